What follows belongs to an exercise in optimizing a design on an open flow for a short achievable clock period and few clock cycles; a production flow would make more cautious choices.
At most, simulation tests tie the RTL to the original design; equivalence was not proved.
Runs are listed by start time; runs that overlapped did not see each other's results, and the first one shown may already differ from the original design.
Some runs may be left out. An edit can pass the tests and still lose a function that they never use.
No functional check of the RTL was part of run 1.
The clock port is modelled as an ideal driver; clocking choices that lean on that would not hold on a real chip.
Power is estimated from default activity; no workload was simulated.

==> flow/design.v <==
`timescale 1ns/1ps
`default_nettype none
package mips_pkg;
  typedef logic [31:0] word_t;       
  typedef logic [4:0]  reg_addr_t;   
  localparam int c_write_reg   = 13;
  localparam int c_write_mem   = 12;
  localparam int c_alu_or_mem  = 11;
  localparam int c_mem_partial = 10;
  localparam int c_mem_op_hi   = 9;
  localparam int c_mem_op_lo   = 8;
  localparam int c_alu_src_b   = 7;
  localparam int c_alu_op_hi   = 6;
  localparam int c_alu_op_lo   = 3;
  localparam int c_reg_dst     = 2;
  localparam int c_imm_ext_hi  = 1;
  localparam int c_imm_ext_lo  = 0;
endpackage
`default_nettype wire
`timescale 1ns/1ps
`default_nettype none
module alu (
  input  logic [10:0] sel,      
  input  logic [31:0] a,
  input  logic [31:0] b,
  input  logic [4:0]  shamt,
  output logic [31:0] result
);
  logic [31:0] sum;
  logic [31:0] diff;
  logic        lt_signed;
  logic        lt_unsigned;
  logic [31:0] shl;
  logic [31:0] shr;
  logic [31:0] sha;
  assign sum         = a + b;
  assign diff        = a - b;
  assign lt_signed   = $signed(a) < $signed(b);
  assign lt_unsigned = a < b;
  assign shl         = b << shamt;
  assign shr         = b >> shamt;
  assign sha         = $signed(b) >>> shamt;
  assign result = ({32{sel[0]}}  & sum)
                | ({32{sel[1]}}  & diff)
                | ({32{sel[2]}}  & (a & b))
                | ({32{sel[3]}}  & (a | b))
                | ({32{sel[4]}}  & (a ^ b))
                | ({32{sel[5]}}  & ~(a | b))
                | {31'd0, (sel[6] & lt_signed) | (sel[7] & lt_unsigned)}
                | ({32{sel[8]}}  & shl)
                | ({32{sel[9]}}  & shr)
                | ({32{sel[10]}} & sha);
endmodule
`default_nettype wire
`timescale 1ns/1ps
`default_nettype none
module regfile (
  input  logic        clk,
  input  logic [4:0]  wr_addr,    
  input  logic [31:0] wr_data,
  input  logic [4:0]  rd_addr_1,
  input  logic [4:0]  rd_addr_2,
  output logic [31:0] rd_data_1,
  output logic [31:0] rd_data_2
);
  logic [31:0] regs [1:31];
  always_ff @(posedge clk) begin
    if (wr_addr != 5'd0) begin
      regs[wr_addr] <= wr_data;
    end
  end
  assign rd_data_1 = (rd_addr_1 == 5'd0) ? 32'd0 : regs[rd_addr_1];
  assign rd_data_2 = (rd_addr_2 == 5'd0) ? 32'd0 : regs[rd_addr_2];
endmodule
`default_nettype wire
`timescale 1ns/1ps
`default_nettype none
module fetch_stage (
  input  logic        clk,
  input  logic        rst_n,
  input  logic        run,
  input  logic        stall,
  output logic [29:0] inst_mem_addr,
  input  logic [31:0] inst_mem_data,
  output logic [31:0] ir              
);
  logic [29:0] pc;        
  logic        advance;
  assign advance       = run && !stall;   
  assign inst_mem_addr = pc;
  always_ff @(posedge clk) begin
    if (!rst_n) begin
      pc <= '0;                     
    end else if (advance) begin
      pc <= pc + 30'd1;
    end
  end
  always_ff @(posedge clk) begin
    if (!rst_n) begin
      ir <= '0;                     
    end else if (advance) begin
      ir <= inst_mem_data;
    end
  end
endmodule
`default_nettype wire
`timescale 1ns/1ps
`default_nettype none
module decode_stage (
  input  logic        clk,
  input  logic        rst_n,
  input  logic        run,
  input  logic [31:0] ir,
  input  logic [13:0] ctrl,
  output logic [5:0]  opcode,
  output logic [5:0]  fcode,
  input  logic [4:0]  m_dst,       
  input  logic [31:0] m_value,     
  input  logic [4:0]  w_dst,       
  input  logic [31:0] w_value,
  output logic        stall,
  output logic [4:0]  e_dst,
  output logic        e_is_load,
  output logic        e_is_store,
  output logic        e_partial,
  output logic [1:0]  e_mem_op,
  output logic [10:0] e_sel,
  output logic [4:0]  e_shamt,
  output logic [31:0] e_a,
  output logic [31:0] e_b,
  output logic [31:0] e_sd,
  output logic        e_fa,        
  output logic        e_fb,
  output logic        e_fsd_alu,   
  output logic        e_fsd_ld     
);
  logic [4:0]  rs, rt, rd;
  logic [15:0] imm;
  logic        c_write_reg, c_write_mem, c_alu_or_mem, c_alu_src_b, c_reg_dst;
  logic [3:0]  c_alu_op;
  logic [1:0]  c_imm_ext;
  logic [31:0] rf_1, rf_2;
  logic [31:0] rv_1, rv_2;
  logic [31:0] imm_ext;
  logic [4:0]  dst;
  logic        active;
  logic        uses_rs, uses_rt;
  logic        e_hit_rs, e_hit_rt;
  logic [10:0] sel;
  assign opcode = ir[31:26];
  assign fcode  = ir[5:0];
  assign rs     = ir[25:21];
  assign rt     = ir[20:16];
  assign rd     = ir[15:11];
  assign imm    = ir[15:0];
  assign c_write_reg  = ctrl[mips_pkg::c_write_reg];
  assign c_write_mem  = ctrl[mips_pkg::c_write_mem];
  assign c_alu_or_mem = ctrl[mips_pkg::c_alu_or_mem];
  assign c_alu_src_b  = ctrl[mips_pkg::c_alu_src_b];
  assign c_alu_op     = ctrl[mips_pkg::c_alu_op_hi:mips_pkg::c_alu_op_lo];
  assign c_reg_dst    = ctrl[mips_pkg::c_reg_dst];
  assign c_imm_ext    = ctrl[mips_pkg::c_imm_ext_hi:mips_pkg::c_imm_ext_lo];
  regfile rf_unit (
    .clk,
    .wr_addr   (w_dst),
    .wr_data   (w_value),
    .rd_addr_1 (rs),
    .rd_addr_2 (rt),
    .rd_data_1 (rf_1),
    .rd_data_2 (rf_2)
  );
  assign rv_1 = (rs != 5'd0 && rs == m_dst) ? m_value :
                (rs != 5'd0 && rs == w_dst) ? w_value : rf_1;
  assign rv_2 = (rt != 5'd0 && rt == m_dst) ? m_value :
                (rt != 5'd0 && rt == w_dst) ? w_value : rf_2;
  always_comb begin
    case (c_imm_ext)
      2'd1:    imm_ext = {16'h0000, imm};
      2'd2:    imm_ext = {imm, 16'h0000};         
      default: imm_ext = {{16{imm[15]}}, imm};
    endcase
  end
  assign dst = !c_write_reg ? 5'd0 : c_reg_dst ? rd : rt;
  always_comb begin
    for (int k = 0; k < 11; k++) sel[k] = (c_alu_op == 4'(k));
  end
  assign active   = c_write_reg || c_write_mem;
  assign uses_rs  = active && !c_alu_op[3];       
  assign uses_rt  = active && !c_alu_src_b;
  assign e_hit_rs = (e_dst != 5'd0) && (rs == e_dst);
  assign e_hit_rt = (e_dst != 5'd0) && (rt == e_dst);
  assign stall    = e_is_load && ((e_hit_rs && uses_rs) || (e_hit_rt && uses_rt));
  always_ff @(posedge clk) begin
    if (!rst_n) begin
      e_dst      <= '0;                       
      e_is_load  <= 1'b0;
      e_is_store <= 1'b0;
    end else if (run) begin
      e_dst      <= stall ? 5'd0 : dst;
      e_is_load  <= !stall && c_alu_or_mem && (dst != 5'd0);
      e_is_store <= !stall && c_write_mem;
    end
  end
  always_ff @(posedge clk) begin
    if (run) begin
      e_partial <= ctrl[mips_pkg::c_mem_partial];
      e_mem_op  <= ctrl[mips_pkg::c_mem_op_hi:mips_pkg::c_mem_op_lo];
      e_sel     <= sel;
      e_shamt   <= ir[10:6];
      e_a       <= rv_1;
      e_b       <= c_alu_src_b ? imm_ext : rv_2;
      e_sd      <= rv_2;
      e_fa      <= e_hit_rs;
      e_fb      <= e_hit_rt && !c_alu_src_b;
      e_fsd_alu <= e_hit_rt && !e_is_load;
      e_fsd_ld  <= e_hit_rt && e_is_load;
    end
  end
endmodule
`default_nettype wire
`timescale 1ns/1ps
`default_nettype none
module execute_stage (
  input  logic        clk,
  input  logic        rst_n,
  input  logic        run,
  input  logic [4:0]  e_dst,
  input  logic        e_is_load,
  input  logic        e_is_store,
  input  logic        e_partial,
  input  logic [1:0]  e_mem_op,
  input  logic [10:0] e_sel,
  input  logic [4:0]  e_shamt,
  input  logic [31:0] e_a,
  input  logic [31:0] e_b,
  input  logic [31:0] e_sd,
  input  logic        e_fa,
  input  logic        e_fb,
  input  logic        e_fsd_alu,
  input  logic        e_fsd_ld,
  input  logic [31:0] load_data,    
  output logic [4:0]  m_dst,
  output logic        m_is_load,
  output logic        m_is_store,
  output logic        m_partial,
  output logic [1:0]  m_mem_op,
  output logic [31:0] m_result,
  output logic [31:0] m_sd
);
  logic [31:0] src_a;
  logic [31:0] src_b;
  logic [31:0] sd;
  logic [31:0] alu_result;
  assign src_a = e_fa ? m_result : e_a;
  assign src_b = e_fb ? m_result : e_b;
  assign sd    = e_fsd_ld ? load_data : e_fsd_alu ? m_result : e_sd;
  alu alu_unit (
    .sel    (e_sel),
    .a      (src_a),
    .b      (src_b),
    .shamt  (e_shamt),
    .result (alu_result)
  );
  always_ff @(posedge clk) begin
    if (!rst_n) begin
      m_dst      <= '0;            
      m_is_load  <= 1'b0;
      m_is_store <= 1'b0;
    end else if (run) begin
      m_dst      <= e_dst;
      m_is_load  <= e_is_load;
      m_is_store <= e_is_store;
    end
  end
  always_ff @(posedge clk) begin
    if (run) begin
      m_partial <= e_partial;
      m_mem_op  <= e_mem_op;
      m_result  <= alu_result;
      m_sd      <= sd;
    end
  end
endmodule
`default_nettype wire
`timescale 1ns/1ps
`default_nettype none
module memory_stage (
  input  logic        clk,
  input  logic        rst_n,
  input  logic        run,
  input  logic [4:0]  m_dst,
  input  logic        m_is_load,
  input  logic        m_is_store,
  input  logic        m_partial,
  input  logic [1:0]  m_mem_op,
  input  logic [31:0] m_result,
  input  logic [31:0] m_sd,
  output logic        data_mem_we,
  output logic [3:0]  data_mem_be,
  output logic [29:0] data_mem_addr,
  output logic [31:0] data_mem_wdata,
  input  logic [31:0] data_mem_rdata,
  output logic [31:0] load_data,
  output logic [31:0] m_value,      
  output logic [4:0]  w_dst,
  output logic [31:0] w_value
);
  logic [1:0]  lo_addr;
  logic [7:0]  load_byte;
  logic [15:0] load_half;
  assign lo_addr       = m_result[1:0];
  assign data_mem_we   = run && m_is_store;   
  assign data_mem_addr = m_result[31:2];
  always_comb begin
    data_mem_be    = 4'b1111;                       
    data_mem_wdata = m_sd;
    if (m_partial) begin
      if (!m_mem_op[0]) begin
        data_mem_be    = 4'b0001 << lo_addr;      
        data_mem_wdata = {4{m_sd[7:0]}};
      end else begin
        data_mem_be    = lo_addr[1] ? 4'b1100 : 4'b0011;
        data_mem_wdata = {2{m_sd[15:0]}};
      end
    end
  end
  assign load_byte = data_mem_rdata[8*lo_addr +: 8];
  assign load_half = lo_addr[1] ? data_mem_rdata[31:16] : data_mem_rdata[15:0];
  always_comb begin
    load_data = data_mem_rdata;                     
    if (m_partial) begin
      case (m_mem_op)
        2'b00: load_data = {24'd0, load_byte};
        2'b01: load_data = {16'd0, load_half};
        2'b10: load_data = {{24{load_byte[7]}}, load_byte};
        2'b11: load_data = {{16{load_half[15]}}, load_half};
      endcase
    end
  end
  assign m_value = m_is_load ? load_data : m_result;
  always_ff @(posedge clk) begin
    if (!rst_n) begin
      w_dst <= '0;
    end else if (run) begin
      w_dst <= m_dst;
    end
  end
  always_ff @(posedge clk) begin
    if (run) begin
      w_value <= m_value;
    end
  end
endmodule
`default_nettype wire
`timescale 1ns/1ps
`default_nettype none
module mips_datapath (
  input  logic             clk,
  input  logic             rst_n,
  input  logic             run,
  output logic [29:0]      inst_mem_addr,
  input  logic [31:0]      inst_mem_data,
  output logic [5:0]       opcode,
  output logic [5:0]       fcode,
  input  logic [13:0]      ctrl,
  output logic             data_mem_we,
  output logic [3:0]       data_mem_be,
  output logic [29:0]      data_mem_addr,
  output logic [31:0]      data_mem_wdata,
  input  logic [31:0]      data_mem_rdata
);
  logic [31:0] ir;
  logic        stall;
  logic [4:0]  e_dst;
  logic        e_is_load, e_is_store, e_partial;
  logic [1:0]  e_mem_op;
  logic [10:0] e_sel;
  logic [4:0]  e_shamt;
  logic [31:0] e_a, e_b, e_sd;
  logic        e_fa, e_fb, e_fsd_alu, e_fsd_ld;
  logic [4:0]  m_dst;
  logic        m_is_load, m_is_store, m_partial;
  logic [1:0]  m_mem_op;
  logic [31:0] m_result, m_sd;
  logic [31:0] load_data, m_value;
  logic [4:0]  w_dst;
  logic [31:0] w_value;
  fetch_stage fetch_unit (
    .clk, .rst_n, .run, .stall,
    .inst_mem_addr, .inst_mem_data, .ir
  );
  decode_stage decode_unit (
    .clk, .rst_n, .run, .ir, .ctrl, .opcode, .fcode,
    .m_dst, .m_value, .w_dst, .w_value, .stall,
    .e_dst, .e_is_load, .e_is_store, .e_partial, .e_mem_op, .e_sel, .e_shamt,
    .e_a, .e_b, .e_sd, .e_fa, .e_fb, .e_fsd_alu, .e_fsd_ld
  );
  execute_stage execute_unit (
    .clk, .rst_n, .run,
    .e_dst, .e_is_load, .e_is_store, .e_partial, .e_mem_op, .e_sel, .e_shamt,
    .e_a, .e_b, .e_sd, .e_fa, .e_fb, .e_fsd_alu, .e_fsd_ld, .load_data,
    .m_dst, .m_is_load, .m_is_store, .m_partial, .m_mem_op, .m_result, .m_sd
  );
  memory_stage memory_unit (
    .clk, .rst_n, .run,
    .m_dst, .m_is_load, .m_is_store, .m_partial, .m_mem_op, .m_result, .m_sd,
    .data_mem_we, .data_mem_be, .data_mem_addr, .data_mem_wdata, .data_mem_rdata,
    .load_data, .m_value, .w_dst, .w_value
  );
endmodule
`default_nettype wire
==> flow/run.sh <==
#!/bin/bash
# synth_recipe.tcl (not shown) runs the flow's synth.tcl, then flattens the netlist and writes it again
# the make line also repeats each setting of config.mk as NAME=value (left out here)
make -C /OpenROAD-flow-scripts/flow DESIGN_CONFIG=/design/flow/config.mk WORK_HOME=/design/flow/orfs CLKGATE_MAP_FILE= SYNTH_SCRIPT=/design/flow/synth_recipe.tcl finish
==> flow/config.mk <==
export PLATFORM = sky130hd
export DESIGN_NAME = mips_datapath
export DESIGN_NICKNAME = mips_datapath
export VERILOG_FILES = /design/flow/design.v
export SDC_FILE = /design/flow/constraint.sdc
export NUM_CORES = 4
export LEC_CHECK = 0
export CAP_MARGIN = 20
export CORE_MARGIN = 2
export CORE_UTILIZATION = 40
export SETUP_SLACK_MARGIN = 3.4
export SLEW_MARGIN = 20
export TNS_END_PERCENT = 100
==> flow/constraint.sdc <==
create_clock -name core_clock -period 6.0 [get_ports {clk}]
set_input_delay 1.2000 -clock core_clock [delete_from_list [all_inputs] [get_ports {clk}]]
set_output_delay 1.2000 -clock core_clock [all_outputs]
set_load 0.01 [all_outputs]
==> qor.txt, run 1 <==
========================================================================================================
Seq/Total Area, Yosys                                                                              53.7%
Max VDD drop                                                                                    0.307 mV
Max Root-Sink Buffers                                                                                  3
Cells after Synth                                                                                   5028
TritonCTS clock tree                                                                               built
Count of input and output buffers                                                                    189
Met1 Resource Use GR                                                                               38.0%
Setup crit start kind                                                                           register
Post-placement setup slack                                                                       1150 ps
Number of CTS-inserted buffers                                                                       146
Number of global-route vias before repair                                                          51300
Initial antenna violation count                                                                       13
Count of placed standard cells including taps                                                       7237
Main flop type after synthesis                                                                  edfxtp_1
Type of element capturing the critical path                                                     register
Die boundary height                                                                               426 µm
Global Route met2 Usage                                                                            49.4%
Mapped cell area                                                                              0.0711 mm²
Final instance area                                                                           0.0917 mm²
Die area                                                                                       0.181 mm²
Crit path time final                                                                             4030 ps
Nets                                                                                                5805
Clock Skew                                                                                       36.1 ps
Total wirelength of the detailed-routed design                                                    282 mm
Number of enable-type register cells in the synthesized netlist                                     1210
Average footprint of a synthesized cell                                                         14.1 µm²
Detailed placer's ending HPWL                                                                     170 mm
Max_slew headroom                                                                                  3.72%
Required time at the endpoint of the critical path                                               6660 ps
Run status                                                                                  finished clean
Router iterations before antenna repair                                                                6
Count of vias placed by the detailed router                                                        52100
Final Hold Fails                                                                                       0
Maximum number of pins on one net before global-route repair                                         142
Final Worst Setup Slack                                                                          1970 ps
Worst EP arrival                                                                                 4690 ps
Root buffer cell                                                                               clkbuf_16
Post-Syn Nets                                                                                       5210
Class of the most critical setup path                                                            reg2reg
M3 GR Usage                                                                                        5.61%
Number of I/O pins                                                                                   190
Commonest non-fill, non-tap cell in the layout                                                  edfxtp_1
Count of synthesis-stage warnings from yosys                                                           5
Slew at the pin closest to its max-slew limit                                                    1440 ps
GR Util All Layers                                                                                 30.5%
Num rows                                                                                             154
Number of max-slew violations in the final report                                                      0
Proportion of layout cells with a drive suffix above 1                                             40.9%
Clk Latency, worst-skew pair                                                                      810 ps
Global-route layer with the greatest usage                                                          met2
Fin crit share                                                                                     67.2%
Area post-placement                                                                           0.0760 mm²
Leading cell types in the layout, fill and taps excluded                                    edfxtp_1, mux4_2, buf_4
Setup repair after global routing missed its margin                                                 true
Async set-reset flop share out of synthesis                                                           0%
Iteration-0 DRC count of the detailed router                                                        6691
Total negative slack for setup checks                                                               0 ps
Maximum level of the CTS H-tree                                                                        4
Yosys reg bits                                                                                      1301
Netlist cell types                                                                                    80
Hold buffers post-CTS                                                                                  0
Class of the tightest hold or removal check                                                      reg2reg
Setup-failing EPs final                                                                                0
Total chip power                                                                                26300 µW
Post-CTS clock slew at the launch and capture registers of the worst setup and hold paths          70 ps
Weighted congestion at the end of routability-driven global placement                              0.978
Core Box Area                                                                                  0.176 mm²
Average wire length per cell after detail routing                                                34.9 µm
Highest fanout seen on the critical path                                                               7
Highest Clock Rate                                                                               248 MHz
Total power density per cell area                                                             286 mW/mm²
Max-cap violation count                                                                                0
Number of antenna-violating nets in the routed design                                                  0
Chip width                                                                                        426 µm
Sink Count                                                                                          1301
Aggregate global routing overflow                                                                      0
Mean number of vias per cell                                                                        6.45
Filler Cell Count                                                                                  14300
Starting density of the core                                                                       40.3%
Drt drc                                                                                                0
Final instance count without filler cells                                                           8078
Static leakage                                                                                 0.0306 µW
Global-route wire length before repair                                                            391 mm
Layout-stage area growth over the synthesis result                                                 28.9%
========================================================================================================
==> cell usage after synthesis, types with 15 or more instances <==
library cell,number,area [µm²]
a211oi_1,119,893
a21boi_0,56,420
a21o_1,36,270
a21oi_1,291,1460
a221o_1,37,370
a221oi_1,63,552
a22o_1,45,394
a22oi_1,28,210
a31oi_1,19,119
and2_1,34,213
buf_1,75,282
buf_2,41,205
buf_4,53,398
clkbuf_1,294,1100
dfxtp_1,91,1820
edfxtp_1,1210,36300
ha_1,99,1240
inv_1,150,563
mux2_2,138,1550
mux2i_1,284,2840
mux4_2,572,12900
nand2_1,266,998
nand2b_1,22,138
nand3_1,55,275
nand4_1,17,106
nor2_1,296,1110
nor2b_1,65,407
nor3_1,76,380
o211ai_1,15,113
o21ai_0,129,646
o22ai_1,53,332
or3_1,19,119
xnor2_1,52,455
xor2_1,17,149
==> flip-flops by register name, summed over array words and instances (netlist names), 2 cells and up, named ones only <==
register,count
execute_unit.m_mem_op,2
execute_unit.m_sd,32
decode_unit.e_mem_op,2
decode_unit.e_a,32
execute_unit.m_dst,5
decode_unit.rf_unit.regs,992
decode_unit.e_dst,5
memory_unit.w_value,32
decode_unit.e_shamt,5
fetch_unit.ir,32
fetch_unit.pc,30
execute_unit.m_result,32
decode_unit.e_sd,32
decode_unit.e_sel,11
decode_unit.e_b,32
memory_unit.w_dst,5
==> final cells by class <==
cell class	instances	area (µm²)	share of cell area (%)
Sequential cell	1301	38300	41.8
Multi-Input combinational cell	3104	34600	37.7
Timing Repair Buffer	910	10700	11.7
Clock buffer	188	3960	4.32
Tap cell	2340	2930	3.19
Inverter	160	633	0.691
Clock inverter	67	577	0.629
Antenna cell	8	20.0	0.0218
==> where the power goes <==
part           leakage [µW]  switching [µW]  total (µW)  internal (µW)
Clock               0.00219            3800        8680           4880
Combinational        0.0168            3910        6980           3080
Sequential           0.0116             356       10600          10200
Total                0.0306            8060       26300          18200
==> worst max-delay path: stages (launching register included) <==
cell       delay [ps]
edfxtp_1          450
buf_4             170
buf_6             110
buf_12            140
buf_12            150
mux2i_4           200
inv_2             120
ha_4              150
inv_2              40
fa_2              410
nor2b_4           140
o2111ai_2         160
and4_4            240
buf_12            130
or3_4             380
a21oi_4           280
o21ai_2            90
a21o_1            190
and3_1            170
o21ai_0           140
==> stage by stage <==
step | util, % | hold WS, ps
2_1_floorplan | - | 400
6_report | 52.0 | 419
3_3_place_gp | 43.1 | 406
4_1_cts | 50.6 | 418
3_5_place_dp | 43.1 | 406
5_1_grt | 52.0 | 429
==> routing by layer <==
| metal | share of wire [%] | routed length [µm] |
|---|---|---|
| met1 | 36 | 102000 |
| met4 | 7.6 | 21400 |
| met2 | 47 | 134000 |
| met5 | 0.013 | 38 |
| met3 | 8.6 | 24300 |
==> final timing paths <==
kind              slack (ps)               startpoint                         to  depth (start not counted)
hold reg to reg          420  decode_unit.e_mem_op[1]   execute_unit.m_mem_op[1]                          0
hold / removal           420  decode_unit.e_mem_op[1]   execute_unit.m_mem_op[1]                          0
setup reg to reg        1970         decode_unit.e_fb  execute_unit.m_result[28]                         19
setup / recovery        1970         decode_unit.e_fb  execute_unit.m_result[28]                         19
==> logic make-up (layout without fill, tap and decap cells) <==
| kind of cell | count (synthesis) | count (layout) | share of synthesized area (%) |
|---|---|---|---|
| compound gates | 1026 | 1026 | 9.78 |
| simple gates | 910 | 912 | 5.87 |
| xor+xnor | 69 | 69 | 0.850 |
| buf+inv | 625 | 1325 | 3.67 |
| other cells | 0 | 8 | 0 |
| flops | 1301 | 1301 | 53.7 |
| fa+ha+maj | 101 | 101 | 1.80 |
| mux | 996 | 996 | 24.4 |
==> timing repair <==
action | CTS | global route
gates cloned | 59 | 2
resized for setup | 1320 | 278
endpoints found under the setup margin | 1047 | 300
pin swaps | 186 | 148
setup buffers | 383 | 116
==> run 2: changes to the inputs <==
==> flow/design.v (replaced) <==
`timescale 1ns/1ps
`default_nettype none
package mips_pkg;
  typedef logic [31:0] word_t;       
  typedef logic [4:0]  reg_addr_t;   
  localparam int c_write_reg   = 13;
  localparam int c_write_mem   = 12;
  localparam int c_alu_or_mem  = 11;
  localparam int c_mem_partial = 10;
  localparam int c_mem_op_hi   = 9;
  localparam int c_mem_op_lo   = 8;
  localparam int c_alu_src_b   = 7;
  localparam int c_alu_op_hi   = 6;
  localparam int c_alu_op_lo   = 3;
  localparam int c_reg_dst     = 2;
  localparam int c_imm_ext_hi  = 1;
  localparam int c_imm_ext_lo  = 0;
endpackage
`default_nettype wire
`timescale 1ns/1ps
`default_nettype none
module ks_adder #(
  parameter bit SUB = 1'b0
) (
  input  logic [31:0] a,
  input  logic [31:0] b,
  output logic [31:0] sum,
  output logic        cout
);
  logic [31:0] bb;
  logic [31:0] p0;
  logic [31:0] g [0:5];
  logic [31:0] p [0:5];
  assign bb = SUB ? ~b : b;
  assign p0 = a ^ bb;
  always_comb begin
    g[0] = a & bb;
    if (SUB) g[0][0] = a[0] | bb[0];   
    p[0] = p0;
    for (int l = 1; l <= 5; l++) begin
      for (int i = 0; i < 32; i++) begin
        if (i >= (1 << (l - 1))) begin
          g[l][i] = g[l-1][i] | (p[l-1][i] & g[l-1][i - (1 << (l - 1))]);
          p[l][i] = p[l-1][i] & p[l-1][i - (1 << (l - 1))];
        end else begin
          g[l][i] = g[l-1][i];
          p[l][i] = p[l-1][i];
        end
      end
    end
  end
  assign sum  = p0 ^ {g[5][30:0], SUB};
  assign cout = g[5][31];
endmodule
module alu (
  input  logic        op_slt,
  input  logic        op_sltu,
  input  logic [3:0]  tt,          
  input  logic        sr_arith,
  input  logic [31:0] a,
  input  logic [31:0] b,
  input  logic [4:0]  shamt,
  output logic [31:0] sum,
  output logic [31:0] diff,
  output logic [31:0] lg,
  output logic        lt,          
  output logic [31:0] shl,
  output logic [31:0] shr
);
  logic c_add;
  logic c_sub;                     
  logic lt_signed;
  ks_adder #(.SUB(1'b0)) add_unit (.a, .b, .sum (sum),  .cout (c_add));
  ks_adder #(.SUB(1'b1)) sub_unit (.a, .b, .sum (diff), .cout (c_sub));
  always_comb begin
    for (int i = 0; i < 32; i++) lg[i] = tt[{a[i], b[i]}];
  end
  assign lt_signed = (a[31] ^ b[31]) ? a[31] : !c_sub;
  assign lt        = (op_slt & lt_signed) | (op_sltu & !c_sub);
  assign shl = b << shamt;
  assign shr = $signed({sr_arith & b[31], b}) >>> shamt;
endmodule
module result_pick (
  input  logic [5:0]  sel,         
  input  logic [31:0] sum,
  input  logic [31:0] diff,
  input  logic [31:0] lg,
  input  logic        lt,
  input  logic [31:0] shl,
  input  logic [31:0] shr,
  input  logic        other_sel,
  input  logic [31:0] other,
  input  logic        hold_sel,
  input  logic [31:0] hold,
  output logic [31:0] result
);
  assign result = ({32{sel[5]}} & sum)
                | ({32{sel[4]}} & diff)
                | ({32{sel[3]}} & lg)
                | {31'd0, sel[2] & lt}
                | ({32{sel[1]}} & shl)
                | ({32{sel[0]}} & shr)
                | ({32{other_sel}} & other)
                | ({32{hold_sel}} & hold);
endmodule
`default_nettype wire
`timescale 1ns/1ps
`default_nettype none
module regfile (
  input  logic        clk,
  input  logic [4:0]  wr_addr,    
  input  logic [31:0] wr_data,
  input  logic [4:0]  rd_addr_1,
  input  logic [4:0]  rd_addr_2,
  output logic [31:0] rd_data_1,
  output logic [31:0] rd_data_2
);
  logic [31:0] regs [1:31];
  always_ff @(posedge clk) begin
    if (wr_addr != 5'd0) begin
      regs[wr_addr] <= wr_data;
    end
  end
  assign rd_data_1 = (rd_addr_1 == 5'd0) ? 32'd0 : regs[rd_addr_1];
  assign rd_data_2 = (rd_addr_2 == 5'd0) ? 32'd0 : regs[rd_addr_2];
endmodule
module hold_reg #(
  parameter int W = 1
) (
  input  logic         clk,
  input  logic         en,
  input  logic [W-1:0] d,
  output logic [W-1:0] q
);
  always_ff @(posedge clk) begin
    q <= ({W{en}} & d) | ({W{!en}} & q);
  end
endmodule
module hold_reg_r #(
  parameter int W = 1
) (
  input  logic         clk,
  input  logic         rst_n,
  input  logic         en,
  input  logic [W-1:0] d,
  output logic [W-1:0] q
);
  always_ff @(posedge clk) begin
    if (!rst_n) begin
      q <= '0;
    end else begin
      q <= ({W{en}} & d) | ({W{!en}} & q);
    end
  end
endmodule
`default_nettype wire
`timescale 1ns/1ps
`default_nettype none
module fetch_stage (
  input  logic        clk,
  input  logic        rst_n,
  input  logic        run,
  input  logic        stall,
  output logic [29:0] inst_mem_addr,
  input  logic [31:0] inst_mem_data,
  output logic [31:0] ir              
);
  logic [29:0] pc;        
  logic        advance;
  assign advance       = run && !stall;   
  assign inst_mem_addr = pc;
  hold_reg_r #(.W(30)) pc_r (.clk, .rst_n, .en (advance), .d (pc + 30'd1),   .q (pc));
  hold_reg_r #(.W(32)) ir_r (.clk, .rst_n, .en (advance), .d (inst_mem_data), .q (ir));
endmodule
`default_nettype wire
`timescale 1ns/1ps
`default_nettype none
module decode_stage (
  input  logic        clk,
  input  logic        rst_n,
  input  logic        run,
  input  logic [31:0] ir,
  input  logic [13:0] ctrl,
  output logic [5:0]  opcode,
  output logic [5:0]  fcode,
  input  logic [4:0]  m_dst,       
  input  logic [31:0] m_value,     
  input  logic [4:0]  w_dst,       
  input  logic [31:0] w_value,
  output logic        stall,
  output logic [4:0]  e_dst,
  output logic        e_is_load,
  output logic        e_is_store,
  output logic        e_partial,
  output logic [1:0]  e_mem_op,
  output logic [11:0] e_sel,       
  output logic [4:0]  e_shamt,
  output logic        e_fsd_ld,    
  output logic [31:0] d_a,
  output logic [31:0] d_b,
  output logic [31:0] d_sd,
  output logic        d_fa,
  output logic        d_fb,
  output logic        d_fsd
);
  logic [4:0]  rs, rt, rd;
  logic [15:0] imm;
  logic        c_write_reg, c_write_mem, c_alu_or_mem, c_alu_src_b, c_reg_dst;
  logic [3:0]  c_alu_op;
  logic [1:0]  c_imm_ext;
  logic [31:0] rf_1, rf_2;
  logic [31:0] rv_1, rv_2;
  logic [31:0] imm_ext;
  logic [4:0]  dst;
  logic        active;
  logic        uses_rs, uses_rt;
  logic        e_hit_rs, e_hit_rt;
  logic [11:0] sel;
  logic [3:0]  tt;
  assign opcode = ir[31:26];
  assign fcode  = ir[5:0];
  assign rs     = ir[25:21];
  assign rt     = ir[20:16];
  assign rd     = ir[15:11];
  assign imm    = ir[15:0];
  assign c_write_reg  = ctrl[mips_pkg::c_write_reg];
  assign c_write_mem  = ctrl[mips_pkg::c_write_mem];
  assign c_alu_or_mem = ctrl[mips_pkg::c_alu_or_mem];
  assign c_alu_src_b  = ctrl[mips_pkg::c_alu_src_b];
  assign c_alu_op     = ctrl[mips_pkg::c_alu_op_hi:mips_pkg::c_alu_op_lo];
  assign c_reg_dst    = ctrl[mips_pkg::c_reg_dst];
  assign c_imm_ext    = ctrl[mips_pkg::c_imm_ext_hi:mips_pkg::c_imm_ext_lo];
  regfile rf_unit (
    .clk,
    .wr_addr   (w_dst),
    .wr_data   (w_value),
    .rd_addr_1 (rs),
    .rd_addr_2 (rt),
    .rd_data_1 (rf_1),
    .rd_data_2 (rf_2)
  );
  assign rv_1 = (rs != 5'd0 && rs == m_dst) ? m_value :
                (rs != 5'd0 && rs == w_dst) ? w_value : rf_1;
  assign rv_2 = (rt != 5'd0 && rt == m_dst) ? m_value :
                (rt != 5'd0 && rt == w_dst) ? w_value : rf_2;
  always_comb begin
    case (c_imm_ext)
      2'd1:    imm_ext = {16'h0000, imm};
      2'd2:    imm_ext = {imm, 16'h0000};         
      default: imm_ext = {{16{imm[15]}}, imm};
    endcase
  end
  assign dst = !c_write_reg ? 5'd0 : c_reg_dst ? rd : rt;
  always_comb begin
    case (c_alu_op)
      4'd2:    tt = 4'b1000;    
      4'd3:    tt = 4'b1110;    
      4'd4:    tt = 4'b0110;    
      default: tt = 4'b0001;    
    endcase
  end
  assign sel = {c_alu_op == 4'd0,
                c_alu_op == 4'd1,
                c_alu_op >= 4'd2 && c_alu_op <= 4'd5,
                tt,
                c_alu_op == 4'd6,
                c_alu_op == 4'd7,
                c_alu_op == 4'd8,
                c_alu_op == 4'd9 || c_alu_op == 4'd10,
                c_alu_op == 4'd10};
  assign active   = c_write_reg || c_write_mem;
  assign uses_rs  = active && !c_alu_op[3];       
  assign uses_rt  = active && !c_alu_src_b;
  assign e_hit_rs = (e_dst != 5'd0) && (rs == e_dst);
  assign e_hit_rt = (e_dst != 5'd0) && (rt == e_dst);
  assign stall    = e_is_load && ((e_hit_rs && uses_rs) || (e_hit_rt && uses_rt));
  assign d_a   = rv_1;
  assign d_b   = c_alu_src_b ? imm_ext : rv_2;
  assign d_sd  = rv_2;
  assign d_fa  = e_hit_rs;
  assign d_fb  = e_hit_rt && !c_alu_src_b;
  assign d_fsd = e_hit_rt;
  hold_reg_r #(.W(7)) e_ctl_r (
    .clk, .rst_n, .en (run),
    .d ({stall ? 5'd0 : dst,
         !stall && c_alu_or_mem && (dst != 5'd0),
         !stall && c_write_mem}),
    .q ({e_dst, e_is_load, e_is_store})
  );
  hold_reg #(.W(21)) e_op_r (
    .clk, .en (run),
    .d ({ctrl[mips_pkg::c_mem_partial],
         ctrl[mips_pkg::c_mem_op_hi:mips_pkg::c_mem_op_lo],
         sel,
         ir[10:6],
         e_hit_rt && e_is_load}),
    .q ({e_partial, e_mem_op, e_sel, e_shamt, e_fsd_ld})
  );
endmodule
`default_nettype wire
`timescale 1ns/1ps
`default_nettype none
module execute_stage (
  input  logic        clk,
  input  logic        rst_n,
  input  logic        run,
  input  logic [4:0]  e_dst,
  input  logic        e_is_load,
  input  logic        e_is_store,
  input  logic        e_partial,
  input  logic [1:0]  e_mem_op,
  input  logic [11:0] e_sel,
  input  logic [4:0]  e_shamt,
  input  logic        e_fsd_ld,
  input  logic [31:0] d_a,
  input  logic [31:0] d_b,
  input  logic [31:0] d_sd,
  input  logic        d_fa,
  input  logic        d_fb,
  input  logic        d_fsd,
  input  logic [31:0] m_value,      
  output logic [4:0]  m_dst,
  output logic        m_is_load,
  output logic        m_is_store,
  output logic [31:0] m_result,
  output logic [3:0]  m_be,
  output logic [31:0] m_wdata,
  output logic [14:0] m_vsel        
);
  logic [31:0] e_a;
  logic [31:0] e_b;
  logic [31:0] e_sd;
  logic [31:0] sd;
  logic [31:0] sum, diff, lg, shl, shr;
  logic        lt;
  logic [5:0]  sel;                  
  logic [31:0] e_a_d, e_b_d, e_sd_d, m_result_d;
  logic [1:0]  lo;                   
  logic        byte_op, half_op, word_op, sgn, ld;
  logic [3:0]  be;
  logic [31:0] wdata;
  logic [14:0] vsel;
  assign sel = {e_sel[11], e_sel[10], e_sel[9], 1'b1, e_sel[2], e_sel[1]};
  alu alu_unit (
    .op_slt   (e_sel[4]),
    .op_sltu  (e_sel[3]),
    .tt       (e_sel[8:5]),
    .sr_arith (e_sel[0]),
    .a        (e_a),
    .b        (e_b),
    .shamt    (e_shamt),
    .sum, .diff, .lg, .lt, .shl, .shr
  );
  result_pick pick_a (
    .sel (sel & {6{run && d_fa}}), .sum, .diff, .lg, .lt, .shl, .shr,
    .other_sel (run && !d_fa), .other (d_a),
    .hold_sel (!run), .hold (e_a), .result (e_a_d)
  );
  result_pick pick_b (
    .sel (sel & {6{run && d_fb}}), .sum, .diff, .lg, .lt, .shl, .shr,
    .other_sel (run && !d_fb), .other (d_b),
    .hold_sel (!run), .hold (e_b), .result (e_b_d)
  );
  result_pick pick_sd (
    .sel (sel & {6{run && d_fsd}}), .sum, .diff, .lg, .lt, .shl, .shr,
    .other_sel (run && !d_fsd), .other (d_sd),
    .hold_sel (!run), .hold (e_sd), .result (e_sd_d)
  );
  result_pick pick_m (
    .sel (sel & {6{run}}), .sum, .diff, .lg, .lt, .shl, .shr,
    .other_sel (1'b0), .other (32'd0),
    .hold_sel (!run), .hold (m_result), .result (m_result_d)
  );
  always_ff @(posedge clk) begin
    e_a      <= e_a_d;
    e_b      <= e_b_d;
    e_sd     <= e_sd_d;
    m_result <= m_result_d;
  end
  assign lo      = e_a[1:0] + e_b[1:0];
  assign word_op = !e_partial;
  assign byte_op = e_partial && !e_mem_op[0];
  assign half_op = e_partial && e_mem_op[0];
  assign sgn     = e_mem_op[1];
  assign ld      = e_is_load;
  assign sd = e_fsd_ld ? m_value : e_sd;
  always_comb begin
    be    = 4'b1111;
    wdata = sd;
    if (byte_op) begin
      be    = 4'b0001 << lo;
      wdata = {4{sd[7:0]}};
    end else if (half_op) begin
      be    = lo[1] ? 4'b1100 : 4'b0011;
      wdata = {2{sd[15:0]}};
    end
  end
  assign vsel = {
    !ld,                                                         
    ld && (word_op || (byte_op && lo == 2'd0) || (half_op && !lo[1])),  
    ld && byte_op && lo == 2'd1,                                 
    ld && ((byte_op && lo == 2'd2) || (half_op && lo[1])),       
    ld && byte_op && lo == 2'd3,                                 
    ld && (word_op || (half_op && !lo[1])),                      
    ld && half_op && lo[1],                                      
    ld && byte_op && sgn,                                        
    ld && word_op,                                               
    ld && e_partial && sgn,                                      
    byte_op && lo == 2'd0,                                       
    (byte_op && lo == 2'd1) || (half_op && !lo[1]),              
    byte_op && lo == 2'd2,                                       
    (byte_op && lo == 2'd3) || (half_op && lo[1]),               
    1'b0
  };
  hold_reg_r #(.W(7)) m_ctl_r (
    .clk, .rst_n, .en (run),
    .d ({e_dst, e_is_load, e_is_store}),
    .q ({m_dst, m_is_load, m_is_store})
  );
  hold_reg #(.W(51)) m_mem_r (
    .clk, .en (run),
    .d ({be, wdata, vsel}),
    .q ({m_be, m_wdata, m_vsel})
  );
endmodule
`default_nettype wire
`timescale 1ns/1ps
`default_nettype none
module memory_stage (
  input  logic        clk,
  input  logic        rst_n,
  input  logic        run,
  input  logic [4:0]  m_dst,
  input  logic        m_is_store,
  input  logic [31:0] m_result,
  input  logic [3:0]  m_be,
  input  logic [31:0] m_wdata,
  input  logic [14:0] m_vsel,
  output logic        data_mem_we,
  output logic [3:0]  data_mem_be,
  output logic [29:0] data_mem_addr,
  output logic [31:0] data_mem_wdata,
  input  logic [31:0] data_mem_rdata,
  output logic [31:0] m_value,      
  output logic [4:0]  w_dst,
  output logic [31:0] w_value
);
  logic [31:0] r;
  logic        sign;
  assign data_mem_we    = run && m_is_store;   
  assign data_mem_be    = m_be;
  assign data_mem_addr  = m_result[31:2];
  assign data_mem_wdata = m_wdata;
  assign r    = data_mem_rdata;
  assign sign = (m_vsel[4] & r[7]) | (m_vsel[3] & r[15]) | (m_vsel[2] & r[23]) | (m_vsel[1] & r[31]);
  assign m_value[7:0]   = ({8{m_vsel[14]}} & m_result[7:0])
                        | ({8{m_vsel[13]}} & r[7:0])
                        | ({8{m_vsel[12]}} & r[15:8])
                        | ({8{m_vsel[11]}} & r[23:16])
                        | ({8{m_vsel[10]}} & r[31:24]);
  assign m_value[15:8]  = ({8{m_vsel[14]}} & m_result[15:8])
                        | ({8{m_vsel[9]}}  & r[15:8])
                        | ({8{m_vsel[8]}}  & r[31:24])
                        | {8{m_vsel[7] & sign}};
  assign m_value[31:16] = ({16{m_vsel[14]}} & m_result[31:16])
                        | ({16{m_vsel[6]}}  & r[31:16])
                        | {16{m_vsel[5] & sign}};
  hold_reg_r #(.W(5)) w_dst_r (.clk, .rst_n, .en (run), .d (m_dst), .q (w_dst));
  hold_reg #(.W(32)) w_value_r (.clk, .en (run), .d (m_value), .q (w_value));
endmodule
`default_nettype wire
`timescale 1ns/1ps
`default_nettype none
module mips_datapath (
  input  logic             clk,
  input  logic             rst_n,
  input  logic             run,
  output logic [29:0]      inst_mem_addr,
  input  logic [31:0]      inst_mem_data,
  output logic [5:0]       opcode,
  output logic [5:0]       fcode,
  input  logic [13:0]      ctrl,
  output logic             data_mem_we,
  output logic [3:0]       data_mem_be,
  output logic [29:0]      data_mem_addr,
  output logic [31:0]      data_mem_wdata,
  input  logic [31:0]      data_mem_rdata
);
  logic [31:0] ir;
  logic        stall;
  logic [4:0]  e_dst;
  logic        e_is_load, e_is_store, e_partial;
  logic [1:0]  e_mem_op;
  logic [11:0] e_sel;
  logic [4:0]  e_shamt;
  logic        e_fsd_ld;
  logic [31:0] d_a, d_b, d_sd;
  logic        d_fa, d_fb, d_fsd;
  logic [4:0]  m_dst;
  logic        m_is_load, m_is_store;
  logic [31:0] m_result;
  logic [3:0]  m_be;
  logic [31:0] m_wdata;
  logic [14:0] m_vsel;
  logic [31:0] m_value;
  logic [4:0]  w_dst;
  logic [31:0] w_value;
  fetch_stage fetch_unit (
    .clk, .rst_n, .run, .stall,
    .inst_mem_addr, .inst_mem_data, .ir
  );
  decode_stage decode_unit (
    .clk, .rst_n, .run, .ir, .ctrl, .opcode, .fcode,
    .m_dst, .m_value, .w_dst, .w_value, .stall,
    .e_dst, .e_is_load, .e_is_store, .e_partial, .e_mem_op, .e_sel, .e_shamt, .e_fsd_ld,
    .d_a, .d_b, .d_sd, .d_fa, .d_fb, .d_fsd
  );
  execute_stage execute_unit (
    .clk, .rst_n, .run,
    .e_dst, .e_is_load, .e_is_store, .e_partial, .e_mem_op, .e_sel, .e_shamt, .e_fsd_ld,
    .d_a, .d_b, .d_sd, .d_fa, .d_fb, .d_fsd, .m_value,
    .m_dst, .m_is_load, .m_is_store, .m_result, .m_be, .m_wdata, .m_vsel
  );
  memory_stage memory_unit (
    .clk, .rst_n, .run,
    .m_dst, .m_is_store, .m_result, .m_be, .m_wdata, .m_vsel,
    .data_mem_we, .data_mem_be, .data_mem_addr, .data_mem_wdata, .data_mem_rdata,
    .m_value, .w_dst, .w_value
  );
endmodule
`default_nettype wire
--- a/flow/config.mk
+++ b/flow/config.mk
@@ -8,6 +8,6 @@
 export CAP_MARGIN = 20
 export CORE_MARGIN = 2
 export CORE_UTILIZATION = 40
-export SETUP_SLACK_MARGIN = 3.4
+export SETUP_SLACK_MARGIN = 3.3
 export SLEW_MARGIN = 20
 export TNS_END_PERCENT = 100
==> run 2 against run 1 <==
Highest routed layer unchanged. Core utilization shrank 1.8 points. Total power grew 10%. Count of clock-buffer cells in the layout shrank 10. Via count shrank 3.4%. Still clean.
==> qor.txt, run 2 <==
========================================================================================================
Run status                                                                                  finished clean
Drt drc                                                                                                0   unchanged
Final Worst Setup Slack                                                                          2590 ps   +625 ps
Global-route wire length before repair                                                            367 mm   -6.3%
Metal3 WL                                                                                        27.2 mm   +12%
Clock Skew                                                                                       25.3 ps   -10.8 ps
Design internal power                                                                           19200 µW   +5.4%
CP cell instances                                                                           buf_6 -> ha_4 -> fa_2 -> nor2b_4 -> o221ai_4 -> a31oi_4 -> a211oi_4 -> buf_6 -> o31ai_4 -> a2111o_1 -> a221oi_2 -> xor2_1 -> a21oi_4 -> o221ai_2
Iteration-0 DRC count of the detailed router                                                        7356   +9.9%
Detailed placer's ending HPWL                                                                     157 mm   -7.9%
Highest fanout seen on the critical path                                                               5   -2
Count of input and output buffers                                                                    189   unchanged
Max Root-Sink Buffers                                                                                  3   unchanged
Total wirelength of the detailed-routed design                                                    264 mm   -6.5%
Number of max-slew violations in the final report                                                      0   unchanged
Average footprint of a synthesized cell                                                         14.1 µm²   -0.50%
Top delay family on crit path                                                               compound AO/OA/AOI/OAI gates
Hold buffers post-CTS                                                                                  0   unchanged
Maximum number of pins on one net before global-route repair                                         100   -30%
Static leakage                                                                                 0.0282 µW   -7.8%
Total negative slack for setup checks                                                               0 ps   unchanged
Post-Syn Nets                                                                                       5042   -3.2%
Filler Cell Count                                                                                  14300   -0.056%
Weighted congestion at the end of routability-driven global placement                              0.989   +1.2%
Layout-stage area growth over the synthesis result                                                 24.8%
Async set-reset flop share out of synthesis                                                           0%   unchanged
Router iterations before antenna repair                                                                8   +2
Switching share of power                                                                           33.7%   +3.0 points
Number of I/O pins                                                                                   190   unchanged
Clock share of power                                                                               29.2%   -3.9 points
Core Box Area                                                                                  0.171 mm²   -2.8%
Most repeated cell in the gate-level netlist after synthesis                                    edfxtp_1
Worst EP arrival                                                                                 4040 ps   -650 ps
Most area-hungry cell type in the Yosys netlist                                                 edfxtp_1
Die boundary height                                                                               419 µm   -1.6%
Class of the tightest hold or removal check                                                      reg2reg
Most instantiated cells after synthesis                                                     edfxtp_1, mux4_2, nor2_1, nand2_1, clkbuf_1
Fin crit share                                                                                     56.8%   -10 points
Initial antenna violation count                                                                       10   -3
Top metal layer carrying routed signals                                                             met5
Maximum level of the CTS H-tree                                                                        4   unchanged
Leading cell types in the layout, fill and taps excluded                                    edfxtp_1, mux4_2, buf_4
Mean number of vias per cell                                                                        6.53   +1.2%
Netlist cell types                                                                                   101   +26%
Number of antenna-violating nets in the routed design                                                  0   unchanged
Seq/Total Area, Yosys                                                                              53.8%   +0.10 points
Routed length on met2                                                                             124 mm   -7.6%
Main flop type after synthesis                                                                  edfxtp_1
Yosys reg bits                                                                                      1302   +0.077%
Starting density of the core                                                                       40.2%   -0.15 points
Count of synthesis-stage warnings from yosys                                                          17   +12
Register share of total power                                                                      40.0%   -0.4 points
Post-CTS clock slew at the launch and capture registers of the worst setup and hold paths          70 ps   about the same
Slew at the pin closest to its max-slew limit                                                    1110 ps   -322 ps
Cells after Synth                                                                                   4893   -2.7%
Average wire length per cell after detail routing                                                34.2 µm   -2.1%
Aggregate global routing overflow                                                                      0   unchanged
Switching pwr                                                                                    9760 µW   +21%
Number of global-route vias before repair                                                          48400   -5.7%
Ranking of synthesized cells by area                                                        edfxtp_1, mux4_2, dfxtp_1
Clk Latency, worst-skew pair                                                                      800 ps   about the same
Post-placement setup slack                                                                       1610 ps   +462 ps
Max VDD drop                                                                                    0.291 mV   -5.3%
Max_slew headroom                                                                                  25.6%   +22 points
Total chip power                                                                                28900 µW   +10%
Required time at the endpoint of the critical path                                               6630 ps   -30 ps
Crit path time final                                                                             3410 ps   -625 ps
Highest Clock Rate                                                                               294 MHz   +18%
TritonCTS clock tree                                                                               built
Proportion of layout cells with a drive suffix above 1                                             37.4%   -3.5 points
Sink Count                                                                                          1302   +0.077%
Total power density per cell area                                                             337 mW/mm²   +18%
Count of vias placed by the detailed router                                                        50300   -3.4%
Mapped cell area                                                                              0.0688 mm²   -3.2%
Final Hold Fails                                                                                       0   unchanged
Area of the multi-input gates                                                                 0.0323 mm²   -6.6%
Footprint of the flip-flops and latches                                                       0.0373 mm²   -2.6%
Most common cell on crit path                                                                      buf_6
Num rows                                                                                             152   -1.3%
Class of the most critical setup path                                                            reg2reg
Metal-1 WL                                                                                       93.9 mm   -8.2%
Highest cell delay on the worst timing path                                                       490 ps   +40 ps
Nets                                                                                                5436   -6.4%
Setup repair after global routing missed its margin                                                 true
Max-cap violation count                                                                                0   unchanged
Critical path buffers and inverters                                                                    2   -5
Comb power frac                                                                                    30.8%   +4.2 points
Number of enable-type register cells in the synthesized netlist                                     1094   -9.6%
Setup-failing EPs final                                                                                0   unchanged
Top cell type's share of synthesized area                                                          47.7%   -3.4 points
GR Util All Layers                                                                                 29.4%   -1.1 points
Root buffer cell                                                                               clkbuf_16
Slowest cell on the critical path                                                               a2111o_1
Type of element capturing the critical path                                                     register
Number of CTS-inserted buffers                                                                       138   -5.5%
Commonest non-fill, non-tap cell in the layout                                                  edfxtp_1
Chip width                                                                                        419 µm   -1.6%
Setup crit start kind                                                                           register
Die area                                                                                       0.175 mm²   -3.1%
========================================================================================================
==> run 2: cell types whose count changed after synthesis, sizes merged, moves of 37 or more <==
cell | before | now
o21ai | 132 | 229
dfxtp | 91 | 208
nand2 | 266 | 316
edfxtp | 1210 | 1094
mux2i | 286 | 202
a21oi | 291 | 249
o221ai | 13 | 53
nor3 | 76 | 39
buf | 171 | 234
mux2 | 138 | 43
==> run 2: metrics by stage <==
step,instances,instance area (µm²),util [%],hold slack (ps)
after floorplan,4893,69700,-,419
after global placement,7025,73100,42.7,436
after detailed placement,7033,73300,42.7,440
after CTS,7590,83900,48.9,454
after global routing,7709,85900,50.1,481
final,7712,85900,50.2,454
==> run 2: power groups by stage <==
stage          sequential [µW]  clock (µW)  combinational, µW
3_5_place_dp             11800           0               6150
5_1_grt                  11600        8850               9270
2_1_floorplan            11100           0               4460
6_report                 11600        8450               8900
4_1_cts                  11700        8520               7830
3_3_place_gp             11900           0               6120
==> run 2: worst register-to-register path: stages (launching register included) <==
cell	delay, ps
dfxtp_4	370
buf_6	130
ha_4	150
fa_2	360
nor2b_4	150
o221ai_4	170
a31oi_4	140
a211oi_4	180
buf_6	160
o31ai_4	110
a2111o_1	500
a221oi_2	280
xor2_1	140
a21oi_4	280
o221ai_2	120
==> run 2: final cells by class <==
type / count / area share [%]
diodes: 4 / 0.0116
clock buffers: 178 / 4.30
clock inverters: 73 / 0.801
inverters: 131 / 0.614
multi-input cells: 2969 / 37.6
flip-flops and latches: 1302 / 43.4
well taps: 2310 / 3.36
repair buffers: 744 / 9.93
repair inverters: 1 / 0.00874
==> run 2: logic make-up after synthesis <==
| kind of cell | after synthesis | synth area share (%) |
|---|---|---|
| mux | 843 | 23.2 |
| simple gates | 910 | 5.95 |
| flops | 1302 | 53.8 |
| fa+ha+maj | 68 | 1.26 |
| buf+inv | 624 | 4.24 |
| compound gates | 1072 | 10.6 |
| xor+xnor | 74 | 0.941 |
==> run 2: repair_timing <==
item | 4_1_cts | 5_1_grt
setup buffers | 260 | 98
gates resized for setup | 906 | 223
setup endpoints to repair | 709 | 191
cloned | 46 | 4
pin swaps | 169 | 130
==> run 2: per-layer routing <==
metal	vias up	GRT usage (%)
met5	-	0
met4	2	16.9
met3	714	5.77
met2	3349	47.2
met1	25900	37.3
li1	20400	-
==> run 2: path summary, 6_finish.rpt <==
path                                            start                     to  slack (ps)  cells past startpoint
worst min-delay path            execute_unit.e_sd[14]  execute_unit.e_sd[14]         450                      2
worst max register to register    execute_unit.e_a[0]   execute_unit.e_b[30]        2590                     14
worst min register to register  execute_unit.e_sd[14]  execute_unit.e_sd[14]         450                      2
worst max-delay path              execute_unit.e_a[0]   execute_unit.e_b[30]        2590                     14
Testbench counts for the RTL of run 2, summed over its fixed seeds: cycles 138,825.
==> run 3: changes to the inputs <==
--- a/flow/design.v
+++ b/flow/design.v
@@ -70,8 +70,9 @@
   logic c_add;
   logic c_sub;                     
   logic lt_signed;
-  ks_adder #(.SUB(1'b0)) add_unit (.a, .b, .sum (sum),  .cout (c_add));
-  ks_adder #(.SUB(1'b1)) sub_unit (.a, .b, .sum (diff), .cout (c_sub));
+  assign sum           = a + b;
+  assign diff          = a - b;
+  assign c_sub         = !(a < b);
   always_comb begin
     for (int i = 0; i < 32; i++) lg[i] = tt[{a[i], b[i]}];
   end
==> run 3 against run 2 <==
Clock power grew 5.7%. Critical path depth shrank 2. Fmax shrank 0.30%. Global-route usage grew 2.1 points. Cell area grew 2.8%. Non-clock buffer count grew 71. Sequential power is essentially flat. Critical path type unchanged. Worst hold slack lost 7.3 ps. Highest routed layer unchanged. Largest cell class unchanged.
==> qor.txt, run 3 <==
========================================================================================================
Run status                                                                                  finished clean
TritonCTS clock tree                                                                               built
Slew at the pin closest to its max-slew limit                                                    1220 ps   +102 ps
Main flop type after synthesis                                                                  edfxtp_1
Seq/Total Area, Yosys                                                                              53.5%   -0.31 points
Maximum number of pins on one net before global-route repair                                          82   -18%
Proportion of layout cells with a drive suffix above 1                                             40.5%   +3.1 points
FF-to-FF End                                                                                execute_unit.e_sd[17]
Worst EP arrival                                                                                 4110 ps   +70 ps
Total wirelength of the detailed-routed design                                                    283 mm   +7.5%
Die boundary height                                                                               420 µm   +0.28%
Layout Utilization                                                                                 51.4%   +1.3 points
Static leakage                                                                                 0.0291 µW   +3.0%
Final Hold Fails                                                                                       0   unchanged
Router iterations before antenna repair                                                               12   +4
Design internal power                                                                           19800 µW   +3.3%
Detailed placer's ending HPWL                                                                     174 mm   +11%
Cells after Synth                                                                                   4965   +1.5%
Maximum level of the CTS H-tree                                                                        4   unchanged
Number of max-slew violations in the final report                                                      0   unchanged
Die area                                                                                       0.176 mm²   +0.57%
Global-route wire length before repair                                                            390 mm   +6.4%
Number of CTS-inserted buffers                                                                       142   +2.9%
Async set-reset flop share out of synthesis                                                           0%   unchanged
Leading cell types in the layout, fill and taps excluded                                    edfxtp_1, mux4_2, buf_4
Max VDD drop                                                                                    0.235 mV   -19%
Weighted congestion at the end of routability-driven global placement                               1.06   +6.7%
Sink Count                                                                                          1302   unchanged
Count of placed standard cells including taps                                                       7148   +1.6%
Hold wc startpoint                                                                          execute_unit.e_sd[7]
Root buffer cell                                                                               clkbuf_16
Hold buffers post-CTS                                                                                  0   unchanged
Most instantiated cells after synthesis                                                     edfxtp_1, mux4_2, nand2_1, a21oi_1, nor2_1
Register-to-register path setup slack                                                            2580 ps   about the same
Mean number of vias per cell                                                                        6.63   +1.6%
Worst r2r path cells                                                                                  12   -2
Post-Syn Nets                                                                                       5114   +1.4%
Required time at the endpoint of the critical path                                               6690 ps   +60 ps
Commonest non-fill, non-tap cell in the layout                                                  edfxtp_1
Most area-hungry cell type in the Yosys netlist                                                 edfxtp_1
Clock share of power                                                                               29.3%   about the same
Core Box Area                                                                                  0.172 mm²   +0.22%
Max-cap violation count                                                                                0   unchanged
Highest fanout seen on the critical path                                                               6   +1
Number of enable-type register cells in the synthesized netlist                                     1094   unchanged
Top cell type's share of synthesized area                                                          47.4%   -0.27 points
Fin crit share                                                                                     56.9%   +0.17 points
Num rows                                                                                             152   unchanged
Final instance count without filler cells                                                           7879   +2.2%
Clk Latency, worst-skew pair                                                                      830 ps   +30 ps
Total chip power                                                                                30500 µW   +5.4%
Most repeated cell in the gate-level netlist after synthesis                                    edfxtp_1
Nets                                                                                                5591   +2.9%
Iteration-0 DRC count of the detailed router                                                        6871   -6.6%
Setup-failing EPs final                                                                                0   unchanged
Filler Cell Count                                                                                  14100   -1.2%
Netlist cell types                                                                                    93   -7.9%
Number of I/O pins                                                                                   190   unchanged
Max_slew headroom                                                                                  18.6%   -7.0 points
Area of the multi-input gates                                                                 0.0337 mm²   +4.3%
Register share of total power                                                                      37.8%   -2.2 points
Initial antenna violation count                                                                       17   +7
Average footprint of a synthesized cell                                                         13.9 µm²   -0.88%
Switching share of power                                                                           35.1%   +1.3 points
Class of the most critical setup path                                                            reg2reg
Number of global-route vias before repair                                                          50300   +4.0%
Crit path time final                                                                             3420 ps   +10.1 ps
Setup repair after global routing missed its margin                                                 true
Number of stages on the worst hold path                                                                2   unchanged
Comb power frac                                                                                    32.9%   +2.1 points
Ranking of synthesized cells by area                                                        edfxtp_1, mux4_2, dfxtp_1
Yosys reg bits                                                                                      1302   unchanged
Footprint of the flip-flops and latches                                                       0.0373 mm²   about the same
Setup crit start kind                                                                           register
Drt drc                                                                                                0   unchanged
Chip width                                                                                        420 µm   +0.28%
Highest Clock Rate                                                                               293 MHz   -0.30%
Total negative slack for setup checks                                                               0 ps   unchanged
Post-CTS clock slew at the launch and capture registers of the worst setup and hold paths          60 ps   about the same
GR Util All Layers                                                                                 31.5%   +2.1 points
Type of element capturing the critical path                                                     register
Clock Skew                                                                                       64.8 ps   +39.4 ps
Class of the tightest hold or removal check                                                      reg2reg
Count of input and output buffers                                                                    189   unchanged
Switching pwr                                                                                   10700 µW   +9.6%
Worst Hold Endpoint                                                                         execute_unit.e_sd[7]
Count of vias placed by the detailed router                                                        52200   +3.8%
Max Root-Sink Buffers                                                                                  3   unchanged
Average wire length per cell after detail routing                                                36.0 µm   +5.2%
Layout-stage area growth over the synthesis result                                                 27.6%
Count of synthesis-stage warnings from yosys                                                          11   -6
Total power density per cell area                                                             345 mW/mm²   +2.6%
Starting density of the core                                                                       40.3%   +0.14 points
Aggregate global routing overflow                                                                      0   unchanged
Number of antenna-violating nets in the routed design                                                  0   unchanged
Mapped cell area                                                                              0.0692 mm²   +0.57%
========================================================================================================
==> run 3: metal layers <==
| layer | share of wire [%] | wire length, µm | track usage (%) | up-vias |
|---|---|---|---|---|
| met3 | 10 | 29000 | 7.08 | 914 |
| met2 | 46 | 131000 | 49.7 | 3472 |
| met4 | 8.7 | 24800 | 22.4 | 8 |
| li1 | - | - | - | 20900 |
| met5 | 0.017 | 47 | 0 | - |
| met1 | 35 | 98300 | 38.3 | 26900 |
==> run 3: kinds of logic (layout without fill, tap and decap cells) <==
logic type	after synthesis	after routing	synth area share, %
other	0	10	0
xor gates and xnor gates	79	79	0.999
muxes	861	861	23.5
AOI/OAI and AO/OA	1112	1112	10.7
DFF	1302	1302	53.5
buffers and inverters	593	1185	3.85
adders and majority gates	68	68	1.25
and+or+nand+nor	950	952	6.31
==> run 3: timing repair <==
| item | 4_1_cts | 5_1_grt |
|---|---|---|
| setup buffers | 301 | 98 |
| resized for setup | 1080 | 369 |
| gates cloned | 36 | 9 |
| endpoints found under the setup margin | 771 | 259 |
| pin swaps | 181 | 202 |
==> run 3: worst max path at each step <==
stage | slack (ps) | cells after the start | from | to
2_1_floorplan | 2350 | 4 | register | decode_unit.rf_unit.regs[14][0]
5_1_grt | 2590 | 12 | register | execute_unit.e_sd[17]
3_3_place_gp | 1670 | 7 | run | execute_unit.e_sd[5]
3_5_place_dp | 1710 | 8 | run | execute_unit.e_b[15]
6_report | 2580 | 12 | register | execute_unit.e_sd[17]
4_1_cts | 2790 | 14 | execute_unit.e_a[0] | execute_unit.m_result[28]
==> run 3: critical path: stages (launching register included) <==
cell and delay, ps:
edfxtp_1 370, buf_6 150, buf_12 120, buf_8 120, mux4_2 460, nor2_4 150
nor2_2 50, mux2_4 280, o21ai_2 120, o211ai_1 490, a221oi_4 550, nor2_1 120
a221o_1 290
==> run 3: final cells by class <==
class                   count  area share, %
well taps                2310           3.27
clock buffers             178           4.24
repair buffers            815           10.4
multi-input cells        3072           38.1
diodes                     10         0.0283
inverters                 109          0.541
clock inverters            83           1.09
flip-flops and latches   1302           42.2
==> run 3: power groups by stage <==
stage | Combinational (µW) | Clock [µW] | Sequential [µW]
5_1_grt | 10300 | 9380 | 11500
3_5_place_dp | 6690 | 0 | 11800
3_3_place_gp | 6690 | 0 | 11800
4_1_cts | 8690 | 9020 | 11600
6_report | 10000 | 8930 | 11500
2_1_floorplan | 4480 | 0 | 11200
==> run 3: through the flow <==
| step | area, µm² | worst slack, ps | hold WS (ps) |
|---|---|---|---|
| final | 88300 | 2580 | 447 |
| after global routing | 88300 | 2590 | 455 |
| after CTS | 85700 | 2790 | 448 |
| after detailed placement | 74000 | 1710 | 441 |
| after global placement | 74000 | 1670 | 437 |
| after floorplan | 70100 | 2350 | 419 |
Testbench counts for the RTL of run 3, summed over its fixed seeds: cycles 138,825.
==> run 4: changes to the inputs <==
--- a/flow/design.v
+++ b/flow/design.v
@@ -67,12 +67,10 @@
   output logic [31:0] shl,
   output logic [31:0] shr
 );
-  logic c_add;
   logic c_sub;                     
   logic lt_signed;
   assign sum           = a + b;
-  assign diff          = a - b;
-  assign c_sub         = !(a < b);
+  assign {c_sub, diff} = {1'b0, a} + {1'b0, ~b} + 33'd1;
   always_comb begin
     for (int i = 0; i < 32; i++) lg[i] = tt[{a[i], b[i]}];
   end
@@ -104,6 +102,35 @@
                 | ({32{other_sel}} & other)
                 | ({32{hold_sel}} & hold);
 endmodule
+module result_pick3 (
+  input  logic [5:0]  sel,
+  input  logic [31:0] sum,
+  input  logic [31:0] diff,
+  input  logic [31:0] lg,
+  input  logic        lt,
+  input  logic [31:0] shl,
+  input  logic [31:0] shr,
+  input  logic        o1_sel,
+  input  logic [31:0] o1,
+  input  logic        o2_sel,
+  input  logic [31:0] o2,
+  input  logic        o3_sel,
+  input  logic [31:0] o3,
+  input  logic        hold_sel,
+  input  logic [31:0] hold,
+  output logic [31:0] result
+);
+  assign result = ({32{sel[5]}} & sum)
+                | ({32{sel[4]}} & diff)
+                | ({32{sel[3]}} & lg)
+                | {31'd0, sel[2] & lt}
+                | ({32{sel[1]}} & shl)
+                | ({32{sel[0]}} & shr)
+                | ({32{o1_sel}} & o1)
+                | ({32{o2_sel}} & o2)
+                | ({32{o3_sel}} & o3)
+                | ({32{hold_sel}} & hold);
+endmodule
 `default_nettype wire
 `timescale 1ns/1ps
 `default_nettype none
@@ -185,6 +212,7 @@
   output logic [5:0]  opcode,
   output logic [5:0]  fcode,
   input  logic [4:0]  m_dst,       
+  input  logic        m_late,      
   input  logic [31:0] m_value,     
   input  logic [4:0]  w_dst,       
   input  logic [31:0] w_value,
@@ -196,7 +224,8 @@
   output logic [1:0]  e_mem_op,
   output logic [11:0] e_sel,       
   output logic [4:0]  e_shamt,
-  output logic        e_fsd_ld,    
+  output logic        e_late,      
+  output logic [4:0]  e_lsrc,      
   output logic [31:0] d_a,
   output logic [31:0] d_b,
   output logic [31:0] d_sd,
@@ -216,6 +245,8 @@
   logic        active;
   logic        uses_rs, uses_rt;
   logic        e_hit_rs, e_hit_rt;
+  logic        m_hit_rs, m_hit_rt;
+  logic        is_alu, e_slow, a_m, a_w, b_m, b_w, sd_w, late;
   logic [11:0] sel;
   logic [3:0]  tt;
   assign opcode = ir[31:26];
@@ -272,30 +303,44 @@
   assign active   = c_write_reg || c_write_mem;
   assign uses_rs  = active && !c_alu_op[3];       
   assign uses_rt  = active && !c_alu_src_b;
+  assign is_alu   = c_write_reg && !c_alu_or_mem && !c_write_mem;
   assign e_hit_rs = (e_dst != 5'd0) && (rs == e_dst);
   assign e_hit_rt = (e_dst != 5'd0) && (rt == e_dst);
-  assign stall    = e_is_load && ((e_hit_rs && uses_rs) || (e_hit_rt && uses_rt));
+  assign m_hit_rs = (m_dst != 5'd0) && (rs == m_dst);
+  assign m_hit_rt = (m_dst != 5'd0) && (rt == m_dst);
+  assign e_slow   = e_is_load || e_late;
+  assign a_m      = uses_rs && e_hit_rs && e_slow;
+  assign a_w      = uses_rs && !e_hit_rs && m_hit_rs && m_late;
+  assign b_m      = uses_rt && e_hit_rt && e_slow;
+  assign b_w      = uses_rt && !e_hit_rt && m_hit_rt && m_late;
+  assign sd_w     = c_write_mem && !e_hit_rt && m_hit_rt && m_late;
+  assign late     = is_alu && (a_m || a_w || b_m || b_w);
+  assign stall    = (!is_alu && (a_m || a_w || b_m || b_w)) ||
+                    (c_write_mem && e_hit_rt && e_late);
   assign d_a   = rv_1;
   assign d_b   = c_alu_src_b ? imm_ext : rv_2;
   assign d_sd  = rv_2;
   assign d_fa  = e_hit_rs;
   assign d_fb  = e_hit_rt && !c_alu_src_b;
   assign d_fsd = e_hit_rt;
-  hold_reg_r #(.W(7)) e_ctl_r (
+  hold_reg_r #(.W(8)) e_ctl_r (
     .clk, .rst_n, .en (run),
     .d ({stall ? 5'd0 : dst,
          !stall && c_alu_or_mem && (dst != 5'd0),
-         !stall && c_write_mem}),
-    .q ({e_dst, e_is_load, e_is_store})
+         !stall && c_write_mem,
+         !stall && late}),
+    .q ({e_dst, e_is_load, e_is_store, e_late})
   );
-  hold_reg #(.W(21)) e_op_r (
+  hold_reg #(.W(5)) e_lsrc_r (
+    .clk, .en (run), .d ({a_m, a_w, b_m, b_w, sd_w}), .q (e_lsrc)
+  );
+  hold_reg #(.W(20)) e_op_r (
     .clk, .en (run),
     .d ({ctrl[mips_pkg::c_mem_partial],
          ctrl[mips_pkg::c_mem_op_hi:mips_pkg::c_mem_op_lo],
          sel,
-         ir[10:6],
-         e_hit_rt && e_is_load}),
-    .q ({e_partial, e_mem_op, e_sel, e_shamt, e_fsd_ld})
+         ir[10:6]}),
+    .q ({e_partial, e_mem_op, e_sel, e_shamt})
   );
 endmodule
 `default_nettype wire
@@ -312,7 +357,8 @@
   input  logic [1:0]  e_mem_op,
   input  logic [11:0] e_sel,
   input  logic [4:0]  e_shamt,
-  input  logic        e_fsd_ld,
+  input  logic        e_late,
+  input  logic [4:0]  e_lsrc,       
   input  logic [31:0] d_a,
   input  logic [31:0] d_b,
   input  logic [31:0] d_sd,
@@ -320,13 +366,21 @@
   input  logic        d_fb,
   input  logic        d_fsd,
   input  logic [31:0] m_value,      
+  input  logic [31:0] w_value,      
+  input  logic [31:0] l_sum, l_diff, l_lg, l_shl, l_shr,
+  input  logic        l_lt,
   output logic [4:0]  m_dst,
   output logic        m_is_load,
   output logic        m_is_store,
   output logic [31:0] m_result,
   output logic [3:0]  m_be,
   output logic [31:0] m_wdata,
-  output logic [14:0] m_vsel        
+  output logic [14:0] m_vsel,       
+  output logic        m_late,
+  output logic [31:0] m_a,          
+  output logic [31:0] m_b,
+  output logic [11:0] m_sel,
+  output logic [4:0]  m_shamt
 );
   logic [31:0] e_a;
   logic [31:0] e_b;
@@ -335,7 +389,11 @@
   logic [31:0] sum, diff, lg, shl, shr;
   logic        lt;
   logic [5:0]  sel;                  
-  logic [31:0] e_a_d, e_b_d, e_sd_d, m_result_d;
+  logic [31:0] e_a_d, e_b_d, m_result_d;
+  logic        e_fsd;
+  logic        a_m, a_w, b_m, b_w, sd_w;
+  logic [5:0]  l_sel;                
+  logic [31:0] m_a_d, m_b_d;
   logic [1:0]  lo;                   
   logic        byte_op, half_op, word_op, sgn, ld;
   logic [3:0]  be;
@@ -362,11 +420,8 @@
     .other_sel (run && !d_fb), .other (d_b),
     .hold_sel (!run), .hold (e_b), .result (e_b_d)
   );
-  result_pick pick_sd (
-    .sel (sel & {6{run && d_fsd}}), .sum, .diff, .lg, .lt, .shl, .shr,
-    .other_sel (run && !d_fsd), .other (d_sd),
-    .hold_sel (!run), .hold (e_sd), .result (e_sd_d)
-  );
+  hold_reg #(.W(32)) e_sd_r (.clk, .en (run), .d (d_sd), .q (e_sd));
+  hold_reg #(.W(1))  e_fsd_r (.clk, .en (run), .d (d_fsd), .q (e_fsd));
   result_pick pick_m (
     .sel (sel & {6{run}}), .sum, .diff, .lg, .lt, .shl, .shr,
     .other_sel (1'b0), .other (32'd0),
@@ -375,7 +430,6 @@
   always_ff @(posedge clk) begin
     e_a      <= e_a_d;
     e_b      <= e_b_d;
-    e_sd     <= e_sd_d;
     m_result <= m_result_d;
   end
   assign lo      = e_a[1:0] + e_b[1:0];
@@ -384,7 +438,7 @@
   assign half_op = e_partial && e_mem_op[0];
   assign sgn     = e_mem_op[1];
   assign ld      = e_is_load;
-  assign sd = e_fsd_ld ? m_value : e_sd;
+  assign sd = e_fsd ? m_value : sd_w ? w_value : e_sd;
   always_comb begin
     be    = 4'b1111;
     wdata = sd;
@@ -413,11 +467,36 @@
     (byte_op && lo == 2'd3) || (half_op && lo[1]),               
     1'b0
   };
-  hold_reg_r #(.W(7)) m_ctl_r (
+  hold_reg_r #(.W(8)) m_ctl_r (
     .clk, .rst_n, .en (run),
-    .d ({e_dst, e_is_load, e_is_store}),
-    .q ({m_dst, m_is_load, m_is_store})
+    .d ({e_dst, e_is_load, e_is_store, e_late}),
+    .q ({m_dst, m_is_load, m_is_store, m_late})
+  );
+  hold_reg #(.W(17)) m_op_r (
+    .clk, .en (run), .d ({e_sel, e_shamt}), .q ({m_sel, m_shamt})
   );
+  assign {a_m, a_w, b_m, b_w, sd_w} = e_lsrc;
+  assign l_sel = {m_sel[11], m_sel[10], m_sel[9], 1'b1, m_sel[2], m_sel[1]};
+  result_pick3 pick_la (
+    .sel (l_sel & {6{run && a_m && m_late}}),
+    .sum (l_sum), .diff (l_diff), .lg (l_lg), .lt (l_lt), .shl (l_shl), .shr (l_shr),
+    .o1_sel (run && a_m && !m_late), .o1 (m_value),
+    .o2_sel (run && a_w),            .o2 (w_value),
+    .o3_sel (run && !a_m && !a_w),   .o3 (e_a),
+    .hold_sel (!run), .hold (m_a), .result (m_a_d)
+  );
+  result_pick3 pick_lb (
+    .sel (l_sel & {6{run && b_m && m_late}}),
+    .sum (l_sum), .diff (l_diff), .lg (l_lg), .lt (l_lt), .shl (l_shl), .shr (l_shr),
+    .o1_sel (run && b_m && !m_late), .o1 (m_value),
+    .o2_sel (run && b_w),            .o2 (w_value),
+    .o3_sel (run && !b_m && !b_w),   .o3 (e_b),
+    .hold_sel (!run), .hold (m_b), .result (m_b_d)
+  );
+  always_ff @(posedge clk) begin
+    m_a <= m_a_d;
+    m_b <= m_b_d;
+  end
   hold_reg #(.W(51)) m_mem_r (
     .clk, .en (run),
     .d ({be, wdata, vsel}),
@@ -437,6 +516,13 @@
   input  logic [3:0]  m_be,
   input  logic [31:0] m_wdata,
   input  logic [14:0] m_vsel,
+  input  logic        m_late,
+  input  logic [31:0] m_a,
+  input  logic [31:0] m_b,
+  input  logic [11:0] m_sel,
+  input  logic [4:0]  m_shamt,
+  output logic [31:0] l_sum, l_diff, l_lg, l_shl, l_shr,
+  output logic        l_lt,
   output logic        data_mem_we,
   output logic [3:0]  data_mem_be,
   output logic [29:0] data_mem_addr,
@@ -467,7 +553,28 @@
                         | ({16{m_vsel[6]}}  & r[31:16])
                         | {16{m_vsel[5] & sign}};
   hold_reg_r #(.W(5)) w_dst_r (.clk, .rst_n, .en (run), .d (m_dst), .q (w_dst));
-  hold_reg #(.W(32)) w_value_r (.clk, .en (run), .d (m_value), .q (w_value));
+  logic [5:0]  l_sel;
+  logic [31:0] w_value_d;
+  assign l_sel = {m_sel[11], m_sel[10], m_sel[9], 1'b1, m_sel[2], m_sel[1]};
+  alu late_alu_unit (
+    .op_slt   (m_sel[4]),
+    .op_sltu  (m_sel[3]),
+    .tt       (m_sel[8:5]),
+    .sr_arith (m_sel[0]),
+    .a        (m_a),
+    .b        (m_b),
+    .shamt    (m_shamt),
+    .sum (l_sum), .diff (l_diff), .lg (l_lg), .lt (l_lt), .shl (l_shl), .shr (l_shr)
+  );
+  result_pick pick_w (
+    .sel (l_sel & {6{run && m_late}}),
+    .sum (l_sum), .diff (l_diff), .lg (l_lg), .lt (l_lt), .shl (l_shl), .shr (l_shr),
+    .other_sel (run && !m_late), .other (m_value),
+    .hold_sel (!run), .hold (w_value), .result (w_value_d)
+  );
+  always_ff @(posedge clk) begin
+    w_value <= w_value_d;
+  end
 endmodule
 `default_nettype wire
 `timescale 1ns/1ps
@@ -494,7 +601,6 @@
   logic [1:0]  e_mem_op;
   logic [11:0] e_sel;
   logic [4:0]  e_shamt;
-  logic        e_fsd_ld;
   logic [31:0] d_a, d_b, d_sd;
   logic        d_fa, d_fb, d_fsd;
   logic [4:0]  m_dst;
@@ -506,25 +612,36 @@
   logic [31:0] m_value;
   logic [4:0]  w_dst;
   logic [31:0] w_value;
+  logic        e_late, m_late;
+  logic [4:0]  e_lsrc;
+  logic [31:0] m_a, m_b;
+  logic [11:0] m_sel;
+  logic [4:0]  m_shamt;
+  logic [31:0] l_sum, l_diff, l_lg, l_shl, l_shr;
+  logic        l_lt;
   fetch_stage fetch_unit (
     .clk, .rst_n, .run, .stall,
     .inst_mem_addr, .inst_mem_data, .ir
   );
   decode_stage decode_unit (
     .clk, .rst_n, .run, .ir, .ctrl, .opcode, .fcode,
-    .m_dst, .m_value, .w_dst, .w_value, .stall,
-    .e_dst, .e_is_load, .e_is_store, .e_partial, .e_mem_op, .e_sel, .e_shamt, .e_fsd_ld,
+    .m_dst, .m_late, .m_value, .w_dst, .w_value, .stall,
+    .e_dst, .e_is_load, .e_is_store, .e_partial, .e_mem_op, .e_sel, .e_shamt, .e_late, .e_lsrc,
     .d_a, .d_b, .d_sd, .d_fa, .d_fb, .d_fsd
   );
   execute_stage execute_unit (
     .clk, .rst_n, .run,
-    .e_dst, .e_is_load, .e_is_store, .e_partial, .e_mem_op, .e_sel, .e_shamt, .e_fsd_ld,
-    .d_a, .d_b, .d_sd, .d_fa, .d_fb, .d_fsd, .m_value,
+    .e_dst, .e_is_load, .e_is_store, .e_partial, .e_mem_op, .e_sel, .e_shamt, .e_late, .e_lsrc,
+    .d_a, .d_b, .d_sd, .d_fa, .d_fb, .d_fsd, .m_value, .w_value,
+    .l_sum, .l_diff, .l_lg, .l_shl, .l_shr, .l_lt,
+    .m_late, .m_a, .m_b, .m_sel, .m_shamt,
     .m_dst, .m_is_load, .m_is_store, .m_result, .m_be, .m_wdata, .m_vsel
   );
   memory_stage memory_unit (
     .clk, .rst_n, .run,
     .m_dst, .m_is_store, .m_result, .m_be, .m_wdata, .m_vsel,
+    .m_late, .m_a, .m_b, .m_sel, .m_shamt,
+    .l_sum, .l_diff, .l_lg, .l_shl, .l_shr, .l_lt,
     .data_mem_we, .data_mem_be, .data_mem_addr, .data_mem_wdata, .data_mem_rdata,
     .m_value, .w_dst, .w_value
   );
==> run 4 against run 3 <==
First-iteration DRC count up 58%. Count of clock-buffer cells in the layout grew 20. Clock power grew 13%. Fmax is 2.3% higher. Critical path depth is 1 higher. Worst hold slack improved by 9.5 ps. Sequential cell count grew 87. Critical path type unchanged. Critical endpoint is now execute_unit.m_a[24]. Largest power group is now combinational logic.
==> qor.txt, run 4 <==
========================================================================================================
Run status                                                                                  finished clean
Worst reg2reg path startpoint                                                               execute_unit.m_b[1]
Top delay family on crit path                                                               compound AO/OA/AOI/OAI gates
Worst r2r path cells                                                                                  13   +1
CP cell instances                                                                           buf_6 -> fa_2 -> nor2b_4 -> o211ai_1 -> buf_4 -> a211oi_4 -> o21a_2 -> or3_4 -> a31oi_4 -> xnor2_2 -> a221oi_2 -> o21ai_2 -> a221o_1
Required time at the endpoint of the critical path                                               6700 ps   about the same
Maximum level of the CTS H-tree                                                                        4   unchanged
Max-cap violation count                                                                                0   unchanged
Highest Clock Rate                                                                               300 MHz   +2.3%
Num rows                                                                                             166   +9.2%
Type of element capturing the critical path                                                     register
Most area-hungry cell type in the Yosys netlist                                                 edfxtp_1
Clk Latency, worst-skew pair                                                                      870 ps   +40 ps
Dominant combinational cell family by area after synthesis                                  multiplexers
Number of global-route vias before repair                                                          66200   +31%
Core Box Area                                                                                  0.204 mm²   +19%
Max Root-Sink Buffers                                                                                  3   unchanged
Setup crit start kind                                                                           register
TritonCTS clock tree                                                                               built
Class of the most critical setup path                                                            reg2reg
Register-to-register path setup slack                                                            2660 ps   +80 ps
Global-route wire length before repair                                                            521 mm   +33%
Post-CTS clock slew at the launch and capture registers of the worst setup and hold paths          70 ps   about the same
Main flop type after synthesis                                                                  edfxtp_1
Die area                                                                                       0.209 mm²   +18%
Total negative slack for setup checks                                                               0 ps   unchanged
Setup-failing EPs final                                                                                0   unchanged
Highest cell delay on the worst timing path                                                       390 ps   -160 ps
Top cell type's share of synthesized area                                                          40.8%   -6.6 points
Switching share of power                                                                           40.0%   +4.9 points
Parity-gate share of the synthesized area counting xor and xnor cells                              1.32%   +0.32 points
Slew at the pin closest to its max-slew limit                                                    1210 ps   -4.41 ps
Seq/Total Area, Yosys                                                                              47.5%   -6.0 points
Clock share of power                                                                               24.5%   -4.8 points
Final Hold Fails                                                                                       0   unchanged
Initial antenna violation count                                                                       18   +1
Netlist cell types                                                                                    99   +6.5%
Area post-placement                                                                           0.0871 mm²   +18%
Proportion of layout cells with a drive suffix above 1                                             40.1%   -0.43 points
Switching pwr                                                                                   16500 µW   +54%
Worst EP arrival                                                                                 4040 ps   -70 ps
Clock Skew                                                                                       87.0 ps   +22.3 ps
Comb power frac                                                                                    44.0%   +11 points
Final instance area                                                                            0.107 mm²   +21%
Die boundary height                                                                               457 µm   +8.8%
Simple logic cell fraction of the synthesized area                                                 8.51%   +2.2 points
Number of stages on the worst hold path                                                                2   unchanged
Count of synthesis-stage warnings from yosys                                                          15   +4
Commonest non-fill, non-tap cell in the layout                                                  edfxtp_1
Cells after Synth                                                                                   6789   +37%
Async set-reset flop share out of synthesis                                                           0%   unchanged
Fin crit share                                                                                     55.6%   -1.3 points
Adder and majority gate portion of the synthesized area                                            2.06%   +0.81 points
Ranking of synthesized cells by area                                                        edfxtp_1, mux4_2, dfxtp_1
Register share of total power                                                                      31.6%   -6.2 points
Class of the tightest hold or removal check                                                      reg2reg
Iteration-0 DRC count of the detailed router                                                       10800   +58%
Root buffer cell                                                                               clkbuf_16
Sink Count                                                                                          1389   +6.7%
Starting density of the core                                                                       40.2%   -0.13 points
Leading cell types in the layout, fill and taps excluded                                    edfxtp_1, mux4_2, buf_4
Setup repair after global routing missed its margin                                                 true
Synthesized-area fraction occupied by ao, oa, aoi and oai cells                                    14.2%   +3.6 points
Maximum number of pins on one net before global-route repair                                          83   +1.2%
Average footprint of a synthesized cell                                                         12.1 µm²   -13%
Total wirelength of the detailed-routed design                                                    377 mm   +33%
Share of synthesized area spent on multiplexers                                                    21.6%   -1.9 points
Slowest cell on the critical path                                                                   fa_2
Design internal power                                                                           24800 µW   +25%
Most instantiated cells after synthesis                                                     edfxtp_1, mux4_2, nor2_1, a21oi_1, nand2_1
Yosys reg bits                                                                                      1389   +6.7%
Max VDD drop                                                                                    0.306 mV   +30%
Mean number of vias per cell                                                                        6.81   +2.7%
Drt drc                                                                                                0   unchanged
Most repeated cell in the gate-level netlist after synthesis                                    edfxtp_1
Number of max-slew violations in the final report                                                      0   unchanged
Max_slew headroom                                                                                  18.6%   +0.029 points
Number of enable-type register cells in the synthesized netlist                                     1115   +1.9%
Detailed placer's ending HPWL                                                                     235 mm   +35%
Aggregate global routing overflow                                                                      0   unchanged
Total power density per cell area                                                             385 mW/mm²   +12%
Router iterations before antenna repair                                                               10   -2
Number of I/O pins                                                                                   190   unchanged
Static leakage                                                                                 0.0364 µW   +25%
GR Util All Layers                                                                                 35.1%   +3.6 points
Count of vias placed by the detailed router                                                        69500   +33%
Count of input and output buffers                                                                    189   unchanged
Average wire length per cell after detail routing                                                36.9 µm   +2.7%
Hold buffers post-CTS                                                                                  0   unchanged
Weighted congestion at the end of routability-driven global placement                               1.03   -2.0%
FF-to-FF End                                                                                execute_unit.m_a[24]
Number of antenna-violating nets in the routed design                                                  0   unchanged
Highest fanout seen on the critical path                                                               3   -3
Layout-stage area growth over the synthesis result                                                 30.5%
Worst hold slack after final layout                                                               457 ps   +9.52 ps
Nets                                                                                                7597   +36%
Number of CTS-inserted buffers                                                                       157   +11%
Post-Syn Nets                                                                                       7003   +37%
Critical path buffers and inverters                                                                    2   -1
Chip width                                                                                        457 µm   +8.8%
Crit path time final                                                                             3340 ps   -77.9 ps
Mapped cell area                                                                              0.0820 mm²   +18%
========================================================================================================
-- run 4: changes by cell type after synthesis, moves of 63 or more --
cell	before	now
dfxtp_1	208	274
nand2_1	329	449
a21oi_1	284	501
inv_1	105	198
o21ai_0	245	334
ha_1	66	129
nor2_1	275	583
clkbuf_1	259	379
mux2i_1	214	298
-- run 4: repair_timing --
action | 4_1_cts | 5_1_grt
endpoints found under the setup margin | 692 | 350
resized for setup | 1661 | 409
setup buffers | 468 | 176
pin swaps | 372 | 305
gates cloned | 50 | 4
-- run 4: per-stage QoR --
step	total power [µW]	std cells	setup WS, ps	util [%]
after floorplan	20500	6789	2890	-
after global placement	25500	9211	1200	42.6
after detailed placement	25600	9214	1270	42.7
after CTS	39200	10000	2700	50.9
after global routing	42200	10200	2620	52.4
final	41200	10200	2660	52.5
-- run 4: power by group through the flow --
| stage | Combinational [µW] | Sequential, µW | Clock (µW) |
|---|---|---|---|
| finish | 18100 | 13000 | 10100 |
| global route | 18600 | 13000 | 10500 |
| CTS | 16200 | 12900 | 10100 |
| detailed placement | 12400 | 13200 | 0 |
| global placement | 12300 | 13200 | 0 |
| floorplan | 7660 | 12900 | 0 |
-- run 4: worst max path at each step --
stage / start / end / cells after the start
after global placement: data_mem_rdata[23] / execute_unit.e_b[26] / 9
after CTS: execute_unit.m_b[1] / execute_unit.m_a[24] / 13
after floorplan: data_mem_rdata[7] / execute_unit.m_a[27] / 9
after detailed placement: data_mem_rdata[31] / execute_unit.e_b[26] / 9
final: execute_unit.m_b[1] / execute_unit.m_a[24] / 13
after global routing: execute_unit.m_b[3] / execute_unit.m_a[25] / 13
-- run 4: layout make-up --
type / instances / area [µm²]
clock inverters: 91 / 1110
fillers: 17100 / 97100
flip-flops and latches: 1389 / 39400
well taps: 2688 / 3360
repair buffers: 1113 / 12400
multi-input cells: 4520 / 45800
inverters: 202 / 843
clock buffers: 198 / 4210
diodes: 13 / 32.5
-- run 4: worst reg2reg max path: cells and delay by family (launching register included) --
kind / cells / cell delay, ps
AOI/OAI and AO/OA: 7 / 1460
DFF: 1 / 380
buffers and inverters: 2 / 310
xor gates and xnor gates: 1 / 150
adders and majority gates: 1 / 390
and+or+nand+nor: 2 / 520
-- run 4: kinds of logic (layout without fill, tap and decap cells) --
| group | count (synthesis) | count (layout) |
|---|---|---|
| AO/OA/AOI/OAI | 1741 | 1741 |
| AND/OR/NAND/NOR | 1552 | 1552 |
| flip-flops | 1389 | 1389 |
| multiplexers | 970 | 970 |
| buffers and inverters | 880 | 1604 |
| adder cells (fa/ha/maj) | 133 | 133 |
| XOR/XNOR | 124 | 124 |
| other | 0 | 13 |
-- run 4: layer usage --
layer	wire (µm)	vias up	track usage, %
met1	132000	35000	43.0
met5	51	-	0
met2	165000	5202	53.5
met3	43600	1494	9.52
li1	-	27800	-
met4	36100	8	25.4
Testbench counts for the RTL of run 4, summed over its fixed seeds: cycles 135,911.
==> run 5: changes to the inputs <==
--- a/flow/design.v
+++ b/flow/design.v
@@ -187,18 +187,33 @@
 module fetch_stage (
   input  logic        clk,
   input  logic        rst_n,
-  input  logic        run,
   input  logic        stall,
+  input  logic        flush,
+  input  logic [29:0] restart_pc,     
   output logic [29:0] inst_mem_addr,
   input  logic [31:0] inst_mem_data,
-  output logic [31:0] ir              
+  output logic [31:0] ir,             
+  output logic [29:0] d_pc            
 );
   logic [29:0] pc;        
-  logic        advance;
-  assign advance       = run && !stall;   
   assign inst_mem_addr = pc;
-  hold_reg_r #(.W(30)) pc_r (.clk, .rst_n, .en (advance), .d (pc + 30'd1),   .q (pc));
-  hold_reg_r #(.W(32)) ir_r (.clk, .rst_n, .en (advance), .d (inst_mem_data), .q (ir));
+  always_ff @(posedge clk) begin
+    if (!rst_n) begin
+      pc <= '0;                       
+      ir <= '0;                       
+    end else if (flush) begin
+      pc <= restart_pc;
+      ir <= '0;
+    end else if (!stall) begin
+      pc <= pc + 30'd1;
+      ir <= inst_mem_data;
+    end
+  end
+  always_ff @(posedge clk) begin
+    if (!stall) begin
+      d_pc <= pc;
+    end
+  end
 endmodule
 `default_nettype wire
 `timescale 1ns/1ps
@@ -206,8 +221,9 @@
 module decode_stage (
   input  logic        clk,
   input  logic        rst_n,
-  input  logic        run,
+  input  logic        flush,       
   input  logic [31:0] ir,
+  input  logic [29:0] d_pc,
   input  logic [13:0] ctrl,
   output logic [5:0]  opcode,
   output logic [5:0]  fcode,
@@ -224,6 +240,7 @@
   output logic [1:0]  e_mem_op,
   output logic [11:0] e_sel,       
   output logic [4:0]  e_shamt,
+  output logic [29:0] e_pc,
   output logic        e_late,      
   output logic [4:0]  e_lsrc,      
   output logic [31:0] d_a,
@@ -323,25 +340,27 @@
   assign d_fa  = e_hit_rs;
   assign d_fb  = e_hit_rt && !c_alu_src_b;
   assign d_fsd = e_hit_rt;
-  hold_reg_r #(.W(8)) e_ctl_r (
-    .clk, .rst_n, .en (run),
-    .d ({stall ? 5'd0 : dst,
-         !stall && c_alu_or_mem && (dst != 5'd0),
-         !stall && c_write_mem,
-         !stall && late}),
-    .q ({e_dst, e_is_load, e_is_store, e_late})
-  );
-  hold_reg #(.W(5)) e_lsrc_r (
-    .clk, .en (run), .d ({a_m, a_w, b_m, b_w, sd_w}), .q (e_lsrc)
-  );
-  hold_reg #(.W(20)) e_op_r (
-    .clk, .en (run),
-    .d ({ctrl[mips_pkg::c_mem_partial],
-         ctrl[mips_pkg::c_mem_op_hi:mips_pkg::c_mem_op_lo],
-         sel,
-         ir[10:6]}),
-    .q ({e_partial, e_mem_op, e_sel, e_shamt})
-  );
+  always_ff @(posedge clk) begin
+    if (!rst_n || stall || flush) begin
+      e_dst      <= '0;
+      e_is_load  <= 1'b0;
+      e_is_store <= 1'b0;
+      e_late     <= 1'b0;
+    end else begin
+      e_dst      <= dst;
+      e_is_load  <= c_alu_or_mem && (dst != 5'd0);
+      e_is_store <= c_write_mem;
+      e_late     <= late;
+    end
+  end
+  always_ff @(posedge clk) begin
+    e_lsrc    <= {a_m, a_w, b_m, b_w, sd_w};
+    e_partial <= ctrl[mips_pkg::c_mem_partial];
+    e_mem_op  <= ctrl[mips_pkg::c_mem_op_hi:mips_pkg::c_mem_op_lo];
+    e_sel     <= sel;
+    e_shamt   <= ir[10:6];
+    e_pc      <= d_pc;
+  end
 endmodule
 `default_nettype wire
 `timescale 1ns/1ps
@@ -349,7 +368,7 @@
 module execute_stage (
   input  logic        clk,
   input  logic        rst_n,
-  input  logic        run,
+  input  logic        flush,
   input  logic [4:0]  e_dst,
   input  logic        e_is_load,
   input  logic        e_is_store,
@@ -357,6 +376,7 @@
   input  logic [1:0]  e_mem_op,
   input  logic [11:0] e_sel,
   input  logic [4:0]  e_shamt,
+  input  logic [29:0] e_pc,
   input  logic        e_late,
   input  logic [4:0]  e_lsrc,       
   input  logic [31:0] d_a,
@@ -373,9 +393,11 @@
   output logic        m_is_load,
   output logic        m_is_store,
   output logic [31:0] m_result,
+  output logic [29:0] m_addr,       
   output logic [3:0]  m_be,
   output logic [31:0] m_wdata,
   output logic [14:0] m_vsel,       
+  output logic [29:0] m_pc,
   output logic        m_late,
   output logic [31:0] m_a,          
   output logic [31:0] m_b,
@@ -411,21 +433,23 @@
     .sum, .diff, .lg, .lt, .shl, .shr
   );
   result_pick pick_a (
-    .sel (sel & {6{run && d_fa}}), .sum, .diff, .lg, .lt, .shl, .shr,
-    .other_sel (run && !d_fa), .other (d_a),
-    .hold_sel (!run), .hold (e_a), .result (e_a_d)
+    .sel (sel & {6{d_fa}}), .sum, .diff, .lg, .lt, .shl, .shr,
+    .other_sel (!d_fa), .other (d_a),
+    .hold_sel (1'b0), .hold (32'd0), .result (e_a_d)
   );
   result_pick pick_b (
-    .sel (sel & {6{run && d_fb}}), .sum, .diff, .lg, .lt, .shl, .shr,
-    .other_sel (run && !d_fb), .other (d_b),
-    .hold_sel (!run), .hold (e_b), .result (e_b_d)
+    .sel (sel & {6{d_fb}}), .sum, .diff, .lg, .lt, .shl, .shr,
+    .other_sel (!d_fb), .other (d_b),
+    .hold_sel (1'b0), .hold (32'd0), .result (e_b_d)
   );
-  hold_reg #(.W(32)) e_sd_r (.clk, .en (run), .d (d_sd), .q (e_sd));
-  hold_reg #(.W(1))  e_fsd_r (.clk, .en (run), .d (d_fsd), .q (e_fsd));
+  always_ff @(posedge clk) begin
+    e_sd  <= d_sd;
+    e_fsd <= d_fsd;
+  end
   result_pick pick_m (
-    .sel (sel & {6{run}}), .sum, .diff, .lg, .lt, .shl, .shr,
+    .sel (sel), .sum, .diff, .lg, .lt, .shl, .shr,
     .other_sel (1'b0), .other (32'd0),
-    .hold_sel (!run), .hold (m_result), .result (m_result_d)
+    .hold_sel (1'b0), .hold (32'd0), .result (m_result_d)
   );
   always_ff @(posedge clk) begin
     e_a      <= e_a_d;
@@ -467,41 +491,58 @@
     (byte_op && lo == 2'd3) || (half_op && lo[1]),               
     1'b0
   };
-  hold_reg_r #(.W(8)) m_ctl_r (
-    .clk, .rst_n, .en (run),
-    .d ({e_dst, e_is_load, e_is_store, e_late}),
-    .q ({m_dst, m_is_load, m_is_store, m_late})
-  );
-  hold_reg #(.W(17)) m_op_r (
-    .clk, .en (run), .d ({e_sel, e_shamt}), .q ({m_sel, m_shamt})
-  );
+  always_ff @(posedge clk) begin
+    if (!rst_n) begin
+      m_dst      <= '0;            
+      m_is_load  <= 1'b0;
+      m_is_store <= 1'b0;
+      m_late     <= 1'b0;
+    end else if (flush) begin
+      m_dst      <= '0;
+      m_is_load  <= 1'b0;
+      m_late     <= 1'b0;
+    end else begin
+      m_dst      <= e_dst;
+      m_is_load  <= e_is_load;
+      m_is_store <= e_is_store;
+      m_late     <= e_late;
+    end
+  end
+  always_ff @(posedge clk) begin
+    if (!flush) begin
+      m_addr  <= sum[31:2];
+      m_be    <= be;
+      m_wdata <= wdata;
+      m_pc    <= e_pc;
+    end
+  end
+  always_ff @(posedge clk) begin
+    m_vsel  <= vsel;
+    m_sel   <= e_sel;
+    m_shamt <= e_shamt;
+  end
   assign {a_m, a_w, b_m, b_w, sd_w} = e_lsrc;
   assign l_sel = {m_sel[11], m_sel[10], m_sel[9], 1'b1, m_sel[2], m_sel[1]};
   result_pick3 pick_la (
-    .sel (l_sel & {6{run && a_m && m_late}}),
+    .sel (l_sel & {6{a_m && m_late}}),
     .sum (l_sum), .diff (l_diff), .lg (l_lg), .lt (l_lt), .shl (l_shl), .shr (l_shr),
-    .o1_sel (run && a_m && !m_late), .o1 (m_value),
-    .o2_sel (run && a_w),            .o2 (w_value),
-    .o3_sel (run && !a_m && !a_w),   .o3 (e_a),
-    .hold_sel (!run), .hold (m_a), .result (m_a_d)
+    .o1_sel (a_m && !m_late),  .o1 (m_value),
+    .o2_sel (a_w),             .o2 (w_value),
+    .o3_sel (!a_m && !a_w),    .o3 (e_a),
+    .hold_sel (1'b0), .hold (32'd0), .result (m_a_d)
   );
   result_pick3 pick_lb (
-    .sel (l_sel & {6{run && b_m && m_late}}),
+    .sel (l_sel & {6{b_m && m_late}}),
     .sum (l_sum), .diff (l_diff), .lg (l_lg), .lt (l_lt), .shl (l_shl), .shr (l_shr),
-    .o1_sel (run && b_m && !m_late), .o1 (m_value),
-    .o2_sel (run && b_w),            .o2 (w_value),
-    .o3_sel (run && !b_m && !b_w),   .o3 (e_b),
-    .hold_sel (!run), .hold (m_b), .result (m_b_d)
+    .o1_sel (b_m && !m_late),  .o1 (m_value),
+    .o2_sel (b_w),             .o2 (w_value),
+    .o3_sel (!b_m && !b_w),    .o3 (e_b),
+    .hold_sel (1'b0), .hold (32'd0), .result (m_b_d)
   );
   always_ff @(posedge clk) begin
     m_a <= m_a_d;
     m_b <= m_b_d;
   end
-  hold_reg #(.W(51)) m_mem_r (
-    .clk, .en (run),
-    .d ({be, wdata, vsel}),
-    .q ({m_be, m_wdata, m_vsel})
-  );
 endmodule
 `default_nettype wire
 `timescale 1ns/1ps
@@ -513,6 +554,7 @@
   input  logic [4:0]  m_dst,
   input  logic        m_is_store,
   input  logic [31:0] m_result,
+  input  logic [29:0] m_addr,
   input  logic [3:0]  m_be,
   input  logic [31:0] m_wdata,
   input  logic [14:0] m_vsel,
@@ -523,6 +565,7 @@
   input  logic [4:0]  m_shamt,
   output logic [31:0] l_sum, l_diff, l_lg, l_shl, l_shr,
   output logic        l_lt,
+  output logic        flush,        
   output logic        data_mem_we,
   output logic [3:0]  data_mem_be,
   output logic [29:0] data_mem_addr,
@@ -535,8 +578,9 @@
   logic [31:0] r;
   logic        sign;
   assign data_mem_we    = run && m_is_store;   
+  assign flush          = !run && m_is_store;
   assign data_mem_be    = m_be;
-  assign data_mem_addr  = m_result[31:2];
+  assign data_mem_addr  = m_addr;
   assign data_mem_wdata = m_wdata;
   assign r    = data_mem_rdata;
   assign sign = (m_vsel[4] & r[7]) | (m_vsel[3] & r[15]) | (m_vsel[2] & r[23]) | (m_vsel[1] & r[31]);
@@ -552,7 +596,13 @@
   assign m_value[31:16] = ({16{m_vsel[14]}} & m_result[31:16])
                         | ({16{m_vsel[6]}}  & r[31:16])
                         | {16{m_vsel[5] & sign}};
-  hold_reg_r #(.W(5)) w_dst_r (.clk, .rst_n, .en (run), .d (m_dst), .q (w_dst));
+  always_ff @(posedge clk) begin
+    if (!rst_n) begin
+      w_dst <= '0;
+    end else begin
+      w_dst <= m_dst;               
+    end
+  end
   logic [5:0]  l_sel;
   logic [31:0] w_value_d;
   assign l_sel = {m_sel[11], m_sel[10], m_sel[9], 1'b1, m_sel[2], m_sel[1]};
@@ -567,10 +617,10 @@
     .sum (l_sum), .diff (l_diff), .lg (l_lg), .lt (l_lt), .shl (l_shl), .shr (l_shr)
   );
   result_pick pick_w (
-    .sel (l_sel & {6{run && m_late}}),
+    .sel (l_sel & {6{m_late}}),
     .sum (l_sum), .diff (l_diff), .lg (l_lg), .lt (l_lt), .shl (l_shl), .shr (l_shr),
-    .other_sel (run && !m_late), .other (m_value),
-    .hold_sel (!run), .hold (w_value), .result (w_value_d)
+    .other_sel (!m_late), .other (m_value),
+    .hold_sel (1'b0), .hold (32'd0), .result (w_value_d)
   );
   always_ff @(posedge clk) begin
     w_value <= w_value_d;
@@ -595,6 +645,9 @@
   input  logic [31:0]      data_mem_rdata
 );
   logic [31:0] ir;
+  logic [29:0] d_pc, e_pc, m_pc;
+  logic        flush;
+  logic [29:0] m_addr;
   logic        stall;
   logic [4:0]  e_dst;
   logic        e_is_load, e_is_store, e_partial;
@@ -620,29 +673,29 @@
   logic [31:0] l_sum, l_diff, l_lg, l_shl, l_shr;
   logic        l_lt;
   fetch_stage fetch_unit (
-    .clk, .rst_n, .run, .stall,
-    .inst_mem_addr, .inst_mem_data, .ir
+    .clk, .rst_n, .stall, .flush, .restart_pc (m_pc + 30'd1),
+    .inst_mem_addr, .inst_mem_data, .ir, .d_pc
   );
   decode_stage decode_unit (
-    .clk, .rst_n, .run, .ir, .ctrl, .opcode, .fcode,
+    .clk, .rst_n, .flush, .ir, .d_pc, .ctrl, .opcode, .fcode,
     .m_dst, .m_late, .m_value, .w_dst, .w_value, .stall,
-    .e_dst, .e_is_load, .e_is_store, .e_partial, .e_mem_op, .e_sel, .e_shamt, .e_late, .e_lsrc,
+    .e_dst, .e_is_load, .e_is_store, .e_partial, .e_mem_op, .e_sel, .e_shamt, .e_pc, .e_late, .e_lsrc,
     .d_a, .d_b, .d_sd, .d_fa, .d_fb, .d_fsd
   );
   execute_stage execute_unit (
-    .clk, .rst_n, .run,
-    .e_dst, .e_is_load, .e_is_store, .e_partial, .e_mem_op, .e_sel, .e_shamt, .e_late, .e_lsrc,
+    .clk, .rst_n, .flush,
+    .e_dst, .e_is_load, .e_is_store, .e_partial, .e_mem_op, .e_sel, .e_shamt, .e_pc, .e_late, .e_lsrc,
     .d_a, .d_b, .d_sd, .d_fa, .d_fb, .d_fsd, .m_value, .w_value,
     .l_sum, .l_diff, .l_lg, .l_shl, .l_shr, .l_lt,
     .m_late, .m_a, .m_b, .m_sel, .m_shamt,
-    .m_dst, .m_is_load, .m_is_store, .m_result, .m_be, .m_wdata, .m_vsel
+    .m_dst, .m_is_load, .m_is_store, .m_result, .m_addr, .m_pc, .m_be, .m_wdata, .m_vsel
   );
   memory_stage memory_unit (
     .clk, .rst_n, .run,
-    .m_dst, .m_is_store, .m_result, .m_be, .m_wdata, .m_vsel,
+    .m_dst, .m_is_store, .m_result, .m_addr, .m_be, .m_wdata, .m_vsel,
     .m_late, .m_a, .m_b, .m_sel, .m_shamt,
     .l_sum, .l_diff, .l_lg, .l_shl, .l_shr, .l_lt,
-    .data_mem_we, .data_mem_be, .data_mem_addr, .data_mem_wdata, .data_mem_rdata,
+    .flush, .data_mem_we, .data_mem_be, .data_mem_addr, .data_mem_wdata, .data_mem_rdata,
     .m_value, .w_dst, .w_value
   );
 endmodule
==> run 5 against run 4 <==
Via count decreased by 2.3%. Synthesized area increased by 2.1%. Synthesized cell count decreased by 4.2%. Cell count decreased by 1.0%. Combinational power decreased by 5%. Sequential share of layout area increased by 1.9 points. Register-to-register slack got worse by 170 ps. Worst setup slack got worse by 170 ps. Clock skew decreased by 32 ps. Cell area increased by 1.6%. Clock power increased by 4%. Fmax decreased by 4.9%. Largest cell class unchanged. Largest power group unchanged. Highest routed layer unchanged.
==> qor.txt, run 5 <==
========================================================================================================
Maximum level of the CTS H-tree                                                                        4   unchanged
Largest Register                                                                            decode_unit.rf_unit.regs
Number of I/O pins                                                                                   190   unchanged
Average wire length per cell after detail routing                                                36.4 µm   -1.4%
Sink Count                                                                                          1519   +9.4%
Main flop type after synthesis                                                                  edfxtp_1
Number of enable-type register cells in the synthesized netlist                                     1118   +0.27%
Total wirelength of the detailed-routed design                                                    368 mm   -2.4%
Post-Syn Nets                                                                                       6716   -4.1%
Metal3 WL                                                                                        41.9 mm   -3.9%
Switching share of power                                                                           38.4%   -1.6 points
Seq/Total Area, Yosys                                                                              49.7%   +2.2 points
Post-CTS clock slew at the launch and capture registers of the worst setup and hold paths          70 ps   about the same
Class of the tightest hold or removal check                                                      reg2reg
Share of synthesized area spent on multiplexers                                                    23.3%   +1.7 points
Adder and majority gate portion of the synthesized area                                            2.02%   -0.042 points
Register share of total power                                                                      34.2%   +2.6 points
Root buffer cell                                                                               clkbuf_16
Count of synthesis-stage warnings from yosys                                                           6   -9
Leading cell types in the layout, fill and taps excluded                                    edfxtp_1, mux4_2, buf_4
Comb power frac                                                                                    40.9%   -3.1 points
Iteration-0 DRC count of the detailed router                                                        9434   -13%
Mapped cell area                                                                              0.0838 mm²   +2.1%
Setup repair after global routing missed its margin                                                 true
TritonCTS clock tree                                                                               built
Number of global-route vias before repair                                                          64700   -2.1%
Yosys reg bits                                                                                      1519   +9.4%
FF-to-FF End                                                                                execute_unit.m_b[30]
Dominant combinational cell family by area after synthesis                                  multiplexers
Clock Skew                                                                                       55.3 ps   -31.7 ps
Area post-placement                                                                           0.0901 mm²   +3.4%
Cells after Synth                                                                                   6502   -4.2%
Footprint of the flip-flops and latches                                                       0.0420 mm²   +6.8%
Worst reg2reg path startpoint                                                               execute_unit.m_b[0]
Number of max-slew violations in the final report                                                      0   unchanged
Number of antenna-violating nets in the routed design                                                  0   unchanged
Starting density of the core                                                                       40.3%   +0.14 points
Num rows                                                                                             167   +0.60%
Routed length on met2                                                                             166 mm   +0.20%
Max FFs per register                                                                                 992
Total negative slack for setup checks                                                               0 ps   unchanged
Max-cap violation count                                                                                0   unchanged
Area of the multi-input gates                                                                 0.0451 mm²   -1.5%
Netlist cell types                                                                                   106   +7.1%
Final Hold Fails                                                                                       0   unchanged
Count of input and output buffers                                                                    189   unchanged
Highest Clock Rate                                                                               285 MHz   -4.9%
Initial antenna violation count                                                                       38   +20
Top cell type's share of synthesized area                                                          40.1%   -0.73 points
Design internal power                                                                           25900 µW   +4.8%
Max_slew headroom                                                                                  20.4%   +1.8 points
Count of placed standard cells including taps                                                       9133   -0.88%
Run status                                                                                  finished clean
Fin crit share                                                                                     58.5%   +2.9 points
GR Util All Layers                                                                                 33.4%   -1.7 points
Weighted congestion at the end of routability-driven global placement                               1.04   +0.64%
Worst EP arrival                                                                                 4200 ps   +160 ps
Average footprint of a synthesized cell                                                         12.9 µm²   +6.6%
Drt drc                                                                                                0   unchanged
Total power density per cell area                                                             387 mW/mm²   +0.39%
Register-to-register path setup slack                                                            2490 ps   -170 ps
Synthesized-area fraction occupied by ao, oa, aoi and oai cells                                    12.8%   -1.4 points
Setup crit start kind                                                                           register
Filler Cell Count                                                                                  17200   +0.50%
Detailed placer's ending HPWL                                                                     228 mm   -2.9%
Final instance count without filler cells                                                          10100   -1.0%
Static leakage                                                                                 0.0375 µW   +3.0%
Most area-hungry cell type in the Yosys netlist                                                 edfxtp_1
Parity-gate share of the synthesized area counting xor and xnor cells                              1.30%   -0.027 points
Nets                                                                                                7385   -2.8%
Simple logic cell fraction of the synthesized area                                                 7.08%   -1.4 points
Die area                                                                                       0.213 mm²   +2.1%
Layout Utilization                                                                                 52.4%   -0.064 points
Router iterations before antenna repair                                                               10   unchanged
Commonest non-fill, non-tap cell in the layout                                                  edfxtp_1
Type of element capturing the critical path                                                     register
Most repeated cell in the gate-level netlist after synthesis                                    edfxtp_1
Count of vias placed by the detailed router                                                        67900   -2.3%
Slew at the pin closest to its max-slew limit                                                    1190 ps   -17.2 ps
Highest fanout seen on the critical path                                                               4   +1
Worst Hold Endpoint                                                                         decode_unit.e_pc[26]
Number of stages on the worst hold path                                                                0   -2
Switching pwr                                                                                   16100 µW   -2.2%
Clk Latency, worst-skew pair                                                                      850 ps   -20 ps
Metal-1 WL                                                                                        128 mm   -3.3%
Class of the most critical setup path                                                            reg2reg
Proportion of layout cells with a drive suffix above 1                                             41.3%   +1.2 points
Ranking of synthesized cells by area                                                        edfxtp_1, mux4_2, dfxtp_1
Async set-reset flop share out of synthesis                                                           0%   unchanged
Chip width                                                                                        462 µm   +1.0%
Hold wc startpoint                                                                          fetch_unit.d_pc[26]
Top metal layer carrying routed signals                                                             met5
Worst r2r path cells                                                                                  13   unchanged
Core Box Area                                                                                  0.208 mm²   +1.7%
Maximum number of pins on one net before global-route repair                                          86   +3.6%
Max VDD drop                                                                                    0.320 mV   +4.5%
Die boundary height                                                                               462 µm   +1.0%
Worst hold slack after final layout                                                               328 ps   -129 ps
Layout-stage area growth over the synthesis result                                                 29.9%
Most instantiated cells after synthesis                                                     edfxtp_1, mux4_2, nor2_1, nand2_1, dfxtp_1
Setup-failing EPs final                                                                                0   unchanged
Clock share of power                                                                               24.9%   +0.4 points
Max Root-Sink Buffers                                                                                  3   unchanged
Crit path time final                                                                             3510 ps   +173 ps
Final instance area                                                                            0.109 mm²   +1.6%
Number of CTS-inserted buffers                                                                       163   +3.8%
Aggregate global routing overflow                                                                      0   unchanged
Mean number of vias per cell                                                                        6.71   -1.3%
Global-route wire length before repair                                                            502 mm   -3.5%
Required time at the endpoint of the critical path                                               6690 ps   about the same
========================================================================================================
==> run 5: power groups by stage <==
stage,Sequential (µW),Clock (µW),Combinational [µW]
3_5_place_dp,14500,0,12300
4_1_cts,14300,10500,15100
6_report,14400,10500,17200
3_3_place_gp,14500,0,12200
5_1_grt,14400,10900,17700
2_1_floorplan,14400,0,7240
==> run 5: layout make-up <==
class                      instances  area share [%]
timing repair buffer            1071            10.8
inverter                         206           0.819
antenna                           21          0.0483
sequential                      1519            38.6
timing repair inverter             6          0.0437
clock inverter                    88           0.928
tap                             2788            3.21
multi-input combinational       4204            41.4
clock buffer                     207            4.13
==> run 5: logic make-up after synthesis <==
group	Yosys count
AO/OA/AOI/OAI	1553
XOR/XNOR	124
adder cells (fa/ha/maj)	133
buffers and inverters	781
flip-flops	1519
multiplexers	1074
AND/OR/NAND/NOR	1318
==> run 5: layer usage <==
metal | up-vias | global-route usage, %
met5 | - | 0
met4 | 18 | 24.3
met3 | 1350 | 9.73
met2 | 4697 | 51.4
met1 | 34600 | 40.1
li1 | 27200 | -
==> run 5: per-stage QoR <==
step / total power (µW) / setup WS [ps]
6_report: 42100 / 2490
5_1_grt: 43000 / 2450
4_1_cts: 39900 / 2490
3_5_place_dp: 26800 / 1290
3_3_place_gp: 26700 / 1150
2_1_floorplan: 21600 / 2310
==> run 5: timing repair <==
action	in CTS	in global routing
pin swaps	287	340
endpoints found under the setup margin	697	489
setup buffers	419	180
hold buffers	0	0
endpoints found under the hold margin	0	0
resized for setup	1411	514
cloned	43	18
==> run 5: worst max-delay path: stages, from the launching register on <==
cell and delay (ps):
dfxtp_1 300, buf_6 120, ha_4 170, fa_2 370, nor2b_4 150, o21ai_4 200
a21oi_4 100, o211ai_4 300, a2111oi_4 110, buf_4 180, a2111o_1 470, a311oi_4 410
o221ai_1 180, a221o_1 300
==> run 5: worst max path at each step <==
| stage | slack, ps | endpoint | start | depth (start not counted) |
|---|---|---|---|---|
| after floorplan | 2310 | fetch_unit.pc[22] | run | 17 |
| after global placement | 1150 | execute_unit.m_a[25] | data_mem_rdata[7] | 11 |
| after detailed placement | 1290 | execute_unit.m_b[25] | data_mem_rdata[31] | 11 |
| after CTS | 2490 | execute_unit.m_b[30] | execute_unit.m_b[0] | 13 |
| after global routing | 2450 | execute_unit.m_b[30] | execute_unit.m_b[0] | 13 |
| final | 2490 | execute_unit.m_b[30] | execute_unit.m_b[0] | 13 |
Testbench counts for the RTL of run 5, summed over its fixed seeds: cycles 135,911.
==> run 6: changes to the inputs <==
--- a/flow/design.v
+++ b/flow/design.v
@@ -102,35 +102,6 @@
                 | ({32{other_sel}} & other)
                 | ({32{hold_sel}} & hold);
 endmodule
-module result_pick3 (
-  input  logic [5:0]  sel,
-  input  logic [31:0] sum,
-  input  logic [31:0] diff,
-  input  logic [31:0] lg,
-  input  logic        lt,
-  input  logic [31:0] shl,
-  input  logic [31:0] shr,
-  input  logic        o1_sel,
-  input  logic [31:0] o1,
-  input  logic        o2_sel,
-  input  logic [31:0] o2,
-  input  logic        o3_sel,
-  input  logic [31:0] o3,
-  input  logic        hold_sel,
-  input  logic [31:0] hold,
-  output logic [31:0] result
-);
-  assign result = ({32{sel[5]}} & sum)
-                | ({32{sel[4]}} & diff)
-                | ({32{sel[3]}} & lg)
-                | {31'd0, sel[2] & lt}
-                | ({32{sel[1]}} & shl)
-                | ({32{sel[0]}} & shr)
-                | ({32{o1_sel}} & o1)
-                | ({32{o2_sel}} & o2)
-                | ({32{o3_sel}} & o3)
-                | ({32{hold_sel}} & hold);
-endmodule
 `default_nettype wire
 `timescale 1ns/1ps
 `default_nettype none
@@ -187,33 +158,18 @@
 module fetch_stage (
   input  logic        clk,
   input  logic        rst_n,
+  input  logic        run,
   input  logic        stall,
-  input  logic        flush,
-  input  logic [29:0] restart_pc,     
   output logic [29:0] inst_mem_addr,
   input  logic [31:0] inst_mem_data,
-  output logic [31:0] ir,             
-  output logic [29:0] d_pc            
+  output logic [31:0] ir              
 );
   logic [29:0] pc;        
+  logic        advance;
+  assign advance       = run && !stall;   
   assign inst_mem_addr = pc;
-  always_ff @(posedge clk) begin
-    if (!rst_n) begin
-      pc <= '0;                       
-      ir <= '0;                       
-    end else if (flush) begin
-      pc <= restart_pc;
-      ir <= '0;
-    end else if (!stall) begin
-      pc <= pc + 30'd1;
-      ir <= inst_mem_data;
-    end
-  end
-  always_ff @(posedge clk) begin
-    if (!stall) begin
-      d_pc <= pc;
-    end
-  end
+  hold_reg_r #(.W(30)) pc_r (.clk, .rst_n, .en (advance), .d (pc + 30'd1),   .q (pc));
+  hold_reg_r #(.W(32)) ir_r (.clk, .rst_n, .en (advance), .d (inst_mem_data), .q (ir));
 endmodule
 `default_nettype wire
 `timescale 1ns/1ps
@@ -221,14 +177,12 @@
 module decode_stage (
   input  logic        clk,
   input  logic        rst_n,
-  input  logic        flush,       
+  input  logic        run,
   input  logic [31:0] ir,
-  input  logic [29:0] d_pc,
   input  logic [13:0] ctrl,
   output logic [5:0]  opcode,
   output logic [5:0]  fcode,
   input  logic [4:0]  m_dst,       
-  input  logic        m_late,      
   input  logic [31:0] m_value,     
   input  logic [4:0]  w_dst,       
   input  logic [31:0] w_value,
@@ -240,9 +194,6 @@
   output logic [1:0]  e_mem_op,
   output logic [11:0] e_sel,       
   output logic [4:0]  e_shamt,
-  output logic [29:0] e_pc,
-  output logic        e_late,      
-  output logic [4:0]  e_lsrc,      
   output logic [31:0] d_a,
   output logic [31:0] d_b,
   output logic [31:0] d_sd,
@@ -262,8 +213,6 @@
   logic        active;
   logic        uses_rs, uses_rt;
   logic        e_hit_rs, e_hit_rt;
-  logic        m_hit_rs, m_hit_rt;
-  logic        is_alu, e_slow, a_m, a_w, b_m, b_w, sd_w, late;
   logic [11:0] sel;
   logic [3:0]  tt;
   assign opcode = ir[31:26];
@@ -320,47 +269,30 @@
   assign active   = c_write_reg || c_write_mem;
   assign uses_rs  = active && !c_alu_op[3];       
   assign uses_rt  = active && !c_alu_src_b;
-  assign is_alu   = c_write_reg && !c_alu_or_mem && !c_write_mem;
   assign e_hit_rs = (e_dst != 5'd0) && (rs == e_dst);
   assign e_hit_rt = (e_dst != 5'd0) && (rt == e_dst);
-  assign m_hit_rs = (m_dst != 5'd0) && (rs == m_dst);
-  assign m_hit_rt = (m_dst != 5'd0) && (rt == m_dst);
-  assign e_slow   = e_is_load || e_late;
-  assign a_m      = uses_rs && e_hit_rs && e_slow;
-  assign a_w      = uses_rs && !e_hit_rs && m_hit_rs && m_late;
-  assign b_m      = uses_rt && e_hit_rt && e_slow;
-  assign b_w      = uses_rt && !e_hit_rt && m_hit_rt && m_late;
-  assign sd_w     = c_write_mem && !e_hit_rt && m_hit_rt && m_late;
-  assign late     = is_alu && (a_m || a_w || b_m || b_w);
-  assign stall    = (!is_alu && (a_m || a_w || b_m || b_w)) ||
-                    (c_write_mem && e_hit_rt && e_late);
+  assign stall    = e_is_load && ((e_hit_rs && uses_rs) || (e_hit_rt && uses_rt));
   assign d_a   = rv_1;
   assign d_b   = c_alu_src_b ? imm_ext : rv_2;
   assign d_sd  = rv_2;
   assign d_fa  = e_hit_rs;
   assign d_fb  = e_hit_rt && !c_alu_src_b;
   assign d_fsd = e_hit_rt;
-  always_ff @(posedge clk) begin
-    if (!rst_n || stall || flush) begin
-      e_dst      <= '0;
-      e_is_load  <= 1'b0;
-      e_is_store <= 1'b0;
-      e_late     <= 1'b0;
-    end else begin
-      e_dst      <= dst;
-      e_is_load  <= c_alu_or_mem && (dst != 5'd0);
-      e_is_store <= c_write_mem;
-      e_late     <= late;
-    end
-  end
-  always_ff @(posedge clk) begin
-    e_lsrc    <= {a_m, a_w, b_m, b_w, sd_w};
-    e_partial <= ctrl[mips_pkg::c_mem_partial];
-    e_mem_op  <= ctrl[mips_pkg::c_mem_op_hi:mips_pkg::c_mem_op_lo];
-    e_sel     <= sel;
-    e_shamt   <= ir[10:6];
-    e_pc      <= d_pc;
-  end
+  hold_reg_r #(.W(7)) e_ctl_r (
+    .clk, .rst_n, .en (run),
+    .d ({stall ? 5'd0 : dst,
+         !stall && c_alu_or_mem && (dst != 5'd0),
+         !stall && c_write_mem}),
+    .q ({e_dst, e_is_load, e_is_store})
+  );
+  hold_reg #(.W(20)) e_op_r (
+    .clk, .en (run),
+    .d ({ctrl[mips_pkg::c_mem_partial],
+         ctrl[mips_pkg::c_mem_op_hi:mips_pkg::c_mem_op_lo],
+         sel,
+         ir[10:6]}),
+    .q ({e_partial, e_mem_op, e_sel, e_shamt})
+  );
 endmodule
 `default_nettype wire
 `timescale 1ns/1ps
@@ -368,7 +300,7 @@
 module execute_stage (
   input  logic        clk,
   input  logic        rst_n,
-  input  logic        flush,
+  input  logic        run,
   input  logic [4:0]  e_dst,
   input  logic        e_is_load,
   input  logic        e_is_store,
@@ -376,9 +308,6 @@
   input  logic [1:0]  e_mem_op,
   input  logic [11:0] e_sel,
   input  logic [4:0]  e_shamt,
-  input  logic [29:0] e_pc,
-  input  logic        e_late,
-  input  logic [4:0]  e_lsrc,       
   input  logic [31:0] d_a,
   input  logic [31:0] d_b,
   input  logic [31:0] d_sd,
@@ -386,23 +315,13 @@
   input  logic        d_fb,
   input  logic        d_fsd,
   input  logic [31:0] m_value,      
-  input  logic [31:0] w_value,      
-  input  logic [31:0] l_sum, l_diff, l_lg, l_shl, l_shr,
-  input  logic        l_lt,
   output logic [4:0]  m_dst,
   output logic        m_is_load,
   output logic        m_is_store,
   output logic [31:0] m_result,
-  output logic [29:0] m_addr,       
   output logic [3:0]  m_be,
   output logic [31:0] m_wdata,
-  output logic [14:0] m_vsel,       
-  output logic [29:0] m_pc,
-  output logic        m_late,
-  output logic [31:0] m_a,          
-  output logic [31:0] m_b,
-  output logic [11:0] m_sel,
-  output logic [4:0]  m_shamt
+  output logic [14:0] m_vsel        
 );
   logic [31:0] e_a;
   logic [31:0] e_b;
@@ -413,9 +332,6 @@
   logic [5:0]  sel;                  
   logic [31:0] e_a_d, e_b_d, m_result_d;
   logic        e_fsd;
-  logic        a_m, a_w, b_m, b_w, sd_w;
-  logic [5:0]  l_sel;                
-  logic [31:0] m_a_d, m_b_d;
   logic [1:0]  lo;                   
   logic        byte_op, half_op, word_op, sgn, ld;
   logic [3:0]  be;
@@ -433,23 +349,21 @@
     .sum, .diff, .lg, .lt, .shl, .shr
   );
   result_pick pick_a (
-    .sel (sel & {6{d_fa}}), .sum, .diff, .lg, .lt, .shl, .shr,
-    .other_sel (!d_fa), .other (d_a),
-    .hold_sel (1'b0), .hold (32'd0), .result (e_a_d)
+    .sel (sel & {6{run && d_fa}}), .sum, .diff, .lg, .lt, .shl, .shr,
+    .other_sel (run && !d_fa), .other (d_a),
+    .hold_sel (!run), .hold (e_a), .result (e_a_d)
   );
   result_pick pick_b (
-    .sel (sel & {6{d_fb}}), .sum, .diff, .lg, .lt, .shl, .shr,
-    .other_sel (!d_fb), .other (d_b),
-    .hold_sel (1'b0), .hold (32'd0), .result (e_b_d)
+    .sel (sel & {6{run && d_fb}}), .sum, .diff, .lg, .lt, .shl, .shr,
+    .other_sel (run && !d_fb), .other (d_b),
+    .hold_sel (!run), .hold (e_b), .result (e_b_d)
   );
-  always_ff @(posedge clk) begin
-    e_sd  <= d_sd;
-    e_fsd <= d_fsd;
-  end
+  hold_reg #(.W(32)) e_sd_r (.clk, .en (run), .d (d_sd), .q (e_sd));
+  hold_reg #(.W(1))  e_fsd_r (.clk, .en (run), .d (d_fsd), .q (e_fsd));
   result_pick pick_m (
-    .sel (sel), .sum, .diff, .lg, .lt, .shl, .shr,
+    .sel (sel & {6{run}}), .sum, .diff, .lg, .lt, .shl, .shr,
     .other_sel (1'b0), .other (32'd0),
-    .hold_sel (1'b0), .hold (32'd0), .result (m_result_d)
+    .hold_sel (!run), .hold (m_result), .result (m_result_d)
   );
   always_ff @(posedge clk) begin
     e_a      <= e_a_d;
@@ -462,7 +376,7 @@
   assign half_op = e_partial && e_mem_op[0];
   assign sgn     = e_mem_op[1];
   assign ld      = e_is_load;
-  assign sd = e_fsd ? m_value : sd_w ? w_value : e_sd;
+  assign sd = e_fsd ? m_value : e_sd;
   always_comb begin
     be    = 4'b1111;
     wdata = sd;
@@ -491,58 +405,16 @@
     (byte_op && lo == 2'd3) || (half_op && lo[1]),               
     1'b0
   };
-  always_ff @(posedge clk) begin
-    if (!rst_n) begin
-      m_dst      <= '0;            
-      m_is_load  <= 1'b0;
-      m_is_store <= 1'b0;
-      m_late     <= 1'b0;
-    end else if (flush) begin
-      m_dst      <= '0;
-      m_is_load  <= 1'b0;
-      m_late     <= 1'b0;
-    end else begin
-      m_dst      <= e_dst;
-      m_is_load  <= e_is_load;
-      m_is_store <= e_is_store;
-      m_late     <= e_late;
-    end
-  end
-  always_ff @(posedge clk) begin
-    if (!flush) begin
-      m_addr  <= sum[31:2];
-      m_be    <= be;
-      m_wdata <= wdata;
-      m_pc    <= e_pc;
-    end
-  end
-  always_ff @(posedge clk) begin
-    m_vsel  <= vsel;
-    m_sel   <= e_sel;
-    m_shamt <= e_shamt;
-  end
-  assign {a_m, a_w, b_m, b_w, sd_w} = e_lsrc;
-  assign l_sel = {m_sel[11], m_sel[10], m_sel[9], 1'b1, m_sel[2], m_sel[1]};
-  result_pick3 pick_la (
-    .sel (l_sel & {6{a_m && m_late}}),
-    .sum (l_sum), .diff (l_diff), .lg (l_lg), .lt (l_lt), .shl (l_shl), .shr (l_shr),
-    .o1_sel (a_m && !m_late),  .o1 (m_value),
-    .o2_sel (a_w),             .o2 (w_value),
-    .o3_sel (!a_m && !a_w),    .o3 (e_a),
-    .hold_sel (1'b0), .hold (32'd0), .result (m_a_d)
-  );
-  result_pick3 pick_lb (
-    .sel (l_sel & {6{b_m && m_late}}),
-    .sum (l_sum), .diff (l_diff), .lg (l_lg), .lt (l_lt), .shl (l_shl), .shr (l_shr),
-    .o1_sel (b_m && !m_late),  .o1 (m_value),
-    .o2_sel (b_w),             .o2 (w_value),
-    .o3_sel (!b_m && !b_w),    .o3 (e_b),
-    .hold_sel (1'b0), .hold (32'd0), .result (m_b_d)
+  hold_reg_r #(.W(7)) m_ctl_r (
+    .clk, .rst_n, .en (run),
+    .d ({e_dst, e_is_load, e_is_store}),
+    .q ({m_dst, m_is_load, m_is_store})
+  );
+  hold_reg #(.W(51)) m_mem_r (
+    .clk, .en (run),
+    .d ({be, wdata, vsel}),
+    .q ({m_be, m_wdata, m_vsel})
   );
-  always_ff @(posedge clk) begin
-    m_a <= m_a_d;
-    m_b <= m_b_d;
-  end
 endmodule
 `default_nettype wire
 `timescale 1ns/1ps
@@ -554,18 +426,9 @@
   input  logic [4:0]  m_dst,
   input  logic        m_is_store,
   input  logic [31:0] m_result,
-  input  logic [29:0] m_addr,
   input  logic [3:0]  m_be,
   input  logic [31:0] m_wdata,
   input  logic [14:0] m_vsel,
-  input  logic        m_late,
-  input  logic [31:0] m_a,
-  input  logic [31:0] m_b,
-  input  logic [11:0] m_sel,
-  input  logic [4:0]  m_shamt,
-  output logic [31:0] l_sum, l_diff, l_lg, l_shl, l_shr,
-  output logic        l_lt,
-  output logic        flush,        
   output logic        data_mem_we,
   output logic [3:0]  data_mem_be,
   output logic [29:0] data_mem_addr,
@@ -578,9 +441,8 @@
   logic [31:0] r;
   logic        sign;
   assign data_mem_we    = run && m_is_store;   
-  assign flush          = !run && m_is_store;
   assign data_mem_be    = m_be;
-  assign data_mem_addr  = m_addr;
+  assign data_mem_addr  = m_result[31:2];
   assign data_mem_wdata = m_wdata;
   assign r    = data_mem_rdata;
   assign sign = (m_vsel[4] & r[7]) | (m_vsel[3] & r[15]) | (m_vsel[2] & r[23]) | (m_vsel[1] & r[31]);
@@ -596,35 +458,8 @@
   assign m_value[31:16] = ({16{m_vsel[14]}} & m_result[31:16])
                         | ({16{m_vsel[6]}}  & r[31:16])
                         | {16{m_vsel[5] & sign}};
-  always_ff @(posedge clk) begin
-    if (!rst_n) begin
-      w_dst <= '0;
-    end else begin
-      w_dst <= m_dst;               
-    end
-  end
-  logic [5:0]  l_sel;
-  logic [31:0] w_value_d;
-  assign l_sel = {m_sel[11], m_sel[10], m_sel[9], 1'b1, m_sel[2], m_sel[1]};
-  alu late_alu_unit (
-    .op_slt   (m_sel[4]),
-    .op_sltu  (m_sel[3]),
-    .tt       (m_sel[8:5]),
-    .sr_arith (m_sel[0]),
-    .a        (m_a),
-    .b        (m_b),
-    .shamt    (m_shamt),
-    .sum (l_sum), .diff (l_diff), .lg (l_lg), .lt (l_lt), .shl (l_shl), .shr (l_shr)
-  );
-  result_pick pick_w (
-    .sel (l_sel & {6{m_late}}),
-    .sum (l_sum), .diff (l_diff), .lg (l_lg), .lt (l_lt), .shl (l_shl), .shr (l_shr),
-    .other_sel (!m_late), .other (m_value),
-    .hold_sel (1'b0), .hold (32'd0), .result (w_value_d)
-  );
-  always_ff @(posedge clk) begin
-    w_value <= w_value_d;
-  end
+  hold_reg_r #(.W(5)) w_dst_r (.clk, .rst_n, .en (run), .d (m_dst), .q (w_dst));
+  hold_reg #(.W(32)) w_value_r (.clk, .en (run), .d (m_value), .q (w_value));
 endmodule
 `default_nettype wire
 `timescale 1ns/1ps
@@ -645,9 +480,6 @@
   input  logic [31:0]      data_mem_rdata
 );
   logic [31:0] ir;
-  logic [29:0] d_pc, e_pc, m_pc;
-  logic        flush;
-  logic [29:0] m_addr;
   logic        stall;
   logic [4:0]  e_dst;
   logic        e_is_load, e_is_store, e_partial;
@@ -665,37 +497,26 @@
   logic [31:0] m_value;
   logic [4:0]  w_dst;
   logic [31:0] w_value;
-  logic        e_late, m_late;
-  logic [4:0]  e_lsrc;
-  logic [31:0] m_a, m_b;
-  logic [11:0] m_sel;
-  logic [4:0]  m_shamt;
-  logic [31:0] l_sum, l_diff, l_lg, l_shl, l_shr;
-  logic        l_lt;
   fetch_stage fetch_unit (
-    .clk, .rst_n, .stall, .flush, .restart_pc (m_pc + 30'd1),
-    .inst_mem_addr, .inst_mem_data, .ir, .d_pc
+    .clk, .rst_n, .run, .stall,
+    .inst_mem_addr, .inst_mem_data, .ir
   );
   decode_stage decode_unit (
-    .clk, .rst_n, .flush, .ir, .d_pc, .ctrl, .opcode, .fcode,
-    .m_dst, .m_late, .m_value, .w_dst, .w_value, .stall,
-    .e_dst, .e_is_load, .e_is_store, .e_partial, .e_mem_op, .e_sel, .e_shamt, .e_pc, .e_late, .e_lsrc,
+    .clk, .rst_n, .run, .ir, .ctrl, .opcode, .fcode,
+    .m_dst, .m_value, .w_dst, .w_value, .stall,
+    .e_dst, .e_is_load, .e_is_store, .e_partial, .e_mem_op, .e_sel, .e_shamt,
     .d_a, .d_b, .d_sd, .d_fa, .d_fb, .d_fsd
   );
   execute_stage execute_unit (
-    .clk, .rst_n, .flush,
-    .e_dst, .e_is_load, .e_is_store, .e_partial, .e_mem_op, .e_sel, .e_shamt, .e_pc, .e_late, .e_lsrc,
-    .d_a, .d_b, .d_sd, .d_fa, .d_fb, .d_fsd, .m_value, .w_value,
-    .l_sum, .l_diff, .l_lg, .l_shl, .l_shr, .l_lt,
-    .m_late, .m_a, .m_b, .m_sel, .m_shamt,
-    .m_dst, .m_is_load, .m_is_store, .m_result, .m_addr, .m_pc, .m_be, .m_wdata, .m_vsel
+    .clk, .rst_n, .run,
+    .e_dst, .e_is_load, .e_is_store, .e_partial, .e_mem_op, .e_sel, .e_shamt,
+    .d_a, .d_b, .d_sd, .d_fa, .d_fb, .d_fsd, .m_value,
+    .m_dst, .m_is_load, .m_is_store, .m_result, .m_be, .m_wdata, .m_vsel
   );
   memory_stage memory_unit (
     .clk, .rst_n, .run,
-    .m_dst, .m_is_store, .m_result, .m_addr, .m_be, .m_wdata, .m_vsel,
-    .m_late, .m_a, .m_b, .m_sel, .m_shamt,
-    .l_sum, .l_diff, .l_lg, .l_shl, .l_shr, .l_lt,
-    .flush, .data_mem_we, .data_mem_be, .data_mem_addr, .data_mem_wdata, .data_mem_rdata,
+    .m_dst, .m_is_store, .m_result, .m_be, .m_wdata, .m_vsel,
+    .data_mem_we, .data_mem_be, .data_mem_addr, .data_mem_wdata, .data_mem_rdata,
     .m_value, .w_dst, .w_value
   );
 endmodule
==> run 6 against run 5 <==
Register-to-register slack gained 240 ps. Non-clock buffer count is 270 lower. Highest routed layer unchanged. Worst setup slack improved by 51 ps.
==> qor.txt, run 6 <==
========================================================================================================
Average footprint of a synthesized cell                                                         14.1 µm²   +9.2%
Area of the multi-input gates                                                                 0.0328 mm²   -27%
Total chip power                                                                                29800 µW   -29%
Max VDD drop                                                                                    0.310 mV   -3.2%
Proportion of layout cells with a drive suffix above 1                                             38.5%   -2.8 points
Top cell type's share of synthesized area                                                          48.8%   +8.7 points
Drt drc                                                                                                0   unchanged
Mean number of vias per cell                                                                        6.62   -1.5%
Max Root-Sink Buffers                                                                                  3   unchanged
Class of the most critical setup path                                                             in2reg
Number of global-route vias before repair                                                          49600   -23%
Layout Utilization                                                                                 51.1%   -1.3 points
Setup crit start kind                                                                       primary input
Die area                                                                                       0.177 mm²   -17%
FF-to-FF End                                                                                execute_unit.e_b[16]
Setup-failing EPs final                                                                                0   unchanged
Post-placement setup slack                                                                       1460 ps   +174 ps
Slowest cell on the critical path                                                               o211ai_1
Number of stages on the worst hold path                                                                2   +2
Most repeated cell in the gate-level netlist after synthesis                                    edfxtp_1
Average wire length per cell after detail routing                                                35.5 µm   -2.4%
Router iterations before antenna repair                                                               10   unchanged
Main flop type after synthesis                                                                  edfxtp_1
Async set-reset flop share out of synthesis                                                           0%   unchanged
Nets                                                                                                5558   -25%
CP cell instances                                                                           clkdlybuf4s50_1 -> a222oi_1 -> nand2_1 -> o211ai_1 -> o221ai_1
Required time at the endpoint of the critical path                                               6590 ps   -100 ps
Number of antenna-violating nets in the routed design                                                  0   unchanged
Crit path time final                                                                             3460 ps   -51.2 ps
Most instantiated cells after synthesis                                                     edfxtp_1, mux4_2, nor2_1, a21oi_1, nand2_1
Aggregate global routing overflow                                                                      0   unchanged
Final Worst Setup Slack                                                                          2540 ps   +51.2 ps
Parity-gate share of the synthesized area counting xor and xnor cells                              1.05%   -0.25 points
Die boundary height                                                                               420 µm   -9.0%
Number of I/O pins                                                                                   190   unchanged
Number of CTS-inserted buffers                                                                       143   -12%
GR Util All Layers                                                                                 30.6%   -2.8 points
Num rows                                                                                             152   -9.0%
Count of vias placed by the detailed router                                                        51900   -24%
Cells after Synth                                                                                   4929   -24%
Maximum level of the CTS H-tree                                                                        4   unchanged
Share of synthesized area spent on multiplexers                                                    23.0%   -0.27 points
Core Box Area                                                                                  0.172 mm²   -17%
Footprint of the flip-flops and latches                                                       0.0376 mm²   -11%
Type of element capturing the critical path                                                     register
Area post-placement                                                                           0.0735 mm²   -18%
Initial antenna violation count                                                                       15   -61%
TritonCTS clock tree                                                                               built
Register-to-register path setup slack                                                            2730 ps   +240 ps
Highest fanout seen on the critical path                                                               3   -1
Class of the tightest hold or removal check                                                      reg2reg
Setup repair after global routing missed its margin                                                 true
Count of input and output buffers                                                                    189   unchanged
Synthesized-area fraction occupied by ao, oa, aoi and oai cells                                    10.6%   -2.1 points
Total power density per cell area                                                             339 mW/mm²   -12%
Fin crit share                                                                                     57.7%   -0.85 points
Worst r2r path cells                                                                                  15   +2
Chip width                                                                                        420 µm   -9.0%
Ranking of synthesized cells by area                                                        edfxtp_1, mux4_2, dfxtp_1
Commonest non-fill, non-tap cell in the layout                                                  edfxtp_1
Sink Count                                                                                          1302   -14%
Count of synthesis-stage warnings from yosys                                                          12   +6
Detailed placer's ending HPWL                                                                     162 mm   -29%
Critical path buffers and inverters                                                                    1   -1
Weighted congestion at the end of routability-driven global placement                               1.04   -0.47%
Static leakage                                                                                 0.0289 µW   -23%
Top delay family on crit path                                                               compound AO/OA/AOI/OAI gates
Run status                                                                                  finished clean
Highest Clock Rate                                                                               289 MHz   +1.5%
Worst EP arrival                                                                                 4050 ps   -150 ps
Clk Latency, worst-skew pair                                                                      810 ps   -40 ps
Final Hold Fails                                                                                       0   unchanged
Layout-stage area growth over the synthesis result                                                 26.8%
Starting density of the core                                                                       40.3%   about the same
Total negative slack for setup checks                                                               0 ps   unchanged
Highest cell delay on the worst timing path                                                      1110 ps   +640 ps
Max-cap violation count                                                                                0   unchanged
Slew at the pin closest to its max-slew limit                                                    1250 ps   +52.4 ps
Post-Syn Nets                                                                                       5078   -24%
Adder and majority gate portion of the synthesized area                                            1.25%   -0.77 points
Worst reg2reg path startpoint                                                               execute_unit.e_a[0]
Root buffer cell                                                                               clkbuf_16
Leading cell types in the layout, fill and taps excluded                                    edfxtp_1, mux4_2, buf_4
Clock Skew                                                                                       27.3 ps   -28.0 ps
Total wirelength of the detailed-routed design                                                    279 mm   -24%
Number of max-slew violations in the final report                                                      0   unchanged
Most area-hungry cell type in the Yosys netlist                                                 edfxtp_1
Global-route wire length before repair                                                            380 mm   -24%
Max_slew headroom                                                                                  16.5%   -3.9 points
Mapped cell area                                                                              0.0693 mm²   -17%
Maximum number of pins on one net before global-route repair                                          89   +3.5%
Post-CTS clock slew at the launch and capture registers of the worst setup and hold paths          60 ps   about the same
Netlist cell types                                                                                   104   -1.9%
Filler Cell Count                                                                                  14100   -18%
Yosys reg bits                                                                                      1302   -14%
Iteration-0 DRC count of the detailed router                                                        7826   -17%
Final instance area                                                                           0.0879 mm²   -19%
Seq/Total Area, Yosys                                                                              53.9%   +4.2 points
Number of enable-type register cells in the synthesized netlist                                     1126   +0.72%
Dominant combinational cell family by area after synthesis                                  multiplexers
Simple logic cell fraction of the synthesized area                                                 6.16%   -0.92 points
========================================================================================================
-- run 6: changes by cell type in the layout (fill, tap and decap cells not counted), moves of 31 or more --
cell      previous run  this run
nand2_1            343       267
a211oi_1           124        43
buf_6              131        91
nor2_1             403       263
mux2i_1            275       172
mux4_2             691       581
dfxtp_1            242        72
a21o_1              74        34
a21oi_2             92        49
a22oi_1             60        29
dfxtp_4             89        57
a21boi_0             1        41
buf_4              549       341
inv_1              143        93
-- run 6: power breakdown --
group	switching (µW)	internal, µW
Sequential	922	10600
Combinational	5450	3960
Clock	3800	5080
-- run 6: routing by layer --
metal | vias to the layer above | GRT usage (%) | share of wire (%)
li1 | 20700 | - | -
met1 | 26300 | 37.1 | 34
met2 | 3808 | 48.1 | 46
met3 | 1044 | 8.48 | 12
met4 | 8 | 20.0 | 8.5
met5 | - | 0 | 0.022
-- run 6: worst min-delay path, delay by kind of cell, from the launching register on --
kind               cells  cell delay, ps
DFF                    1             310
AOI/OAI and AO/OA      1              60
and+or+nand+nor        1              50
-- run 6: worst max path at each step --
stage	start	endpoint	cells past startpoint
global route	data_mem_rdata[26]	execute_unit.e_a[2]	5
CTS	execute_unit.e_a[0]	execute_unit.e_b[26]	13
finish	data_mem_rdata[26]	execute_unit.e_a[2]	5
global placement	register	execute_unit.e_b[23]	8
floorplan	register	decode_unit.rf_unit.regs[14][0]	4
detailed placement	data_mem_rdata[23]	execute_unit.e_b[28]	10
-- run 6: stage by stage --
| step | cells | hold WS, ps |
|---|---|---|
| 3_3_place_gp | 7082 | 453 |
| 2_1_floorplan | 4929 | 431 |
| 5_1_grt | 7837 | 478 |
| 6_report | 7839 | 465 |
| 4_1_cts | 7661 | 467 |
| 3_5_place_dp | 7084 | 461 |
-- run 6: repair_timing --
action / in CTS / in global routing
hold buffers: 0 / 0
pin swaps: 179 / 153
cloned: 53 / 16
setup endpoints to repair: 624 / 312
gates resized for setup: 969 / 279
setup buffers: 262 / 143
-- run 6: final cells by class --
cell class	count	share of cell area (%)
Timing Repair inverter	1	0.00569
Tap cell	2310	3.29
Clock inverter	85	0.949
Inverter	109	0.508
Antenna cell	3	0.00854
Sequential cell	1302	42.8
Timing Repair Buffer	801	10.8
Clock buffer	177	4.32
Multi-Input combinational cell	3051	37.4
-- run 6: logic make-up (layout without fill, tap and decap cells) --
family,Yosys count,count (layout)
other,0,3
flip-flops,1302,1302
buffers and inverters,585,1173
AO/OA/AOI/OAI,1101,1106
XOR/XNOR,83,83
adder cells (fa/ha/maj),68,68
AND/OR/NAND/NOR,931,935
multiplexers,859,859
Testbench counts for the RTL of run 6, summed over its fixed seeds: cycles 138,825.
==> run 7: changes to the inputs <==
==> flow/design.v: back to that of run 4 <==
==> flow/flow/run.sh (new file) <==
#!/bin/bash
# The standard layout through clock-tree synthesis, two more setup-repair
# passes on that layout (flow/repair.tcl), then the standard layout on to
# the end. Each tool's output goes to a log of its own here.
set -euo pipefail
bash standard.sh cts > std_to_cts.log 2>&1
openroad -exit flow/repair.tcl > extra_repair.log 2>&1
bash standard.sh > std_to_finish.log 2>&1
==> flow/flow/repair.tcl (new file) <==
# Extra setup repair passes on the clock-tree stage's layout (4_cts.odb),
# then legalisation; the standard flow continues from the result.
set results orfs/results/sky130hd/mips_datapath/base
read_liberty $::env(FLOW_HOME)/platforms/sky130hd/lib/sky130_fd_sc_hd__tt_025C_1v80.lib
read_db $results/4_cts.odb
read_sdc $results/4_cts.sdc
source $::env(FLOW_HOME)/platforms/sky130hd/setRC.tcl
set_thread_count $::env(NUM_CORES)
set_dont_use {sky130_fd_sc_hd__probe_p_8 sky130_fd_sc_hd__probec_p_8 sky130_fd_sc_hd__lpflow_bleeder_1 sky130_fd_sc_hd__lpflow_clkbufkapwr_1 sky130_fd_sc_hd__lpflow_clkbufkapwr_16 sky130_fd_sc_hd__lpflow_clkbufkapwr_2 sky130_fd_sc_hd__lpflow_clkbufkapwr_4 sky130_fd_sc_hd__lpflow_clkbufkapwr_8 sky130_fd_sc_hd__lpflow_clkinvkapwr_1 sky130_fd_sc_hd__lpflow_clkinvkapwr_16 sky130_fd_sc_hd__lpflow_clkinvkapwr_2 sky130_fd_sc_hd__lpflow_clkinvkapwr_4 sky130_fd_sc_hd__lpflow_clkinvkapwr_8 sky130_fd_sc_hd__lpflow_decapkapwr_12 sky130_fd_sc_hd__lpflow_decapkapwr_3 sky130_fd_sc_hd__lpflow_decapkapwr_4 sky130_fd_sc_hd__lpflow_decapkapwr_6 sky130_fd_sc_hd__lpflow_decapkapwr_8 sky130_fd_sc_hd__lpflow_inputiso0n_1 sky130_fd_sc_hd__lpflow_inputiso0p_1 sky130_fd_sc_hd__lpflow_inputiso1n_1 sky130_fd_sc_hd__lpflow_inputiso1p_1 sky130_fd_sc_hd__lpflow_inputisolatch_1 sky130_fd_sc_hd__lpflow_isobufsrc_1 sky130_fd_sc_hd__lpflow_isobufsrc_16 sky130_fd_sc_hd__lpflow_isobufsrc_2 sky130_fd_sc_hd__lpflow_isobufsrc_4 sky130_fd_sc_hd__lpflow_isobufsrc_8 sky130_fd_sc_hd__lpflow_isobufsrckapwr_16 sky130_fd_sc_hd__lpflow_lsbuf_lh_hl_isowell_tap_1 sky130_fd_sc_hd__lpflow_lsbuf_lh_hl_isowell_tap_2 sky130_fd_sc_hd__lpflow_lsbuf_lh_hl_isowell_tap_4 sky130_fd_sc_hd__lpflow_lsbuf_lh_isowell_4 sky130_fd_sc_hd__lpflow_lsbuf_lh_isowell_tap_1 sky130_fd_sc_hd__lpflow_lsbuf_lh_isowell_tap_2 sky130_fd_sc_hd__lpflow_lsbuf_lh_isowell_tap_4 sky130_fd_sc_hd__fill_1 sky130_fd_sc_hd__fill_2 sky130_fd_sc_hd__fill_4 sky130_fd_sc_hd__fill_8 }
estimate_parasitics -placement
report_worst_slack
repair_timing -setup -setup_margin 3.3 -repair_tns 100 -match_cell_footprint
report_worst_slack
repair_timing -setup -setup_margin 3.3 -repair_tns 100 -match_cell_footprint
report_worst_slack
detailed_placement
check_placement -verbose
estimate_parasitics -placement
report_worst_slack
write_db $results/4_cts.odb
==> flow/standard.sh (new file) <==
#!/bin/bash
# synth_recipe.tcl (not shown) runs the flow's synth.tcl, then flattens the netlist and writes it again
# the make line also repeats each setting of config.mk as NAME=value (left out here)
make -C /OpenROAD-flow-scripts/flow DESIGN_CONFIG=/design/flow/config.mk WORK_HOME=/design/flow/orfs CLKGATE_MAP_FILE= SYNTH_SCRIPT=/design/flow/synth_recipe.tcl "${@:-finish}"
removed: flow/run.sh
==> run 7 against run 6 <==
Cell count is 31% higher. Fmax is 3.5% higher. Largest cell class is now multi-input gates. Critical path type is now reg2reg. Global-route usage is 5.0 points higher. Worst setup slack better by 120 ps. Worst hold slack worse by 5.0 ps. Via count is 36% higher.
==> qor.txt, run 7 <==
========================================================================================================
Run status                                                                                  finished clean
Clock Skew                                                                                       82.0 ps   +54.7 ps
Max-cap violation count                                                                                0   unchanged
Max_slew headroom                                                                                  17.9%   +1.4 points
Ranking of synthesized cells by area                                                        edfxtp_1, mux4_2, dfxtp_1
Die area                                                                                       0.209 mm²   +18%
Main flop type after synthesis                                                                  edfxtp_1
Die boundary height                                                                               457 µm   +8.7%
Required time at the endpoint of the critical path                                               6700 ps   +110 ps
Initial antenna violation count                                                                       23   +8
CP cell instances                                                                           buf_6 -> fa_2 -> nor2b_4 -> o211ai_1 -> buf_4 -> a211oi_4 -> o21a_2 -> or3_4 -> a31oi_4 -> xnor2_2 -> a221oi_2 -> o21ai_2 -> a221o_1
Most instantiated cells after synthesis                                                     edfxtp_1, mux4_2, nor2_1, a21oi_1, nand2_1
Mapped cell area                                                                              0.0820 mm²   +18%
Most repeated cell in the gate-level netlist after synthesis                                    edfxtp_1
Max Root-Sink Buffers                                                                                  3   unchanged
Highest fanout seen on the critical path                                                               3   unchanged
Router iterations before antenna repair                                                                8   -2
Num rows                                                                                             166   +9.2%
Leading cell types in the layout, fill and taps excluded                                    edfxtp_1, mux4_2, buf_4
Top delay family on crit path                                                               compound AO/OA/AOI/OAI gates
Yosys reg bits                                                                                      1389   +6.7%
Nets                                                                                                7685   +38%
Critical path buffers and inverters                                                                    2   +1
Setup repair after global routing missed its margin                                                 true
Layout-stage area growth over the synthesis result                                                 32.3%
Mean number of vias per cell                                                                        6.83   +3.2%
Number of antenna-violating nets in the routed design                                                  0   unchanged
TritonCTS clock tree                                                                               built
Total wirelength of the detailed-routed design                                                    381 mm   +37%
Post-CTS clock slew at the launch and capture registers of the worst setup and hold paths          70 ps   about the same
Count of input and output buffers                                                                    189   unchanged
Sink Count                                                                                          1389   +6.7%
Final Hold Fails                                                                                       0   unchanged
Total negative slack for setup checks                                                               0 ps   unchanged
Top metal layer carrying routed signals                                                             met5
Detailed placer's ending HPWL                                                                     235 mm   +45%
Class of the most critical setup path                                                            reg2reg
Setup-failing EPs final                                                                                0   unchanged
Filler Cell Count                                                                                  16800   +19%
Static leakage                                                                                 0.0372 µW   +29%
Setup crit start kind                                                                           register
Slew at the pin closest to its max-slew limit                                                    1220 ps   -30.8 ps
Root buffer cell                                                                               clkbuf_16
Worst hold slack after final layout                                                               460 ps   -4.96 ps
Iteration-0 DRC count of the detailed router                                                       11100   +42%
Average footprint of a synthesized cell                                                         12.1 µm²   -14%
Number of max-slew violations in the final report                                                      0   unchanged
Async set-reset flop share out of synthesis                                                           0%   unchanged
Number of global-route vias before repair                                                          67400   +36%
Slowest cell on the critical path                                                                dfxtp_4
Count of synthesis-stage warnings from yosys                                                          15   +3
Maximum level of the CTS H-tree                                                                        4   unchanged
Total power density per cell area                                                             386 mW/mm²   +14%
Count of vias placed by the detailed router                                                        70300   +36%
Drt drc                                                                                                0   unchanged
Most area-hungry cell type in the Yosys netlist                                                 edfxtp_1
Layout Utilization                                                                                 53.2%   +2.0 points
Top cell type's share of synthesized area                                                          40.8%   -8.0 points
Starting density of the core                                                                       40.2%   -0.13 points
Register-to-register path setup slack                                                            2660 ps   -70 ps
Type of element capturing the critical path                                                     register
Seq/Total Area, Yosys                                                                              47.5%   -6.4 points
Post-Syn Nets                                                                                       7003   +38%
Number of CTS-inserted buffers                                                                       157   +9.8%
Commonest non-fill, non-tap cell in the layout                                                  edfxtp_1
Area of the multi-input gates                                                                 0.0462 mm²   +41%
Crit path time final                                                                             3340 ps   -118 ps
Class of the tightest hold or removal check                                                      reg2reg
Netlist cell types                                                                                    99   -4.8%
Metal-1 WL                                                                                        131 mm   +37%
Fin crit share                                                                                     55.7%   -2.0 points
Cells after Synth                                                                                   6789   +38%
Weighted congestion at the end of routability-driven global placement                               1.03   -0.16%
Clk Latency, worst-skew pair                                                                      870 ps   +60 ps
Proportion of layout cells with a drive suffix above 1                                             41.6%   +3.1 points
Aggregate global routing overflow                                                                      0   unchanged
Footprint of the flip-flops and latches                                                       0.0394 mm²   +4.6%
Routed length on met2                                                                             169 mm   +32%
Hold buffers post-CTS                                                                                  0   unchanged
GR Util All Layers                                                                                 35.6%   +5.0 points
Chip width                                                                                        457 µm   +8.7%
Max VDD drop                                                                                    0.315 mV   +1.7%
Highest Clock Rate                                                                               299 MHz   +3.5%
Maximum number of pins on one net before global-route repair                                          83   -6.7%
Core Box Area                                                                                  0.204 mm²   +19%
Global-route wire length before repair                                                            528 mm   +39%
Worst EP arrival                                                                                 4040 ps   about the same
Number of enable-type register cells in the synthesized netlist                                     1115   -0.98%
Metal3 WL                                                                                        45.7 mm   +42%
Average wire length per cell after detail routing                                                37.0 µm   +4.1%
Highest cell delay on the worst timing path                                                       390 ps   -720 ps
Number of I/O pins                                                                                   190   unchanged
========================================================================================================
-- run 7: worst paths after layout --
check                       from              endpoint  cells after the start
max          execute_unit.m_b[1]  execute_unit.m_a[24]                     13
min                     register              register                      2
max reg2reg  execute_unit.m_b[1]  execute_unit.m_a[24]                     13
min reg2reg             register              register                      2
-- run 7: per-stage QoR --
| step | cells | cell area [µm²] | setup slack, ps | power (µW) |
|---|---|---|---|---|
| floorplan | 6789 | 83300 | 2890 | 20500 |
| global placement | 9211 | 87100 | 1200 | 25500 |
| detailed placement | 9214 | 87100 | 1270 | 25600 |
| CTS | 10000 | 104000 | 2700 | 39200 |
| global route | 10300 | 109000 | 2640 | 42800 |
| finish | 10300 | 109000 | 2660 | 41900 |
-- run 7: power by group --
part | internal [µW] | leakage, µW | switching, µW
registers | 11900 | 0.0124 | 1140
logic | 7510 | 0.0222 | 11200
clock network | 5730 | 0.00256 | 4370
total | 25100 | 0.0372 | 16700
-- run 7: worst min-delay path: cells and delay by family (launching register included) --
kind	cells	cell delay [ps]
AND/OR/NAND/NOR	1	50
AO/OA/AOI/OAI	1	50
flip-flops	1	310
-- run 7: logic make-up after synthesis --
| logic type | count (synthesis) | share of synthesized area [%] |
|---|---|---|
| AOI/OAI and AO/OA | 1741 | 14.2 |
| adders and majority gates | 133 | 2.06 |
| buffers and inverters | 880 | 4.82 |
| DFF | 1389 | 47.5 |
| and+or+nand+nor | 1552 | 8.51 |
| xor gates and xnor gates | 124 | 1.32 |
| muxes | 970 | 21.6 |
-- run 7: layout make-up --
cell class / instances / area share (%)
clock inverter: 91 / 1.03
inverter: 202 / 0.782
tap: 2688 / 3.10
multi-input combinational: 4520 / 42.5
sequential: 1389 / 36.3
clock buffer: 198 / 3.88
antenna: 10 / 0.0231
timing repair buffer: 1201 / 12.4
-- run 7: metal layers --
metal  GRT usage (%)  vias up
met5               0        -
met3            10.3     1493
met2            53.9     5334
met1            43.1    35500
li1                -    28000
met4            26.8       14
-- run 7: what timing repair did --
item	4_1_cts	5_1_grt
resized for setup	1661	333
setup buffers	468	122
pin swaps	372	196
cloned	50	3
setup endpoints to repair	692	353
Testbench counts for the RTL of run 7, summed over its fixed seeds: cycles 135,911.
==> run 8: changes to the inputs <==
--- a/flow/design.v
+++ b/flow/design.v
@@ -197,8 +197,8 @@
   logic        advance;
   assign advance       = run && !stall;   
   assign inst_mem_addr = pc;
-  hold_reg_r #(.W(30)) pc_r (.clk, .rst_n, .en (advance), .d (pc + 30'd1),   .q (pc));
-  hold_reg_r #(.W(32)) ir_r (.clk, .rst_n, .en (advance), .d (inst_mem_data), .q (ir));
+  assign ir            = inst_mem_data;
+  hold_reg_r #(.W(30)) pc_r (.clk, .rst_n, .en (advance), .d (pc + 30'd1), .q (pc));
 endmodule
 `default_nettype wire
 `timescale 1ns/1ps
==> run 8 against run 7 <==
Highest routed layer unchanged. Synthesized area is 0.47% lower. Cell count fell by 1.4%. Core utilization is 0.76 points lower. Still clean on timing, DRC and antenna. Critical path type unchanged. Sequential power down 5%. Critical path depth is 2 lower. Combinational power shrank 19%. Fmax is 5.3% lower.
==> qor.txt, run 8 <==
========================================================================================================
Run status                                                                                  finished clean
Final instance area                                                                            0.106 mm²   -2.2%
Router iterations before antenna repair                                                                9   +1
Clk Latency, worst-skew pair                                                                      850 ps   -20 ps
Proportion of layout cells with a drive suffix above 1                                             39.6%   -2.0 points
Die boundary height                                                                               456 µm   -0.23%
Iteration-0 DRC count of the detailed router                                                       10500   -5.6%
Average wire length per cell after detail routing                                                37.9 µm   +2.3%
Chip width                                                                                        456 µm   -0.23%
Mean number of vias per cell                                                                        6.88   +0.80%
Setup repair after global routing missed its margin                                                 true
Top cell type's share of synthesized area                                                          41.0%   +0.19 points
Highest cell delay on the worst timing path                                                      1090 ps   +700 ps
Sink Count                                                                                          1357   -2.3%
Drt drc                                                                                                0   unchanged
Number of antenna-violating nets in the routed design                                                  0   unchanged
Count of vias placed by the detailed router                                                        69900   -0.61%
Crit path time final                                                                             3530 ps   +185 ps
CP cell instances                                                                           buf_6 -> buf_12 -> mux4_2 -> mux2i_4 -> nor2_2 -> a21oi_2 -> nand2_2 -> o21ai_4 -> o221ai_4 -> a222oi_1 -> nand2_1
Total wirelength of the detailed-routed design                                                    385 mm   +0.90%
Total chip power                                                                                36600 µW   -12%
Highest Clock Rate                                                                               284 MHz   -5.3%
Max Root-Sink Buffers                                                                                  3   unchanged
Die area                                                                                       0.208 mm²   -0.46%
Aggregate global routing overflow                                                                      0   unchanged
Layout-stage area growth over the synthesis result                                                 30.0%
Count of synthesis-stage warnings from yosys                                                          14   -1
Total negative slack for setup checks                                                               0 ps   unchanged
Number of CTS-inserted buffers                                                                       149   -5.1%
Root buffer cell                                                                               clkbuf_16
Highest fanout seen on the critical path                                                               6   +3
Area post-placement                                                                           0.0871 mm²   about the same
Main flop type after synthesis                                                                  edfxtp_1
Number of max-slew violations in the final report                                                      0   unchanged
Count of input and output buffers                                                                    177   -6.3%
Static leakage                                                                                 0.0370 µW   -0.51%
Setup crit start kind                                                                           register
Core Box Area                                                                                  0.203 mm²   -0.80%
Most area-hungry cell type in the Yosys netlist                                                 edfxtp_1
Number of I/O pins                                                                                   190   unchanged
Slowest cell on the critical path                                                               a222oi_1
Worst EP arrival                                                                                 4160 ps   +120 ps
Required time at the endpoint of the critical path                                               6640 ps   -60 ps
Starting density of the core                                                                       40.3%   +0.14 points
Slew at the pin closest to its max-slew limit                                                    1250 ps   +33.3 ps
Type of element capturing the critical path                                                     register
Max VDD drop                                                                                    0.319 mV   +1.1%
Layout Utilization                                                                                 52.4%   -0.76 points
Filler Cell Count                                                                                  16800   -0.20%
Cells after Synth                                                                                   6721   -1.0%
Seq/Total Area, Yosys                                                                              46.9%   -0.56 points
Ranking of synthesized cells by area                                                        edfxtp_1, mux4_2, dfxtp_1
Hold buffers post-CTS                                                                                  0   unchanged
TritonCTS clock tree                                                                               built
Clock Skew                                                                                       86.0 ps   +3.99 ps
Class of the tightest hold or removal check                                                      reg2reg
Number of enable-type register cells in the synthesized netlist                                     1115   unchanged
Netlist cell types                                                                                    98   -1.0%
Max_slew headroom                                                                                  16.7%   -1.2 points
Global-route wire length before repair                                                            533 mm   +0.80%
Yosys reg bits                                                                                      1357   -2.3%
Class of the most critical setup path                                                            reg2reg
Maximum level of the CTS H-tree                                                                        4   unchanged
Initial antenna violation count                                                                       24   +4.3%
Top delay family on crit path                                                               compound AO/OA/AOI/OAI gates
Average footprint of a synthesized cell                                                         12.2 µm²   +0.54%
Post-CTS clock slew at the launch and capture registers of the worst setup and hold paths          60 ps   about the same
Post-Syn Nets                                                                                       6935   -0.97%
Setup-failing EPs final                                                                                0   unchanged
Critical path buffers and inverters                                                                    2   unchanged
Fin crit share                                                                                     58.8%   +3.1 points
GR Util All Layers                                                                                 36.2%   +0.55 points
Detailed placer's ending HPWL                                                                     243 mm   +3.5%
Commonest non-fill, non-tap cell in the layout                                                  edfxtp_1
Nets                                                                                                7559   -1.6%
Num rows                                                                                             165   -0.60%
Async set-reset flop share out of synthesis                                                           0%   unchanged
Maximum number of pins on one net before global-route repair                                          75   -9.6%
Final Hold Fails                                                                                       0   unchanged
Most repeated cell in the gate-level netlist after synthesis                                    edfxtp_1
Number of global-route vias before repair                                                          67300   -0.15%
Leading cell types in the layout, fill and taps excluded                                    edfxtp_1, mux4_2, buf_4
Weighted congestion at the end of routability-driven global placement                               1.05   +2.0%
Max-cap violation count                                                                                0   unchanged
Most instantiated cells after synthesis                                                     edfxtp_1, mux4_2, nor2_1, a21oi_1, nand2_1
Total power density per cell area                                                             345 mW/mm²   -10%
Mapped cell area                                                                              0.0817 mm²   -0.47%
========================================================================================================
[run 8: cell count changes in the layout (fill, tap and decap cells not counted), moves of 20 or more]
| cell | previous run | this run |
|---|---|---|
| a21oi_4 | 82 | 39 |
| nor3_1 | 87 | 117 |
| buf_12 | 113 | 84 |
| nor2_1 | 465 | 437 |
| nor2_2 | 56 | 29 |
| a211oi_1 | 53 | 79 |
| clkdlybuf4s50_1 | 71 | 46 |
| mux4_2 | 634 | 659 |
| nand2_2 | 65 | 40 |
| a21boi_1 | 27 | 5 |
| nor2_4 | 63 | 41 |
| a21oi_1 | 331 | 352 |
| a21oi_2 | 88 | 68 |
[run 8: logic make-up after synthesis]
logic type	share of synthesized area, %
AND/OR/NAND/NOR	8.77
XOR/XNOR	1.06
AO/OA/AOI/OAI	14.2
flip-flops	46.9
adder cells (fa/ha/maj)	2.07
multiplexers	22.2
buffers and inverters	4.69
[run 8: layer usage]
layer,GRT usage (%),up-vias,part of all wire (%)
li1,-,27900,-
met1,42.4,35100,34
met2,55.2,5286,45
met3,10.3,1548,11
met4,29.8,8,10
met5,0,-,0.015
[run 8: path summary, 6_finish.rpt]
| check | startpoint | end | slack [ps] | depth (start not counted) |
|---|---|---|---|---|
| setup / recovery | register | execute_unit.e_b[1] | 2470 | 11 |
| hold / removal | execute_unit.m_result[0] | execute_unit.m_result[0] | 460 | 2 |
| setup reg to reg | register | execute_unit.e_b[1] | 2470 | 11 |
| hold reg to reg | execute_unit.m_result[0] | execute_unit.m_result[0] | 460 | 2 |
[run 8: final cells by class]
class,count,area [µm²],share of cell area [%]
Timing Repair Buffer,1131,12500,11.8
Sequential cell,1357,38700,36.4
Clock inverter,80,788,0.743
Antenna cell,21,52.6,0.0495
Tap cell,2672,3340,3.15
Timing Repair inverter,1,5.00,0.00472
Inverter,215,928,0.875
Clock buffer,188,3980,3.75
Multi-Input combinational cell,4490,45800,43.2
[run 8: repair_timing]
| item | CTS | global route |
|---|---|---|
| endpoints found under the hold margin | 0 | 0 |
| cloned | 62 | 6 |
| setup endpoints to repair | 972 | 288 |
| setup buffers | 417 | 126 |
| pin swaps | 263 | 152 |
| resized for setup | 1371 | 287 |
[run 8: stage by stage]
| stage | hold slack, ps | cells | setup slack (ps) |
|---|---|---|---|
| 2_1_floorplan | 421 | 6721 | 2490 |
| 3_3_place_gp | 443 | 9158 | 1110 |
| 3_5_place_dp | 447 | 9160 | 1160 |
| 4_1_cts | 448 | 9907 | 2670 |
| 5_1_grt | 477 | 10100 | 2570 |
| 6_report | 458 | 10200 | 2470 |
[run 8: power by group]
part,internal [µW],total [µW],switching (µW)
Sequential,11400,12300,852
Clock,5050,9120,4070
Combinational,6060,15200,9180
Total,22500,36600,14100
[run 8: worst min-delay path, stage by stage (launching register included)]
cell,delay [ps]
dfxtp_1,320
inv_1,50
o21ai_1,50
Testbench counts for the RTL of run 8, summed over its fixed seeds: cycles 135,719.

-- afterwards: timing with drivers on the ports --
How much do the figures lean on ideal ports? The routed layouts below were timed once more, with nothing changed but the port constraints. Step 1, drivers: a clkbuf_16 drives clk and a buf_2 each remaining input, both assumed. Step 2 times the ports against the registers' clock, not the clock port: input delays grow and output delays shrink by t, the midpoint of the rising clock arrivals with the driver on. Three values: ideal, step 1, step 2; two values: the first two.
run	t, ns	setup slack, ns	hold slack, ns	worst slew at a driven data input, ns
run 1	0.883	1.969 / 1.969 / 1.969	0.419 / 0.419 / 0.419	0.31
run 2	0.855	2.594 / 2.594 / 1.853	0.454 / 0.454 / 0.454	0.38
run 3	0.875	2.584 / 2.584 / 1.908	0.447 / 0.447 / 0.447	0.22
run 4	0.911	2.662 / 2.654 / 1.742	0.457 / 0.457 / 0.457	0.30
run 5	0.915	2.489 / 2.489 / 2.001	0.328 / 0.328 / 0.328	0.22
run 6	0.882	2.540 / 2.597 / 1.715	0.465 / 0.465 / 0.465	0.35
run 7	0.913	2.658 / 2.658 / 1.856	0.460 / 0.460 / 0.460	0.31
run 8	0.896	2.473 / 2.374 / 1.477	0.458 / 0.458 / 0.458	0.60
After both steps every run listed still meets setup and hold. The setup slack of run 8, which loses most, moves by -0.099 ns with the drivers and by -0.996 ns with both steps.
